This design comes from an exercise in tuning for small area, a short achievable clock period and few clock cycles per item on the open sky130 flow, not from production work.
RTL that was checked went through simulation tests only; none was proved equivalent to the original.
The runs stand in the order in which they began. Some may have run side by side, so a run need not build on the results above it, and the first need not be the original design.
Not every run is shown, and edits may drop behaviour that the tests do not exercise.
No functional check of the RTL was part of runs 6, 16 and 17.
Power figures rest on the tool's default switching activity, not on a simulated workload.

==> design/flow/config.mk <==
export PLATFORM = sky130hd
export DESIGN_NAME = lru_recency_list
export DESIGN_NICKNAME = lru_recency_list
export VERILOG_FILES = /design/flow/design.v
export SDC_FILE = /design/flow/constraint.sdc
export NUM_CORES = 4
export LEC_CHECK = 0
export CAP_MARGIN = 20
export CORE_MARGIN = 2
export CORE_UTILIZATION = 40
export SLEW_MARGIN = 20
==> design/flow/constraint.sdc <==
create_clock -name core_clock -period 6.0 [get_ports {clk}]
set_input_delay 1.2000 -clock core_clock [delete_from_list [all_inputs] [get_ports {clk}]]
set_output_delay 1.2000 -clock core_clock [all_outputs]
set_load 0.01 [all_outputs]
==> design/flow/design.v <==
package lrl_pkg;
  localparam int KEY_W = 32;
  localparam int OP_W  = 2;
  localparam int OCC_W = 5;
  localparam int CAP_W = 5;
  localparam logic [CAP_W-1:0] CAP_RESET = 5'd16;
  localparam logic [OP_W-1:0] OP_INSERT = 2'd0;
  localparam logic [OP_W-1:0] OP_REMOVE = 2'd1;
  localparam logic [OP_W-1:0] OP_USE    = 2'd2;
  localparam logic [OP_W-1:0] OP_FIND   = 2'd3;
  typedef struct packed {
    logic push;   
    logic pull;   
  } lrl_ctl_t;
endpackage
module lrl_cell
(
  input  logic             clk,
  input  lrl_pkg::lrl_ctl_t ctl,
  input  logic [lrl_pkg::KEY_W-1:0] cmp_key,
  input  logic             valid_i,
  input  logic [lrl_pkg::KEY_W-1:0] left_i,
  input  logic [lrl_pkg::KEY_W-1:0] right_i,
  input  logic             seen_i,
  output logic             seen_o,
  output logic [lrl_pkg::KEY_W-1:0] entry_o
);
  logic [lrl_pkg::KEY_W-1:0] entry_r;
  logic [lrl_pkg::KEY_W-1:0] entry_nxt;
  logic             match;
  assign match  = valid_i && (entry_r == cmp_key);
  assign seen_o = seen_i | match;
  always_comb begin
    if (ctl.push) begin
      entry_nxt = left_i;
    end else if (ctl.pull && seen_o) begin
      entry_nxt = right_i;
    end else begin
      entry_nxt = entry_r;
    end
  end
  always_ff @(posedge clk) begin
    entry_r <= entry_nxt;
  end
  assign entry_o = entry_r;
endmodule
module lru_recency_list
#(
  parameter int DEPTH = 16
) (
  input  logic             clk,
  input  logic             rst_n,
  input  logic             cfg_wr_en,
  input  logic [lrl_pkg::CAP_W-1:0] cfg_wr_data,
  input  logic             in_tvalid,
  output logic             in_tready,
  input  logic [39:0]      in_tdata,
  output logic             out_tvalid,
  input  logic             out_tready,
  output logic [7:0]       out_tdata
);
  localparam int CW = $clog2(DEPTH + 1);
  localparam int MW = (CW > lrl_pkg::CAP_W) ? CW : lrl_pkg::CAP_W;
  logic [lrl_pkg::CAP_W-1:0] cap_r;
  logic [CW-1:0]    count_r, count_nxt;
  logic             busy_r, busy_nxt;
  logic [lrl_pkg::KEY_W-1:0] key_r, key_nxt;
  logic             out_valid_r, out_valid_nxt;
  logic             out_flag_r, out_flag_nxt;
  logic [lrl_pkg::OCC_W-1:0] out_occ_r;
  logic [lrl_pkg::OP_W-1:0]  in_op;
  logic [lrl_pkg::KEY_W-1:0] in_key;
  logic [lrl_pkg::KEY_W-1:0] cmp_key;
  logic             fire;
  logic             any_match;
  logic             evict;
  logic [MW-1:0]    eff_cap;
  logic [MW-1:0]    cap_ext;
  lrl_pkg::lrl_ctl_t ctl;
  logic [DEPTH:0]   seen;
  logic [DEPTH-1:0] valid;
  logic [lrl_pkg::KEY_W-1:0] entries [DEPTH];
  assign in_op  = in_tdata[1:0];
  assign in_key = in_tdata[33:2];
  assign in_tready = !busy_r && (!out_valid_r || out_tready);
  assign fire      = in_tvalid && in_tready;
  assign cmp_key = busy_r ? key_r : in_key;
  assign cap_ext = MW'(cap_r);
  always_comb begin
    if (cap_r == '0) begin
      eff_cap = MW'(1);
    end else if (cap_ext > MW'(DEPTH)) begin
      eff_cap = MW'(DEPTH);
    end else begin
      eff_cap = cap_ext;
    end
  end
  assign evict = MW'(count_r) >= eff_cap;
  assign seen[0] = 1'b0;
  generate
    for (genvar i = 0; i < DEPTH; i++) begin : g_cell
      assign valid[i] = CW'(i) < count_r;
      lrl_cell u_cell (
        .clk     (clk),
        .ctl     (ctl),
        .cmp_key (cmp_key),
        .valid_i (valid[i]),
        .left_i  ((i == 0) ? cmp_key : entries[(i == 0) ? 0 : i - 1]),
        .right_i (entries[(i == DEPTH - 1) ? i : i + 1]),
        .seen_i  (seen[i]),
        .seen_o  (seen[i+1]),
        .entry_o (entries[i])
      );
    end
  endgenerate
  assign any_match = seen[DEPTH];
  always_comb begin
    ctl           = '0;
    count_nxt     = count_r;
    busy_nxt      = busy_r;
    key_nxt       = key_r;
    out_valid_nxt = out_valid_r && !out_tready;
    out_flag_nxt  = out_flag_r;
    if (busy_r) begin
      if (any_match) begin
        ctl.pull  = 1'b1;
        count_nxt = count_r - CW'(1);
      end else begin
        ctl.push      = 1'b1;
        count_nxt     = count_r + CW'(1);
        busy_nxt      = 1'b0;
        out_valid_nxt = 1'b1;
        out_flag_nxt  = 1'b1;
      end
    end else if (fire) begin
      out_valid_nxt = 1'b1;
      out_flag_nxt  = any_match;
      case (in_op)
        lrl_pkg::OP_INSERT: begin
          ctl.push     = 1'b1;
          out_flag_nxt = evict;
          if (!evict) begin
            count_nxt = count_r + CW'(1);
          end
        end
        lrl_pkg::OP_REMOVE: begin
          if (any_match) begin
            ctl.pull  = 1'b1;
            count_nxt = count_r - CW'(1);
          end
        end
        lrl_pkg::OP_USE: begin
          if (any_match) begin
            ctl.pull      = 1'b1;
            count_nxt     = count_r - CW'(1);
            busy_nxt      = 1'b1;
            key_nxt       = in_key;
            out_valid_nxt = 1'b0;
          end
        end
        lrl_pkg::OP_FIND: begin
        end
        default: begin
        end
      endcase
    end
  end
  always_ff @(posedge clk) begin
    if (!rst_n) begin
      cap_r       <= lrl_pkg::CAP_RESET;
      count_r     <= '0;
      busy_r      <= 1'b0;
      out_valid_r <= 1'b0;
    end else begin
      if (cfg_wr_en) begin
        cap_r <= cfg_wr_data;
      end
      count_r     <= count_nxt;
      busy_r      <= busy_nxt;
      out_valid_r <= out_valid_nxt;
    end
  end
  always_ff @(posedge clk) begin
    key_r      <= key_nxt;
    out_flag_r <= out_flag_nxt;
    out_occ_r  <= lrl_pkg::OCC_W'(count_nxt);
  end
  assign out_tvalid = out_valid_r;
  assign out_tdata  = {2'b00, out_occ_r, out_flag_r};
endmodule
==> design/flow/run.sh <==
#!/bin/bash
# synth_recipe.tcl (not shown) runs the flow's synth.tcl, then flattens the netlist and writes it again
# the make line also repeats each setting of config.mk as NAME=value (left out here)
make -C /OpenROAD-flow-scripts/flow DESIGN_CONFIG=/design/flow/config.mk WORK_HOME=/design/flow/orfs CLKGATE_MAP_FILE= SYNTH_SCRIPT=/design/flow/synth_recipe.tcl finish
==> results.toml, run 1 <==
[die]
rows = 104
io_pins = 60
dieArea_mm2 = 0.08400
die_y_um = 289.8
core_mm2 = 0.08068
start_util_pct = 40.51
die_x_um = 289.8

[yosys]
synthTopCellsByArea = "edfxtp_1, xnor2_1, mux2_2"
synth-seq-area-share_pct = 51.12
synth_cells = 2414
ys_ff_latch = 562
avgSynthCellArea_um2 = 13.54
syn_area_mm2 = 0.03268
synth_edf_count = 545
async_reset_ff_share_pct = 0
synth_top_area_share_pct = 50.08
ys.flop_type = "edfxtp_1"
yosysTopAreaCell = "edfxtp_1"
synth_cell_type_count = 70
yosys_warnings = 3

[final_layout]
finalInstanceArea_mm2 = 0.03775
register_area_mm2 = 0.01671
final_util_pct = 46.79
final_common_cell = "edfxtp_1"
syn2layout_area_growth_pct = 15.51
final_cell_count_no_fill = 3701
layout_common_cells = "edfxtp_1, xnor2_1, mux2_2, nor4_1, mux2_4"
n_antenna_cell = 0
nNetsFinal = 2654
multi_input_area_mm2 = 0.01522
drive_gt1_share_pct = 29.53
fillers = 7140

[pwr]
p_leak_nw = 11.83
switching_power_w = 0.002555
switching_share_pct = 26.32
p_clk_share_pct = 40.3
vdd_ir_drop_max_uv = 172.6
pwr-share-comb_pct = 12.5
p_int_w = 0.007152
seq_power_share_pct = 47.2
powerDensity_mw_per_mm2 = 257.2

[status]
outcome = "no timing/DRC/antenna violations"

[global_routing]
grt_pass1_wl_um = 166600
grt_max_degree = 33
met1_usage_pct = 40.93
use_met3_pct = 4.557
grt_pass1_vias = 21690
busiest_layer = "met2"
antenna_found_initial = 0
grt_use_total_pct = 27.75
use_met2_pct = 42.03
grt_overflow = 0

[cts]
cts.repair.resized = 0
cts_hold_buf = 0
cts_num_sinks = 562
clkLatencyLatePin_ps = 630
cts_buffer_depth = 3
cts_tree = "built"
postCtsSetupBuffers = 0
h-tree-depth = 3
clk_pin_slew_worst_paths_ps = 60
cts_root_buf = "clkbuf_16"
cts_buffers = 67

[drt]
drc = 0
initialDrtViolationCount = 2975
drt_first_pass_iters = 5
drt-wirelength-per-cell_um = 32.02
postRouteAntennaNets = 0
vias_per_cell = 6.011
vias = 22250
wirelength_um = 118500

[setup_path]
worstSetupStartpointType = "flip-flop"
crit_path_max_fanout = 21
worstSetupPathType = "reg2reg"
required_ps = 6320
cp_data_arrival_time_ps = 5720
cp-end-kind = "flip-flop"

[worst_hold_path]
hold_class = "reg2reg"

[placement]
dpl.hpwl_um = 92200
gp_congestion = 0.9448
port_buffers = 51
place_ws_ps = 82.45
dp_cells = 3581
placed_area_mm2 = 0.03571

[sta]
tightest_slew_ps = 1105
fin_crit_sh_pct = 90.10
max_clock_freq_ghz = 0.1850
tns_ps = 0
finalSetupViolCount = 0
max_slew_margin_pct = 25.67
period_minus_slack_ps = 5406
slew_violations = 0
rsz0062_at_grt = "false"
setup_ws_ps = 594.3
hold_violations = 0
skew_ps = 31.40

[job]
max-cap-violations = 0
worst max-delay path, stage by stage, from the launching register on:
cell	delay, ps
dfxtp_4	690
buf_4	310
mux2i_4	650
buf_4	400
xnor2_1	140
nor4_1	480
nand4_1	160
nor4_1	600
buf_4	240
nor3_1	60
nand4_1	220
nor3_1	120
nor2_1	490
a21o_1	320
buf_12	210
per-stage QoR:
stage / hold WS [ps] / power (W)
after floorplan: 461.1 / 0.005353
after global placement: 492.6 / 0.005837
after detailed placement: 489.5 / 0.005847
after CTS: 510.1 / 0.009743
after global routing: 530.0 / 0.009972
final: 509.6 / 0.009707
final timing paths:
kind | from | end | slack, ps | cells past startpoint
max | busy_r | g_cell[0].u_cell.entry_r[3] | 590 | 14
min | g_cell[14].u_cell.entry_r[31] | g_cell[15].u_cell.entry_r[31] | 510 | 0
max reg2reg | busy_r | g_cell[0].u_cell.entry_r[3] | 590 | 14
min reg2reg | g_cell[14].u_cell.entry_r[31] | g_cell[15].u_cell.entry_r[31] | 510 | 0
flip-flops by register name, summed over array words and instances (netlist names):
| signal | flops |
|---|---|
| count_r | 5 |
| out_valid_r | 1 |
| cap_r | 5 |
| key_r | 32 |
| out_occ_r | 5 |
| g_cell.u_cell.entry_r | 512 |
| busy_r | 1 |
| out_flag_r | 1 |
Yosys cell counts, drive strengths merged (14+ instances only):
library cell	instances
clkbuf	15
xnor2	504
nor2	119
nor4	216
mux2	452
nand3	21
ha	14
or3	16
edfxtp	545
nand2	81
nand4	51
o21ai	21
buf	102
dfxtp	17
nor3	44
a21oi	55
mux2i	36
power groups by stage:
stage	logic (W)	registers, W	clock network, W
2_1_floorplan	0.000770	0.00458	0
3_3_place_gp	0.00118	0.00466	0
3_5_place_dp	0.00119	0.00466	0
4_1_cts	0.00119	0.00458	0.00397
5_1_grt	0.00127	0.00459	0.00412
6_report	0.00121	0.00458	0.00391
metal layers:
metal / vias up / share of wire, % / routed length [um]
met5: - / 0 / 0
met4: 0 / 2.6 / 3107
met3: 174 / 9.0 / 10670
met2: 1206 / 44 / 52060
met1: 11340 / 44 / 52660
li1: 9523 / - / -
logic make-up (layout without fill, tap and decap cells):
group,count (synthesis),count (layout),synth area share [%]
AOI/OAI and AO/OA,131,131,2.791
xor gates and xnor gates,517,517,13.86
adders and majority gates,14,14,0.5360
buffers and inverters,129,355,2.738
DFF,562,562,51.12
muxes,488,488,19.64
other,1,2,0.01148
and+or+nand+nor,572,572,9.308
area by class of cell:
class	count	share of cell area, %
flip-flops and latches	562	44.27
repair buffers	223	6.364
clock inverters	36	0.6629
multi-input cells	1724	40.33
inverters	12	0.1392
clock buffers	84	4.723
well taps	1060	3.514
Testbench counts, summed over its fixed seeds: cycles 38,785, items 24,000.
==> inputs of run 2 (changes only) <==
==> design/flow/design.v (replaced) <==
package lrl_pkg;
  localparam int KEY_W = 32;
  localparam int OP_W  = 2;
  localparam int OCC_W = 5;
  localparam int CAP_W = 5;
  localparam logic [CAP_W-1:0] CAP_RESET = 5'd16;
  localparam logic [OP_W-1:0] OP_INSERT = 2'd0;
  localparam logic [OP_W-1:0] OP_REMOVE = 2'd1;
  localparam logic [OP_W-1:0] OP_USE    = 2'd2;
  localparam logic [OP_W-1:0] OP_FIND   = 2'd3;
endpackage
module lrl_cell
(
  input  logic                      clk,
  input  logic                      shift,
  input  logic [lrl_pkg::KEY_W-1:0] left_i,
  input  logic [lrl_pkg::KEY_W-1:0] cmp_key,
  output logic                      match_o,
  output logic [lrl_pkg::KEY_W-1:0] entry_o
);
  logic [lrl_pkg::KEY_W-1:0] entry_r;
  always_ff @(posedge clk) begin
    if (shift) begin
      entry_r <= left_i;
    end
  end
  assign match_o = (entry_r == cmp_key);
  assign entry_o = entry_r;
endmodule
module lru_recency_list
#(
  parameter int DEPTH = 16
) (
  input  logic             clk,
  input  logic             rst_n,
  input  logic             cfg_wr_en,
  input  logic [lrl_pkg::CAP_W-1:0] cfg_wr_data,
  input  logic             in_tvalid,
  output logic             in_tready,
  input  logic [39:0]      in_tdata,
  output logic             out_tvalid,
  input  logic             out_tready,
  output logic [7:0]       out_tdata
);
  localparam int KW = lrl_pkg::KEY_W;
  localparam int CW = $clog2(DEPTH + 1);
  logic [lrl_pkg::CAP_W-1:0] cap_r;
  logic                      v1;
  logic [lrl_pkg::OP_W-1:0]  op1;
  logic [KW-1:0]             key1;
  logic [CW-1:0]             c1;
  logic                      v2;
  logic [lrl_pkg::OP_W-1:0]  op2;
  logic [KW-1:0]             key2;
  logic [CW-1:0]             c2;
  logic [DEPTH-1:0]          m2;
  logic [DEPTH-1:0]          vld;
  logic [CW-1:0]             cnt;
  logic                      recount;
  logic                      blk2;
  logic                      ready_r;
  logic                      fv0, fv1;
  logic [5:0]                fd0, fd1;
  logic [KW-1:0]    entries [DEPTH];
  logic [DEPTH-1:0] cmp;
  logic [DEPTH-1:0] sel;
  logic             eq12;
  generate
    for (genvar i = 0; i < DEPTH; i++) begin : g_cell
      lrl_cell u_cell (
        .clk     (clk),
        .shift   (sel[i]),
        .left_i  ((i == 0) ? key2 : entries[(i == 0) ? 0 : i - 1]),
        .cmp_key (key1),
        .match_o (cmp[i]),
        .entry_o (entries[i])
      );
    end
  endgenerate
  assign eq12 = (key1 == key2);
  logic [DEPTH-1:0] mv, pre, first, pfx_v, sfx_v, drop;
  logic             any, two, evict, fire, adv2;
  logic             is_ins, is_rem, is_use;
  assign mv = m2 & vld;
  always_comb begin
    pre[0]   = 1'b0;
    pfx_v[0] = 1'b1;
    for (int i = 1; i < DEPTH; i++) begin
      pre[i]   = pre[i-1] | mv[i-1];
      pfx_v[i] = pfx_v[i-1] & vld[i-1];
    end
    sfx_v[DEPTH-1] = vld[DEPTH-1];
    for (int i = DEPTH - 2; i >= 0; i--) begin
      sfx_v[i] = sfx_v[i+1] | vld[i];
    end
  end
  assign any   = |mv;
  assign two   = |(mv & pre);
  assign first = mv & ~pre;
  assign evict = cnt >= c2;
  assign is_ins = (op2 == lrl_pkg::OP_INSERT);
  assign is_rem = (op2 == lrl_pkg::OP_REMOVE);
  assign is_use = (op2 == lrl_pkg::OP_USE);
  assign fire = v2 && !blk2;
  assign adv2 = !v2 || !blk2;
  always_comb begin
    for (int i = 0; i < DEPTH; i++) begin
      sel[i]  = fire && ((is_ins && (evict ? sfx_v[i] : pfx_v[i])) ||
                         (is_use && any && !pre[i]));
      drop[i] = fire && ((is_rem && first[i]) || (is_use && mv[i]));
    end
  end
  logic [CW-1:0] pop_cnt;
  logic [CW-1:0] cnt_nxt;
  logic          flag;
  logic          push;
  logic [5:0]    push_d;
  always_comb begin
    pop_cnt = '0;
    for (int i = 0; i < DEPTH; i++) begin
      pop_cnt = pop_cnt + CW'(vld[i]);
    end
  end
  assign flag = is_ins ? evict : any;
  always_comb begin
    cnt_nxt = cnt;
    if (recount) begin
      cnt_nxt = pop_cnt;
    end else if (fire) begin
      if (is_ins && !evict) begin
        cnt_nxt = cnt + CW'(1);
      end else if (is_rem && any) begin
        cnt_nxt = cnt - CW'(1);
      end
    end
  end
  assign push   = recount || (fire && !(is_use && two));
  assign push_d = {lrl_pkg::OCC_W'(cnt_nxt), recount ? 1'b1 : flag};
  logic pop;
  logic fv0_n, fv1_n;
  logic v1_n, v2_n, recount_n, blk2_n;
  assign pop = fv0 && out_tready;
  always_comb begin
    fv0_n = fv0;
    fv1_n = fv1;
    if (fv0 && !pop) begin
      if (!fv1 && push) fv1_n = 1'b1;
    end else if (fv1) begin
      fv0_n = 1'b1;
      fv1_n = push;
    end else begin
      fv0_n = push;
      fv1_n = 1'b0;
    end
  end
  always_ff @(posedge clk) begin
    if (fv0 && !pop) begin
      if (!fv1) fd1 <= push_d;
    end else if (fv1) begin
      fd0 <= fd1;
      fd1 <= push_d;
    end else begin
      fd0 <= push_d;
    end
  end
  logic [CW-1:0] cap_eff;
  always_comb begin
    if (cap_r == '0) begin
      cap_eff = CW'(1);
    end else if (CW'(cap_r) > CW'(DEPTH)) begin
      cap_eff = CW'(DEPTH);
    end else begin
      cap_eff = CW'(cap_r);
    end
  end
  assign v1_n      = ready_r ? in_tvalid : (v1 && !adv2);
  assign v2_n      = adv2 ? v1 : v2;
  assign recount_n = fire && is_use && two;
  assign blk2_n    = recount_n || (fv0_n && fv1_n);
  always_ff @(posedge clk) begin
    if (!rst_n) begin
      cap_r   <= lrl_pkg::CAP_RESET;
      v1      <= 1'b0;
      v2      <= 1'b0;
      vld     <= '0;
      cnt     <= '0;
      recount <= 1'b0;
      blk2    <= 1'b0;
      ready_r <= 1'b1;
      fv0     <= 1'b0;
      fv1     <= 1'b0;
    end else begin
      if (cfg_wr_en) begin
        cap_r <= cfg_wr_data;
      end
      v1      <= v1_n;
      v2      <= v2_n;
      for (int i = 0; i < DEPTH; i++) begin
        if (sel[i]) begin
          vld[i] <= (i == 0) ? 1'b1 : vld[(i == 0) ? 0 : i - 1];
        end else if (drop[i]) begin
          vld[i] <= 1'b0;
        end
      end
      cnt     <= cnt_nxt;
      recount <= recount_n;
      blk2    <= blk2_n;
      ready_r <= !v1_n || !v2_n || !blk2_n;
      fv0     <= fv0_n;
      fv1     <= fv1_n;
    end
  end
  always_ff @(posedge clk) begin
    if (ready_r) begin
      op1  <= in_tdata[1:0];
      key1 <= in_tdata[33:2];
      c1   <= cap_eff;
    end
    if (adv2) begin
      op2  <= op1;
      key2 <= key1;
      c2   <= c1;
      for (int i = 0; i < DEPTH; i++) begin
        m2[i] <= sel[i] ? ((i == 0) ? eq12 : cmp[(i == 0) ? 0 : i - 1]) : cmp[i];
      end
    end
  end
  assign in_tready  = ready_r;
  assign out_tvalid = fv0;
  assign out_tdata  = {2'b00, fd0};
endmodule
==> run 2 against run 1 <==
Effect of this change:
- still clean on timing, DRC and antenna
- count of clock-buffer cells in the layout grew 15
- global-route usage shrank 9.0 points
- sequential cell count grew 89
- combinational power shrank 58%
- utilization shrank 0.82 points
- sequential power grew 9.4%
- worst setup slack gained 1000 ps
- critical path depth is the same
- clock skew shrank 6.0 ps
- largest cell class unchanged
- highest routed layer unchanged
==> results.toml, run 2 <==
[status]
outcome = "no timing/DRC/antenna violations"

[drt]
postRouteAntennaNets = 0
wirelength_um = 67400
drt_first_pass_iters = 5
vias_per_cell = 5.155
drc = 0
initialDrtViolationCount = 1045
drt-wirelength-per-cell_um = 22.87
vias = 15190

[global_routing]
grt_max_degree = 57
antenna_found_initial = 0
grt_use_total_pct = 18.73
grt_pass1_vias = 15780
grt_overflow = 0
grt_pass1_wl_um = 101500

[job]
max-cap-violations = 0

[yosys]
syn_area_mm2 = 0.02822
yosysMostFrequentCell = "edfxtp_1"
yosys_warnings = 3
synth_cell_type_count = 67
netlist_top_cells_count = "edfxtp_1, xnor2_1, nand4_1"
async_reset_ff_share_pct = 0
synth-seq-area-share_pct = 68.10
synth_cells = 1872
synth_top_area_share_pct = 65.76
avgSynthCellArea_um2 = 15.08
synthTopCellsByArea = "edfxtp_1, xnor2_1, nand4_1"
ys_ff_latch = 651
ys.flop_type = "edfxtp_1"
yosysTopAreaCell = "edfxtp_1"
synth_edf_count = 618

[die]
start_util_pct = 40.37
io_pins = 60
core_mm2 = 0.06991
die_x_um = 269.6
dieArea_mm2 = 0.07269
die_y_um = 269.6
rows = 97

[setup_path]
required_ps = 6360
cp_data_arrival_time_ps = 4740
rr_startpoint = "vld[5]"
reg2reg_depth = 14
reg2reg_slack_ps = 1610
r2r-end = "fd1[5]"
worstSetupStartpointType = "flip-flop"
cp-end-kind = "flip-flop"
worstSetupPathType = "reg2reg"
crit_path_max_fanout = 8

[final_layout]
fillers = 6216
reg.largest.list = "g_cell.u_cell.entry_r x512, key1 x32, key2 x32"
syn2layout_area_growth_pct = 13.88
top_register = "g_cell.u_cell.entry_r"
nNetsFinal = 2028
final_common_cell = "edfxtp_1"
drive_gt1_share_pct = 8.969
layout_common_cells = "edfxtp_1, xnor2_1, nand4_1, clkbuf_16, nand2_1"
n_antenna_cell = 0
largest_register_ffs = 512
final_util_pct = 45.97

[sta]
setup_ws_ps = 1611
tightest_slew_ps = 1053
period_minus_slack_ps = 4389
max_clock_freq_ghz = 0.2278
max_slew_margin_pct = 29.63
slew_violations = 0
tns_ps = 0
fin_crit_sh_pct = 73.15
hold_violations = 0
skew_ps = 25.42
rsz0062_at_grt = "false"
finalSetupViolCount = 0
hold_ws_ps = 417.6

[cts]
clkLatencyLatePin_ps = 620
postCtsSetupBuffers = 0
cts_num_sinks = 651
cts_buffers = 71
clk_pin_slew_worst_paths_ps = 60
h-tree-depth = 3
cts_hold_buf = 0
cts.repair.resized = 0
cts_tree = "built"
cts_root_buf = "clkbuf_16"
cts_buffer_depth = 3

[pwr]
vdd_ir_drop_max_uv = 220.1
powerDensity_mw_per_mm2 = 297.8
p_leak_nw = 9.756

[placement]
gp_congestion = 0.8573
dpl.hpwl_um = 48020
port_buffers = 51
place_ws_ps = 1641

[worst_hold_path]
hold_class = "reg2reg"
min_from = "c1[3]"
hold_end = "c2[3]"
min_path_cells = 0
[run 2: cell types whose count changed after synthesis, sizes merged, moves of 14 or more]
cell	previous run	this run
a21oi	55	29
inv	11	37
nor2	119	29
buf	102	12
or3	16	2
nor3	44	10
xnor2	504	545
dfxtp	17	33
o211ai	3	20
mux2	452	7
nand4	51	142
edfxtp	545	618
nor4	216	39
clkbuf	15	81
[run 2: how the worst max path moves through the flow]
stage / start / end / slack (ps) / cells past startpoint
floorplan: cnt[0] / m2[14] / 1780 / 10
global placement: vld[5] / fd0[5] / 1660 / 14
detailed placement: vld[5] / fd0[5] / 1640 / 14
CTS: vld[5] / fd1[5] / 1630 / 14
global route: vld[5] / fd0[5] / 1430 / 14
finish: vld[5] / fd1[5] / 1610 / 14
[run 2: area by class of cell]
class	count	area (um2)	share of cell area [%]
sequential	651	19220	59.81
multi-input combinational	1091	8569	26.67
clock buffer	99	1913	5.953
tap	940	1176	3.660
timing repair buffer	100	898.4	2.795
clock inverter	28	217.7	0.6774
inverter	38	142.6	0.4438
[run 2: power by group]
part / internal (W) / switching (W) / total (W)
registers: 0.00497 / 0.0000384 / 0.00501
clock network: 0.00229 / 0.00176 / 0.00405
logic: 0.000215 / 0.000296 / 0.000511
total: 0.00747 / 0.00210 / 0.00957
[run 2: logic make-up (layout without fill, tap and decap cells)]
| kind of cell | Yosys count | in the layout | share of synthesized area (%) |
|---|---|---|---|
| mux | 41 | 41 | 1.485 |
| flops | 651 | 651 | 68.10 |
| fa+ha+maj | 28 | 28 | 1.485 |
| xor+xnor | 548 | 548 | 17.01 |
| simple gates | 352 | 352 | 6.952 |
| buf+inv | 131 | 265 | 1.822 |
| other cells | 1 | 2 | 0.01329 |
| compound gates | 120 | 120 | 3.135 |
[run 2: worst max-delay path, stage by stage (launching register included)]
cell	delay [ps]
dfxtp_1	480
inv_1	160
fa_1	540
fa_1	530
fa_1	420
fa_1	490
inv_1	50
ha_1	190
inv_1	80
fa_1	190
nor2b_1	70
o21a_1	170
a221oi_1	360
nand2_1	140
mux2_2	270
[run 2: per-stage QoR]
stage                     cells  power (W)  area [um2]
after CTS                  2946   0.009668       32110
after floorplan            1873   0.005423       28220
final                      2947   0.009571       32140
after global routing       2947   0.009888       32140
after detailed placement   2819   0.005619       29980
after global placement     2819   0.005611       29980
[run 2: layer usage]
metal / GRT usage [%] / wire [um] / up-vias
met5: 0 / 0 / -
met2: 33.61 / 35030 / 388
li1: - / - / 7056
met1: 22.25 / 26850 / 7603
met4: 8.275 / 3052 / 0
met3: 2.779 / 2463 / 144
Testbench counts for the RTL of run 2, summed over its fixed seeds: cycles 24,024, items 24,000.
==> inputs of run 3 (changes only) <==
--- a/design/flow/design.v
+++ b/design/flow/design.v
@@ -56,5 +56,8 @@
   logic [DEPTH-1:0]          m2;
+  logic                      evict;
   logic [DEPTH-1:0]          vld;
   logic [CW-1:0]             cnt;
-  logic                      recount;
+  logic                      pend;
+  logic [DEPTH-1:0]          dups;
+  logic                      dupflag;
   logic                      blk2;
@@ -80,4 +83,4 @@
   assign eq12 = (key1 == key2);
-  logic [DEPTH-1:0] mv, pre, first, pfx_v, sfx_v, drop;
-  logic             any, two, evict, fire, adv2;
+  logic [DEPTH-1:0] mv, pre, first, extra, pfx_v, sfx_v, pre_d, first_d, drop;
+  logic             any, two, dnz, fire, adv2;
   logic             is_ins, is_rem, is_use;
@@ -86,2 +89,3 @@
     pre[0]   = 1'b0;
+    pre_d[0] = 1'b0;
     pfx_v[0] = 1'b1;
@@ -89,2 +93,3 @@
       pre[i]   = pre[i-1] | mv[i-1];
+      pre_d[i] = pre_d[i-1] | dups[i-1];
       pfx_v[i] = pfx_v[i-1] & vld[i-1];
@@ -96,6 +101,8 @@
   end
-  assign any   = |mv;
-  assign two   = |(mv & pre);
-  assign first = mv & ~pre;
-  assign evict = cnt >= c2;
+  assign any     = |mv;
+  assign first   = mv & ~pre;
+  assign extra   = mv & pre;
+  assign two     = |extra;
+  assign first_d = dups & ~pre_d;
+  assign dnz     = |dups;
   assign is_ins = (op2 == lrl_pkg::OP_INSERT);
@@ -109,7 +116,9 @@
                          (is_use && any && !pre[i]));
-      drop[i] = fire && ((is_rem && first[i]) || (is_use && mv[i]));
-    end
-  end
-  logic [CW-1:0] pop_cnt;
+      drop[i] = (fire && is_rem && first[i]) || (pend && first_d[i]);
+    end
+  end
+  logic          inc, dec;
   logic [CW-1:0] cnt_nxt;
+  logic [CW-1:0] c_nxt;
+  logic          evict_nxt;
   logic          flag;
@@ -117,6 +126,21 @@
   logic [5:0]    push_d;
-  always_comb begin
-    pop_cnt = '0;
-    for (int i = 0; i < DEPTH; i++) begin
-      pop_cnt = pop_cnt + CW'(vld[i]);
+  assign inc = fire && is_ins && !evict;
+  assign dec = (fire && is_rem && any) || (pend && dnz);
+  always_comb begin
+    if (inc) begin
+      cnt_nxt = cnt + CW'(1);
+    end else if (dec) begin
+      cnt_nxt = cnt - CW'(1);
+    end else begin
+      cnt_nxt = cnt;
+    end
+  end
+  assign c_nxt = adv2 ? c1 : c2;
+  always_comb begin
+    if (inc) begin
+      evict_nxt = ({1'b0, cnt} + (CW+1)'(1)) >= {1'b0, c_nxt};
+    end else if (dec) begin
+      evict_nxt = {1'b0, cnt} >= ({1'b0, c_nxt} + (CW+1)'(1));
+    end else begin
+      evict_nxt = cnt >= c_nxt;
     end
@@ -124,19 +148,7 @@
   assign flag = is_ins ? evict : any;
-  always_comb begin
-    cnt_nxt = cnt;
-    if (recount) begin
-      cnt_nxt = pop_cnt;
-    end else if (fire) begin
-      if (is_ins && !evict) begin
-        cnt_nxt = cnt + CW'(1);
-      end else if (is_rem && any) begin
-        cnt_nxt = cnt - CW'(1);
-      end
-    end
-  end
-  assign push   = recount || (fire && !(is_use && two));
-  assign push_d = {lrl_pkg::OCC_W'(cnt_nxt), recount ? 1'b1 : flag};
+  assign push   = (fire && !(is_use && two)) || (pend && !dnz);
+  assign push_d = {lrl_pkg::OCC_W'(cnt_nxt), pend ? 1'b1 : flag};
   logic pop;
-  logic fv0_n, fv1_n;
-  logic v1_n, v2_n, recount_n, blk2_n;
+  logic fv0_n, fv1_n, full_n;
+  logic v1_n, v2_n, pend_n, dupflag_n;
   assign pop = fv0 && out_tready;
@@ -155,2 +167,3 @@
   end
+  assign full_n = (fv0 && !pop) || fv1;
   always_ff @(posedge clk) begin
@@ -177,4 +190,4 @@
   assign v2_n      = adv2 ? v1 : v2;
-  assign recount_n = fire && is_use && two;
-  assign blk2_n    = recount_n || (fv0_n && fv1_n);
+  assign pend_n    = (fire && is_use && two) || (pend && dnz);
+  assign dupflag_n = dupflag || (fire && is_ins && any);
   always_ff @(posedge clk) begin
@@ -186,3 +199,5 @@
       cnt     <= '0;
-      recount <= 1'b0;
+      evict   <= 1'b0;
+      pend    <= 1'b0;
+      dupflag <= 1'b0;
       blk2    <= 1'b0;
@@ -205,7 +220,16 @@
       cnt     <= cnt_nxt;
-      recount <= recount_n;
-      blk2    <= blk2_n;
-      ready_r <= !v1_n || !v2_n || !blk2_n;
+      evict   <= evict_nxt;
+      pend    <= pend_n;
+      dupflag <= dupflag_n;
+      blk2    <= pend_n || full_n;
+      ready_r <= dupflag_n ? !v1_n : (!v1_n || !v2_n || !full_n);
       fv0     <= fv0_n;
       fv1     <= fv1_n;
+    end
+  end
+  always_ff @(posedge clk) begin
+    if (fire && is_use) begin
+      dups <= extra;
+    end else begin
+      dups <= dups & ~first_d;
     end
==> run 3 against run 2 <==
Effect of this change:
- utilization unchanged
- critical path type unchanged
- combinational power decreased by 0.8%
- still clean on timing, DRC and antenna
- hold slack improved by 17 ps
- highest routed layer unchanged
==> results.toml, run 3 <==
[sta]
skew_ps = 23.09
max_slew_margin_pct = 27.01
finalSetupViolCount = 0
slew_violations = 0
fin_crit_sh_pct = 67.86
max_clock_freq_ghz = 0.2456
hold_violations = 0
rsz0062_at_grt = "false"
tns_ps = 0
tightest_slew_ps = 1095
period_minus_slack_ps = 4072

[final_layout]
syn2layout_area_growth_pct = 14.26
fillers = 6178
reg.largest.list = "g_cell.u_cell.entry_r x512, key1 x32, key2 x32"
top_register = "g_cell.u_cell.entry_r"
layout_common_cells = "edfxtp_1, xnor2_1, nand4_1, nand2_1, clkbuf_16"
n_antenna_cell = 0
drive_gt1_share_pct = 9.078
nNetsFinal = 2084
final_common_cell = "edfxtp_1"
largest_register_ffs = 512
final_util_pct = 45.97

[cts]
cts.repair.resized = 0
clkLatencyLatePin_ps = 620
cts_tree = "built"
cts_root_buf = "clkbuf_16"
cts_buffer_depth = 3
h-tree-depth = 3
cts_num_sinks = 668
cts_hold_buf = 0
postCtsSetupBuffers = 0
cts_buffers = 72
clk_pin_slew_worst_paths_ps = 60

[drt]
initialDrtViolationCount = 1132
vias = 15620
wl_met3_um = 2598
vias_per_cell = 5.170
m1WireLength_um = 26080
met2_length_um = 34280
drt-wirelength-per-cell_um = 21.76
drt_first_pass_iters = 5
drc = 0
wirelength_um = 65730
postRouteAntennaNets = 0
maxUsedRoutingLayer = "met4"

[yosys]
ys.flop_type = "edfxtp_1"
yosysTopAreaCell = "edfxtp_1"
avgSynthCellArea_um2 = 14.87
synth_cells = 1927
yosys_warnings = 3
yosysMostFrequentCell = "edfxtp_1"
synth_cell_type_count = 76
synth_edf_count = 613
synth_top_area_share_pct = 64.22
netlist_top_cells_count = "edfxtp_1, xnor2_1, nand4_1"
async_reset_ff_share_pct = 0
synth-seq-area-share_pct = 68.06
syn_area_mm2 = 0.02866
ys_ff_latch = 668
synthTopCellsByArea = "edfxtp_1, xnor2_1, dfxtp_1"

[global_routing]
grt_pass1_vias = 16200
grt_max_degree = 57
grt_use_total_pct = 17.97
antenna_found_initial = 0
grt_overflow = 0
grt_pass1_wl_um = 99410

[worst_hold_path]
hold_class = "reg2reg"

[pwr]
p_leak_nw = 10.13
vdd_ir_drop_max_uv = 261.6
powerDensity_mw_per_mm2 = 302.3

[placement]
port_buffers = 51
dpl.hpwl_um = 47750
gp_congestion = 0.8942

[setup_path]
required_ps = 6040
worstSetupStartpointType = "flip-flop"
crit_path_max_fanout = 32
worstSetupPathType = "reg2reg"
cp-end-kind = "flip-flop"
cp_data_arrival_time_ps = 4110

[die]
rows = 98
die_x_um = 271.7
die_y_um = 271.7
io_pins = 60
dieArea_mm2 = 0.07382
core_mm2 = 0.07124
start_util_pct = 40.23

[status]
outcome = "no timing/DRC/antenna violations"

[job]
max-cap-violations = 0
==> run 3: power by group <==
part / switching (W) / leakage [nW] / internal (W)
Clock: 0.00181 / 1.11 / 0.00248
Sequential: 0.0000284 / 6.15 / 0.00507
Combinational: 0.000291 / 2.87 / 0.000216
Total: 0.00213 / 10.1 / 0.00777
==> run 3: path summary, 6_finish.rpt <==
| path | cells past startpoint | to | slack (ps) | from |
|---|---|---|---|---|
| hold / removal | 0 | op2[0] | 430 | op1[0] |
| setup / recovery | 6 | g_cell[5].u_cell.entry_r[10] | 1930 | m2[8] |
| setup reg to reg | 6 | g_cell[5].u_cell.entry_r[10] | 1930 | m2[8] |
| hold reg to reg | 0 | op2[0] | 430 | op1[0] |
==> run 3: kinds of logic after synthesis <==
group                    count (synthesis)  synth area share, %
AO/OA/AOI/OAI                          131                3.226
XOR/XNOR                               554                16.93
adder cells (fa/ha/maj)                 21               0.9079
buffers and inverters                  112                1.685
flip-flops                             668                68.06
multiplexers                            39                1.410
other                                    1              0.01308
AND/OR/NAND/NOR                        401                7.770
==> run 3: through the flow <==
stage / cell area, um2 / std cells / power (W) / worst slack (ps) / hold WS [ps]
6_report: 32750 / 3021 / 0.009900 / 1928 / 434.5
4_1_cts: 32690 / 3018 / 0.009994 / 2344 / 436.4
5_1_grt: 32750 / 3021 / 0.01021 / 1733 / 443.0
3_5_place_dp: 30410 / 2887 / 0.005712 / 2392 / 422.7
3_3_place_gp: 30410 / 2887 / 0.005705 / 2398 / 435.4
2_1_floorplan: 28670 / 1928 / 0.005525 / 1447 / 400.3
==> run 3: worst max-delay path, cell delays in order (launching register included) <==
cell	delay, ps
edfxtp_1	410
a222oi_1	970
nand3_2	340
nor3_2	250
nor2_1	210
a2bb2oi_1	390
clkinv_1	900
==> run 3: area by class of cell <==
class	instances	area, um2	share of cell area (%)
timing repair buffer	102	930.9	2.842
clock buffer	97	1988	6.071
clock inverter	34	292.8	0.8940
tap	950	1189	3.629
sequential	668	19510	59.57
inverter	22	82.58	0.2521
multi-input combinational	1148	8757	26.74
==> run 3: routing by layer <==
metal | GRT usage [%] | vias up
met2 | 32.47 | 400
met4 | 7.634 | 0
met5 | 0 | -
li1 | - | 7305
met3 | 2.769 | 120
met1 | 21.19 | 7795
Testbench counts for the RTL of run 3, summed over its fixed seeds: cycles 24,024, items 24,000.
==> inputs of run 4 (changes only) <==
--- a/design/flow/config.mk
+++ b/design/flow/config.mk
@@ -7,2 +7,3 @@
 export LEC_CHECK = 0
+export ABC_CLOCK_PERIOD_IN_PS = 2500
 export CAP_MARGIN = 20
@@ -10,2 +11,3 @@
 export CORE_UTILIZATION = 40
+export SETUP_SLACK_MARGIN = 3.5
 export SLEW_MARGIN = 20
==> run 4 against run 3 <==
Effect of this change:
- global-route usage increased by 1.3 points
- hold slack improved by 1.9 ps
- power about the same
- via count increased by 4.9%
- sequential share of layout area decreased by 3.2 points
- combinational power increased by 7.5%
- sequential cell count unchanged
- utilization increased by 2.7 points
- count of clock-buffer cells in the layout decreased by 2
- die area unchanged
- largest cell class unchanged
- highest routed layer unchanged
==> results.toml, run 4 <==
[drt]
postRouteAntennaNets = 0
drt_first_pass_iters = 7
initialDrtViolationCount = 1238
drc = 0
vias_per_cell = 5.239
wirelength_um = 72740
vias = 16390
drt-wirelength-per-cell_um = 23.25

[setup_path]
reg2reg_slack_ps = 3440
endpoint = "g_cell[15].u_cell.entry_r[28]"
cp_data_arrival_time_ps = 2880
rr_startpoint = "vld[10]"
startpoint = "vld[10]"
crit_path_max_fanout = 16
required_ps = 6310
cp-end-kind = "flip-flop"
r2r-end = "g_cell[15].u_cell.entry_r[28]"
reg2reg_depth = 9
worstSetupStartpointType = "flip-flop"
worstSetupPathType = "reg2reg"

[yosys]
synth_edf_count = 613
synth-seq-area-share_pct = 68.06
synthTopCellsByArea = "edfxtp_1, xnor2_1, dfxtp_1"
synth_comb_area_leader = "XOR/XNOR gates"
synth_top_area_share_pct = 64.22
synth_cells = 1927
yosysMostFrequentCell = "edfxtp_1"
yosysTopAreaCell = "edfxtp_1"
syn_area_mm2 = 0.02866
synthSimpleGateAreaFrac_pct = 7.770
ys.flop_type = "edfxtp_1"
netlist_top_cells_count = "edfxtp_1, xnor2_1, nand4_1"
async_reset_ff_share_pct = 0
yosys_warnings = 3
avgSynthCellArea_um2 = 14.87
ys_ff_latch = 668
synth_xor_area_share_pct = 16.93
synth_adder_area_share_pct = 0.9079
synthMuxAreaShare_pct = 1.410
synth_compound_area_share_pct = 3.226
synth_cell_type_count = 76

[final_layout]
reg.largest.list = "g_cell.u_cell.entry_r x512, key1 x32, key2 x32"
n_antenna_cell = 0
syn2layout_area_growth_pct = 20.90
layout_common_cells = "edfxtp_1, xnor2_1, nand4_1, buf_4, clkbuf_16"
largest_register_ffs = 512
nNetsFinal = 2192
final_util_pct = 48.64
final_common_cell = "edfxtp_1"
fillers = 6038
drive_gt1_share_pct = 17.49
top_register = "g_cell.u_cell.entry_r"

[die]
start_util_pct = 40.23
rows = 98
core_mm2 = 0.07124
dieArea_mm2 = 0.07382
die_y_um = 271.7
io_pins = 60
die_x_um = 271.7

[sta]
finalSetupViolCount = 0
tns_ps = 0
rsz0062_at_grt = "true"
hold_ws_ps = 436.3
fin_crit_sh_pct = 42.73
slew_violations = 0
tightest_slew_ps = 1059
hold_violations = 0
max_clock_freq_ghz = 0.3900
skew_ps = 20.73
max_slew_margin_pct = 28.65
period_minus_slack_ps = 2564

[global_routing]
grt_max_degree = 42
grt_overflow = 0
grt_use_total_pct = 19.30
grt_pass1_wl_um = 105100
antenna_found_initial = 0
grt_pass1_vias = 16710

[job]
max-cap-violations = 0

[pwr]
pwr-share-comb_pct = 5.5
p_leak_nw = 10.91
seq_power_share_pct = 51.6
switching_power_w = 0.002145
p_int_w = 0.007756
p_clk_share_pct = 42.9
powerDensity_mw_per_mm2 = 285.7
vdd_ir_drop_max_uv = 234.8
switching_share_pct = 21.66

[placement]
port_buffers = 51
dpl.hpwl_um = 48150
gp_congestion = 0.8876

[cts]
cts_hold_buf = 0
cts_buffer_depth = 3
clkLatencyLatePin_ps = 620
h-tree-depth = 3
cts_tree = "built"
cts_buffers = 71
clk_pin_slew_worst_paths_ps = 60
cts_root_buf = "clkbuf_16"
cts_num_sinks = 668

[worst_hold_path]
hold_class = "reg2reg"
min_path_cells = 0

[status]
outcome = "no timing/DRC/antenna violations"
==> run 4: cell count changes in the layout (fill, tap and decap cells not counted), moves of 8 or more <==
cell / delta
dfxtp_2: +10
dfxtp_1: -15
clkdlybuf4s50_1: -9
a21oi_2: +8
buf_4: +49
clkinvlp_4: +8
buf_12: +20
a21oi_1: -10
buf_6: +24
==> run 4: stage by stage <==
stage | instances | setup WS [ps] | cell area (um2) | power [W]
finish | 3129 | 3436 | 34650 | 0.009901
global route | 3129 | 3244 | 34650 | 0.01020
CTS | 3078 | 3438 | 33710 | 0.009971
detailed placement | 2879 | 2288 | 30410 | 0.005713
global placement | 2879 | 2372 | 30410 | 0.005708
floorplan | 1928 | 3169 | 28810 | 0.005528
==> run 4: layout make-up <==
class                           count  area (um2)  share of cell area (%)
Tap cell                          950        1189                   3.430
Clock inverter                     35       315.3                  0.9099
Multi-Input combinational cell   1155        9473                   27.34
Sequential cell                   668       19540                   56.39
Clock buffer                       95        1929                   5.568
Timing Repair inverter              5       37.54                  0.1083
Timing Repair Buffer              199        2051                   5.918
Inverter                           22       117.6                  0.3394
==> run 4: worst min-delay path by stage <==
| stage | start | end | slack [ps] |
|---|---|---|---|
| floorplan | op1[0] | op2[0] | 400 |
| global placement | op1[1] | op2[1] | 440 |
| detailed placement | op1[1] | op2[1] | 420 |
| CTS | op1[1] | op2[1] | 440 |
| global route | op1[1] | op2[1] | 450 |
| finish | op1[0] | op2[0] | 440 |
==> run 4: power groups by stage <==
stage               Clock (W)  Sequential [W]  Combinational (W)
detailed placement          0         0.00521           0.000508
floorplan                   0         0.00519           0.000336
global placement            0         0.00520           0.000505
finish                0.00425         0.00511           0.000545
global route          0.00451         0.00511           0.000583
CTS                   0.00433         0.00511           0.000536
==> run 4: logic make-up after synthesis <==
group                    count (synthesis)
flip-flops                             668
XOR/XNOR                               554
AND/OR/NAND/NOR                        401
AO/OA/AOI/OAI                          131
buffers and inverters                  112
multiplexers                            39
adder cells (fa/ha/maj)                 21
other                                    1
==> run 4: critical path, stage by stage (launching register included) <==
cell	delay [ps]
dfxtp_1	420
a222oi_1	390
buf_4	190
nand3_4	130
buf_12	160
nor3_4	250
a32o_1	310
nand2_4	140
nand2_8	110
buf_12	150
==> run 4: what timing repair did <==
action                     in CTS  in global routing
gates resized for setup       115                106
pin swaps                      24                 30
setup buffers                  58                 42
gates cloned                   11                  9
setup endpoints to repair     577                444
==> run 4: routing by layer <==
layer	global-route usage (%)	wire length, um	share of wire [%]	vias to the layer above
li1	-	-	-	7554
met1	22.87	28370	39	8196
met2	34.30	38010	52	485
met3	3.096	2920	4.0	157
met4	8.965	3445	4.7	0
met5	0	0	0	-
==> inputs of run 5 (changes only) <==
--- a/design/flow/config.mk
+++ b/design/flow/config.mk
@@ -7,7 +7,8 @@
 export LEC_CHECK = 0
-export ABC_CLOCK_PERIOD_IN_PS = 2500
+export ABC_CLOCK_PERIOD_IN_PS = 2000
 export CAP_MARGIN = 20
 export CORE_MARGIN = 2
-export CORE_UTILIZATION = 40
-export SETUP_SLACK_MARGIN = 3.5
+export CORE_UTILIZATION = 55
+export CTS_BUF_LIST = sky130_fd_sc_hd__clkbuf_4 sky130_fd_sc_hd__clkbuf_8
+export SETUP_SLACK_MARGIN = 4.0
 export SLEW_MARGIN = 20
==> run 5 against run 4 <==
Effect of this change:
- clock skew rose by 5.3 ps
- sequential share of layout area shrank 2.8 points
- synthesized cell count stayed put
- routed wire length is 18% higher
- register-to-register slack lost 50 ps
- count of clock-buffer cells in the layout up 60
- global-route usage increased by 13 points
- first-iteration DRC count is 38% higher
- clock power is 7.8% lower
- utilization up 22 points
- sequential power about the same
==> results.toml, run 5 <==
[setup_path]
cp_data_arrival_time_ps = 3210
worstSetupStartpointType = "flip-flop"
crit_path_max_fanout = 8
cp-end-kind = "flip-flop"
required_ps = 6600
worstSetupPathType = "reg2reg"

[yosys]
synth_edf_count = 613
yosys_warnings = 3
ys_ff_latch = 668
syn_area_mm2 = 0.02866
netlist_top_cells_count = "edfxtp_1, xnor2_1, nand4_1"
synth_cell_type_count = 76
ys.flop_type = "edfxtp_1"
synthTopCellsByArea = "edfxtp_1, xnor2_1, dfxtp_1"
synth-seq-area-share_pct = 68.06
synth_cells = 1927
yosysTopAreaCell = "edfxtp_1"
async_reset_ff_share_pct = 0
synth_top_area_share_pct = 64.22
avgSynthCellArea_um2 = 14.87
yosysMostFrequentCell = "edfxtp_1"

[drt]
drt-wirelength-per-cell_um = 28.13
drc = 0
vias_per_cell = 5.900
wirelength_um = 85660
vias = 17970
drt_first_pass_iters = 7
initialDrtViolationCount = 1714
postRouteAntennaNets = 0

[sta]
fin_crit_sh_pct = 43.54
period_minus_slack_ps = 2612
rsz0062_at_grt = "true"
setup_ws_ps = 3388
skew_ps = 26.02
max_clock_freq_ghz = 0.3828
tns_ps = 0
max_slew_margin_pct = 47.76
hold_violations = 0
hold_ws_ps = 433.5
tightest_slew_ps = 782.6
slew_violations = 0
finalSetupViolCount = 0

[placement]
port_buffers = 51
gp_congestion = 0.8632
dpl.hpwl_um = 49480
place_ws_ps = 2427

[final_layout]
multi_input_area_mm2 = 0.01013
top_register = "g_cell.u_cell.entry_r"
nNetsFinal = 2347
largest_register_ffs = 512
fillers = 3392
layout_common_cells = "edfxtp_1, xnor2_1, nand4_1, clkbuf_8, buf_4"
reg.largest.list = "g_cell.u_cell.entry_r x512, key1 x32, key2 x32"
n_antenna_cell = 0
syn2layout_area_growth_pct = 27.36
register_area_mm2 = 0.01957
final_common_cell = "edfxtp_1"
drive_gt1_share_pct = 26.85

[pwr]
switching_share_pct = 22.86
switching_power_w = 0.002197
pwr-share-comb_pct = 6.1
seq_power_share_pct = 53.1
p_int_w = 0.007415
vdd_ir_drop_max_uv = 231.9
p_clk_share_pct = 40.8
p_leak_nw = 11.99
powerDensity_mw_per_mm2 = 263.3

[job]
max-cap-violations = 0

[global_routing]
use_met2_pct = 56.63
grt_use_total_pct = 31.92
grt_pass1_wl_um = 122700
met1_usage_pct = 38.57
grt_max_degree = 33
antenna_found_initial = 0
grt_pass1_vias = 18310
busiest_layer = "met2"
grt_overflow = 0
use_met3_pct = 5.513

[die]
die_x_um = 232.3
io_pins = 60
dieArea_mm2 = 0.05396
rows = 83
start_util_pct = 55.76
die_y_um = 232.3
core_mm2 = 0.05141

[cts]
cts_buffers = 108
cts_num_sinks = 668
cts_hold_buf = 0
clkLatencyLatePin_ps = 720
cts_buffer_depth = 3
cts_tree = "built"
cts_root_buf = "clkbuf_8"
clk_pin_slew_worst_paths_ps = 60
h-tree-depth = 3

[worst_hold_path]
hold_class = "reg2reg"

[status]
outcome = "no timing/DRC/antenna violations"
==> run 5: cell counts after synthesis <==
Identical to the previous run, type by type.
==> run 5: final cells by class <==
cell class / instances / area share [%]
sequential: 668 / 53.61
multi-input combinational: 1171 / 27.74
timing repair buffer: 299 / 9.881
clock buffer: 155 / 5.124
tap: 680 / 2.331
clock inverter: 43 / 0.7197
inverter: 22 / 0.3770
timing repair inverter: 7 / 0.2125
==> run 5: through the flow <==
stage	std cells	util (%)	power [W]	cell area (um2)
floorplan	1928	-	0.005529	28870
global placement	2610	58.62	0.005708	30130
detailed placement	2610	58.62	0.005713	30130
CTS	2992	69.34	0.009650	35650
global route	3045	71.02	0.009894	36510
finish	3045	71.02	0.009612	36510
==> run 5: path summary, 6_finish.rpt <==
check	startpoint	to	slack, ps	depth (start not counted)
worst max-delay path	m2[0]	blk2	3390	7
worst min-delay path	op1[1]	op2[1]	430	0
worst max register to register	m2[0]	blk2	3390	7
worst min register to register	op1[1]	op2[1]	430	0
==> run 5: worst max-delay path, cell delays in order, from the launching register on <==
cell	delay (ps)
edfxtp_1	420
and2_1	250
a21oi_2	440
o211ai_1	280
a311o_1	410
nor4_4	370
o21ai_1	150
o21a_1	180
==> run 5: logic make-up (layout without fill, tap and decap cells) <==
logic type	after synthesis	count (layout)	synth area share, %
DFF	668	668	68.06
AOI/OAI and AO/OA	131	137	3.226
and+or+nand+nor	401	418	7.770
adders and majority gates	21	21	0.9079
buffers and inverters	112	526	1.685
other	1	2	0.01308
xor gates and xnor gates	554	554	16.93
muxes	39	39	1.410
==> run 5: power groups by stage <==
stage               Sequential, W  Combinational [W]  Clock (W)
global route              0.00510           0.000620    0.00417
CTS                       0.00510           0.000572    0.00398
floorplan                 0.00519           0.000336          0
detailed placement        0.00521           0.000501          0
finish                    0.00510           0.000588    0.00392
global placement          0.00521           0.000498          0
==> run 5: repair_timing <==
item	in CTS	in global routing
gates cloned	51	6
endpoints found under the setup margin	593	587
pin swaps	70	40
setup buffers	133	47
resized for setup	335	77
==> run 5: per-layer routing <==
layer  up-vias  part of all wire (%)
met5         -                     0
met4         0                   4.8
met3       243                   5.9
met2       782                    51
met1      9038                    38
li1       7904                     -
==> inputs of run 6 (changes only) <==
--- a/design/flow/design.v
+++ b/design/flow/design.v
@@ -47,2 +47,6 @@
   logic [lrl_pkg::CAP_W-1:0] cap_r;
+  logic                      v0;
+  logic [lrl_pkg::OP_W-1:0]  op0;
+  logic [KW-1:0]             key0;
+  logic [CW-1:0]             c0;
   logic                      v1;
@@ -51,2 +55,3 @@
   logic [CW-1:0]             c1;
+  logic [DEPTH-1:0]          m1;
   logic                      v2;
@@ -56,2 +61,4 @@
   logic [DEPTH-1:0]          m2;
+  logic [DEPTH-1:0]          pre2;
+  logic                      any2;
   logic                      evict;
@@ -67,5 +74,5 @@
   logic [KW-1:0]    entries [DEPTH];
-  logic [DEPTH-1:0] cmp;
+  logic [DEPTH-1:0] cmp0;
   logic [DEPTH-1:0] sel;
-  logic             eq12;
+  logic             e02, e12;
   generate
@@ -76,4 +83,4 @@
         .left_i  ((i == 0) ? key2 : entries[(i == 0) ? 0 : i - 1]),
-        .cmp_key (key1),
-        .match_o (cmp[i]),
+        .cmp_key (key0),
+        .match_o (cmp0[i]),
         .entry_o (entries[i])
@@ -82,9 +89,8 @@
   endgenerate
-  assign eq12 = (key1 == key2);
-  logic [DEPTH-1:0] mv, pre, first, extra, pfx_v, sfx_v, pre_d, first_d, drop;
-  logic             any, two, dnz, fire, adv2;
+  assign e02 = (key0 == key2);
+  assign e12 = (key1 == key2);
+  logic [DEPTH-1:0] first, extra, pfx_v, sfx_v, lastv, pre_d, first_d, drop;
+  logic             two, dnz, fire, adv1, adv2;
   logic             is_ins, is_rem, is_use;
-  assign mv = m2 & vld;
-  always_comb begin
-    pre[0]   = 1'b0;
+  always_comb begin
     pre_d[0] = 1'b0;
@@ -92,3 +98,2 @@
     for (int i = 1; i < DEPTH; i++) begin
-      pre[i]   = pre[i-1] | mv[i-1];
       pre_d[i] = pre_d[i-1] | dups[i-1];
@@ -100,6 +105,8 @@
     end
-  end
-  assign any     = |mv;
-  assign first   = mv & ~pre;
-  assign extra   = mv & pre;
+    for (int i = 0; i < DEPTH; i++) begin
+      lastv[i] = vld[i] && ((i == DEPTH - 1) || !sfx_v[(i == DEPTH - 1) ? i : i + 1]);
+    end
+  end
+  assign first   = m2 & ~pre2;
+  assign extra   = m2 & pre2;
   assign two     = |extra;
@@ -111,3 +118,4 @@
   assign fire = v2 && !blk2;
-  assign adv2 = !v2 || !blk2;
+  assign adv2 = dupflag ? (!v2 && !pend) : (!v2 || !blk2);
+  assign adv1 = !v1 || adv2;
   always_comb begin
@@ -115,4 +123,39 @@
       sel[i]  = fire && ((is_ins && (evict ? sfx_v[i] : pfx_v[i])) ||
-                         (is_use && any && !pre[i]));
+                         (is_use && any2 && !pre2[i]));
       drop[i] = (fire && is_rem && first[i]) || (pend && first_d[i]);
+    end
+  end
+  logic [DEPTH-1:0] cv0, m0s, m1s, pre1, pre2_nxt;
+  logic             any1, anyx1, any2_nxt, hit12, gone12;
+  assign cv0 = cmp0 & vld;
+  always_comb begin
+    for (int i = 0; i < DEPTH; i++) begin
+      if (i == 0) begin
+        m0s[i] = sel[i] ? e02 : (cv0[i] && !drop[i]);
+        m1s[i] = sel[i] ? e12 : (m1[i] && !drop[i]);
+      end else begin
+        m0s[i] = sel[i] ? cv0[(i == 0) ? 0 : i - 1] : (cv0[i] && !drop[i]);
+        m1s[i] = sel[i] ? m1[(i == 0) ? 0 : i - 1] : (m1[i] && !drop[i]);
+      end
+    end
+    pre1[0] = 1'b0;
+    for (int i = 1; i < DEPTH; i++) begin
+      pre1[i] = pre1[i-1] | m1[i-1];
+    end
+  end
+  assign any1  = |m1;
+  assign anyx1 = |(m1 & ~lastv);
+  assign hit12  = sel[0] && e12;
+  assign gone12 = fire && is_rem && e12;
+  always_comb begin
+    pre2_nxt[0] = 1'b0;
+    for (int i = 1; i < DEPTH; i++) begin
+      pre2_nxt[i] = !gone12 && (hit12 || (sel[i-1] ? pre1[i-1] : pre1[i]));
+    end
+    if (gone12) begin
+      any2_nxt = 1'b0;
+    end else if (fire && is_ins && evict) begin
+      any2_nxt = e12 || anyx1;
+    end else begin
+      any2_nxt = any1 || hit12;
     end
@@ -127,3 +170,3 @@
   assign inc = fire && is_ins && !evict;
-  assign dec = (fire && is_rem && any) || (pend && dnz);
+  assign dec = (fire && is_rem && any2) || (pend && dnz);
   always_comb begin
@@ -147,3 +190,3 @@
   end
-  assign flag = is_ins ? evict : any;
+  assign flag = is_ins ? evict : any2;
   assign push   = (fire && !(is_use && two)) || (pend && !dnz);
@@ -152,3 +195,3 @@
   logic fv0_n, fv1_n, full_n;
-  logic v1_n, v2_n, pend_n, dupflag_n;
+  logic v0_n, v1_n, v2_n, pend_n, dupflag_n;
   assign pop = fv0 && out_tready;
@@ -188,6 +231,7 @@
   end
-  assign v1_n      = ready_r ? in_tvalid : (v1 && !adv2);
-  assign v2_n      = adv2 ? v1 : v2;
+  assign v0_n      = ready_r ? in_tvalid : (v0 && !adv1);
+  assign v1_n      = adv1 ? v0 : (v1 && !adv2);
+  assign v2_n      = adv2 ? v1 : (v2 && !fire);
   assign pend_n    = (fire && is_use && two) || (pend && dnz);
-  assign dupflag_n = dupflag || (fire && is_ins && any);
+  assign dupflag_n = dupflag || (fire && is_ins && any2);
   always_ff @(posedge clk) begin
@@ -195,2 +239,3 @@
       cap_r   <= lrl_pkg::CAP_RESET;
+      v0      <= 1'b0;
       v1      <= 1'b0;
@@ -210,2 +255,3 @@
       end
+      v0      <= v0_n;
       v1      <= v1_n;
@@ -224,3 +270,3 @@
       blk2    <= pend_n || full_n;
-      ready_r <= dupflag_n ? !v1_n : (!v1_n || !v2_n || !full_n);
+      ready_r <= dupflag_n ? !v0_n : (!v0_n || !v1_n || !v2_n || !full_n);
       fv0     <= fv0_n;
@@ -238,5 +284,11 @@
     if (ready_r) begin
-      op1  <= in_tdata[1:0];
-      key1 <= in_tdata[33:2];
-      c1   <= cap_eff;
+      op0  <= in_tdata[1:0];
+      key0 <= in_tdata[33:2];
+      c0   <= cap_eff;
+    end
+    m1 <= adv1 ? m0s : m1s;
+    if (adv1) begin
+      op1  <= op0;
+      key1 <= key0;
+      c1   <= c0;
     end
@@ -246,5 +298,5 @@
       c2   <= c1;
-      for (int i = 0; i < DEPTH; i++) begin
-        m2[i] <= sel[i] ? ((i == 0) ? eq12 : cmp[(i == 0) ? 0 : i - 1]) : cmp[i];
-      end
+      m2   <= m1s;
+      pre2 <= pre2_nxt;
+      any2 <= any2_nxt;
     end
==> design/flow/config.mk (replaced) <==
export PLATFORM = sky130hd
export DESIGN_NAME = lru_recency_list
export DESIGN_NICKNAME = lru_recency_list
export VERILOG_FILES = /design/flow/design.v
export SDC_FILE = /design/flow/constraint.sdc
export NUM_CORES = 4
export LEC_CHECK = 0
export ABC_CLOCK_PERIOD_IN_PS = 2500
export CAP_MARGIN = 20
export CORE_MARGIN = 2
export CORE_UTILIZATION = 40
export SETUP_SLACK_MARGIN = 3.5
export SLEW_MARGIN = 20
==> run 6 against run 5 <==
Effect of this change:
- largest cell class unchanged
- combinational power decreased by 9.7%
- sequential power increased by 11%
- critical path depth is 1 higher
- critical endpoint is now any2
- utilization is 22 points lower
- via count is 8.6% higher
- register-to-register slack improved by 140 ps
- clock power up 29%
- worst setup slack better by 140 ps
- area after synthesis is 12% higher
- clock skew down 2.7 ps
- routed wire length up 5.5%
- count of clock-buffer cells in the layout fell by 60
==> results.toml, run 6 <==
[setup_path]
required_ps = 6430
path_delay_family = "simple AND/OR/NAND/NOR gates"
crit_path_max_incr_delay_ps = 580
cpMaxStageDelayCell = "or3b_2"
path_cells = "buf_6, or3b_2, nor2_4, buf_4, nor4_1, and4_1, o21a_1, a211oi_1"
cp.buffers_inverters = 2
worstSetupStartpointType = "flip-flop"
crit_path_max_fanout = 5
cp_data_arrival_time_ps = 2900
worstSetupPathType = "reg2reg"
cp-end-kind = "flip-flop"

[sta]
skew_ps = 23.35
fin_crit_sh_pct = 41.16
rsz0062_at_grt = "true"
max_slew_margin_pct = 35.18
hold_violations = 0
finalSetupViolCount = 0
max_clock_freq_ghz = 0.4049
tns_ps = 0
tightest_slew_ps = 972.3
period_minus_slack_ps = 2470
slew_violations = 0

[die]
die_y_um = 287.4
die_x_um = 287.4
start_util_pct = 40.54
dieArea_mm2 = 0.08261
io_pins = 60
core_mm2 = 0.07926
rows = 103

[job]
max-cap-violations = 0

[cts]
cts_buffers = 80
clkLatencyLatePin_ps = 640
cts_num_sinks = 740
cts_tree = "built"
clk_pin_slew_worst_paths_ps = 70
h-tree-depth = 3
cts_root_buf = "clkbuf_16"
cts_buffer_depth = 3

[status]
outcome = "no timing/DRC/antenna violations"

[yosys]
syn_area_mm2 = 0.03213
synth-seq-area-share_pct = 66.91
synth_cell_type_count = 78
synth_top_area_share_pct = 62.43
async_reset_ff_share_pct = 0
netlist_top_cells_count = "edfxtp_1, xnor2_1, xor2_1"
yosys_warnings = 3
synth_cells = 2267
synthTopCellsByArea = "edfxtp_1, xnor2_1, xor2_1"
yosysTopAreaCell = "edfxtp_1"
ys.flop_type = "edfxtp_1"
synth_edf_count = 668
avgSynthCellArea_um2 = 14.17
ys_ff_latch = 740
yosysMostFrequentCell = "edfxtp_1"

[drt]
postRouteAntennaNets = 0
vias = 19520
wirelength_um = 90400
drc = 0
vias_per_cell = 5.480
drt_first_pass_iters = 7
initialDrtViolationCount = 1626
drt-wirelength-per-cell_um = 25.38

[pwr]
vdd_ir_drop_max_uv = 195.8
p_leak_nw = 12.96
powerDensity_mw_per_mm2 = 290.8

[final_layout]
multi_input_area_mm2 = 0.01081
final_util_pct = 48.78
layout_common_cells = "edfxtp_1, xnor2_1, xor2_1, nand4_1, buf_4"
drive_gt1_share_pct = 17.20
fillers = 6796
nNetsFinal = 2520
register_area_mm2 = 0.02154
top_register = "g_cell.u_cell.entry_r"
n_antenna_cell = 0
syn2layout_area_growth_pct = 20.32
largest_register_ffs = 512
final_common_cell = "edfxtp_1"

[global_routing]
grt_use_total_pct = 21.72
grt_max_degree = 67
grt_pass1_vias = 19860
grt_pass1_wl_um = 130800
antenna_found_initial = 0
grt_overflow = 0

[placement]
gp_congestion = 0.8775
port_buffers = 51
dpl.hpwl_um = 60380

[worst_hold_path]
hold_class = "reg2reg"
## run 6: cell types whose count changed after synthesis, sizes merged, moves of 14 or more
cell / change
xor2: +275
xnor2: -246
edfxtp: +55
nor4: +54
nand4: -49
nand3: +33
inv: +31
nor3: +28
o21ai: +23
nor2: +20
dfxtp: +17
mux2i: -14
## run 6: layer usage
| layer | global-route usage (%) | vias to the layer above | part of all wire, % |
|---|---|---|---|
| li1 | - | 8768 | - |
| met4 | 9.362 | 0 | 4.6 |
| met1 | 25.28 | 9872 | 38 |
| met2 | 39.54 | 656 | 53 |
| met5 | 0 | - | 0 |
| met3 | 3.270 | 223 | 4.4 |
## run 6: area by class of cell
| type | instances | share of cell area (%) |
|---|---|---|
| clock inverter | 49 | 1.388 |
| inverter | 53 | 0.7314 |
| timing repair inverter | 6 | 0.1197 |
| tap | 1050 | 3.398 |
| timing repair buffer | 194 | 5.139 |
| clock buffer | 95 | 5.566 |
| sequential | 740 | 55.70 |
| multi-input combinational | 1375 | 27.95 |
## run 6: path summary, 6_finish.rpt
kind              endpoint  cells after the start  startpoint  slack [ps]
hold / removal       c1[4]                      0       c0[4]         420
setup reg to reg      any2                      8      op2[1]        3530
hold reg to reg      c1[4]                      0       c0[4]         420
setup / recovery      any2                      8      op2[1]        3530
## run 6: logic make-up (layout without fill, tap and decap cells)
logic type / Yosys count / in the layout / synth area share, %
simple gates: 541 / 543 / 9.451
fa+ha+maj: 20 / 20 / 0.7788
mux: 25 / 25 / 0.8216
buf+inv: 157 / 397 / 1.904
other cells: 1 / 2 / 0.01167
flops: 740 / 740 / 66.91
xor+xnor: 583 / 583 / 15.89
compound gates: 200 / 202 / 4.229
## run 6: timing repair
action | in CTS | in global routing
setup buffers | 55 | 38
hold buffers | 0 | 0
gates cloned | 10 | 4
endpoints found under the hold margin | 0 | 0
setup endpoints to repair | 662 | 301
resized for setup | 149 | 60
pin swaps | 24 | 36
## run 6: stage by stage
| stage | hold slack, ps | cell area [um2] | worst slack, ps | total power (W) | instances |
|---|---|---|---|---|---|
| after global routing | 422.4 | 38660 | 3444 | 0.01154 | 3562 |
| final | 417.3 | 38660 | 3530 | 0.01124 | 3562 |
| after global placement | 403.7 | 34010 | 2467 | 0.006234 | 3309 |
| after floorplan | 400.3 | 32270 | 2444 | 0.006047 | 2268 |
| after CTS | 419.6 | 38010 | 3421 | 0.01130 | 3520 |
| after detailed placement | 407.5 | 34070 | 2415 | 0.006239 | 3311 |
## run 6: report_power, final
group,internal (W),switching [W],total (W)
Combinational,0.000215,0.000315,0.000531
Sequential,0.00560,0.0000424,0.00565
Clock,0.00300,0.00207,0.00507
==> inputs of run 7 (changes only) <==
==> design/flow/design.v: back to that of run 3 <==
--- a/design/flow/config.mk
+++ b/design/flow/config.mk
@@ -11,2 +11,4 @@
 export CORE_UTILIZATION = 40
+export CTS_CLUSTER_DIAMETER = 100
+export CTS_CLUSTER_SIZE = 30
 export SETUP_SLACK_MARGIN = 3.5
==> run 7 against run 6 <==
Effect of this change:
- via count shrank 18%
- synthesized cell count shrank 15%
- highest routed layer unchanged
- largest power group unchanged
- worst setup slack lost 150 ps
- critical endpoint is now fd0[4]
- still clean
- critical path type unchanged
==> results.toml, run 7 <==
[sta]
max_slew_margin_pct = 44.20
max_clock_freq_ghz = 0.3822
rsz0062_at_grt = "true"
hold_violations = 0
tns_ps = 0
finalSetupViolCount = 0
slew_violations = 0
fin_crit_sh_pct = 43.61
tightest_slew_ps = 833.1
hold_ws_ps = 459.3
skew_ps = 58.37
period_minus_slack_ps = 2617

[cts]
cts_buffers = 27
cts_buffer_depth = 3
h-tree-depth = 1
cts_num_sinks = 668
cts_tree = "built"
cts_root_buf = "clkbuf_16"
clk_pin_slew_worst_paths_ps = 120
clkLatencyLatePin_ps = 640

[job]
max-cap-violations = 0

[yosys]
synthMuxAreaShare_pct = 1.410
synth_compound_area_share_pct = 3.226
ys.flop_type = "edfxtp_1"
yosysMostFrequentCell = "edfxtp_1"
synthTopCellsByArea = "edfxtp_1, xnor2_1, dfxtp_1"
avgSynthCellArea_um2 = 14.87
synth_edf_count = 613
async_reset_ff_share_pct = 0
synth-seq-area-share_pct = 68.06
syn_area_mm2 = 0.02866
synth_cells = 1927
synth_top_area_share_pct = 64.22
yosys_warnings = 3
synth_xor_area_share_pct = 16.93
yosysTopAreaCell = "edfxtp_1"
netlist_top_cells_count = "edfxtp_1, xnor2_1, nand4_1"
synth_adder_area_share_pct = 0.9079
ys_ff_latch = 668
synth_comb_area_leader = "XOR/XNOR gates"
synth_cell_type_count = 76
synthSimpleGateAreaFrac_pct = 7.770

[die]
dieArea_mm2 = 0.07382
die_x_um = 271.7
io_pins = 60
rows = 98
die_y_um = 271.7
core_mm2 = 0.07124
start_util_pct = 40.23

[global_routing]
antenna_found_initial = 0
grt_use_total_pct = 18.67
grt_pass1_vias = 16030
grt_pass1_wl_um = 102900
grt_max_degree = 42
grt_overflow = 0

[final_layout]
final_common_cell = "edfxtp_1"
fillers = 6172
nNetsFinal = 2151
multi_input_area_mm2 = 0.009523
reg.largest.list = "g_cell.u_cell.entry_r x512, key1 x32, key2 x32"
drive_gt1_share_pct = 15.53
syn2layout_area_growth_pct = 16.11
largest_register_ffs = 512
finalInstanceArea_mm2 = 0.03328
final_cell_count_no_fill = 3043
n_antenna_cell = 0
layout_common_cells = "edfxtp_1, xnor2_1, nand4_1, buf_4, nand2_1"
top_register = "g_cell.u_cell.entry_r"
register_area_mm2 = 0.01954

[drt]
drt_first_pass_iters = 6
drc = 0
vias_per_cell = 5.275
postRouteAntennaNets = 0
wirelength_um = 71800
initialDrtViolationCount = 1302
drt-wirelength-per-cell_um = 23.60
vias = 16050

[setup_path]
required_ps = 6360
crit_path_max_incr_delay_ps = 550
path_delay_family = "simple AND/OR/NAND/NOR gates"
worstSetupStartpointType = "flip-flop"
cp_data_arrival_time_ps = 2980
cpMaxStageDelayCell = "or4_4"
crit_path_max_fanout = 6
cp.buffers_inverters = 2
cp-end-kind = "flip-flop"
worstSetupPathType = "reg2reg"
path_cells = "or4_4, nand4bb_4, o31ai_4, buf_6, nand2_8, a21oi_4, xor2_1, buf_4, o21ai_2"

[placement]
gp_congestion = 0.8876
dpl.hpwl_um = 48150
dp_cells = 2879
port_buffers = 51
placed_area_mm2 = 0.03041

[worst_hold_path]
hold_class = "reg2reg"

[pwr]
vdd_ir_drop_max_uv = 229.1
p_leak_nw = 10.23
powerDensity_mw_per_mm2 = 240.0

[status]
outcome = "no timing/DRC/antenna violations"
## run 7: cell types whose count changed in the layout (fill, tap and decap cells not counted), sizes merged, moves of 49 or more
cell / delta
clkbuf: -58
edfxtp: -55
nand4: +49
nor4: -54
xnor2: +246
xor2: -275
## run 7: area by class of cell
| type | instances | share of cell area (%) |
|---|---|---|
| clock buffers | 33 | 2.192 |
| clock inverters | 8 | 0.2782 |
| inverters | 22 | 0.3835 |
| multi-input cells | 1158 | 28.61 |
| flip-flops and latches | 668 | 58.72 |
| well taps | 950 | 3.572 |
| repair buffers | 197 | 6.049 |
| repair inverters | 7 | 0.1880 |
## run 7: kinds of logic after synthesis
family	Yosys count
flops	668
xor+xnor	554
simple gates	401
compound gates	131
buf+inv	112
mux	39
fa+ha+maj	21
other cells	1
## run 7: final timing paths
check | start | endpoint | slack (ps) | cells after the start
setup / recovery | dups[3] | fd0[4] | 3380 | 9
hold / removal | g_cell[14].u_cell.entry_r[20] | g_cell[15].u_cell.entry_r[20] | 460 | 0
setup reg to reg | dups[3] | fd0[4] | 3380 | 9
hold reg to reg | g_cell[14].u_cell.entry_r[20] | g_cell[15].u_cell.entry_r[20] | 460 | 0
## run 7: metrics by stage
stage               power (W)  worst slack (ps)  utilization (%)
floorplan            0.005528              3169                -
global placement     0.005708              2372            42.69
detailed placement   0.005713              2288            42.69
CTS                  0.008008              3382            45.26
global route         0.008220              3268            46.72
finish               0.007988              3383            46.72
## run 7: worst reg2reg max path: stages (launching register included)
cell and delay (ps):
dfxtp_4 370, or4_4 550, nand4bb_4 290, o31ai_4 310, buf_6 170, nand2_8 80, a21oi_4 170, xor2_1 190
buf_4 170, o21ai_2 50
## run 7: power breakdown
group / internal, W / switching (W)
clock: 0.000931 / 0.00142
combinational: 0.000232 / 0.000309
sequential: 0.00506 / 0.0000337
## run 7: repair_timing
action,CTS,global route
pin swaps,24,34
endpoints found under the hold margin,0,0
setup buffers,53,45
gates cloned,12,13
resized for setup,117,112
setup endpoints to repair,577,484
hold buffers,0,0
## run 7: metal layers
metal,up-vias,track usage (%),wire length (um)
li1,7401,-,-
met1,8111,22.86,28300
met2,423,34.41,38080
met3,116,1.681,2595
met4,0,6.333,2830
met5,-,0,0
Testbench counts for the RTL of run 7, summed over its fixed seeds: cycles 24,024, items 24,000.
==> inputs of run 8 (changes only) <==
--- a/design/flow/config.mk
+++ b/design/flow/config.mk
@@ -7,3 +7,3 @@
 export LEC_CHECK = 0
-export ABC_CLOCK_PERIOD_IN_PS = 2500
+export ABC_AREA = 1
 export CAP_MARGIN = 20
@@ -12,3 +12,3 @@
 export CTS_CLUSTER_DIAMETER = 100
-export CTS_CLUSTER_SIZE = 30
+export CTS_CLUSTER_SIZE = 24
 export SETUP_SLACK_MARGIN = 3.5
==> run 8 against run 7 <==
Effect of this change:
- still clean
- global-route usage fell by 1.6 points
- routed wire length fell by 5.2%
- combinational power barely moved
- hold slack got worse by 7.7 ps
- power rose by 0.48%
- sequential share of layout area fell by 0.96 points
- first-iteration DRC count fell by 15%
- clock skew fell by 42 ps
- critical endpoint is now g_cell[0].u_cell.entry_r[30]
- highest routed layer unchanged
==> results.toml, run 8 <==
[sta]
period_minus_slack_ps = 2506
max_clock_freq_ghz = 0.3991
slew_violations = 0
finalSetupViolCount = 0
tightest_slew_ps = 913.4
tns_ps = 0
hold_violations = 0
rsz0062_at_grt = "true"
skew_ps = 16.32
max_slew_margin_pct = 39.11
fin_crit_sh_pct = 41.76

[setup_path]
rr_startpoint = "vld[15]"
worstSetupPathType = "reg2reg"
reg2reg_depth = 12
cp_data_arrival_time_ps = 2920
cp.buffers_inverters = 2
cpMaxStageDelayCell = "dfxtp_4"
required_ps = 6410
crit_path_max_fanout = 8
reg2reg_slack_ps = 3490
crit_path_frequent_cell = "nand4_1"
crit_path_max_incr_delay_ps = 360
worstSetupStartpointType = "flip-flop"
path_delay_family = "simple AND/OR/NAND/NOR gates"
path_cells = "nor2_4, nand4_1, nor2_2, nand4_1, nor2_2, nand4_1, nor2_2, nand4_1, nand2_2, nand2_4, buf_12, clkbuf_16"
r2r-end = "g_cell[0].u_cell.entry_r[30]"
cp-end-kind = "flip-flop"

[pwr]
p_total_w = 0.008026
vdd_ir_drop_max_uv = 277.9
p_leak_nw = 11.65
powerDensity_mw_per_mm2 = 237.3

[yosys]
ys_ff_latch = 668
synth_cells = 2302
synthTopCellsByArea = "edfxtp_1, xnor2_1, xor2_1"
netlist_top_cells_count = "edfxtp_1, nand2_1, xnor2_1"
syn_area_mm2 = 0.02953
yosys_warnings = 3
yosysTopAreaCell = "edfxtp_1"
yosysMostFrequentCell = "edfxtp_1"
synth_cell_type_count = 63
async_reset_ff_share_pct = 0
ys.flop_type = "edfxtp_1"
synth-seq-area-share_pct = 66.07
synth_edf_count = 613
synth_top_area_share_pct = 62.34
avgSynthCellArea_um2 = 12.83

[cts]
cts_root_buf = "clkbuf_16"
h-tree-depth = 1
cts_buffers = 31
cts_num_sinks = 668
clk_pin_slew_worst_paths_ps = 100
clkLatencyLatePin_ps = 640
cts_buffer_depth = 3
cts_tree = "built"

[job]
max-cap-violations = 0

[die]
rows = 99
dieArea_mm2 = 0.07601
die_y_um = 275.7
core_mm2 = 0.07296
io_pins = 60
start_util_pct = 40.47
die_x_um = 275.7

[final_layout]
final_cell_count_no_fill = 3413
drive_gt1_share_pct = 16.71
syn2layout_area_growth_pct = 14.55
reg.largest.list = "g_cell.u_cell.entry_r x512, key1 x32, key2 x32"
finalInstanceArea_mm2 = 0.03382
largest_register_ffs = 512
top_register = "g_cell.u_cell.entry_r"
n_antenna_cell = 0
layout_common_cells = "edfxtp_1, nand2_1, xnor2_1, xor2_1, inv_1"
nNetsFinal = 2514
final_common_cell = "edfxtp_1"

[placement]
dpl.hpwl_um = 46710
placed_area_mm2 = 0.03116
dp_cells = 3267
port_buffers = 51
gp_congestion = 0.8962

[worst_hold_path]
min_path_cells = 0
hold_end = "op2[1]"
hold_class = "reg2reg"
min_from = "op1[1]"

[drt]
drt-wirelength-per-cell_um = 19.95
vias = 17500
postRouteAntennaNets = 0
drt_first_pass_iters = 5
drc = 0
vias_per_cell = 5.127
initialDrtViolationCount = 1107
wirelength_um = 68080

[global_routing]
grt_overflow = 0
grt_use_total_pct = 17.11
grt_max_degree = 37
antenna_found_initial = 0
use_met2_pct = 31.14
grt_pass1_vias = 17340
met1_usage_pct = 21.09
busiest_layer = "met2"
grt_pass1_wl_um = 98620
use_met3_pct = 1.775

[status]
outcome = "no timing/DRC/antenna violations"
-- run 8: worst max path at each step --
stage          startpoint                           end  slack, ps  depth (start not counted)
2_1_floorplan          v2                         evict       3380                         16
3_3_place_gp        rst_n                      cap_r[4]       2430                          4
3_5_place_dp        rst_n                      cap_r[4]       2410                          4
4_1_cts              blk2                        m2[10]       3470                         11
5_1_grt           vld[15]                         m2[1]       3370                         13
6_report          vld[15]  g_cell[0].u_cell.entry_r[30]       3490                         12
-- run 8: metrics by stage --
step | util, % | setup WS [ps] | hold slack, ps
floorplan | - | 3378 | 400.3
global route | 46.36 | 3367 | 460.0
finish | 46.36 | 3494 | 451.5
detailed placement | 42.71 | 2409 | 431.9
CTS | 45.10 | 3468 | 456.6
global placement | 42.71 | 2431 | 432.3
-- run 8: worst register-to-register path: stages, from the launching register on --
cell	delay, ps
dfxtp_4	360
nor2_4	100
nand4_1	160
nor2_2	210
nand4_1	170
nor2_2	190
nand4_1	210
nor2_2	230
nand4_1	130
nand2_2	130
nand2_4	100
buf_12	160
clkbuf_16	160
-- run 8: what timing repair did --
action	in CTS	in global routing
resized for setup	95	87
setup buffers	45	33
setup endpoints to repair	576	544
hold endpoints to repair	0	0
cloned	9	16
hold buffers	0	0
pin swaps	20	26
-- run 8: logic make-up after synthesis --
| kind of cell | Yosys count | synth area share [%] |
|---|---|---|
| and+or+nand+nor | 797 | 13.64 |
| DFF | 668 | 66.07 |
| xor gates and xnor gates | 417 | 12.39 |
| buffers and inverters | 228 | 3.271 |
| AOI/OAI and AO/OA | 171 | 3.759 |
| adders and majority gates | 20 | 0.8475 |
| other | 1 | 0.01270 |
-- run 8: power breakdown --
group / internal, W / total, W / switching, W
clock: 0.000998 / 0.00239 / 0.00139
combinational: 0.000222 / 0.000541 / 0.000319
sequential: 0.00506 / 0.00510 / 0.0000319
total: 0.00628 / 0.00803 / 0.00174
-- run 8: final cells by class --
cell class              instances  area (um2)
clock buffers                  41       813.3
fillers                      6284       39140
repair buffers                174        1861
well taps                     959        1200
repair inverters                3       17.52
clock inverters                 2       50.05
flip-flops and latches        668       19540
multi-input cells            1420        9741
inverters                     146       603.1
-- run 8: per-layer routing --
metal	up-vias	part of all wire, %
li1	8383	-
met1	8647	41
met2	355	52
met3	113	3.6
met4	0	3.7
met5	-	0
==> inputs of run 9 (changes only) <==
--- a/design/flow/config.mk
+++ b/design/flow/config.mk
@@ -10,5 +10,6 @@
 export CORE_MARGIN = 2
-export CORE_UTILIZATION = 40
+export CORE_UTILIZATION = 60
 export CTS_CLUSTER_DIAMETER = 100
 export CTS_CLUSTER_SIZE = 24
+export PLACE_DENSITY = 0.75
 export SETUP_SLACK_MARGIN = 3.5
==> run 9 against run 8 <==
Effect of this change:
- still clean on timing, DRC and antenna
- routed wire length decreased by 4.2%
- worst setup slack improved by 26 ps
- hold slack got worse by 18 ps
==> results.toml, run 9 <==
[drt]
drc = 0
drt_first_pass_iters = 6
postRouteAntennaNets = 0
initialDrtViolationCount = 1646
vias_per_cell = 5.729
drt-wirelength-per-cell_um = 20.82
wirelength_um = 65210
vias = 17940

[sta]
hold_violations = 0
finalSetupViolCount = 0
tightest_slew_ps = 866.0
setup_ws_ps = 3520
period_minus_slack_ps = 2480
max_slew_margin_pct = 42.27
max_clock_freq_ghz = 0.4033
tns_ps = 0
slew_violations = 0
fin_crit_sh_pct = 41.33
rsz0062_at_grt = "true"
skew_ps = 20.47

[yosys]
async_reset_ff_share_pct = 0
yosys_warnings = 3
yosysMostFrequentCell = "edfxtp_1"
synth_cells = 2302
synth-seq-area-share_pct = 66.07
ys.flop_type = "edfxtp_1"
ys_ff_latch = 668
netlist_top_cells_count = "edfxtp_1, nand2_1, xnor2_1"
synth_cell_type_count = 63
synthTopCellsByArea = "edfxtp_1, xnor2_1, xor2_1"
synth_top_area_share_pct = 62.34
avgSynthCellArea_um2 = 12.83
syn_area_mm2 = 0.02953
yosysTopAreaCell = "edfxtp_1"
synth_edf_count = 613

[pwr]
powerDensity_mw_per_mm2 = 241.4
p_int_w = 0.006301
p_leak_nw = 11.59
vdd_ir_drop_max_uv = 261.6
switching_share_pct = 21.51
pwr-share-comb_pct = 6.9
switching_power_w = 0.001727
p_total_w = 0.008028
p_clk_share_pct = 29.7
seq_power_share_pct = 63.5

[cts]
clkLatencyLatePin_ps = 620
h-tree-depth = 1
cts_buffer_depth = 3
clk_pin_slew_worst_paths_ps = 100
cts_tree = "built"
cts_buffers = 31
cts_num_sinks = 668
cts_root_buf = "clkbuf_16"

[setup_path]
path_delay_family = "simple AND/OR/NAND/NOR gates"
crit_path_max_fanout = 5
crit_path_frequent_cell = "nand4_1"
cpMaxStageDelayCell = "dfxtp_2"
cp.buffers_inverters = 1
crit_path_max_incr_delay_ps = 360
required_ps = 6380
cp-end-kind = "flip-flop"
worstSetupStartpointType = "flip-flop"
path_cells = "nor2_4, nand4_1, nor2_2, nand4_1, nor2_2, nand4_1, nor2_2, nand4_1, nand2_2, nand2_4, buf_12, nand2_4, nand2_1"
cp_data_arrival_time_ps = 2860
worstSetupPathType = "reg2reg"

[job]
max-cap-violations = 0

[die]
core_mm2 = 0.04875
die_x_um = 225.8
dieArea_mm2 = 0.05100
start_util_pct = 60.57
rows = 81
die_y_um = 225.8
io_pins = 60

[placement]
dp_cells = 2965
dpl.hpwl_um = 44220
port_buffers = 51
place_ws_ps = 2465
gp_congestion = 0.9543

[final_layout]
final_common_cell = "edfxtp_1"
nNetsFinal = 2513
reg.largest.list = "g_cell.u_cell.entry_r x512, key1 x32, key2 x32"
final_cell_count_no_fill = 3132
largest_register_ffs = 512
drive_gt1_share_pct = 15.81
top_register = "g_cell.u_cell.entry_r"
layout_common_cells = "edfxtp_1, nand2_1, xnor2_1, xor2_1, inv_1"
syn2layout_area_growth_pct = 12.62

[global_routing]
busiest_layer = "met2"
use_met2_pct = 43.93
grt_use_total_pct = 24.80
grt_pass1_wl_um = 95140
grt_max_degree = 37
met1_usage_pct = 32.54
antenna_found_initial = 0
use_met3_pct = 2.745
grt_pass1_vias = 17220
grt_overflow = 0

[worst_hold_path]
hold_class = "reg2reg"

[status]
outcome = "no timing/DRC/antenna violations"
==> run 9: cell counts after synthesis <==
Identical to the previous run, type by type.
==> run 9: what timing repair did <==
item                                    in CTS  in global routing
endpoints found under the setup margin     576                257
hold buffers                                 0                  0
gates cloned                                11                  9
resized for setup                           74                 69
setup buffers                               44                 45
pin swaps                                   15                 26
==> run 9: cell type report <==
type	instances	area, um2
Sequential cell	668	19530
Antenna cell	1	2.502
Clock buffer	57	894.6
Timing Repair Buffer	174	1755
Tap cell	664	830.8
Inverter	146	589.3
Fill cell	3266	15490
Multi-Input combinational cell	1417	9618
Timing Repair inverter	5	35.03
==> run 9: metrics by stage <==
stage / util, % / cell area (um2) / hold slack [ps]
global route: 68.21 / 33250 / 437.0
detailed placement: 63.06 / 30740 / 407.5
finish: 68.22 / 33250 / 433.5
CTS: 66.54 / 32440 / 434.2
global placement: 63.06 / 30740 / 409.8
floorplan: - / 29560 / 400.3
==> run 9: layer usage <==
layer | wire length [um] | vias to the layer above
li1 | - | 8395
met1 | 25570 | 8820
met2 | 33520 | 622
met3 | 4211 | 106
met4 | 1908 | 0
met5 | 0 | -
==> run 9: power groups by stage <==
stage / Combinational, W / Clock [W] / Sequential [W]
5_1_grt: 0.000593 / 0.00256 / 0.00510
3_5_place_dp: 0.000443 / 0 / 0.00523
4_1_cts: 0.000509 / 0.00241 / 0.00510
2_1_floorplan: 0.000326 / 0 / 0.00519
3_3_place_gp: 0.000425 / 0 / 0.00523
6_report: 0.000551 / 0.00238 / 0.00509
==> run 9: final timing paths <==
kind	start	endpoint	slack, ps	depth (start not counted)
max	vld[15]	m2[0]	3520	13
max reg2reg	vld[15]	m2[0]	3520	13
min reg2reg	op1[0]	op2[0]	430	0
min	op1[0]	op2[0]	430	0
==> run 9: worst register-to-register path, stage by stage, from the launching register on <==
cell	delay, ps
dfxtp_2	360
nor2_4	100
nand4_1	150
nor2_2	190
nand4_1	180
nor2_2	180
nand4_1	190
nor2_2	200
nand4_1	140
nand2_2	140
nand2_4	130
buf_12	180
nand2_4	50
nand2_1	40
==> run 9: logic make-up (layout without fill, tap and decap cells) <==
logic type | count (synthesis) | count (layout) | synth area share, %
flip-flops | 668 | 668 | 66.07
XOR/XNOR | 417 | 417 | 12.39
adder cells (fa/ha/maj) | 20 | 20 | 0.8475
AND/OR/NAND/NOR | 797 | 801 | 13.64
buffers and inverters | 228 | 382 | 3.271
AO/OA/AOI/OAI | 171 | 177 | 3.759
other | 1 | 3 | 0.01270
==> inputs of run 10 (changes only) <==
--- a/design/flow/config.mk
+++ b/design/flow/config.mk
@@ -10,6 +10,6 @@
 export CORE_MARGIN = 2
-export CORE_UTILIZATION = 60
+export CORE_UTILIZATION = 70
 export CTS_CLUSTER_DIAMETER = 100
 export CTS_CLUSTER_SIZE = 24
-export PLACE_DENSITY = 0.75
+export PLACE_DENSITY = 0.85
 export SETUP_SLACK_MARGIN = 3.5
==> run 10 against run 9 <==
Effect of this change:
- sequential power about the same
- count of clock-buffer cells in the layout unchanged
- largest power group unchanged
- global-route usage up 5.7 points
- highest routed layer unchanged
- register-to-register slack worse by 150 ps
- area after synthesis unchanged
==> results.toml, run 10 <==
[status]
outcome = "no timing/DRC/antenna violations"

[pwr]
switching_share_pct = 21.61
vdd_ir_drop_max_uv = 346.6
p_int_w = 0.006311
switching_power_w = 0.001740
p_leak_nw = 11.73
powerDensity_mw_per_mm2 = 241.0
seq_power_share_pct = 63.3
pwr-share-comb_pct = 7.2
p_clk_share_pct = 29.5

[cts]
clkLatencyLatePin_ps = 620
cts_hold_buf = 0
clk_pin_slew_worst_paths_ps = 100
h-tree-depth = 1
cts_tree = "built"
cts_buffer_depth = 3
cts_root_buf = "clkbuf_16"
cts_num_sinks = 668
cts_buffers = 31

[final_layout]
largest_register_ffs = 512
layout_common_cells = "edfxtp_1, nand2_1, xnor2_1, xor2_1, inv_1"
syn2layout_area_growth_pct = 13.12
drive_gt1_share_pct = 16.51
final_common_cell = "edfxtp_1"
final_util_pct = 79.99
n_antenna_cell = 0
reg.largest.list = "g_cell.u_cell.entry_r x512, key1 x32, key2 x32"
finalInstanceArea_mm2 = 0.03340
nNetsFinal = 2529
top_register = "g_cell.u_cell.entry_r"
final_cell_count_no_fill = 3022
fillers = 2187

[worst_hold_path]
hold_class = "reg2reg"
min_path_cells = 0
hold_end = "op2[0]"
min_from = "op1[0]"

[sta]
tightest_slew_ps = 902.3
hold_ws_ps = 432.1
period_minus_slack_ps = 2628
fin_crit_sh_pct = 43.80
hold_violations = 0
max_slew_margin_pct = 39.85
skew_ps = 24.33
max_clock_freq_ghz = 0.3805
slew_violations = 0
tns_ps = 0
rsz0062_at_grt = "true"
finalSetupViolCount = 0

[setup_path]
required_ps = 6480
rr_startpoint = "key1[8]"
crit_path_max_fanout = 14
reg2reg_depth = 7
r2r-end = "m2[0]"
path_delay_family = "simple AND/OR/NAND/NOR gates"
worstSetupPathType = "reg2reg"
path_cells = "inv_1, nor2_1, a211oi_1, nand4_1, nor4_1, nand3_1, nand2_1"
cp.buffers_inverters = 1
cp-end-kind = "flip-flop"
crit_path_max_incr_delay_ps = 670
worstSetupStartpointType = "flip-flop"
cp_data_arrival_time_ps = 3110
cpMaxStageDelayCell = "nor4_1"
reg2reg_slack_ps = 3370

[yosys]
ys.flop_type = "edfxtp_1"
syn_area_mm2 = 0.02953
synth_edf_count = 613
netlist_top_cells_count = "edfxtp_1, nand2_1, xnor2_1"
yosysMostFrequentCell = "edfxtp_1"
yosysTopAreaCell = "edfxtp_1"
synth-seq-area-share_pct = 66.07
synthTopCellsByArea = "edfxtp_1, xnor2_1, xor2_1"
synth_cells = 2302
ys_ff_latch = 668
synth_cell_type_count = 63
async_reset_ff_share_pct = 0
synth_top_area_share_pct = 62.34
yosys_warnings = 3
avgSynthCellArea_um2 = 12.83

[placement]
dp_cells = 2835
placed_area_mm2 = 0.03055
dpl.hpwl_um = 44640
gp_congestion = 0.9417
port_buffers = 51

[drt]
drt-wirelength-per-cell_um = 23.58
wl_met3_um = 6116
initialDrtViolationCount = 2308
m1WireLength_um = 25740
wirelength_um = 71260
met2_length_um = 35560
drc = 0
drt_first_pass_iters = 6
vias = 18830
postRouteAntennaNets = 0
vias_per_cell = 6.232
maxUsedRoutingLayer = "met4"

[global_routing]
grt_use_total_pct = 30.47
grt_pass1_vias = 18360
grt_max_degree = 37
grt_pass1_wl_um = 100400
grt_overflow = 0
antenna_found_initial = 0

[die]
die_y_um = 209.4
core_mm2 = 0.04176
start_util_pct = 70.71
die_x_um = 209.4
dieArea_mm2 = 0.04384
rows = 75
io_pins = 60

[job]
max-cap-violations = 0
==> run 10: cell counts after synthesis <==
Identical to the previous run, type by type.
==> run 10: worst reg2reg max path, stage by stage, from the launching register on <==
cell and delay [ps]:
edfxtp_1 480, inv_1 450, nor2_1 80, a211oi_1 340, nand4_1 210, nor4_1 670
nand3_1 150, nand2_1 120
==> run 10: cell type report <==
cell class | instances | area, um2 | area share [%]
Multi-Input combinational cell | 1420 | 9679 | 28.98
Inverter | 146 | 600.6 | 1.798
Timing Repair Buffer | 185 | 1977 | 5.919
Timing Repair inverter | 7 | 42.54 | 0.1274
Clock buffer | 57 | 894.6 | 2.678
Sequential cell | 668 | 19530 | 58.48
Tap cell | 539 | 674.4 | 2.019
==> run 10: worst max path at each step <==
| stage | from | to | slack, ps | cells after the start |
|---|---|---|---|---|
| final | key1[8] | m2[0] | 3370 | 7 |
| after global routing | vld[12] | m2[1] | 3310 | 14 |
| after CTS | blk2 | evict | 3420 | 16 |
| after detailed placement | rst_n | ready_r | 2500 | 4 |
| after global placement | rst_n | ready_r | 2590 | 4 |
| after floorplan | v2 | evict | 3380 | 16 |
==> run 10: cells by family (layout without fill, tap and decap cells) <==
kind of cell	count (synthesis)	count (layout)	synth area share (%)
flops	668	668	66.07
buf+inv	228	395	3.271
compound gates	171	177	3.759
other cells	1	2	0.01270
xor+xnor	417	417	12.39
simple gates	797	804	13.64
fa+ha+maj	20	20	0.8475
==> run 10: power by group through the flow <==
stage	clock network (W)	registers, W	logic, W
2_1_floorplan	0	0.00519	0.000326
3_3_place_gp	0	0.00524	0.000395
3_5_place_dp	0	0.00525	0.000419
4_1_cts	0.00238	0.00510	0.000529
5_1_grt	0.00254	0.00510	0.000615
6_report	0.00237	0.00510	0.000579
==> run 10: metrics by stage <==
| step | total power [W] | setup slack (ps) |
|---|---|---|
| floorplan | 0.005520 | 3378 |
| global placement | 0.005640 | 2586 |
| detailed placement | 0.005671 | 2496 |
| CTS | 0.008008 | 3419 |
| global route | 0.008258 | 3315 |
| finish | 0.008050 | 3372 |
==> run 10: routing by layer <==
| metal | vias to the layer above | track usage [%] |
|---|---|---|
| met1 | 9166 | 38.86 |
| met2 | 1028 | 52.79 |
| li1 | 8429 | - |
| met3 | 210 | 3.861 |
| met5 | - | 0 |
| met4 | 0 | 13.82 |
==> run 10: what timing repair did <==
item / 4_1_cts / 5_1_grt
cloned: 11 / 16
pin swaps: 15 / 26
setup buffers: 70 / 33
gates resized for setup: 77 / 73
setup endpoints to repair: 575 / 467
==> inputs of run 11 (changes only) <==
--- a/design/flow/config.mk
+++ b/design/flow/config.mk
@@ -10,7 +10,7 @@
 export CORE_MARGIN = 2
-export CORE_UTILIZATION = 70
+export CORE_UTILIZATION = 60
 export CTS_CLUSTER_DIAMETER = 100
 export CTS_CLUSTER_SIZE = 24
-export PLACE_DENSITY = 0.85
-export SETUP_SLACK_MARGIN = 3.5
+export PLACE_DENSITY = 0.75
+export SETUP_SLACK_MARGIN = 3.6
 export SLEW_MARGIN = 20
==> run 11 against run 10 <==
Effect of this change:
- register-to-register slack gained 170 ps
- die area increased by 16%
- clock power hardly changed
- routed wire length is 3.7% lower
- maximum frequency rose by 6.8%
- hold slack better by 26 ps
- global-route usage down 5.0 points
- via count down 3.6%
- utilization fell by 10 points
- worst setup slack improved by 170 ps
- power increased by 0.22%
- critical path type unchanged
- largest cell class unchanged
- largest power group unchanged
==> results.toml, run 11 <==
[final_layout]
syn2layout_area_growth_pct = 14.76
finalInstanceArea_mm2 = 0.03389
reg.largest.list = "g_cell.u_cell.entry_r x512, key1 x32, key2 x32"
n_antenna_cell = 0
final_util_pct = 69.51
fillers = 3300
largest_register_ffs = 512
layout_common_cells = "edfxtp_1, nand2_1, xnor2_1, xor2_1, inv_1"
final_common_cell = "edfxtp_1"
drive_gt1_share_pct = 18.75
nNetsFinal = 2547
top_register = "g_cell.u_cell.entry_r"

[worst_hold_path]
hold_end = "op2[0]"
hold_class = "reg2reg"
min_from = "op1[0]"
min_path_cells = 0

[setup_path]
crit_path_max_fanout = 8
cp_data_arrival_time_ps = 2860
rr_startpoint = "evict"
cp-end-kind = "flip-flop"
crit_path_frequent_cell = "nand4_1"
crit_path_max_incr_delay_ps = 440
worstSetupStartpointType = "flip-flop"
cpMaxStageDelayCell = "dfxtp_4"
reg2reg_depth = 10
worstSetupPathType = "reg2reg"
reg2reg_slack_ps = 3540
required_ps = 6400
path_cells = "nand4_1, nor2_2, nand4_1, nor2_2, nand4_1, nor2_2, nand4_1, nand2_4, nand2_8, clkbuf_16"
r2r-end = "g_cell[0].u_cell.entry_r[19]"

[drt]
vias = 18160
postRouteAntennaNets = 0
vias_per_cell = 5.738
initialDrtViolationCount = 1508
drt-wirelength-per-cell_um = 21.67
wirelength_um = 68590
drt_first_pass_iters = 6
drc = 0

[die]
die_y_um = 225.8
start_util_pct = 60.57
io_pins = 60
die_x_um = 225.8
dieArea_mm2 = 0.05100
rows = 81
core_mm2 = 0.04875

[global_routing]
grt_pass1_vias = 17650
grt_overflow = 0
grt_max_degree = 37
antenna_found_initial = 0
grt_pass1_wl_um = 97880
grt_use_total_pct = 25.51

[yosys]
synth_top_area_share_pct = 62.34
ys_ff_latch = 668
synth_cells = 2302
synth-seq-area-share_pct = 66.07
synth_cell_type_count = 63
synthTopCellsByArea = "edfxtp_1, xnor2_1, xor2_1"
ys.flop_type = "edfxtp_1"
syn_area_mm2 = 0.02953
yosysTopAreaCell = "edfxtp_1"
netlist_top_cells_count = "edfxtp_1, nand2_1, xnor2_1"
synth_edf_count = 613
yosysMostFrequentCell = "edfxtp_1"
async_reset_ff_share_pct = 0
yosys_warnings = 3
avgSynthCellArea_um2 = 12.83

[sta]
max_slew_margin_pct = 46.00
fin_crit_sh_pct = 41.01
rsz0062_at_grt = "true"
period_minus_slack_ps = 2460
max_clock_freq_ghz = 0.4064
tns_ps = 0
slew_violations = 0
tightest_slew_ps = 801.5
hold_violations = 0
finalSetupViolCount = 0
skew_ps = 17.95

[pwr]
vdd_ir_drop_max_uv = 321.9
p_total_w = 0.008068
p_leak_nw = 11.85
powerDensity_mw_per_mm2 = 238.1

[cts]
clk_pin_slew_worst_paths_ps = 100
clkLatencyLatePin_ps = 630
h-tree-depth = 1
cts_num_sinks = 668
cts_root_buf = "clkbuf_16"
cts_hold_buf = 0
cts_buffer_depth = 3
cts_tree = "built"
cts_buffers = 31

[placement]
dpl.hpwl_um = 44220
placed_area_mm2 = 0.03071
port_buffers = 51
gp_congestion = 0.9488

[status]
outcome = "no timing/DRC/antenna violations"

[job]
max-cap-violations = 0
run 11: cell types whose count changed in the layout (fill, tap and decap cells not counted), moves of 4 or more:
cell,before,now
buf_2,0,7
buf_4,96,116
clkdlybuf4s15_1,4,0
clkinvlp_4,14,20
dlygate4sd2_1,4,0
inv_1,124,118
nand2_1,268,261
nand2_8,8,17
nor4_1,49,41
nor4_2,1,6
run 11: area by class of cell:
cell class              instances  area (um2)  area share, %
clock buffers                  56       873.3          2.577
repair buffers                202        1993          5.882
well taps                     664       830.8          2.452
inverters                     146       621.8          1.835
repair inverters                5       35.03         0.1034
clock inverters                 1       5.005        0.01477
multi-input cells            1423        9992          29.49
flip-flops and latches        668       19540          57.65
run 11: power by group:
group	total, W	internal [W]	switching [W]
sequential	0.00510	0.00506	0.0000331
combinational	0.000591	0.000251	0.000340
clock	0.00238	0.000989	0.00139
total	0.00807	0.00630	0.00176
run 11: layer usage:
| layer | vias up | global-route usage [%] | wire length (um) |
|---|---|---|---|
| met5 | - | 0 | 0 |
| met3 | 143 | 2.446 | 4150 |
| met2 | 648 | 44.35 | 35080 |
| li1 | 8469 | - | - |
| met4 | 0 | 9.079 | 2661 |
| met1 | 8900 | 33.65 | 26710 |
run 11: worst max-delay path by stage:
stage                                   end  depth (start not counted)    start  slack [ps]
6_report       g_cell[0].u_cell.entry_r[19]                         10    evict        3540
5_1_grt        g_cell[0].u_cell.entry_r[31]                         11  vld[12]        3460
4_1_cts                           in_tready                          1  ready_r        3510
3_5_place_dp                        ready_r                          4    rst_n        2450
3_3_place_gp                        ready_r                          4    rst_n        2520
2_1_floorplan                         evict                         16       v2        3380
run 11: timing repair:
item,CTS,global route
pin swaps,21,33
resized for setup,124,86
gates cloned,11,13
endpoints found under the setup margin,576,472
setup buffers,67,58
run 11: logic make-up (layout without fill, tap and decap cells):
| kind of cell | Yosys count | count (layout) | synth area share, % |
|---|---|---|---|
| AOI/OAI and AO/OA | 171 | 177 | 3.759 |
| xor gates and xnor gates | 417 | 417 | 12.39 |
| buffers and inverters | 228 | 410 | 3.271 |
| DFF | 668 | 668 | 66.07 |
| other | 1 | 2 | 0.01270 |
| and+or+nand+nor | 797 | 807 | 13.64 |
| adders and majority gates | 20 | 20 | 0.8475 |
run 11: stage by stage:
step	hold slack, ps	setup WS [ps]	std cells
after floorplan	400.3	3378	2303
after global placement	425.7	2524	2959
after detailed placement	439.3	2451	2959
after CTS	461.4	3510	3094
after global routing	462.8	3455	3165
final	458.2	3540	3165
run 11: worst max-delay path, delay by kind of cell (launching register included):
family | cells | cell delay (ps)
flip-flops | 1 | 440
buffers and inverters | 1 | 170
AND/OR/NAND/NOR | 9 | 1580
==> inputs of run 12 (changes only) <==
--- a/design/flow/design.v
+++ b/design/flow/design.v
@@ -47,6 +47,4 @@
   logic [lrl_pkg::CAP_W-1:0] cap_r;
-  logic                      v1;
-  logic [lrl_pkg::OP_W-1:0]  op1;
-  logic [KW-1:0]             key1;
-  logic [CW-1:0]             c1;
+  logic [lrl_pkg::OP_W-1:0]  in_op;
+  logic [KW-1:0]             in_key;
   logic                      v2;
@@ -61,3 +59,2 @@
   logic [DEPTH-1:0]          dups;
-  logic                      dupflag;
   logic                      blk2;
@@ -66,2 +63,12 @@
   logic [5:0]                fd0, fd1;
+  logic [CW-1:0] cap_eff;
+  always_comb begin
+    if (cap_r == '0) begin
+      cap_eff = CW'(1);
+    end else if (CW'(cap_r) > CW'(DEPTH)) begin
+      cap_eff = CW'(DEPTH);
+    end else begin
+      cap_eff = CW'(cap_r);
+    end
+  end
   logic [KW-1:0]    entries [DEPTH];
@@ -76,3 +83,3 @@
         .left_i  ((i == 0) ? key2 : entries[(i == 0) ? 0 : i - 1]),
-        .cmp_key (key1),
+        .cmp_key (in_key),
         .match_o (cmp[i]),
@@ -82,3 +89,5 @@
   endgenerate
-  assign eq12 = (key1 == key2);
+  assign in_op  = in_tdata[1:0];
+  assign in_key = in_tdata[33:2];
+  assign eq12   = (in_key == key2);
   logic [DEPTH-1:0] mv, pre, first, extra, pfx_v, sfx_v, pre_d, first_d, drop;
@@ -111,3 +120,3 @@
   assign fire = v2 && !blk2;
-  assign adv2 = !v2 || !blk2;
+  assign adv2 = ready_r;
   always_comb begin
@@ -137,3 +146,3 @@
   end
-  assign c_nxt = adv2 ? c1 : c2;
+  assign c_nxt = adv2 ? cap_eff : c2;
   always_comb begin
@@ -152,3 +161,3 @@
   logic fv0_n, fv1_n, full_n;
-  logic v1_n, v2_n, pend_n, dupflag_n;
+  logic v2_n, pend_n, blk2_n;
   assign pop = fv0 && out_tready;
@@ -178,16 +187,5 @@
   end
-  logic [CW-1:0] cap_eff;
-  always_comb begin
-    if (cap_r == '0) begin
-      cap_eff = CW'(1);
-    end else if (CW'(cap_r) > CW'(DEPTH)) begin
-      cap_eff = CW'(DEPTH);
-    end else begin
-      cap_eff = CW'(cap_r);
-    end
-  end
-  assign v1_n      = ready_r ? in_tvalid : (v1 && !adv2);
-  assign v2_n      = adv2 ? v1 : v2;
+  assign v2_n      = adv2 ? in_tvalid : v2;
+  assign blk2_n    = pend_n || full_n;
   assign pend_n    = (fire && is_use && two) || (pend && dnz);
-  assign dupflag_n = dupflag || (fire && is_ins && any);
   always_ff @(posedge clk) begin
@@ -195,3 +193,2 @@
       cap_r   <= lrl_pkg::CAP_RESET;
-      v1      <= 1'b0;
       v2      <= 1'b0;
@@ -201,3 +198,2 @@
       pend    <= 1'b0;
-      dupflag <= 1'b0;
       blk2    <= 1'b0;
@@ -210,3 +206,2 @@
       end
-      v1      <= v1_n;
       v2      <= v2_n;
@@ -222,5 +217,4 @@
       pend    <= pend_n;
-      dupflag <= dupflag_n;
-      blk2    <= pend_n || full_n;
-      ready_r <= dupflag_n ? !v1_n : (!v1_n || !v2_n || !full_n);
+      blk2    <= blk2_n;
+      ready_r <= !v2_n || !blk2_n;
       fv0     <= fv0_n;
@@ -237,11 +231,6 @@
   always_ff @(posedge clk) begin
-    if (ready_r) begin
-      op1  <= in_tdata[1:0];
-      key1 <= in_tdata[33:2];
-      c1   <= cap_eff;
-    end
     if (adv2) begin
-      op2  <= op1;
-      key2 <= key1;
-      c2   <= c1;
+      op2  <= in_op;
+      key2 <= in_key;
+      c2   <= cap_eff;
       for (int i = 0; i < DEPTH; i++) begin
--- a/design/flow/config.mk
+++ b/design/flow/config.mk
@@ -14,3 +14,3 @@
 export PLACE_DENSITY = 0.75
-export SETUP_SLACK_MARGIN = 3.6
+export SETUP_SLACK_MARGIN = 3.5
 export SLEW_MARGIN = 20
==> run 12 against run 11 <==
Effect of this change:
- largest power group unchanged
- utilization fell by 0.096 points
- count of clock-buffer cells in the layout fell by 3
- highest routed layer is now met5
- sequential share of layout area decreased by 0.60 points
- clock power shrank 3%
- cell area shrank 5.2%
- critical path depth increased by 4
==> results.toml, run 12 <==
[status]
outcome = "no timing/DRC/antenna violations"

[setup_path]
path_delay_family = "simple AND/OR/NAND/NOR gates"
crit_cells = 14
worstSetupPathType = "reg2reg"
cp_data_arrival_time_ps = 2870
reg2reg_depth = 14
path_cells = "nand4_1, nor2_2, nand4_1, nor2_2, nand4_1, nor2_2, nand3_1, nand2_1, nand2_2, nand2_4, inv_8, buf_12, nand2_1, o21ai_1"
crit_path_max_incr_delay_ps = 430
crit_path_max_fanout = 6
worstSetupStartpointType = "flip-flop"
required_ps = 6370
cp-end-kind = "flip-flop"
cp.buffers_inverters = 2
cpMaxStageDelayCell = "dfxtp_4"

[cts]
cts_buffer_depth = 3
cts_tree = "built"
clkLatencyLatePin_ps = 620
cts_root_buf = "clkbuf_16"
h-tree-depth = 1
cts_num_sinks = 627
clk_pin_slew_worst_paths_ps = 100
cts_buffers = 30

[die]
core_mm2 = 0.04626
dieArea_mm2 = 0.04826
die_y_um = 219.7
rows = 79
io_pins = 60
die_x_um = 219.7
start_util_pct = 60.33

[placement]
gp_congestion = 0.8928
dpl.hpwl_um = 44940
port_buffers = 51
place_ws_ps = 1718
placed_area_mm2 = 0.02924
dp_cells = 2787

[final_layout]
top_register = "g_cell.u_cell.entry_r"
syn2layout_area_growth_pct = 15.06
n_antenna_cell = 0
fillers = 3098
largest_register_ffs = 512
multi_input_area_mm2 = 0.009330
final_cell_count_no_fill = 2953
register_area_mm2 = 0.01832
drive_gt1_share_pct = 17.99
final_common_cell = "edfxtp_1"
nNetsFinal = 2392
layout_common_cells = "edfxtp_1, xnor2_1, xor2_1, nand2_1, inv_1"
reg.largest.list = "g_cell.u_cell.entry_r x512, key2 x32"
finalInstanceArea_mm2 = 0.03211

[yosys]
synth_top_area_share_pct = 61.76
ys_ff_latch = 627
yosysMostFrequentCell = "edfxtp_1"
syn_area_mm2 = 0.02791
async_reset_ff_share_pct = 0
synth_cell_type_count = 59
ys.flop_type = "edfxtp_1"
synth_edf_count = 574
yosysTopAreaCell = "edfxtp_1"
avgSynthCellArea_um2 = 12.90
synthTopCellsByArea = "edfxtp_1, xnor2_1, xor2_1"
synth-seq-area-share_pct = 65.56
yosys_warnings = 3
netlist_top_cells_count = "edfxtp_1, xnor2_1, nand2_1"
synth_cells = 2164

[pwr]
powerDensity_mw_per_mm2 = 240.3
p_leak_nw = 11.14
vdd_ir_drop_max_uv = 219.5

[global_routing]
grt_max_degree = 36
grt_pass1_vias = 17070
antenna_found_initial = 1
grt_overflow = 0
grt_use_total_pct = 26.82
grt_pass1_wl_um = 97140

[drt]
vias = 17140
initialDrtViolationCount = 1648
drc = 0
wirelength_um = 66260
vias_per_cell = 5.804
postRouteAntennaNets = 0
drt_first_pass_iters = 6
drt-wirelength-per-cell_um = 22.44

[worst_hold_path]
hold_class = "reg2reg"
min_path_cells = 0

[sta]
period_minus_slack_ps = 2497
max_slew_margin_pct = 57.41
tns_ps = 0
slew_violations = 0
tightest_slew_ps = 637.9
skew_ps = 24.14
setup_ws_ps = 3503
finalSetupViolCount = 0
fin_crit_sh_pct = 41.62
max_clock_freq_ghz = 0.4005
rsz0062_at_grt = "true"
hold_violations = 0

[job]
max-cap-violations = 0
run 12: worst paths after layout:
kind                            slack [ps]                            to                         start
worst max-delay path                  3500                         m2[1]                         evict
worst min-delay path                   460  g_cell[2].u_cell.entry_r[22]  g_cell[1].u_cell.entry_r[22]
worst max register to register        3500                         m2[1]                         evict
worst min register to register         460  g_cell[2].u_cell.entry_r[22]  g_cell[1].u_cell.entry_r[22]
run 12: cells by family after synthesis:
kind of cell               share of synthesized area, %
AOI/OAI and AO/OA                                 3.631
buffers and inverters                             3.340
other                                           0.01344
and+or+nand+nor                                   11.76
DFF                                               65.56
adders and majority gates                        0.8518
xor gates and xnor gates                          14.84
run 12: what timing repair did:
action | in CTS | in global routing
resized for setup | 281 | 137
pin swaps | 29 | 43
endpoints found under the setup margin | 497 | 519
gates cloned | 6 | 7
hold buffers | 0 | 0
endpoints found under the hold margin | 0 | 0
setup buffers | 55 | 43
run 12: layout make-up:
type                    instances  share of cell area [%]
flip-flops and latches        627                   57.05
clock inverters                 2                 0.07403
inverters                     151                   2.225
well taps                     607                   2.365
repair inverters                6                  0.1520
multi-input cells            1308                   29.06
clock buffers                  53                   2.673
repair buffers                199                   6.406
run 12: power breakdown:
part / internal, W / switching, W
Sequential: 0.00477 / 0.0000352
Clock: 0.000983 / 0.00131
Combinational: 0.000256 / 0.000364
Total: 0.00600 / 0.00171
run 12: through the flow:
step           hold WS [ps]  total power (W)  utilization, %
2_1_floorplan         426.4         0.005248               -
3_3_place_gp          433.4         0.005389           63.22
3_5_place_dp          441.4         0.005407           63.22
4_1_cts               462.7         0.007712           67.57
5_1_grt               464.5         0.007955           69.42
6_report              459.4         0.007717           69.42
run 12: layer usage:
| metal | GRT usage [%] | vias up | part of all wire [%] |
|---|---|---|---|
| li1 | - | 7918 | - |
| met1 | 34.45 | 8529 | 38 |
| met2 | 47.83 | 575 | 52 |
| met3 | 2.526 | 114 | 6.4 |
| met4 | 9.306 | 2 | 3.7 |
| met5 | 0 | - | 0.020 |
Testbench counts for the RTL of run 12, summed over its fixed seeds: cycles 24,016, items 24,000.
==> inputs of run 13 (changes only) <==
--- a/design/flow/config.mk
+++ b/design/flow/config.mk
@@ -14,3 +14,3 @@
 export PLACE_DENSITY = 0.75
-export SETUP_SLACK_MARGIN = 3.5
+export SETUP_SLACK_MARGIN = 3.65
 export SLEW_MARGIN = 20
==> run 13 against run 12 <==
Effect of this change:
- cell area rose by 3.8%
- largest cell class unchanged
- via count rose by 2.6%
- global-route usage rose by 1.1 points
- still clean
- routed wire length rose by 4.2%
- critical path type is now reg2out
- sequential share of layout area fell by 2.1 points
- critical endpoint is now in_tready
==> results.toml, run 13 <==
[status]
outcome = "no timing/DRC/antenna violations"

[final_layout]
final_common_cell = "edfxtp_1"
final_util_pct = 72.07
n_antenna_cell = 0
nNetsFinal = 2452
reg.largest.list = "g_cell.u_cell.entry_r x512, key2 x32"
final_cell_count_no_fill = 3000
largest_register_ffs = 512
top_register = "g_cell.u_cell.entry_r"
drive_gt1_share_pct = 23.74
syn2layout_area_growth_pct = 19.46
layout_common_cells = "edfxtp_1, xnor2_1, xor2_1, nand2_1, buf_4"

[setup_path]
crit_path_max_fanout = 2
path_cells = "buf_12, buf_8"
worstSetupPathType = "reg2out"
path_delay_family = "flip-flops"
crit_path_max_incr_delay_ps = 370
cp-end-kind = "primary output"
worstSetupStartpointType = "flip-flop"
cp.buffers_inverters = 2
required_ps = 4800
cpMaxStageDelayCell = "dfxtp_4"
rr_startpoint = "m2[6]"
startpoint = "ready_r"
cp_data_arrival_time_ps = 1270

[global_routing]
grt_pass1_wl_um = 99950
grt_pass1_vias = 17360
grt_use_total_pct = 27.88
grt_overflow = 0
grt_max_degree = 36
antenna_found_initial = 0

[yosys]
async_reset_ff_share_pct = 0
synth_comb_area_leader = "XOR/XNOR gates"
ys.flop_type = "edfxtp_1"
synth_xor_area_share_pct = 14.84
ys_ff_latch = 627
synthSimpleGateAreaFrac_pct = 11.76
synth-seq-area-share_pct = 65.56
synth_edf_count = 574
synthTopCellsByArea = "edfxtp_1, xnor2_1, xor2_1"
synthMuxAreaShare_pct = 0
synth_top_area_share_pct = 61.76
synth_cells = 2164
synth_adder_area_share_pct = 0.8518
netlist_top_cells_count = "edfxtp_1, xnor2_1, nand2_1"
synth_cell_type_count = 59
yosys_warnings = 3
synth_compound_area_share_pct = 3.631
syn_area_mm2 = 0.02791
avgSynthCellArea_um2 = 12.90
yosysMostFrequentCell = "edfxtp_1"
yosysTopAreaCell = "edfxtp_1"

[sta]
slew_violations = 0
fin_crit_sh_pct = 41.11
period_minus_slack_ps = 2467
hold_violations = 0
tns_ps = 0
max_slew_margin_pct = 59.86
rsz0062_at_grt = "true"
tightest_slew_ps = 600.0
finalSetupViolCount = 0
max_clock_freq_ghz = 0.4054
skew_ps = 23.64

[worst_hold_path]
hold_class = "reg2reg"
min_from = "g_cell[2].u_cell.entry_r[21]"

[drt]
drc = 0
vias = 17580
postRouteAntennaNets = 0
wirelength_um = 69030
vias_per_cell = 5.860
drt_first_pass_iters = 5
initialDrtViolationCount = 1686
drt-wirelength-per-cell_um = 23.01

[cts]
cts_tree = "built"
cts_num_sinks = 627
cts_hold_buf = 0
clkLatencyLatePin_ps = 640
cts_buffers = 30
clk_pin_slew_worst_paths_ps = 90
h-tree-depth = 1
cts_root_buf = "clkbuf_16"
cts_buffer_depth = 3

[placement]
port_buffers = 51
gp_congestion = 0.8964
dpl.hpwl_um = 44340
dp_cells = 2784

[die]
dieArea_mm2 = 0.04826
io_pins = 60
die_y_um = 219.7
die_x_um = 219.7
core_mm2 = 0.04626
start_util_pct = 60.33
rows = 79

[pwr]
vdd_ir_drop_max_uv = 232.0
powerDensity_mw_per_mm2 = 232.5
p_leak_nw = 11.79

[job]
max-cap-violations = 0
-- run 13: cell counts after synthesis --
Identical to the previous run, type by type.
-- run 13: worst register-to-register path, cell delays in order, from the launching register on --
cell	delay, ps
edfxtp_1	450
nand2_2	120
nand2_2	70
nor3_4	280
nand3_4	150
nor2_4	130
nand3_2	110
inv_4	110
nand2_2	70
o21ai_2	210
nand2_4	150
buf_4	210
inv_16	70
-- run 13: logic make-up (layout without fill, tap and decap cells) --
kind of cell,Yosys count,after routing
flip-flops,627,627
other,1,2
adder cells (fa/ha/maj),19,19
XOR/XNOR,472,472
AO/OA/AOI/OAI,160,161
AND/OR/NAND/NOR,654,655
buffers and inverters,231,457
-- run 13: power by group --
part | internal (W) | total [W] | switching [W]
logic | 0.000305 | 0.000690 | 0.000385
clock network | 0.000933 | 0.00226 | 0.00133
registers | 0.00477 | 0.00480 | 0.0000349
total | 0.00600 | 0.00775 | 0.00175
-- run 13: timing repair --
action / 4_1_cts / 5_1_grt
gates cloned: 19 / 7
setup endpoints to repair: 530 / 536
pin swaps: 69 / 79
setup buffers: 84 / 64
resized for setup: 382 / 189
-- run 13: metal layers --
layer	GRT usage, %	routed length (um)	vias up
met2	50.60	36430	614
met5	0	0	-
met3	3.037	4166	136
met4	9.239	2633	0
li1	-	-	8043
met1	34.93	25800	8788
-- run 13: worst paths after layout --
check	to	slack, ps	depth (start not counted)
max	in_tready	3530	2
min reg2reg	g_cell[3].u_cell.entry_r[21]	470	0
min	g_cell[3].u_cell.entry_r[21]	470	0
max reg2reg	g_cell[15].u_cell.entry_r[12]	3590	12
-- run 13: layout make-up --
type,instances,area [um2]
Clock inverter,3,57.56
Sequential cell,627,18320
Clock buffer,39,784.5
Fill cell,2982,12920
Timing Repair Buffer,252,2846
Timing Repair inverter,12,105.1
Inverter,151,718.2
Tap cell,607,759.5
Multi-Input combinational cell,1309,9744
-- run 13: metrics by stage --
stage                     instance area (um2)  hold WS (ps)  setup WS (ps)  power (W)
final                                   33340         466.7           3533   0.007751
after global routing                    33340         474.9           3468   0.007976
after CTS                               32170         455.0           3517   0.007732
after detailed placement                29340         434.6           1719   0.005405
after global placement                  29340         429.0           1713   0.005386
after floorplan                         28760         426.4           3489   0.005287
==> inputs of run 14 (changes only) <==
--- a/design/flow/config.mk
+++ b/design/flow/config.mk
@@ -10,7 +10,7 @@
 export CORE_MARGIN = 2
-export CORE_UTILIZATION = 60
-export CTS_CLUSTER_DIAMETER = 100
-export CTS_CLUSTER_SIZE = 24
-export PLACE_DENSITY = 0.75
-export SETUP_SLACK_MARGIN = 3.65
+export CORE_UTILIZATION = 50
+export CTS_CLUSTER_DIAMETER = 80
+export CTS_CLUSTER_SIZE = 20
+export PLACE_DENSITY = 0.65
+export SETUP_SLACK_MARGIN = 3.55
 export SLEW_MARGIN = 20
==> run 14 against run 13 <==
Effect of this change:
- register-to-register slack lost 20 ps
- sequential power about the same
- sequential share of layout area up 0.87 points
- utilization is 12 points lower
- count of clock-buffer cells in the layout up 7
- sequential cell count is the same
- first-iteration DRC count decreased by 16%
- die area up 20%
- maximum frequency increased by 0.11%
- largest cell class unchanged
- power increased by 4.7%
- worst setup slack improved by 2.6 ps
- clock power grew 19%
==> results.toml, run 14 <==
[cts]
cts_buffer_depth = 3
h-tree-depth = 2
clkLatencyLatePin_ps = 600
cts_root_buf = "clkbuf_16"
cts_hold_buf = 0
clk_pin_slew_worst_paths_ps = 80
cts_buffers = 39
cts_tree = "built"
cts_num_sinks = 627

[status]
outcome = "no timing/DRC/antenna violations"

[die]
dieArea_mm2 = 0.05772
rows = 86
die_y_um = 240.3
core_mm2 = 0.05509
io_pins = 60
die_x_um = 240.3
start_util_pct = 50.66

[final_layout]
n_antenna_cell = 0
drive_gt1_share_pct = 20.26
layout_common_cells = "edfxtp_1, xnor2_1, xor2_1, nand2_1, inv_1"
syn2layout_area_growth_pct = 17.60
nNetsFinal = 2404
final_common_cell = "edfxtp_1"
top_register = "g_cell.u_cell.entry_r"
finalInstanceArea_mm2 = 0.03282
largest_register_ffs = 512
reg.largest.list = "g_cell.u_cell.entry_r x512, key2 x32"
final_cell_count_no_fill = 3097

[sta]
period_minus_slack_ps = 2464
slew_violations = 0
skew_ps = 34.63
rsz0062_at_grt = "true"
hold_violations = 0
tns_ps = 0
tightest_slew_ps = 814.6
finalSetupViolCount = 0
max_slew_margin_pct = 45.49
fin_crit_sh_pct = 41.07
max_clock_freq_ghz = 0.4058

[global_routing]
antenna_found_initial = 0
grt_use_total_pct = 23.40
grt_max_degree = 36
grt_pass1_wl_um = 100000
grt_overflow = 0
grt_pass1_vias = 16990

[worst_hold_path]
min_from = "g_cell[6].u_cell.entry_r[15]"
hold_class = "reg2reg"
min_path_cells = 0

[yosys]
yosysTopAreaCell = "edfxtp_1"
async_reset_ff_share_pct = 0
synth_edf_count = 574
synthMuxAreaShare_pct = 0
synthSimpleGateAreaFrac_pct = 11.76
netlist_top_cells_count = "edfxtp_1, xnor2_1, nand2_1"
synth-seq-area-share_pct = 65.56
synth_compound_area_share_pct = 3.631
yosys_warnings = 3
synth_adder_area_share_pct = 0.8518
synth_top_area_share_pct = 61.76
synthTopCellsByArea = "edfxtp_1, xnor2_1, xor2_1"
avgSynthCellArea_um2 = 12.90
synth_xor_area_share_pct = 14.84
yosysMostFrequentCell = "edfxtp_1"
synth_cells = 2164
syn_area_mm2 = 0.02791
ys_ff_latch = 627
synth_comb_area_leader = "XOR/XNOR gates"
ys.flop_type = "edfxtp_1"
synth_cell_type_count = 59

[drt]
postRouteAntennaNets = 0
drt_first_pass_iters = 11
vias_per_cell = 5.496
wirelength_um = 68130
initialDrtViolationCount = 1416
vias = 17020
drt-wirelength-per-cell_um = 22.00
drc = 0

[setup_path]
cp-end-kind = "flip-flop"
worstSetupStartpointType = "input pin"
reg2reg_depth = 14
rr_startpoint = "m2[2]"
path_delay_family = "simple AND/OR/NAND/NOR gates"
cpMaxStageDelayCell = "nor4_2"
reg2reg_slack_ps = 3570
startpoint = "in_tdata[21]"
crit_path_max_fanout = 7
cp.buffers_inverters = 3
crit_path_max_incr_delay_ps = 310
required_ps = 6440
path_cells = "dlygate4sd2_1, buf_12, buf_6, xor2_1, nor4_2, nand4_1, nor2_4, nand3_2, nand2_1"
worstSetupPathType = "in2reg"
crit_cells = 9
cp_data_arrival_time_ps = 2910

[pwr]
p_clk_share_pct = 33.1
seq_power_share_pct = 59.1
pwr-share-comb_pct = 7.8
vdd_ir_drop_max_uv = 190.3
powerDensity_mw_per_mm2 = 247.2
switching_power_w = 0.001853
p_leak_nw = 11.37
p_int_w = 0.006260
switching_share_pct = 22.84

[placement]
port_buffers = 51
dpl.hpwl_um = 46260
gp_congestion = 0.8783
dp_cells = 2928
placed_area_mm2 = 0.02945

[job]
max-cap-violations = 0
## run 14: cell counts after synthesis
No cell type changed its count.
## run 14: cell type report
type                       instances  area, um2
clock buffer                      46       1023
inverter                         151      701.9
clock inverter                     9      100.1
timing repair inverter             8      61.31
timing repair buffer             200       2138
sequential                       627      18320
multi-input combinational       1308       9535
fill                            4386      22270
tap                              748      935.9
## run 14: layer usage
layer / track usage [%] / up-vias / share of wire (%)
li1: - / 7937 / -
met1: 29.96 / 8486 / 40
met2: 41.19 / 494 / 51
met3: 2.342 / 105 / 5.2
met4: 8.846 / 0 / 3.4
met5: 0 / - / 0
## run 14: power by group through the flow
stage	logic (W)	registers, W	clock network, W
finish	0.000630	0.00480	0.00269
global route	0.000679	0.00480	0.00288
CTS	0.000591	0.00480	0.00274
detailed placement	0.000512	0.00490	0
global placement	0.000503	0.00490	0
floorplan	0.000364	0.00489	0
## run 14: metrics by stage
stage	worst slack, ps	hold WS [ps]	power (W)	util [%]
global placement	1646	444.7	0.005401	53.45
floorplan	3489	426.4	0.005257	-
detailed placement	1604	445.0	0.005413	53.45
CTS	3474	464.2	0.008128	58.13
finish	3536	460.5	0.008114	59.57
global route	3433	467.8	0.008364	59.57
## run 14: path summary, 6_finish.rpt
path	to
setup reg to reg	g_cell[14].u_cell.entry_r[26]
setup / recovery	m2[0]
hold reg to reg	g_cell[7].u_cell.entry_r[15]
hold / removal	g_cell[7].u_cell.entry_r[15]
## run 14: what timing repair did
action	in CTS	in global routing
setup buffers	75	26
setup endpoints to repair	532	563
cloned	7	6
pin swaps	56	71
resized for setup	339	144
## run 14: cell families (layout without fill, tap and decap cells)
logic type               count (synthesis)  count (layout)
AND/OR/NAND/NOR                        654             654
buffers and inverters                  231             414
AO/OA/AOI/OAI                          160             161
adder cells (fa/ha/maj)                 19              19
XOR/XNOR                               472             472
other                                    1               2
flip-flops                             627             627
==> inputs of run 15 (changes only) <==
--- a/design/flow/config.mk
+++ b/design/flow/config.mk
@@ -7,9 +7,9 @@
 export LEC_CHECK = 0
-export ABC_AREA = 1
+export ABC_CLOCK_PERIOD_IN_PS = 2400
 export CAP_MARGIN = 20
 export CORE_MARGIN = 2
-export CORE_UTILIZATION = 50
-export CTS_CLUSTER_DIAMETER = 80
-export CTS_CLUSTER_SIZE = 20
-export PLACE_DENSITY = 0.65
+export CORE_UTILIZATION = 60
+export CTS_CLUSTER_DIAMETER = 100
+export CTS_CLUSTER_SIZE = 24
+export PLACE_DENSITY = 0.75
 export SETUP_SLACK_MARGIN = 3.55
==> run 15 against run 14 <==
Effect of this change:
- still clean on timing, DRC and antenna
- register-to-register slack lost 250 ps
- routed wire length grew 17%
- combinational power grew 4.0%
- area after synthesis shrank 1.8%
==> results.toml, run 15 <==
[status]
outcome = "no timing/DRC/antenna violations"

[setup_path]
required_ps = 6390
path_cells = "a222oi_1, buf_4, nand4_4, buf_6, buf_6, o31ai_4, and2_4, o31ai_4, xor2_2, mux2_2"
cp_data_arrival_time_ps = 3070
crit_path_max_fanout = 4
worstSetupPathType = "reg2reg"
cp-end-kind = "flip-flop"
crit_path_max_incr_delay_ps = 420
worstSetupStartpointType = "flip-flop"
cpMaxStageDelayCell = "edfxtp_1"

[cts]
h-tree-depth = 1
cts_num_sinks = 627
cts_tree = "built"
clkLatencyLatePin_ps = 620
clk_pin_slew_worst_paths_ps = 110
cts_buffer_depth = 3
cts_buffers = 30
cts_root_buf = "clkbuf_16"
cts_hold_buf = 0

[yosys]
yosys_warnings = 3
async_reset_ff_share_pct = 0
yosysTopAreaCell = "edfxtp_1"
synthTopCellsByArea = "edfxtp_1, xnor2_1, dfxtp_1"
synth_cell_type_count = 69
avgSynthCellArea_um2 = 14.43
synth-seq-area-share_pct = 66.77
netlist_top_cells_count = "edfxtp_1, xnor2_1, nand4_1"
ys_ff_latch = 627
synth_top_area_share_pct = 62.90
syn_area_mm2 = 0.02741
synth_edf_count = 574
ys.flop_type = "edfxtp_1"
yosysMostFrequentCell = "edfxtp_1"
synth_cells = 1899

[sta]
max_clock_freq_ghz = 0.3734
fin_crit_sh_pct = 44.63
hold_violations = 0
tightest_slew_ps = 1023
finalSetupViolCount = 0
period_minus_slack_ps = 2678
skew_ps = 25.40
rsz0062_at_grt = "true"
tns_ps = 0
slew_violations = 0
max_slew_margin_pct = 31.80

[global_routing]
grt_overflow = 0
grt_pass1_vias = 17520
grt_pass1_wl_um = 111600
grt_max_degree = 29
grt_use_total_pct = 32.55
antenna_found_initial = 1

[die]
die_y_um = 217.7
core_mm2 = 0.04519
start_util_pct = 60.65
io_pins = 60
die_x_um = 217.7
rows = 78
dieArea_mm2 = 0.04740

[pwr]
p_clk_share_pct = 29.8
p_int_w = 0.006001
seq_power_share_pct = 61.8
switching_power_w = 0.001745
switching_share_pct = 22.53
p_total_w = 0.007746
vdd_ir_drop_max_uv = 342.9
pwr-share-comb_pct = 8.5
p_leak_nw = 10.91
powerDensity_mw_per_mm2 = 229.4

[placement]
dpl.hpwl_um = 47440
port_buffers = 51
gp_congestion = 0.9101

[drt]
drc = 0
drt-wirelength-per-cell_um = 28.55
wirelength_um = 79780
vias_per_cell = 6.288
initialDrtViolationCount = 1992
vias = 17570
postRouteAntennaNets = 0
drt_first_pass_iters = 6

[final_layout]
final_util_pct = 74.74
n_antenna_cell = 0
reg.largest.list = "g_cell.u_cell.entry_r x512, key2 x32"
final_common_cell = "edfxtp_1"
syn2layout_area_growth_pct = 23.24
drive_gt1_share_pct = 22.93
nNetsFinal = 2251
layout_common_cells = "edfxtp_1, xnor2_1, nand4_1, buf_4, nand2_1"
largest_register_ffs = 512
top_register = "g_cell.u_cell.entry_r"

[job]
max-cap-violations = 0

[worst_hold_path]
hold_class = "reg2reg"
## run 15: final cells by class
| type | count | area (um2) |
|---|---|---|
| sequential | 627 | 18330 |
| fill | 2656 | 11410 |
| multi-input combinational | 1169 | 9796 |
| timing repair buffer | 321 | 3861 |
| clock buffer | 43 | 820.8 |
| tap | 600 | 750.7 |
| inverter | 25 | 125.1 |
| timing repair inverter | 8 | 60.06 |
| clock inverter | 1 | 30.03 |
## run 15: path summary, 6_finish.rpt
kind / from / end / slack, ps / cells past startpoint
max reg2reg: m2[1] / fd0[4] / 3320 / 10
min: g_cell[2].u_cell.entry_r[23] / g_cell[3].u_cell.entry_r[23] / 450 / 0
max: m2[1] / fd0[4] / 3320 / 10
min reg2reg: g_cell[2].u_cell.entry_r[23] / g_cell[3].u_cell.entry_r[23] / 450 / 0
## run 15: worst max-delay path: cells and delay by family, from the launching register on
family,cells,cell delay (ps)
AOI/OAI and AO/OA,3,720
xor gates and xnor gates,1,170
buffers and inverters,3,510
DFF,1,420
muxes,1,280
and+or+nand+nor,2,360
## run 15: metrics by stage
step / hold slack [ps] / instances / cell area (um2) / worst slack [ps]
floorplan: 448.7 / 1900 / 27980 / 3169
global placement: 450.7 / 2501 / 28840 / 1951
detailed placement: 456.2 / 2501 / 28840 / 1873
CTS: 451.2 / 2719 / 32690 / 3351
global route: 469.2 / 2794 / 33770 / 3242
finish: 451.3 / 2794 / 33770 / 3322
## run 15: cells by family after synthesis
family | Yosys count | share of synthesized area, %
buffers and inverters | 117 | 1.648
DFF | 627 | 66.77
other | 1 | 0.01368
AOI/OAI and AO/OA | 128 | 3.232
xor gates and xnor gates | 554 | 17.71
adders and majority gates | 20 | 0.9040
and+or+nand+nor | 411 | 8.204
muxes | 41 | 1.525
## run 15: metal layers
layer  GRT usage [%]  share of wire, %  vias up
li1                -                 -     7574
met1           37.48                34     8779
met2           59.03                51      956
met3           3.556               7.0      258
met4           18.56               7.1        2
met5               0             0.010        -
## run 15: power by group through the flow
| stage | Clock (W) | Combinational, W | Sequential [W] |
|---|---|---|---|
| 3_5_place_dp | 0 | 0.000500 | 0.00489 |
| 5_1_grt | 0.00245 | 0.000682 | 0.00479 |
| 4_1_cts | 0.00231 | 0.000599 | 0.00478 |
| 6_report | 0.00231 | 0.000655 | 0.00479 |
| 2_1_floorplan | 0 | 0.000352 | 0.00487 |
| 3_3_place_gp | 0 | 0.000493 | 0.00488 |
## run 15: what timing repair did
| item | in CTS | in global routing |
|---|---|---|
| gates resized for setup | 345 | 106 |
| setup buffers | 141 | 65 |
| endpoints found under the setup margin | 576 | 550 |
| pin swaps | 56 | 45 |
| gates cloned | 33 | 10 |
==> inputs of run 16 (changes only) <==
--- a/design/flow/design.v
+++ b/design/flow/design.v
@@ -92,5 +92,7 @@
   assign eq12   = (in_key == key2);
-  logic [DEPTH-1:0] mv, pre, first, extra, pfx_v, sfx_v, pre_d, first_d, drop;
+  logic [DEPTH-1:0] mv, pre, first, extra, pre_d, first_d, drop;
   logic             any, two, dnz, fire, adv2;
   logic             is_ins, is_rem, is_use;
+  logic [DEPTH-1:0] pfx_v, sfx_v;
+  logic [DEPTH-1:0] pfx2, sfx2, lastv;
   assign mv = m2 & vld;
@@ -99,3 +101,3 @@
     pre_d[0] = 1'b0;
-    pfx_v[0] = 1'b1;
+    pfx2[0]  = 1'b1;
     for (int i = 1; i < DEPTH; i++) begin
@@ -103,7 +105,9 @@
       pre_d[i] = pre_d[i-1] | dups[i-1];
-      pfx_v[i] = pfx_v[i-1] & vld[i-1];
-    end
-    sfx_v[DEPTH-1] = vld[DEPTH-1];
+      pfx2[i]  = pfx2[i-1] & (vld[i-1] | pfx_v[i-1]);
+    end
+    lastv[DEPTH-1] = vld[DEPTH-1];
+    sfx2[DEPTH-1]  = 1'b0;
     for (int i = DEPTH - 2; i >= 0; i--) begin
-      sfx_v[i] = sfx_v[i+1] | vld[i];
+      lastv[i] = vld[i] && !sfx_v[i+1];
+      sfx2[i]  = sfx2[i+1] | (vld[i] & sfx_v[i+1]);
     end
@@ -128,2 +132,38 @@
   end
+  logic [DEPTH-1:0] pfx_nxt, sfx_nxt, pa, pb, sa, sb;
+  logic             rem_last, pend_last;
+  assign rem_last  = |(first & lastv);
+  assign pend_last = |(first_d & lastv);
+  always_comb begin
+    pb = pfx_v;
+    sb = sfx_v;
+    if (fire && is_ins && !evict) begin
+      pb = pfx2;
+      sb = sfx_v | pfx_v;
+    end else if (fire && is_ins && evict) begin
+      for (int i = 1; i < DEPTH; i++) begin
+        pb[i] = pfx_v[i-1] && sfx_v[i-1];
+        sb[i] = sfx2[i-1];
+      end
+      sb[0] = 1'b1;
+    end else if (fire && is_rem && any) begin
+      pb = pfx_v & ~pre;
+      sb = rem_last ? sfx2 : sfx_v;
+    end else if (pend && dnz) begin
+      pb = pfx_v & ~pre_d;
+      sb = pend_last ? sfx2 : sfx_v;
+    end
+    pa[0] = 1'b1;
+    sa[0] = 1'b1;
+    for (int i = 1; i < DEPTH; i++) begin
+      pa[i] = is_ins ? pb[i] : pfx_v[i-1];
+      sa[i] = is_ins ? sb[i] : sfx2[i-1];
+    end
+    pfx_nxt[0] = 1'b1;
+    sfx_nxt[0] = sel[0] ? sa[0] : sb[0];
+    for (int i = 1; i < DEPTH; i++) begin
+      pfx_nxt[i] = sel[i-1] ? pa[i] : pb[i];
+      sfx_nxt[i] = sel[i] ? sa[i] : sb[i];
+    end
+  end
   logic          inc, dec;
@@ -195,2 +235,4 @@
       vld     <= '0;
+      pfx_v   <= {{(DEPTH-1){1'b0}}, 1'b1};
+      sfx_v   <= '0;
       cnt     <= '0;
@@ -214,2 +256,4 @@
       end
+      pfx_v   <= pfx_nxt;
+      sfx_v   <= sfx_nxt;
       cnt     <= cnt_nxt;
--- a/design/flow/config.mk
+++ b/design/flow/config.mk
@@ -7,3 +7,3 @@
 export LEC_CHECK = 0
-export ABC_CLOCK_PERIOD_IN_PS = 2400
+export ABC_AREA = 1
 export CAP_MARGIN = 20
@@ -14,3 +14,3 @@
 export PLACE_DENSITY = 0.75
-export SETUP_SLACK_MARGIN = 3.55
+export SETUP_SLACK_MARGIN = 3.65
 export SLEW_MARGIN = 20
==> run 16 against run 15 <==
Effect of this change:
- worst setup slack improved by 150 ps
- critical path depth is 4 higher
- sequential power increased by 4%
- synthesized cell count grew 40%
- critical endpoint is now fd0[3]
- utilization increased by 3.3 points
- clock power grew 5%
- hold slack gained 7.2 ps
- still clean on timing, DRC and antenna
==> results.toml, run 16 <==
[status]
outcome = "no timing/DRC/antenna violations"

[sta]
rsz0062_at_grt = "true"
tns_ps = 0
max_slew_margin_pct = 50.99
tightest_slew_ps = 727.4
slew_violations = 0
finalSetupViolCount = 0
period_minus_slack_ps = 2530
setup_ws_ps = 3470
max_clock_freq_ghz = 0.3952
skew_ps = 19.41
hold_violations = 0
fin_crit_sh_pct = 42.17

[worst_hold_path]
hold_class = "reg2reg"
hold_end = "g_cell[4].u_cell.entry_r[3]"
min_from = "g_cell[3].u_cell.entry_r[3]"
min_path_cells = 0

[setup_path]
worstSetupStartpointType = "flip-flop"
path_cells = "inv_2, nor2_4, inv_2, buf_6, nor3_4, buf_6, clkinv_8, nor2_4, inv_8, nand2_8, nand2_4, xnor2_2, mux2i_2, o21ai_1"
reg2reg_depth = 14
cp.buffers_inverters = 6
cpMaxStageDelayCell = "dfxtp_2"
cp_data_arrival_time_ps = 2950
r2r-end = "fd0[3]"
reg2reg_slack_ps = 3470
required_ps = 6420
crit_path_max_fanout = 7
rr_startpoint = "v2"
crit_path_max_incr_delay_ps = 340
path_delay_family = "simple AND/OR/NAND/NOR gates"
worstSetupPathType = "reg2reg"
cp-end-kind = "flip-flop"

[final_layout]
final_util_pct = 78.03
layout_common_cells = "edfxtp_1, nand2_1, xor2_1, buf_4, inv_1"
n_antenna_cell = 0
largest_register_ffs = 512
reg.largest.list = "g_cell.u_cell.entry_r x512, key2 x32"
drive_gt1_share_pct = 28.96
nNetsFinal = 3107
final_common_cell = "edfxtp_1"
top_register = "g_cell.u_cell.entry_r"
final_cell_count_no_fill = 3721
syn2layout_area_growth_pct = 27.91

[placement]
port_buffers = 51
dpl.hpwl_um = 55800
gp_congestion = 0.9729
place_ws_ps = 1727
dp_cells = 3331

[die]
io_pins = 60
die_x_um = 230.1
core_mm2 = 0.05027
dieArea_mm2 = 0.05294
die_y_um = 230.1
start_util_pct = 61.01
rows = 82

[drt]
initialDrtViolationCount = 3120
postRouteAntennaNets = 0
drt-wirelength-per-cell_um = 26.01
vias_per_cell = 6.374
wirelength_um = 96790
vias = 23720
drc = 0
drt_first_pass_iters = 7

[pwr]
vdd_ir_drop_max_uv = 306.4
powerDensity_mw_per_mm2 = 206.5
p_total_w = 0.008100
p_leak_nw = 14.59

[global_routing]
grt_max_degree = 52
grt_use_total_pct = 33.13
grt_pass1_wl_um = 131100
grt_pass1_vias = 22220
antenna_found_initial = 0
grt_overflow = 0

[yosys]
yosys_warnings = 3
ys_ff_latch = 658
synth_cells = 2658
netlist_top_cells_count = "edfxtp_1, nand2_1, xor2_1"
ys.flop_type = "edfxtp_1"
synth_edf_count = 574
synth_cell_type_count = 60
synth_top_area_share_pct = 56.20
syn_area_mm2 = 0.03067
synthTopCellsByArea = "edfxtp_1, xor2_1, dfxtp_1"
avgSynthCellArea_um2 = 11.54
yosysMostFrequentCell = "edfxtp_1"
yosysTopAreaCell = "edfxtp_1"
async_reset_ff_share_pct = 0
synth-seq-area-share_pct = 61.68

[cts]
h-tree-depth = 1
cts_buffers = 31
cts_tree = "built"
clk_pin_slew_worst_paths_ps = 110
cts_root_buf = "clkbuf_16"
clkLatencyLatePin_ps = 670
cts_num_sinks = 658
cts_hold_buf = 0
cts_buffer_depth = 3

[job]
max-cap-violations = 0
run 16: where the power goes:
part / internal [W] / switching [W]
Clock: 0.000972 / 0.00144
Sequential: 0.00494 / 0.0000246
Combinational: 0.000300 / 0.000420
run 16: cells by family after synthesis:
family | share of synthesized area (%)
and+or+nand+nor | 14.23
DFF | 61.68
xor gates and xnor gates | 11.42
buffers and inverters | 4.496
AOI/OAI and AO/OA | 7.233
adders and majority gates | 0.7751
muxes | 0.1428
other | 0.01223
run 16: worst max-delay path by stage:
stage / from / endpoint / slack, ps / cells past startpoint
final: v2 / fd0[3] / 3470 / 14
after global routing: ready_r / evict / 3380 / 16
after CTS: ready_r / in_tready / 3530 / 2
after detailed placement: in_tdata[3] / m2[7] / 1730 / 8
after global placement: in_tdata[3] / m2[7] / 1770 / 8
after floorplan: op2[0] / m2[6] / 2440 / 9
run 16: worst register-to-register path, delay by kind of cell, from the launching register on:
kind | cells | cell delay [ps]
muxes | 1 | 270
xor gates and xnor gates | 1 | 130
buffers and inverters | 6 | 580
DFF | 1 | 340
and+or+nand+nor | 5 | 840
AOI/OAI and AO/OA | 1 | 120
run 16: what timing repair did:
| action | in CTS | in global routing |
|---|---|---|
| cloned | 34 | 24 |
| pin swaps | 103 | 129 |
| setup buffers | 171 | 117 |
| setup endpoints to repair | 604 | 490 |
| resized for setup | 511 | 299 |
run 16: layer usage:
| metal | vias to the layer above | track usage, % | wire [um] |
|---|---|---|---|
| met3 | 450 | 4.154 | 10730 |
| li1 | 10200 | - | - |
| met2 | 1697 | 54.24 | 46610 |
| met5 | - | 0 | 0 |
| met1 | 11370 | 42.46 | 32780 |
| met4 | 0 | 20.04 | 6674 |
run 16: area by class of cell:
class | instances | area [um2]
Clock buffer | 42 | 827.0
Clock inverter | 2 | 36.28
Fill cell | 2785 | 11040
Inverter | 244 | 1109
Multi-Input combinational cell | 1663 | 12280
Sequential cell | 658 | 18960
Tap cell | 672 | 840.8
Timing Repair Buffer | 435 | 5134
Timing Repair inverter | 5 | 46.29
run 16: stage by stage:
step	instance area, um2	hold WS, ps
finish	39230	458.5
global route	39230	468.8
CTS	36530	455.5
detailed placement	32120	433.9
floorplan	31320	426.4
global placement	32120	433.1
==> inputs of run 17 (changes only) <==
--- a/design/flow/config.mk
+++ b/design/flow/config.mk
@@ -14,3 +14,3 @@
 export PLACE_DENSITY = 0.75
-export SETUP_SLACK_MARGIN = 3.65
+export SETUP_SLACK_MARGIN = 3.5
 export SLEW_MARGIN = 20
==> run 17 against run 16 <==
Effect of this change:
- still clean on timing, DRC and antenna
- non-clock buffer count is 139 lower
- final cell count is 3.8% lower
- sequential share of layout area is 3.4 points higher
- largest cell class unchanged
- largest power group unchanged
==> results.toml, run 17 <==
[pwr]
powerDensity_mw_per_mm2 = 217.6
p_leak_nw = 13.39
p_total_w = 0.007967
switching_share_pct = 22.79
pwr-share-comb_pct = 7.9
p_int_w = 0.006152
p_clk_share_pct = 29.8
switching_power_w = 0.001815
seq_power_share_pct = 62.3
vdd_ir_drop_max_uv = 241.3

[placement]
port_buffers = 51
dp_cells = 3330
gp_congestion = 0.9797
dpl.hpwl_um = 56470

[yosys]
synth_edf_count = 574
async_reset_ff_share_pct = 0
synth_cells = 2658
synth_cell_type_count = 60
synthTopCellsByArea = "edfxtp_1, xor2_1, dfxtp_1"
netlist_top_cells_count = "edfxtp_1, nand2_1, xor2_1"
yosysTopAreaCell = "edfxtp_1"
syn_area_mm2 = 0.03067
yosys_warnings = 3
yosysMostFrequentCell = "edfxtp_1"
synth-seq-area-share_pct = 61.68
synth_top_area_share_pct = 56.20
ys.flop_type = "edfxtp_1"
ys_ff_latch = 658
avgSynthCellArea_um2 = 11.54

[setup_path]
worstSetupStartpointType = "flip-flop"
cp.buffers_inverters = 9
rr_startpoint = "v2"
path_delay_family = "buffers and inverters"
required_ps = 6380
crit_path_max_fanout = 25
path_cells = "inv_2, nor2_4, inv_2, nor3_2, buf_6, inv_6, nor2_4, clkinv_4, buf_12, nor2_1, inv_2, o211ai_1, buf_4, clkbuf_16"
cp-end-kind = "flip-flop"
worstSetupPathType = "reg2reg"
cpMaxStageDelayCell = "dfxtp_1"
reg2reg_slack_ps = 3460
crit_path_frequent_cell = "inv_2"
cp_data_arrival_time_ps = 2920
r2r-end = "g_cell[6].u_cell.entry_r[7]"
crit_path_max_incr_delay_ps = 340
reg2reg_depth = 14

[worst_hold_path]
hold_class = "reg2reg"
hold_end = "g_cell[1].u_cell.entry_r[25]"
min_path_cells = 0
min_from = "g_cell[0].u_cell.entry_r[25]"

[final_layout]
syn2layout_area_growth_pct = 19.39
final_cell_count_no_fill = 3579
final_common_cell = "edfxtp_1"
reg.largest.list = "g_cell.u_cell.entry_r x512, key2 x32"
top_register = "g_cell.u_cell.entry_r"
layout_common_cells = "edfxtp_1, nand2_1, xor2_1, inv_1, buf_4"
largest_register_ffs = 512
n_antenna_cell = 0
final_util_pct = 72.83
nNetsFinal = 2965
fillers = 3248
drive_gt1_share_pct = 21.95

[global_routing]
grt_max_degree = 46
grt_pass1_wl_um = 124500
grt_pass1_vias = 21560
grt_overflow = 0
grt_use_total_pct = 31.25
antenna_found_initial = 1

[die]
die_y_um = 230.1
io_pins = 60
rows = 82
start_util_pct = 61.01
dieArea_mm2 = 0.05294
die_x_um = 230.1
core_mm2 = 0.05027

[drt]
drt_first_pass_iters = 6
drt-wirelength-per-cell_um = 24.73
wirelength_um = 88500
postRouteAntennaNets = 0
vias_per_cell = 6.220
initialDrtViolationCount = 2749
vias = 22260
drc = 0

[sta]
max_clock_freq_ghz = 0.3942
finalSetupViolCount = 0
hold_violations = 0
period_minus_slack_ps = 2537
slew_violations = 0
tns_ps = 0
rsz0062_at_grt = "true"
fin_crit_sh_pct = 42.28
max_slew_margin_pct = 52.26
hold_ws_ps = 448.3
tightest_slew_ps = 716.1
skew_ps = 38.18

[job]
max-cap-violations = 0

[status]
outcome = "no timing/DRC/antenna violations"

[cts]
cts_hold_buf = 0
cts_tree = "built"
cts_buffer_depth = 3
clkLatencyLatePin_ps = 660
cts_num_sinks = 658
clk_pin_slew_worst_paths_ps = 100
h-tree-depth = 1
cts_buffers = 31
cts_root_buf = "clkbuf_16"
run 17: how the worst max path moves through the flow:
stage,start,end,slack [ps],cells after the start
after floorplan,op2[0],m2[6],2440,9
after global placement,in_tdata[3],m2[7],1730,8
after detailed placement,in_tdata[2],m2[11],1710,7
after CTS,ready_r,evict,3340,14
after global routing,ready_r,evict,3350,14
final,v2,g_cell[6].u_cell.entry_r[7],3460,14
run 17: worst register-to-register path: cells and delay by family, from the launching register on:
kind / cells / cell delay, ps
buffers and inverters: 9 / 1150
flip-flops: 1 / 340
AO/OA/AOI/OAI: 1 / 160
AND/OR/NAND/NOR: 4 / 630
run 17: area by class of cell:
class | instances | area [um2] | share of cell area [%]
tap | 672 | 840.8 | 2.296
timing repair inverter | 4 | 23.77 | 0.06493
sequential | 658 | 18950 | 51.75
inverter | 244 | 1026 | 2.802
timing repair buffer | 296 | 3238 | 8.844
clock inverter | 3 | 37.54 | 0.1025
clock buffer | 41 | 813.3 | 2.221
multi-input combinational | 1661 | 11690 | 31.92
run 17: power by group through the flow:
stage                     combinational (W)  clock, W  sequential [W]
after global routing               0.000662   0.00252         0.00497
final                              0.000627   0.00237         0.00497
after global placement             0.000467         0         0.00507
after floorplan                    0.000327         0         0.00507
after detailed placement           0.000483         0         0.00507
after CTS                          0.000579   0.00237         0.00496
run 17: logic make-up (layout without fill, tap and decap cells):
| group | Yosys count | after routing | synth area share [%] |
|---|---|---|---|
| AND/OR/NAND/NOR | 879 | 886 | 14.23 |
| flip-flops | 658 | 658 | 61.68 |
| XOR/XNOR | 400 | 400 | 11.42 |
| buffers and inverters | 349 | 588 | 4.496 |
| AO/OA/AOI/OAI | 348 | 350 | 7.233 |
| adder cells (fa/ha/maj) | 19 | 19 | 0.7751 |
| multiplexers | 4 | 4 | 0.1428 |
| other | 1 | 2 | 0.01223 |
run 17: per-layer routing:
| layer | track usage, % | vias up | routed length (um) | part of all wire (%) |
|---|---|---|---|---|
| li1 | - | 9915 | - | - |
| met1 | 39.98 | 10850 | 32280 | 36 |
| met2 | 52.95 | 1250 | 43860 | 50 |
| met3 | 4.514 | 241 | 7894 | 8.9 |
| met4 | 14.25 | 2 | 4448 | 5.0 |
| met5 | 0 | - | 11 | 0.012 |
run 17: metrics by stage:
step / setup WS [ps] / cell area, um2
2_1_floorplan: 2442 / 31120
3_3_place_gp: 1733 / 32090
3_5_place_dp: 1707 / 32090
4_1_cts: 3339 / 34970
5_1_grt: 3353 / 36620
6_report: 3463 / 36620
run 17: what timing repair did:
action | 4_1_cts | 5_1_grt
endpoints found under the setup margin | 602 | 515
setup buffers | 88 | 87
cloned | 17 | 13
gates resized for setup | 319 | 196
pin swaps | 48 | 65
==> inputs of run 18 (changes only) <==
--- a/design/flow/design.v
+++ b/design/flow/design.v
@@ -92,7 +92,5 @@
   assign eq12   = (in_key == key2);
-  logic [DEPTH-1:0] mv, pre, first, extra, pre_d, first_d, drop;
+  logic [DEPTH-1:0] mv, pre, first, extra, pfx_v, sfx_v, pre_d, first_d, drop;
   logic             any, two, dnz, fire, adv2;
   logic             is_ins, is_rem, is_use;
-  logic [DEPTH-1:0] pfx_v, sfx_v;
-  logic [DEPTH-1:0] pfx2, sfx2, lastv;
   assign mv = m2 & vld;
@@ -101,3 +99,3 @@
     pre_d[0] = 1'b0;
-    pfx2[0]  = 1'b1;
+    pfx_v[0] = 1'b1;
     for (int i = 1; i < DEPTH; i++) begin
@@ -105,9 +103,7 @@
       pre_d[i] = pre_d[i-1] | dups[i-1];
-      pfx2[i]  = pfx2[i-1] & (vld[i-1] | pfx_v[i-1]);
-    end
-    lastv[DEPTH-1] = vld[DEPTH-1];
-    sfx2[DEPTH-1]  = 1'b0;
+      pfx_v[i] = pfx_v[i-1] & vld[i-1];
+    end
+    sfx_v[DEPTH-1] = vld[DEPTH-1];
     for (int i = DEPTH - 2; i >= 0; i--) begin
-      lastv[i] = vld[i] && !sfx_v[i+1];
-      sfx2[i]  = sfx2[i+1] | (vld[i] & sfx_v[i+1]);
+      sfx_v[i] = sfx_v[i+1] | vld[i];
     end
@@ -132,38 +128,2 @@
   end
-  logic [DEPTH-1:0] pfx_nxt, sfx_nxt, pa, pb, sa, sb;
-  logic             rem_last, pend_last;
-  assign rem_last  = |(first & lastv);
-  assign pend_last = |(first_d & lastv);
-  always_comb begin
-    pb = pfx_v;
-    sb = sfx_v;
-    if (fire && is_ins && !evict) begin
-      pb = pfx2;
-      sb = sfx_v | pfx_v;
-    end else if (fire && is_ins && evict) begin
-      for (int i = 1; i < DEPTH; i++) begin
-        pb[i] = pfx_v[i-1] && sfx_v[i-1];
-        sb[i] = sfx2[i-1];
-      end
-      sb[0] = 1'b1;
-    end else if (fire && is_rem && any) begin
-      pb = pfx_v & ~pre;
-      sb = rem_last ? sfx2 : sfx_v;
-    end else if (pend && dnz) begin
-      pb = pfx_v & ~pre_d;
-      sb = pend_last ? sfx2 : sfx_v;
-    end
-    pa[0] = 1'b1;
-    sa[0] = 1'b1;
-    for (int i = 1; i < DEPTH; i++) begin
-      pa[i] = is_ins ? pb[i] : pfx_v[i-1];
-      sa[i] = is_ins ? sb[i] : sfx2[i-1];
-    end
-    pfx_nxt[0] = 1'b1;
-    sfx_nxt[0] = sel[0] ? sa[0] : sb[0];
-    for (int i = 1; i < DEPTH; i++) begin
-      pfx_nxt[i] = sel[i-1] ? pa[i] : pb[i];
-      sfx_nxt[i] = sel[i] ? sa[i] : sb[i];
-    end
-  end
   logic          inc, dec;
@@ -235,4 +195,2 @@
       vld     <= '0;
-      pfx_v   <= {{(DEPTH-1){1'b0}}, 1'b1};
-      sfx_v   <= '0;
       cnt     <= '0;
@@ -256,4 +214,2 @@
       end
-      pfx_v   <= pfx_nxt;
-      sfx_v   <= sfx_nxt;
       cnt     <= cnt_nxt;
--- a/design/flow/config.mk
+++ b/design/flow/config.mk
@@ -10,7 +10,8 @@
 export CORE_MARGIN = 2
-export CORE_UTILIZATION = 60
-export CTS_CLUSTER_DIAMETER = 100
-export CTS_CLUSTER_SIZE = 24
-export PLACE_DENSITY = 0.75
+export CORE_UTILIZATION = 50
+export CTS_CLUSTER_DIAMETER = 80
+export CTS_CLUSTER_SIZE = 20
+export PLACE_DENSITY = 0.65
 export SETUP_SLACK_MARGIN = 3.5
 export SLEW_MARGIN = 20
+export TNS_END_PERCENT = 5
==> run 18 against run 17 <==
Effect of this change:
- worst setup slack worse by 120 ps
- final cell count down 15%
- hold slack better by 8.9 ps
- largest power group unchanged
- area after synthesis down 9.0%
- die area up 9.0%
- highest routed layer is now met4
- clock skew down 3.1 ps
- sequential power down 3%
- still clean on timing, DRC and antenna
- non-clock buffer count down 127
==> results.toml, run 18 <==
[sta]
slew_violations = 0
max_slew_margin_pct = 51.32
max_clock_freq_ghz = 0.3770
finalSetupViolCount = 0
tns_ps = 0
period_minus_slack_ps = 2653
hold_violations = 0
fin_crit_sh_pct = 44.21
rsz0062_at_grt = "true"
setup_ws_ps = 3348
skew_ps = 35.05
tightest_slew_ps = 723.6
hold_ws_ps = 457.2

[placement]
dpl.hpwl_um = 45300
place_ws_ps = 1534
gp_congestion = 0.8888
port_buffers = 51

[drt]
drc = 0
drt_first_pass_iters = 5
vias_per_cell = 5.420
drt-wirelength-per-cell_um = 21.22
wirelength_um = 64890
initialDrtViolationCount = 1303
postRouteAntennaNets = 0
vias = 16580

[job]
max-cap-violations = 0

[setup_path]
crit_path_max_incr_delay_ps = 540
path_delay_family = "buffers and inverters"
crit_path_max_fanout = 2
cpMaxStageDelayCell = "clkdlybuf4s50_1"
required_ps = 4800
cp_data_arrival_time_ps = 1450
worstSetupStartpointType = "flip-flop"
worstSetupPathType = "reg2out"
path_cells = "clkdlybuf4s50_1"
cp.buffers_inverters = 1
cp-end-kind = "primary output"

[yosys]
yosysMostFrequentCell = "edfxtp_1"
synthTopCellsByArea = "edfxtp_1, xnor2_1, xor2_1"
yosysTopAreaCell = "edfxtp_1"
ys.flop_type = "edfxtp_1"
async_reset_ff_share_pct = 0
ys_ff_latch = 627
synth_cells = 2164
netlist_top_cells_count = "edfxtp_1, xnor2_1, nand2_1"
synth-seq-area-share_pct = 65.56
yosys_warnings = 3
avgSynthCellArea_um2 = 12.90
synth_edf_count = 574
syn_area_mm2 = 0.02791
synth_top_area_share_pct = 61.76
synth_cell_type_count = 59

[cts]
cts_buffers = 39
cts_buffer_depth = 3
cts_hold_buf = 0
clkLatencyLatePin_ps = 590
clk_pin_slew_worst_paths_ps = 80
h-tree-depth = 2
cts_tree = "built"
cts_root_buf = "clkbuf_16"
cts_num_sinks = 627

[pwr]
powerDensity_mw_per_mm2 = 253.4
vdd_ir_drop_max_uv = 218.2
p_leak_nw = 11.25

[final_layout]
n_antenna_cell = 0
top_register = "g_cell.u_cell.entry_r"
largest_register_ffs = 512
layout_common_cells = "edfxtp_1, xnor2_1, nand2_1, xor2_1, inv_1"
nNetsFinal = 2366
syn2layout_area_growth_pct = 15.43
final_common_cell = "edfxtp_1"
drive_gt1_share_pct = 16.28
reg.largest.list = "g_cell.u_cell.entry_r x512, key2 x32"

[die]
die_x_um = 240.3
dieArea_mm2 = 0.05772
rows = 86
start_util_pct = 50.66
io_pins = 60
core_mm2 = 0.05509
die_y_um = 240.3

[worst_hold_path]
hold_class = "reg2reg"

[global_routing]
grt_use_total_pct = 22.90
antenna_found_initial = 1
grt_pass1_vias = 16640
grt_overflow = 0
grt_pass1_wl_um = 97590
grt_max_degree = 36

[status]
outcome = "no timing/DRC/antenna violations"
## run 18: changes by cell type after synthesis, moves of 33 or more
| cell | before | now |
|---|---|---|
| nor2_1 | 135 | 91 |
| a221oi_1 | 46 | 12 |
| inv_1 | 209 | 141 |
| nand2_1 | 321 | 227 |
| xor2_1 | 257 | 220 |
| o21ai_0 | 83 | 50 |
| nand3_1 | 134 | 71 |
| xnor2_1 | 143 | 251 |
| a21oi_1 | 63 | 24 |
## run 18: metrics by stage
step           utilization, %  cell area (um2)  cells  power, W
6_report                58.47            32210   3058  0.008164
5_1_grt                 58.47            32210   3058  0.008417
4_1_cts                 58.22            32080   3052  0.008224
3_5_place_dp            53.35            29390   2929  0.005404
3_3_place_gp            53.35            29390   2929  0.005390
2_1_floorplan               -            28120   2165  0.005243
## run 18: repair_timing
action                                  in CTS  in global routing
setup buffers                               62                  4
endpoints found under the setup margin     560                567
resized for setup                          299                 25
cloned                                       7                  2
pin swaps                                   47                  7
## run 18: cell families after synthesis
group,count (synthesis),synth area share [%]
simple gates,654,11.76
flops,627,65.56
xor+xnor,472,14.84
buf+inv,231,3.340
compound gates,160,3.631
fa+ha+maj,19,0.8518
other cells,1,0.01344
## run 18: metal layers
layer	track usage (%)	up-vias	routed length (um)
met1	28.86	8213	25890
li1	-	7865	-
met4	8.282	0	2217
met5	0	-	0
met2	40.66	398	33460
met3	2.744	99	3320
## run 18: final timing paths
kind	endpoint	slack, ps	start	cells after the start
hold reg to reg	g_cell[7].u_cell.entry_r[15]	460	g_cell[6].u_cell.entry_r[15]	0
hold / removal	g_cell[7].u_cell.entry_r[15]	460	g_cell[6].u_cell.entry_r[15]	0
setup reg to reg	g_cell[0].u_cell.entry_r[13]	3410	vld[13]	13
setup / recovery	out_tvalid	3350	fv0	1
## run 18: worst register-to-register path, stage by stage (launching register included)
cell and delay, ps:
dfxtp_1 310, inv_1 140, nand4_1 170, nor2_2 200, nand4_1 160, nor2_2 190, nand4_1 160, nor2_2 190
nand4_1 100, nand2_1 70, nand2_1 70, nand2_1 140, inv_1 60, buf_4 290
## run 18: report_power, final
| group | internal, W | total, W | switching [W] | leakage (nW) |
|---|---|---|---|---|
| registers | 0.00476 | 0.00480 | 0.0000338 | 5.72 |
| clock network | 0.00132 | 0.00276 | 0.00144 | 0.565 |
| logic | 0.000259 | 0.000609 | 0.000351 | 4.96 |
## run 18: area by class of cell
| type | instances | area (um2) |
|---|---|---|
| Fill cell | 4395 | 22880 |
| Sequential cell | 627 | 18310 |
| Multi-Input combinational cell | 1308 | 9288 |
| Timing Repair Buffer | 169 | 1896 |
| Clock buffer | 45 | 1020 |
| Tap cell | 748 | 935.9 |
| Inverter | 151 | 614.3 |
| Clock inverter | 9 | 143.9 |
| Timing Repair inverter | 1 | 7.507 |
Testbench counts for the RTL of run 18, summed over its fixed seeds: cycles 24,016, items 24,000.
==> inputs of run 19 (changes only) <==
--- a/design/flow/config.mk
+++ b/design/flow/config.mk
@@ -14,3 +14,3 @@
 export PLACE_DENSITY = 0.65
-export SETUP_SLACK_MARGIN = 3.5
+export SETUP_SLACK_MARGIN = 3.6
 export SLEW_MARGIN = 20
==> run 19 against run 18 <==
Effect of this change:
- still clean on timing, DRC and antenna
- first-iteration DRC count increased by 9.8%
- via count increased by 1.3%
- hold slack got worse by 0.66 ps
- cell area increased by 0.62%
- clock power decreased by 3%
- critical path depth increased by 10
- area after synthesis unchanged
- maximum frequency increased by 3.2%
- count of clock-buffer cells in the layout unchanged
- clock skew increased by 9.8 ps
- routed wire length increased by 2.0%
- sequential cell count unchanged
- critical path type is now in2reg
- largest power group unchanged
==> results.toml, run 19 <==
[sta]
slew_violations = 0
hold_violations = 0
period_minus_slack_ps = 2571
tightest_slew_ps = 698.8
max_clock_freq_ghz = 0.3890
skew_ps = 44.80
max_slew_margin_pct = 53.12
finalSetupViolCount = 0
rsz0062_at_grt = "true"
tns_ps = 0
fin_crit_sh_pct = 42.84

[yosys]
avgSynthCellArea_um2 = 12.90
synth_cell_type_count = 59
yosysMostFrequentCell = "edfxtp_1"
synth_edf_count = 574
yosys_warnings = 3
synth_top_area_share_pct = 61.76
netlist_top_cells_count = "edfxtp_1, xnor2_1, nand2_1"
ys_ff_latch = 627
async_reset_ff_share_pct = 0
synth_cells = 2164
synthTopCellsByArea = "edfxtp_1, xnor2_1, xor2_1"
yosysTopAreaCell = "edfxtp_1"
synth-seq-area-share_pct = 65.56
syn_area_mm2 = 0.02791
ys.flop_type = "edfxtp_1"

[drt]
vias = 16780
drt_first_pass_iters = 8
postRouteAntennaNets = 0
vias_per_cell = 5.461
drc = 0
wirelength_um = 66170
initialDrtViolationCount = 1431
drt-wirelength-per-cell_um = 21.53

[die]
die_x_um = 240.3
io_pins = 60
dieArea_mm2 = 0.05772
die_y_um = 240.3
rows = 86
core_mm2 = 0.05509
start_util_pct = 50.66

[job]
max-cap-violations = 0

[pwr]
p_int_w = 0.006260
switching_share_pct = 22.64
pwr-share-comb_pct = 7.7
powerDensity_mw_per_mm2 = 249.6
p_clk_share_pct = 33.0
switching_power_w = 0.001831
vdd_ir_drop_max_uv = 205.8
seq_power_share_pct = 59.3
p_leak_nw = 11.29

[setup_path]
worstSetupStartpointType = "input pin"
cpMaxStageDelayCell = "nor4b_4"
crit_path_max_incr_delay_ps = 430
path_cells = "buf_6, buf_12, clkinvlp_4, buf_6, or2_4, nand4_1, a211oi_4, nand3_2, nor4b_4, nand2_1, nand2_1"
cp_data_arrival_time_ps = 3010
worstSetupPathType = "in2reg"
crit_path_max_fanout = 4
required_ps = 6440
cp-end-kind = "flip-flop"

[cts]
cts_buffer_depth = 3
h-tree-depth = 2
clk_pin_slew_worst_paths_ps = 80
cts_root_buf = "clkbuf_16"
clkLatencyLatePin_ps = 600
cts_buffers = 39
cts_hold_buf = 0
cts_tree = "built"
cts_num_sinks = 627

[final_layout]
layout_common_cells = "edfxtp_1, xnor2_1, nand2_1, xor2_1, inv_1"
finalInstanceArea_mm2 = 0.03241
final_cell_count_no_fill = 3073
drive_gt1_share_pct = 17.22
final_common_cell = "edfxtp_1"
final_util_pct = 58.83
nNetsFinal = 2378
fillers = 4364
reg.largest.list = "g_cell.u_cell.entry_r x512, key2 x32"
top_register = "g_cell.u_cell.entry_r"
syn2layout_area_growth_pct = 16.14
largest_register_ffs = 512

[placement]
gp_congestion = 0.8897
dp_cells = 2934
port_buffers = 51
placed_area_mm2 = 0.02947
dpl.hpwl_um = 45880

[worst_hold_path]
hold_class = "reg2reg"

[global_routing]
grt_pass1_vias = 17070
grt_overflow = 0
grt_use_total_pct = 23.38
antenna_found_initial = 1
grt_pass1_wl_um = 100400
grt_max_degree = 36

[status]
outcome = "no timing/DRC/antenna violations"
run 19: cell families after synthesis:
group / share of synthesized area (%)
adder cells (fa/ha/maj): 0.8518
XOR/XNOR: 14.84
other: 0.01344
buffers and inverters: 3.340
AO/OA/AOI/OAI: 3.631
AND/OR/NAND/NOR: 11.76
flip-flops: 65.56
run 19: cell type report:
class,instances,area (um2),area share (%)
Inverter,151,669.4,2.065
Multi-Input combinational cell,1307,9330,28.78
Clock inverter,10,93.84,0.2895
Clock buffer,45,1020,3.146
Timing Repair Buffer,178,2007,6.192
Timing Repair inverter,5,36.28,0.1119
Sequential cell,627,18320,56.51
Tap cell,748,935.9,2.887
Antenna cell,2,5.005,0.01544
run 19: per-layer routing:
layer  track usage [%]  wire length [um]
met5                 0                 0
met4             8.507              2230
met3             2.480              3551
met2             41.23             33690
met1             29.90             26700
run 19: power by group through the flow:
stage	Sequential (W)	Clock, W	Combinational, W
floorplan	0.00489	0	0.000362
global placement	0.00490	0	0.000501
detailed placement	0.00490	0	0.000510
CTS	0.00480	0.00273	0.000617
global route	0.00480	0.00288	0.000673
finish	0.00480	0.00267	0.000622
run 19: final timing paths:
check / cells after the start / startpoint / end / slack, ps
setup / recovery: 11 / in_tdata[11] / m2[9] / 3430
hold / removal: 0 / g_cell[11].u_cell.entry_r[26] / g_cell[12].u_cell.entry_r[26] / 460
setup reg to reg: 15 / vld[15] / m2[1] / 3460
hold reg to reg: 0 / g_cell[11].u_cell.entry_r[26] / g_cell[12].u_cell.entry_r[26] / 460
run 19: what timing repair did:
item | in CTS | in global routing
gates cloned | 9 | 2
pin swaps | 51 | 13
setup endpoints to repair | 533 | 570
setup buffers | 62 | 9
gates resized for setup | 368 | 42
run 19: critical path: cells and delay by family:
| family | cells | cell delay (ps) |
|---|---|---|
| buffers and inverters | 4 | 450 |
| AND/OR/NAND/NOR | 6 | 1000 |
| AO/OA/AOI/OAI | 1 | 370 |
run 19: per-stage QoR:
stage          power (W)  setup WS (ps)  hold WS, ps
2_1_floorplan   0.005255           3481        426.4
3_5_place_dp    0.005411           1701        435.5
5_1_grt         0.008357           3314        474.0
3_3_place_gp    0.005398           1767        436.8
6_report        0.008091           3429        456.6
4_1_cts         0.008149           3432        454.6
==> inputs of run 20 (changes only) <==
--- a/design/flow/config.mk
+++ b/design/flow/config.mk
@@ -10,7 +10,7 @@
 export CORE_MARGIN = 2
-export CORE_UTILIZATION = 50
-export CTS_CLUSTER_DIAMETER = 80
-export CTS_CLUSTER_SIZE = 20
-export PLACE_DENSITY = 0.65
-export SETUP_SLACK_MARGIN = 3.6
+export CORE_UTILIZATION = 60
+export CTS_CLUSTER_DIAMETER = 100
+export CTS_CLUSTER_SIZE = 24
+export PLACE_DENSITY = 0.75
+export SETUP_SLACK_MARGIN = 3.55
 export SLEW_MARGIN = 20
==> run 20 against run 19 <==
Effect of this change:
- critical path depth fell by 2
- critical endpoint is now m2[6]
- sequential power about the same
- synthesized cell count stayed put
- critical path type unchanged
- combinational power fell by 1%
- highest routed layer unchanged
- global-route usage rose by 3.4 points
- sequential share of layout area grew 1.3 points
==> results.toml, run 20 <==
[final_layout]
syn2layout_area_growth_pct = 13.38
reg.largest.list = "g_cell.u_cell.entry_r x512, key2 x32"
largest_register_ffs = 512
n_antenna_cell = 0
final_cell_count_no_fill = 2904
fillers = 3191
top_register = "g_cell.u_cell.entry_r"
final_util_pct = 68.40
nNetsFinal = 2357
final_common_cell = "edfxtp_1"
drive_gt1_share_pct = 15.02
layout_common_cells = "edfxtp_1, xnor2_1, nand2_1, xor2_1, inv_1"

[drt]
wirelength_um = 63960
postRouteAntennaNets = 0
maxUsedRoutingLayer = "met4"
drt-wirelength-per-cell_um = 22.02
vias = 16810
wl_met3_um = 3248
vias_per_cell = 5.789
met2_length_um = 33780
drt_first_pass_iters = 5
m1WireLength_um = 24450
drc = 0
initialDrtViolationCount = 1474

[die]
rows = 79
start_util_pct = 60.33
io_pins = 60
core_mm2 = 0.04626
dieArea_mm2 = 0.04826
die_x_um = 219.7
die_y_um = 219.7

[setup_path]
crit_path_frequent_cell = "nand2_1"
cp-end-kind = "flip-flop"
path_cells = "dlygate4sd2_1, buf_12, buf_4, xor2_1, nor4_1, nand4_1, nor3_4, nand2_1, nand2_1"
required_ps = 6500
cp_data_arrival_time_ps = 3020
worstSetupPathType = "in2reg"
cpMaxStageDelayCell = "nor4_1"
worstSetupStartpointType = "input pin"
crit_path_max_incr_delay_ps = 310
crit_path_max_fanout = 6

[sta]
tightest_slew_ps = 627.7
fin_crit_sh_pct = 42.12
max_slew_margin_pct = 57.89
skew_ps = 43.53
tns_ps = 0
rsz0062_at_grt = "true"
period_minus_slack_ps = 2527
finalSetupViolCount = 0
slew_violations = 0
setup_ws_ps = 3473
hold_violations = 0
max_clock_freq_ghz = 0.3957

[yosys]
synth_cells = 2164
yosysMostFrequentCell = "edfxtp_1"
ys.flop_type = "edfxtp_1"
async_reset_ff_share_pct = 0
netlist_top_cells_count = "edfxtp_1, xnor2_1, nand2_1"
avgSynthCellArea_um2 = 12.90
synth_edf_count = 574
synth_cell_type_count = 59
synth_top_area_share_pct = 61.76
ys_ff_latch = 627
syn_area_mm2 = 0.02791
synth-seq-area-share_pct = 65.56
yosys_warnings = 3
synthTopCellsByArea = "edfxtp_1, xnor2_1, xor2_1"
yosysTopAreaCell = "edfxtp_1"

[pwr]
p_int_w = 0.006001
switching_share_pct = 22.43
switching_power_w = 0.001735
p_clk_share_pct = 30.0
p_leak_nw = 11.10
pwr-share-comb_pct = 7.9
vdd_ir_drop_max_uv = 271.5
powerDensity_mw_per_mm2 = 244.5
seq_power_share_pct = 62.0

[cts]
cts_hold_buf = 0
cts_buffers = 30
cts_num_sinks = 627
cts_buffer_depth = 3
clkLatencyLatePin_ps = 650
h-tree-depth = 1
cts_tree = "built"
clk_pin_slew_worst_paths_ps = 100
cts_root_buf = "clkbuf_16"

[worst_hold_path]
hold_class = "reg2reg"

[global_routing]
grt_pass1_wl_um = 96200
antenna_found_initial = 0
grt_use_total_pct = 26.78
grt_pass1_vias = 16820
grt_max_degree = 36
grt_overflow = 0

[status]
outcome = "no timing/DRC/antenna violations"

[job]
max-cap-violations = 0

[placement]
gp_congestion = 0.9223
dp_cells = 2787
dpl.hpwl_um = 44330
place_ws_ps = 1732
port_buffers = 51
## run 20: per-layer routing
metal  GRT usage (%)  up-vias
met2           49.04      481
met4           9.396        0
met1           32.94     8379
li1                -     7833
met5               0        -
met3           2.899      119
## run 20: layout make-up
| type | count | area [um2] | share of cell area (%) |
|---|---|---|---|
| tap | 607 | 759.5 | 2.400 |
| inverter | 151 | 625.6 | 1.977 |
| clock inverter | 3 | 80.08 | 0.2531 |
| timing repair buffer | 168 | 1876 | 5.927 |
| sequential | 627 | 18300 | 57.84 |
| clock buffer | 38 | 780.7 | 2.467 |
| timing repair inverter | 3 | 16.27 | 0.05140 |
| multi-input combinational | 1307 | 9203 | 29.08 |
## run 20: through the flow
| step | total power (W) | hold WS [ps] | cell area, um2 |
|---|---|---|---|
| after global routing | 0.007945 | 481.6 | 31640 |
| after detailed placement | 0.005400 | 433.8 | 29230 |
| after floorplan | 0.005246 | 426.4 | 28160 |
| final | 0.007736 | 464.4 | 31640 |
| after global placement | 0.005379 | 429.9 | 29230 |
| after CTS | 0.007759 | 456.8 | 31610 |
## run 20: cells by family after synthesis
group / after synthesis / synth area share (%)
AND/OR/NAND/NOR: 654 / 11.76
flip-flops: 627 / 65.56
XOR/XNOR: 472 / 14.84
buffers and inverters: 231 / 3.340
AO/OA/AOI/OAI: 160 / 3.631
adder cells (fa/ha/maj): 19 / 0.8518
other: 1 / 0.01344
## run 20: repair_timing
action / in CTS / in global routing
resized for setup: 281 / 14
setup buffers: 67 / 0
pin swaps: 38 / 0
cloned: 9 / 0
setup endpoints to repair: 497 / 523
## run 20: worst max-delay path: cells and delay by family
kind,cells,cell delay (ps)
XOR/XNOR,1,200
buffers and inverters,3,580
AND/OR/NAND/NOR,5,1030
## run 20: final timing paths
check | start | endpoint | slack (ps) | depth (start not counted)
worst min-delay path | g_cell[7].u_cell.entry_r[9] | g_cell[8].u_cell.entry_r[9] | 460 | 0
worst max-delay path | in_tdata[14] | m2[6] | 3470 | 9
worst min register to register | g_cell[7].u_cell.entry_r[9] | g_cell[8].u_cell.entry_r[9] | 460 | 0
worst max register to register | evict | g_cell[0].u_cell.entry_r[18] | 3490 | 12
## run 20: power by group through the flow
stage / registers, W / clock network (W) / logic (W)
finish: 0.00480 / 0.00232 / 0.000614
global route: 0.00481 / 0.00248 / 0.000658
CTS: 0.00480 / 0.00235 / 0.000609
detailed placement: 0.00490 / 0 / 0.000498
global placement: 0.00490 / 0 / 0.000482
floorplan: 0.00489 / 0 / 0.000354
==> inputs of run 21 (changes only) <==
--- a/design/flow/config.mk
+++ b/design/flow/config.mk
@@ -8,3 +8,3 @@
 export ABC_AREA = 1
-export CAP_MARGIN = 20
+export CAP_MARGIN = 5
 export CORE_MARGIN = 2
@@ -15,3 +15,3 @@
 export SETUP_SLACK_MARGIN = 3.55
-export SLEW_MARGIN = 20
+export SLEW_MARGIN = 5
 export TNS_END_PERCENT = 5
==> run 21 against run 20 <==
Effect of this change:
- critical path depth unchanged
- critical path type unchanged
- maximum frequency unchanged
- power unchanged
- highest routed layer unchanged
- hold slack unchanged
- still clean
==> results.toml, run 21 <==
[sta]
skew_ps = 43.53
hold_violations = 0
tightest_slew_ps = 627.7
slew_violations = 0
max_clock_freq_ghz = 0.3957
max_slew_margin_pct = 57.89
period_minus_slack_ps = 2527
tns_ps = 0
fin_crit_sh_pct = 42.12
rsz0062_at_grt = "true"
hold_ws_ps = 464.4
finalSetupViolCount = 0

[cts]
cts_num_sinks = 627
clkLatencyLatePin_ps = 650
cts_buffers = 30
cts_tree = "built"
h-tree-depth = 1
cts_buffer_depth = 3
clk_pin_slew_worst_paths_ps = 100
cts_root_buf = "clkbuf_16"

[yosys]
synth_cell_type_count = 59
synth_adder_area_share_pct = 0.8518
yosys_warnings = 3
synth_edf_count = 574
yosysMostFrequentCell = "edfxtp_1"
synth_top_area_share_pct = 61.76
syn_area_mm2 = 0.02791
ys.flop_type = "edfxtp_1"
synthTopCellsByArea = "edfxtp_1, xnor2_1, xor2_1"
synth_comb_area_leader = "XOR/XNOR gates"
yosysTopAreaCell = "edfxtp_1"
netlist_top_cells_count = "edfxtp_1, xnor2_1, nand2_1"
synthSimpleGateAreaFrac_pct = 11.76
synth_cells = 2164
synth_xor_area_share_pct = 14.84
synth_compound_area_share_pct = 3.631
synthMuxAreaShare_pct = 0
ys_ff_latch = 627
synth-seq-area-share_pct = 65.56
async_reset_ff_share_pct = 0
avgSynthCellArea_um2 = 12.90

[final_layout]
layout_common_cells = "edfxtp_1, xnor2_1, nand2_1, xor2_1, inv_1"
nNetsFinal = 2357
n_antenna_cell = 0
drive_gt1_share_pct = 15.02
final_common_cell = "edfxtp_1"
reg.largest.list = "g_cell.u_cell.entry_r x512, key2 x32"
final_util_pct = 68.40
syn2layout_area_growth_pct = 13.38
largest_register_ffs = 512
top_register = "g_cell.u_cell.entry_r"
finalInstanceArea_mm2 = 0.03164

[placement]
gp_congestion = 0.9223
placed_area_mm2 = 0.02923
dpl.hpwl_um = 44330
port_buffers = 51

[setup_path]
required_ps = 6500
worstSetupStartpointType = "input pin"
path_cells = "dlygate4sd2_1, buf_12, buf_4, xor2_1, nor4_1, nand4_1, nor3_4, nand2_1, nand2_1"
crit_path_frequent_cell = "nand2_1"
worstSetupPathType = "in2reg"
crit_path_max_fanout = 6
crit_path_max_incr_delay_ps = 310
cp-end-kind = "flip-flop"
cp.buffers_inverters = 3
path_delay_family = "simple AND/OR/NAND/NOR gates"
cpMaxStageDelayCell = "nor4_1"
cp_data_arrival_time_ps = 3020

[die]
start_util_pct = 60.33
core_mm2 = 0.04626
rows = 79
die_y_um = 219.7
dieArea_mm2 = 0.04826
io_pins = 60
die_x_um = 219.7

[global_routing]
use_met2_pct = 49.04
grt_use_total_pct = 26.78
antenna_found_initial = 0
grt_max_degree = 36
grt_pass1_wl_um = 96200
met1_usage_pct = 32.94
use_met3_pct = 2.899
busiest_layer = "met2"
grt_overflow = 0
grt_pass1_vias = 16820

[pwr]
vdd_ir_drop_max_uv = 271.5
switching_share_pct = 22.43
powerDensity_mw_per_mm2 = 244.5
p_clk_share_pct = 30.0
seq_power_share_pct = 62.0
p_int_w = 0.006001
switching_power_w = 0.001735
p_leak_nw = 11.10
pwr-share-comb_pct = 7.9

[drt]
drt_first_pass_iters = 5
drc = 0
vias_per_cell = 5.789
initialDrtViolationCount = 1474
vias = 16810
drt-wirelength-per-cell_um = 22.02
postRouteAntennaNets = 0
wirelength_um = 63960

[job]
max-cap-violations = 0

[status]
outcome = "no timing/DRC/antenna violations"

[worst_hold_path]
hold_class = "reg2reg"
run 21: cell counts in the layout (fill, tap and decap cells not counted):
Identical to the previous run, type by type.
run 21: area by class of cell:
| type | count | area (um2) |
|---|---|---|
| multi-input combinational | 1307 | 9203 |
| tap | 607 | 759.5 |
| timing repair inverter | 3 | 16.27 |
| sequential | 627 | 18300 |
| clock inverter | 3 | 80.08 |
| fill | 3191 | 14620 |
| timing repair buffer | 168 | 1876 |
| inverter | 151 | 625.6 |
| clock buffer | 38 | 780.7 |
run 21: worst paths after layout:
check / startpoint / endpoint / slack (ps) / cells after the start
worst max-delay path: in_tdata[14] / m2[6] / 3470 / 9
worst min-delay path: g_cell[7].u_cell.entry_r[9] / g_cell[8].u_cell.entry_r[9] / 460 / 0
worst max register to register: evict / g_cell[0].u_cell.entry_r[18] / 3490 / 12
worst min register to register: g_cell[7].u_cell.entry_r[9] / g_cell[8].u_cell.entry_r[9] / 460 / 0
run 21: kinds of logic after synthesis:
family	Yosys count
AND/OR/NAND/NOR	654
flip-flops	627
other	1
AO/OA/AOI/OAI	160
buffers and inverters	231
XOR/XNOR	472
adder cells (fa/ha/maj)	19
run 21: layer usage:
layer  routed length, um  vias to the layer above  share of wire (%)
met3                3248                      119                5.1
li1                    -                     7833                  -
met1               24450                     8379                 38
met4                2485                        0                3.9
met2               33780                      481                 53
met5                   0                        -                  0
run 21: what timing repair did:
action | CTS | global route
setup endpoints to repair | 497 | 523
resized for setup | 281 | 14
setup buffers | 67 | 0
cloned | 9 | 0
hold buffers | 0 | 0
pin swaps | 38 | 0
run 21: stage by stage:
step	std cells	setup WS [ps]	total power [W]
global placement	2787	1767	0.005379
detailed placement	2787	1732	0.005400
floorplan	2165	3479	0.005246
CTS	2904	3294	0.007759
finish	2904	3473	0.007736
global route	2904	3289	0.007945
run 21: power groups by stage:
| stage | clock network, W | registers (W) | logic [W] |
|---|---|---|---|
| after global routing | 0.00248 | 0.00481 | 0.000658 |
| after floorplan | 0 | 0.00489 | 0.000354 |
| after detailed placement | 0 | 0.00490 | 0.000498 |
| after CTS | 0.00235 | 0.00480 | 0.000609 |
| final | 0.00232 | 0.00480 | 0.000614 |
| after global placement | 0 | 0.00490 | 0.000482 |

[separate check: timing with driven ports]
How much do the figures lean on ideal ports? The routed layouts below were timed once more, with nothing changed but the port constraints. Step 1 (the two cells are an assumption about what drives the block):
set clk [get_ports {clk}]
set_driving_cell -lib_cell sky130_fd_sc_hd__clkbuf_16 $clk
set_driving_cell -lib_cell sky130_fd_sc_hd__buf_2 [delete_from_list [all_inputs] $clk]
Step 2, shift: input delay + t, output delay - t, t = (earliest + latest rising clock arrival at the registers) / 2. This alone moves slack from input paths to output paths. Three values: ideal, step 1, step 2; two values: the first two.
| run | shift t [ns] | slack for setup (ns) | hold WS [ns] | worst setup path at the end | pins driven straight from the clock port |
|---|---|---|---|---|---|
| run 1 | 0.673 | 0.594 / 0.594 / -0.030 | 0.510 / 0.510 / 0.510 | input to register | 1 |
| run 2 | 0.670 | 1.611 / 1.611 / 1.611 | 0.418 / 0.418 / 0.418 | register to register | 1 |
| run 3 | 0.671 | 1.928 / 1.928 / 1.928 | 0.434 / 0.434 / 0.434 | register to register | 1 |
| run 4 | 0.673 | 3.436 / 3.436 / 3.036 | 0.436 / 0.436 / 0.436 | input to register | 1 |
| run 5 | 0.762 | 3.388 / 3.388 / 3.227 | 0.434 / 0.434 / 0.434 | input to register | 1 |
| run 6 | 0.691 | 3.530 / 3.483 / 3.244 | 0.417 / 0.417 / 0.417 | input to register | 1 |
| run 7 | 0.668 | 3.383 / 3.383 / 2.837 | 0.459 / 0.459 / 0.459 | input to register | 1 |
| run 8 | 0.690 | 3.494 / 3.494 / 3.014 | 0.452 / 0.452 / 0.452 | input to register | 1 |
| run 9 | 0.671 | 3.520 / 3.485 / 3.022 | 0.433 / 0.433 / 0.433 | input to register | 1 |
| run 10 | 0.669 | 3.372 / 3.372 / 2.959 | 0.432 / 0.432 / 0.432 | input to register | 1 |
| run 11 | 0.682 | 3.540 / 3.540 / 3.163 | 0.458 / 0.458 / 0.458 | input to register | 1 |
| run 12 | 0.663 | 3.503 / 3.469 / 2.879 | 0.459 / 0.459 / 0.459 | input to register | 1 |
| run 13 | 0.689 | 3.533 / 3.471 / 2.964 | 0.467 / 0.467 / 0.467 | input to register | 1 |
| run 14 | 0.643 | 3.536 / 3.514 / 2.939 | 0.461 / 0.461 / 0.461 | input to register | 1 |
| run 15 | 0.672 | 3.322 / 3.322 / 2.800 | 0.451 / 0.451 / 0.451 | input to register | 1 |
| run 16 | 0.722 | 3.470 / 3.454 / 2.820 | 0.459 / 0.459 / 0.459 | input to register | 1 |
| run 17 | 0.700 | 3.463 / 3.460 / 2.817 | 0.448 / 0.448 / 0.448 | input to register | 1 |
| run 18 | 0.641 | 3.348 / 3.282 / 2.824 | 0.457 / 0.457 / 0.457 | input to register | 1 |
| run 19 | 0.635 | 3.429 / 3.459 / 2.825 | 0.457 / 0.457 / 0.457 | input to register | 1 |
| run 20 | 0.684 | 3.473 / 3.460 / 2.813 | 0.464 / 0.464 / 0.464 | input to register | 1 |
| run 21 | 0.684 | 3.473 / 3.460 / 2.813 | 0.464 / 0.464 / 0.464 | input to register | 1 |
Met with ideal ports but missed after step 2: setup timing in run 1.
